From an optimization exercise on the open Yosys and OpenROAD flow, aimed at small area, a short achievable clock period and few clock cycles; shortcuts taken in it are not production practice. Where RTL was checked, it was by simulation tests only, not by an equivalence proof against the original. Runs are listed by start time; runs that overlapped did not see each other's results, and the first one shown may already differ from the original design. Some runs may be left out. An edit can pass the tests and still lose a function that they never use. The RTL of runs 4 to 11, 13, 18, 19, 22, 24 and 25 was laid out without a check of its function. No driver is modelled on the clock port, so clocking that relies on it looks cheaper here than on a real chip.

File: flow/run.sh
#!/bin/bash
# synth_recipe.tcl (not shown) runs the flow's synth.tcl, then flattens the netlist and writes it again
# the make line also repeats each setting of config.mk as NAME=value (left out here)
make -C /OpenROAD-flow-scripts/flow DESIGN_CONFIG=/design/flow/config.mk WORK_HOME=/design/flow/orfs CLKGATE_MAP_FILE= SYNTH_SCRIPT=/design/flow/synth_recipe.tcl finish
File: flow/config.mk
export PLATFORM = sky130hd
export DESIGN_NAME = pcap_stream_deframer_core
export DESIGN_NICKNAME = pcap_stream_deframer_core
export VERILOG_FILES = /design/flow/design.v
export SDC_FILE = /design/flow/constraint.sdc
export NUM_CORES = 4
export LEC_CHECK = 0
export CAP_MARGIN = 20
export CORE_MARGIN = 2
export CORE_UTILIZATION = 40
export SLEW_MARGIN = 20
File: flow/constraint.sdc
create_clock -name core_clock -period 5.5 [get_ports {clk}]
set_input_delay 1.1000 -clock core_clock [delete_from_list [all_inputs] [get_ports {clk}]]
set_output_delay 1.1000 -clock core_clock [all_outputs]
set_load 0.01 [all_outputs]
File: flow/design.v
package psdf_pkg;
    localparam int unsigned CAP_W             = 19;
    localparam int unsigned OUT_DEPTH_DEFAULT = 1;
    localparam logic [CAP_W-1:0] MAX_CAP_RESET = 19'd65535;
endpackage
module pcap_stream_deframer_core
#(
    parameter int unsigned OUT_DEPTH = psdf_pkg::OUT_DEPTH_DEFAULT
)
(
    input  logic             clk,
    input  logic             rst_n,
    input  logic             s_tvalid,
    output logic             s_tready,
    input  logic [7:0]       s_tdata,    
    input  logic             s_tuser,    
    input  logic             s_tlast,    
    output logic             m_tvalid,
    input  logic             m_tready,
    output logic [159:0]     m_tdata,
    output logic [2:0]       m_tuser,    
    output logic             m_tlast,    
    input  logic             cfg_valid,
    output logic             cfg_ready,
    input  logic [psdf_pkg::CAP_W-1:0] cfg_data    
);
    localparam logic [1:0] PH_FILE = 2'd0;
    localparam logic [1:0] PH_REC  = 2'd1;
    localparam logic [1:0] PH_DATA = 2'd2;
    localparam logic [1:0] PH_STOP = 2'd3;
    logic        in_v, sk_v;
    logic [7:0]  in_b, sk_b;
    logic        in_bv, sk_bv;
    logic        in_eos, sk_eos;
    logic        o_v;
    logic [1:0]  o_kind;
    logic [3:0]  o_st;
    logic        o_lip;
    logic        o_loi;
    logic [1:0]  ph;
    logic [4:0]  idx;
    logic [1:0]  err;
    logic        nano;
    logic        gt;
    logic        hinz;
    logic [18:0] rem;
    logic [18:0] lim;
    logic [31:0] snap;
    logic [31:0] cnt;
    logic [95:0] sr;
    logic acc, go, pop, bstep, estep;
    assign s_tready  = !sk_v;
    assign cfg_ready = 1'b1;
    assign m_tvalid  = o_v;
    assign acc   = s_tvalid && !sk_v;
    assign go    = in_v && (!o_v || m_tready);
    assign bstep = go && in_bv;
    assign estep = go && !in_bv && in_eos;
    assign pop   = go && !(in_bv && in_eos);
    logic        fh_ok;
    logic [1:0]  fh_code;
    logic [1:0]  err_n;
    logic        rec_last;
    logic        over_lim;
    logic [3:0]  rec_st;
    logic        rem_one;
    logic        res;
    logic [1:0]  res_kind;
    logic [3:0]  res_st;
    logic        res_lip;
    logic        res_loi;
    logic [1:0]  ph_n;
    logic [4:0]  idx_n;
    logic        cnt_inc;
    logic        sr_en;
    logic        snap_en;
    logic        nano_n;
    always_comb
    begin
        case (idx)
            5'd0:    fh_ok = (in_b == 8'hd4) || (in_b == 8'h4d);
            5'd1:    fh_ok = in_b == (nano ? 8'h3c : 8'hc3);
            5'd2:    fh_ok = in_b == 8'hb2;
            5'd3:    fh_ok = in_b == 8'ha1;
            5'd4:    fh_ok = in_b == 8'h02;
            5'd5:    fh_ok = in_b == 8'h00;
            5'd6:    fh_ok = in_b == 8'h04;
            5'd7:    fh_ok = in_b == 8'h00;
            5'd20:   fh_ok = in_b == 8'h01;
            5'd21:   fh_ok = in_b == 8'h00;
            5'd22:   fh_ok = in_b == 8'h00;
            5'd23:   fh_ok = in_b[1:0] == 2'b00;
            default: fh_ok = 1'b1;
        endcase
        fh_code = idx[4] ? 2'd3 : (idx[2] ? 2'd2 : 2'd1);
        err_n   = (err == 2'd0 && !fh_ok) ? fh_code : err;
        over_lim = hinz || (rem > lim);
        rec_st   = gt ? 4'd4 : (over_lim ? 4'd5 : 4'd0);
        rec_last = idx[3:0] == 4'd15;
        rem_one  = rem == 19'd1;
        res      = 1'b0;
        res_kind = 2'd2;
        res_st   = 4'd0;
        res_lip  = 1'b0;
        res_loi  = 1'b1;
        ph_n     = ph;
        idx_n    = idx;
        cnt_inc  = 1'b0;
        sr_en    = 1'b0;
        snap_en  = 1'b0;
        nano_n   = nano;
        if (in_bv)
        begin
            case (ph)
                PH_FILE:
                begin
                    snap_en = idx[4:2] == 3'b100;
                    if (idx == 5'd0)
                        nano_n = in_b == 8'h4d;
                    else if (idx[4:2] == 3'b000 && !fh_ok)
                        nano_n = 1'b0;
                    if (idx == 5'd23)
                    begin
                        idx_n = 5'd0;
                        if (err_n != 2'd0)
                        begin
                            res    = 1'b1;
                            res_st = {2'b00, err_n};
                            ph_n   = PH_STOP;
                        end
                        else
                            ph_n = PH_REC;
                    end
                    else
                        idx_n = idx + 5'd1;
                end
                PH_REC:
                begin
                    sr_en   = idx[3:2] != 2'b10;
                    snap_en = idx[3:2] == 2'b10;
                    if (rec_last)
                    begin
                        idx_n = 5'd0;
                        res   = 1'b1;
                        if (rec_st != 4'd0)
                        begin
                            res_st = rec_st;
                            ph_n   = PH_STOP;
                        end
                        else
                        begin
                            res_kind = 2'd0;
                            res_loi  = !in_eos;
                            if (rem == 19'd0)
                            begin
                                res_lip = 1'b1;
                                cnt_inc = 1'b1;
                            end
                            else
                                ph_n = PH_DATA;
                        end
                    end
                    else
                        idx_n = idx + 5'd1;
                end
                PH_DATA:
                begin
                    sr_en    = 1'b1;
                    res      = 1'b1;
                    res_kind = 2'd1;
                    res_loi  = !in_eos;
                    if (rem_one)
                    begin
                        res_lip = 1'b1;
                        cnt_inc = 1'b1;
                        ph_n    = PH_REC;
                    end
                end
                default:
                begin
                end
            endcase
        end
        else if (in_eos && ph != PH_STOP)
        begin
            res  = 1'b1;
            ph_n = PH_STOP;
            case (ph)
                PH_FILE:
                begin
                    res_st = 4'd6;
                    nano_n = 1'b0;
                end
                PH_REC:  res_st = (idx != 5'd0) ? 4'd7 : 4'd9;
                default: res_st = 4'd8;
            endcase
        end
    end
    always_ff @(posedge clk or negedge rst_n)
    begin
        if (!rst_n)
        begin
            in_v <= 1'b0;
            sk_v <= 1'b0;
            o_v  <= 1'b0;
            ph   <= PH_FILE;
            idx  <= 5'd0;
            err  <= 2'd0;
            nano <= 1'b0;
            cnt  <= 32'd0;
            lim  <= psdf_pkg::MAX_CAP_RESET;
        end
        else
        begin
            if (pop)
            begin
                in_v <= sk_v || acc;
                sk_v <= 1'b0;
            end
            else if (acc)
            begin
                if (in_v)
                    sk_v <= 1'b1;
                else
                    in_v <= 1'b1;
            end
            if (go)
                o_v <= res;
            else if (m_tready)
                o_v <= 1'b0;
            if (go)
            begin
                ph   <= ph_n;
                idx  <= idx_n;
                nano <= nano_n;
                if (ph == PH_FILE && in_bv)
                    err <= err_n;
                if (cnt_inc)
                    cnt <= cnt + 32'd1;
            end
            if (cfg_valid)
                lim <= cfg_data;
        end
    end
    always_ff @(posedge clk)
    begin
        if (pop)
        begin
            if (sk_v)
            begin
                in_b   <= sk_b;
                in_bv  <= sk_bv;
                in_eos <= sk_eos;
            end
            else
            begin
                in_b   <= s_tdata;
                in_bv  <= s_tuser;
                in_eos <= s_tlast;
            end
        end
        else
        begin
            if (go)
                in_bv <= 1'b0;
            if (acc && !in_v)
            begin
                in_b   <= s_tdata;
                in_bv  <= s_tuser;
                in_eos <= s_tlast;
            end
        end
        if (acc && in_v && !pop)
        begin
            sk_b   <= s_tdata;
            sk_bv  <= s_tuser;
            sk_eos <= s_tlast;
        end
        if (go)
        begin
            o_kind <= res_kind;
            o_st   <= res_st;
            o_lip  <= res_lip;
            o_loi  <= res_loi;
        end
        if (bstep && sr_en)
            sr <= {in_b, sr[95:8]};
        if (bstep && snap_en)
            snap <= {(ph == PH_FILE) ? in_b : snap[7:0], snap[31:8]};
        if (bstep && ph == PH_REC && idx[3:2] == 2'b10)
        begin
            gt <= (in_b > snap[7:0]) || (in_b == snap[7:0] && gt && idx[1:0] != 2'd0);
            case (idx[1:0])
                2'd0: rem[7:0]   <= in_b;
                2'd1: rem[15:8]  <= in_b;
                2'd2:
                begin
                    rem[18:16] <= in_b[2:0];
                    hinz       <= in_b[7:3] != 5'd0;
                end
                default: hinz <= hinz || (in_b != 8'd0);
            endcase
        end
        if (bstep && ph == PH_DATA)
            rem <= rem - 19'd1;
    end
    logic is_hdr, is_pay;
    assign is_hdr = o_kind == 2'd0;
    assign is_pay = o_kind == 2'd1;
    assign m_tdata = {cnt,
                      o_st,
                      rem & {19{is_hdr}},
                      sr[95:64] & {32{is_hdr}},
                      nano,
                      sr[63:32] & {32{is_hdr}},
                      sr[31:0] & {32{is_hdr}},
                      sr[95:88] & {8{is_pay}}};
    assign m_tuser = {o_loi, o_kind};
    assign m_tlast = o_lip;
endmodule
==> results of run 1 <==
==> Yosys cell counts, types with 27 or more instances <==
cell / count
nand2_1: 74
ha_1: 40
edfxtp_1: 177
clkbuf_1: 37
and2_1: 126
dfrtp_1: 48
inv_1: 44
a21oi_1: 32
xnor2_1: 27
nor2_1: 34
nand3_1: 27
nand4_1: 30
nor3_1: 29
o21ai_0: 50
==> area by class of cell <==
class | instances | area [um2]
fill | 2404 | 13300
sequential | 241 | 6940
multi-input combinational | 621 | 4080
timing repair buffer | 206 | 2050
clock buffer | 39 | 761
tap | 378 | 473
inverter | 44 | 165
clock inverter | 7 | 108
==> kinds of logic (layout without fill, tap and decap cells) <==
logic type | after synthesis | in the layout | synth area share, %
DFF | 241 | 241 | 61.2
muxes | 16 | 16 | 1.56
AOI/OAI and AO/OA | 141 | 141 | 7.87
buffers and inverters | 87 | 296 | 2.99
xor gates and xnor gates | 45 | 45 | 3.48
adders and majority gates | 40 | 40 | 4.42
and+or+nand+nor | 378 | 378 | 18.5
other | 1 | 1 | 0.0331
==> layer usage <==
metal | track usage, % | share of wire (%) | vias up | wire length, um
met4 | 4.09 | 2.2 | 0 | 572
met1 | 23.8 | 46 | 3811 | 11900
li1 | - | - | 3796 | -
met2 | 27.9 | 46 | 211 | 12100
met3 | 3.23 | 6.0 | 39 | 1560
met5 | 0.174 | 0 | - | 0
==> worst max path at each step <==
stage / start / endpoint / slack [ps] / cells after the start
detailed placement: m_tready / sk_b[7]$_DFFE_PP_ / 1720 / 8
global placement: m_tready / sk_b[4]$_DFFE_PP_ / 1780 / 8
CTS: o_kind[0]$_SDFFCE_PN0P_ / m_tdata[57] / 1380 / 4
finish: o_kind[0]$_SDFFCE_PN0P_ / m_tdata[57] / 1480 / 4
floorplan: m_tready / sr[0]$_DFFE_PP_ / 1150 / 4
global route: o_kind[0]$_SDFFCE_PN0P_ / m_tdata[48] / 1220 / 4
==> sequential cells by signal (all words and copies together) (netlist names), 4 cells and up <==
register	flops
sr	96
lim	19
rem	19
in_b	8
idx	5
cnt	32
snap	32
o_st	4
sk_b	8
==> stage by stage <==
step / setup WS (ps) / cells / cell area (um2) / util, %
floorplan: 1150 / 949 / 11300 / -
global placement: 1780 / 1490 / 13700 / 49.2
detailed placement: 1720 / 1490 / 13700 / 49.2
CTS: 1380 / 1536 / 14600 / 52.3
global route: 1220 / 1536 / 14600 / 52.3
finish: 1480 / 1536 / 14600 / 52.3
==> results by group, run 1 <==
Synth
  • Mapped Nets: a little over 1000
  • Yosys warning count: 1
  • Synth Area per Inst: roughly 12 um2
  • Post-synth top area cell: edfxtp_1
  • Syn Inst Count: roughly 950
  • Fraction of registers with async set/reset: between 20% and 30%
  • Post-synth top area share: 46.9%
  • Dominant register cell in the synthesized netlist: edfxtp_1
  • Count of cell types in the netlist: 70
  • Post-synth EDFFs: between 150 and 200
  • Post-synthesis sequential area ratio: 61.2%
  • Top post-synthesis cells by area: edfxtp_1 47%, dfrtp_1 11%, and2_1 7.0%
  • FF+latch count, synth: 241
  • Mapped Area: 11300 um2

Floorplan
  • Die W: ~170 um
  • Io pins: around 200
  • Full die area: roughly 30000 um2
  • Core box area: between 20000 and 30000 um2
  • Die Ht: approximately 170 um
  • Initial cell density of the core: 40.7%
  • # rows: between 60 and 70

Global route
  • First-pass GRT wire length: between 40000 and 50000 um
  • Initial antenna violation count: 0
  • GRT Util Overall: about 17%
  • Number of global-route vias before repair: 7413
  • Congestion Overflow GR: 0
  • Largest net degree at the start of global routing: 85

STA
  • Setup-failing EPs final: 0
  • Setup TNS: 0 ps
  • Crit path time final: roughly 4000 ps
  • Final Hold Fails: 0
  • Final count of pins violating max slew: 0
  • Max-slew headroom: around a third
  • Final worst path period share: 73.2%
  • Fmax: about 0.25 GHz
  • Final hold slack: roughly 410 ps
  • RSZ-0062 raised after global routing: false
  • Clock skew: 9.37 ps
  • Worst-Margin Slew: between 900 and 1000 ps

Critical path
  • Worst Path Buf+Inv: 2
  • Critical path's slowest cell: nor2_4
  • Crit path arrival time: ~2900 ps
  • Worst reg2reg path endpoint: cnt[15]$_DFFE_PN0P_
  • Crit path launch type: register
  • Reg2reg start: lim[14]$_DFFE_PN1P_
  • Worst setup path category: register to output pin
  • Flop2flop setup slack: ~1900 ps
  • CP endpoint kind: output pin
  • Required @ worst endpoint: approximately 4400 ps
  • Worst-path maximum fanout: 53
  • Crit-path cells: nor2_4 -> buf_4 -> and2_1 -> clkdlybuf4s50_1
  • Register-to-Register Path Depth: 9
  • Top delay family on crit path: buffers and inverters
  • Crit-path max cell delay: 760 ps

Clock tree
  • Hold buffer count at cts: 0
  • CTS Buf Count: 26
  • Root buf cell: clkbuf_16
  • Post-CTS Setup Bufs: 0
  • Resize count post-CTS: 0
  • TritonCTS clock tree: built
  • CTS sink cnt: about 240
  • Reg clk slew, reported paths: 60 ps
  • Clock Tree Buf Depth: 3
  • Worst skew pair latency: 530 ps
  • H-tree levels: 1

Finish
  • Fraction of layout cells with a size suffix above 1: approximately 7.4%
  • NumNets Final: 1214
  • Commonest non-fill, non-tap cell in the layout: clkdlybuf4s50_1
  • Diode count: 0
  • Most frequent cells in the layout: 198 x clkdlybuf4s50_1, 177 x edfxtp_1, 126 x and2_1, 74 x nand2_1, 49 x o21ai_0
  • Area grow syn2layout: 28.6%

Routing
  • Post-route DRC violation count: 0
  • Post-route ant nets: 0
  • Starting DRT DRC Count: between 500 and 600
  • DR WL/cell: roughly 17 um
  • Pre-antenna DRT Iters: 5
  • Via/cell ratio: 5.12
  • Via count: between 7000 and 8000
  • WL final: 26200 um

Status
  • Status: finished clean

Run
  • Max-cap check violation count: 0

Place
  • HPWL Detailed: between 15000 and 20000 um
  • RD Place Congestion: between 0.8 and 0.9
  • Port Buf Inserts: approximately 200

Worst hold path
  • HP Start: snap[14]$_DFFE_PP_
  • Worst hold path type: register to register
  • Hold path depth: 0
  • Sink of the worst hold path: snap[6]$_DFFE_PP_
Testbench counts, summed over its fixed seeds: cycles 241,439.
Power of run 1 is not shown: the default activity estimate is doubtful for this run.
==> run 2, diff against run 1 <==
--- a/flow/config.mk
+++ b/flow/config.mk
@@ -5,7 +5,9 @@
 export SDC_FILE = /design/flow/constraint.sdc
 export NUM_CORES = 4
 export LEC_CHECK = 0
+export ABC_CLOCK_PERIOD_IN_PS = 2300
 export CAP_MARGIN = 20
 export CORE_MARGIN = 2
 export CORE_UTILIZATION = 40
+export SETUP_SLACK_MARGIN = 3.2
 export SLEW_MARGIN = 20
==> run 2 against run 1 <==
- flip-flop and latch count stayed put
- final cell count grew 12%
- still clean
- setup slack improved by 850 ps
- critical path depth grew 6
- register-to-register slack gained 670 ps
- clock skew up 13 ps
- routed wire length up 24%
- largest cell class unchanged
- design area grew 19%
- critical endpoint is now m_tdata[35]
- first-iteration DRC count is 14% higher
- area after synthesis unchanged
==> results by group, run 2 <==
Global route
  • Congestion Overflow GR: 0
  • First-pass GRT wire length: roughly 48000 um
  • Grt met2 use: about a third
  • Largest net degree at the start of global routing: 65
  • GR Util met1: roughly 28%
  • GR peak layer: met2
  • Met3 Use GR: about 3.2%
  • Initial antenna violation count: 1
  • GRT Util Overall: a little over a fifth
  • Number of global-route vias before repair: 8727

Synth
  • Yosys warning count: 1
  • Mapped Area: 11300 um2
  • Top post-synthesis cells by area: edfxtp_1 47%, dfrtp_1 11%, and2_1 7.0%
  • Fraction of registers with async set/reset: between 20% and 30%
  • Most common library cells after synthesis: 177 x edfxtp_1, 126 x and2_1, 74 x nand2_1
  • FF+latch count, synth: about 240
  • Count of cell types in the netlist: 70
  • Mapped Nets: a little over 1000
  • Post-synth top area share: 46.9%
  • Most common cell in the netlist: edfxtp_1
  • Post-synthesis sequential area ratio: between 60% and 70%
  • Dominant register cell in the synthesized netlist: edfxtp_1
  • Synth Area per Inst: ~12 um2
  • Syn Inst Count: roughly 950
  • Post-synth top area cell: edfxtp_1
  • Post-synth EDFFs: approximately 180

Floorplan
  • Die W: about 170 um
  • # rows: just over 60
  • Full die area: about 30000 um2
  • Initial cell density of the core: 40.7%
  • Die Ht: ~170 um
  • Core box area: 27900 um2
  • Io pins: 201

Critical path
  • CP endpoint kind: output pin
  • Crit path launch type: register
  • Register-to-Register Path Depth: 9
  • Required @ worst endpoint: 4400 ps
  • Reg2reg start: rem[1]$_DFFE_PP_
  • Flop2flop setup slack: roughly 2500 ps
  • Worst Setup SP: o_kind[0]$_SDFFCE_PN0P_
  • Crit path arrival time: 2070 ps
  • Worst setup path category: register to output pin
  • Worst reg2reg path endpoint: cnt[15]$_DFFE_PN0P_
  • Worst-path maximum fanout: 4

Place
  • RD Place Congestion: about 0.86
  • Placement Cell Area: 13900 um2
  • Port Buf Inserts: 199
  • HPWL Detailed: approximately 19000 um
  • Place WS: 1930 ps

Clock tree
  • Hold buffer count at cts: 0
  • Worst skew pair latency: roughly 540 ps
  • CTS Buf Count: 27
  • TritonCTS clock tree: built
  • Root buf cell: clkbuf_16
  • CTS sink cnt: between 200 and 250
  • Reg clk slew, reported paths: 60 ps
  • H-tree levels: 1
  • Clock Tree Buf Depth: 3

Finish
  • Biggest register: sr
  • Diode count: 0
  • Filler cells: around 2200
  • Max FFs per register: 96
  • Post-route cell area: ~17000 um2
  • Area grow syn2layout: 53.0%
  • NumNets Final: around 1400
  • Commonest non-fill, non-tap cell in the layout: edfxtp_1
  • Most frequent cells in the layout: 177 x edfxtp_1, 127 x buf_6, 107 x buf_4, 71 x and2_4, 67 x nand2_1
  • Biggest regs: sr x96, cnt x32, snap x32
  • Fraction of layout cells with a size suffix above 1: between 40% and 50%

STA
  • Setup-failing EPs final: 0
  • Final count of pins violating max slew: 0
  • Final Hold Fails: 0
  • Worst-Margin Slew: 873 ps
  • Max-slew headroom: a little over two fifths
  • RSZ-0062 raised after global routing: true
  • Final worst path period share: a little under 60%
  • Clock skew: 22.4 ps
  • Setup TNS: 0 ps
  • Crit path time final: roughly 3200 ps
  • Fmax: 0.315 GHz
  • Setup slack after layout: roughly 2300 ps

Status
  • Status: finished clean

Routing
  • WL final: between 30000 and 40000 um
  • Post-route ant nets: 0
  • Via count: between 8000 and 9000
  • Pre-antenna DRT Iters: 5
  • Starting DRT DRC Count: a little under 600
  • Post-route DRC violation count: 0
  • DR WL/cell: about 19 um
  • Via/cell ratio: between 5 and 6

Run
  • Max-cap check violation count: 0

Worst hold path
  • Worst hold path type: register to register
  • HP Start: snap[16]$_DFFE_PP_
  • Sink of the worst hold path: snap[8]$_DFFE_PP_
  • Hold path depth: 0
[run 2: changes by cell type in the layout (fill, tap and decap cells not counted), sizes merged, moves of 2 or more]
cell / previous run / this run
clkdlybuf4s50: 198 / 31
clkinv: 4 / 13
clkdlybuf4s15: 0 / 28
clkbuf: 39 / 52
or2: 2 / 4
clkinvlp: 0 / 3
buf: 8 / 294
[run 2: worst max path at each step]
stage / to / slack (ps) / depth (start not counted)
after floorplan: sr[0]$_DFFE_PP_ / 1320 / 4
after global placement: m_tdata[77] / 1930 / 4
after detailed placement: m_tdata[65] / 1930 / 4
after CTS: m_tdata[17] / 2300 / 8
after global routing: m_tdata[22] / 2270 / 8
final: m_tdata[35] / 2330 / 10
[run 2: area by class of cell]
class | instances | area [um2] | area share, %
Clock buffer | 28 | 679 | 3.92
Tap cell | 378 | 473 | 2.73
Sequential cell | 241 | 6950 | 40.1
Timing Repair Buffer | 378 | 3700 | 21.4
Inverter | 44 | 173 | 0.996
Multi-Input combinational cell | 625 | 5140 | 29.6
Clock inverter | 21 | 223 | 1.28
[run 2: cells by family (layout without fill, tap and decap cells)]
logic type	after synthesis	count (layout)	synth area share (%)
multiplexers	16	16	1.56
buffers and inverters	87	471	2.99
flip-flops	241	241	61.2
XOR/XNOR	45	45	3.48
other	1	1	0.0331
AO/OA/AOI/OAI	141	141	7.87
adder cells (fa/ha/maj)	40	40	4.42
AND/OR/NAND/NOR	378	382	18.5
[run 2: timing repair]
item                       4_1_cts  5_1_grt
setup endpoints to repair      412      263
pin swaps                       61       69
setup buffers                  126       30
gates resized for setup        679      292
gates cloned                    10        8
[run 2: critical path, stage by stage, from the launching register on]
cell and delay [ps]:
edfxtp_1 420, buf_6 150, nor2_4 170, buf_6 120
buf_8 100, buf_6 100, buf_6 80, buf_6 90
buf_6 80, and2_4 130, buf_6 90
[run 2: stage by stage]
step	util (%)	cells	hold slack, ps
6_report	62.2	1715	413
5_1_grt	62.2	1715	419
4_1_cts	60.0	1677	419
3_5_place_dp	50.0	1492	405
3_3_place_gp	50.0	1492	401
2_1_floorplan	-	949	400
[run 2: per-layer routing]
layer | vias up | part of all wire (%)
met5 | - | 0
met3 | 59 | 5.4
met1 | 4326 | 44
li1 | 4189 | -
met4 | 0 | 2.3
met2 | 294 | 48
Power of run 2 is not shown: the default activity estimate is doubtful for this run.
==> run 3, diff against run 2 <==
--- a/flow/config.mk
+++ b/flow/config.mk
@@ -5,9 +5,8 @@
 export SDC_FILE = /design/flow/constraint.sdc
 export NUM_CORES = 4
 export LEC_CHECK = 0
-export ABC_CLOCK_PERIOD_IN_PS = 2300
 export CAP_MARGIN = 20
 export CORE_MARGIN = 2
 export CORE_UTILIZATION = 40
-export SETUP_SLACK_MARGIN = 3.2
+export SETUP_SLACK_MARGIN = 2.5
 export SLEW_MARGIN = 20
==> run 3 against run 2 <==
- register-to-register slack got worse by 80 ps
- synthesized cell count did not move
- design area fell by 7.5%
- fmax fell by 1.1%
- core utilization fell by 4.6 points
==> results by group, run 3 <==
Routing
  • Via count: 8264
  • Starting DRT DRC Count: around 630
  • DR WL/cell: around 18 um
  • Post-route DRC violation count: 0
  • WL final: between 20000 and 30000 um
  • Post-route ant nets: 0
  • Pre-antenna DRT Iters: 5
  • Via/cell ratio: between 5 and 6

Critical path
  • Most common cell on crit path: buf_6
  • CP endpoint kind: output pin
  • Required @ worst endpoint: around 4400 ps
  • Crit path launch type: register
  • Crit-path max cell delay: approximately 460 ps
  • Worst setup path category: register to output pin
  • Worst-path maximum fanout: 4
  • Critical path's slowest cell: edfxtp_1
  • Crit-path cells: nor2_4 -> buf_6 -> buf_12 -> buf_12 -> buf_6 -> buf_16 -> buf_6 -> and2_4 -> buf_6
  • Worst Path Buf+Inv: 7
  • Top delay family on crit path: buffers and inverters
  • Crit path arrival time: between 2000 and 2500 ps

Synth
  • Synth Area per Inst: roughly 12 um2
  • Top post-synthesis cells by area: edfxtp_1 47%, dfrtp_1 11%, and2_1 7.0%
  • Most common library cells after synthesis: 177 x edfxtp_1, 126 x and2_1, 74 x nand2_1
  • Fraction of registers with async set/reset: roughly a quarter
  • Most common cell in the netlist: edfxtp_1
  • Mapped Nets: 1023
  • Post-synth top area cell: edfxtp_1
  • Post-synthesis sequential area ratio: 61.2%
  • Syn Inst Count: between 900 and 1000
  • Mapped Area: roughly 11000 um2
  • Dominant register cell in the synthesized netlist: edfxtp_1
  • Yosys warning count: 1
  • Count of cell types in the netlist: 70
  • Post-synth top area share: roughly 47%
  • FF+latch count, synth: approximately 240
  • Post-synth EDFFs: 177

Place
  • HPWL Detailed: between 15000 and 20000 um
  • RD Place Congestion: roughly 0.86
  • Port Buf Inserts: just under 200

Finish
  • Fraction of layout cells with a size suffix above 1: 31.2%
  • Biggest register: sr
  • Biggest regs: sr x96, cnt x32, snap x32
  • Commonest non-fill, non-tap cell in the layout: edfxtp_1
  • Diode count: 0
  • NumNets Final: ~1300
  • Max FFs per register: between 90 and 100
  • Area grow syn2layout: 41.6%
  • Most frequent cells in the layout: 177 x edfxtp_1, 101 x buf_6, 83 x and2_4, 80 x clkdlybuf4s50_1, 72 x nand2_1

STA
  • Final worst path period share: 58.3%
  • Final Hold Fails: 0
  • Clock skew: 21.2 ps
  • Setup-failing EPs final: 0
  • RSZ-0062 raised after global routing: true
  • Worst-Margin Slew: ~950 ps
  • Max-slew headroom: between 30 and 40%
  • Setup TNS: 0 ps
  • Fmax: ~0.31 GHz
  • Final count of pins violating max slew: 0
  • Crit path time final: 3210 ps

Clock tree
  • Clock Tree Buf Depth: 3
  • Root buf cell: clkbuf_16
  • TritonCTS clock tree: built
  • Worst skew pair latency: ~540 ps
  • CTS Buf Count: 27
  • Hold buffer count at cts: 0
  • CTS sink cnt: between 200 and 250
  • H-tree levels: 1
  • Reg clk slew, reported paths: 60 ps

Floorplan
  • Die W: between 150 and 200 um
  • Core box area: approximately 28000 um2
  • Full die area: around 30000 um2
  • Die Ht: around 170 um
  • Initial cell density of the core: 40.7%
  • # rows: 61
  • Io pins: ~200

Global route
  • Grt met2 use: 30.4%
  • GR Util met1: between 20% and 30%
  • Initial antenna violation count: 0
  • Met3 Use GR: around 2.9%
  • GR peak layer: met2
  • First-pass GRT wire length: roughly 43000 um
  • Number of global-route vias before repair: ~7900
  • Congestion Overflow GR: 0
  • GRT Util Overall: about a fifth
  • Largest net degree at the start of global routing: 65

Worst hold path
  • Worst hold path type: register to register

Run
  • Max-cap check violation count: 0

Status
  • Status: finished clean
-- run 3: cell counts after synthesis --
Identical to the previous run, type by type.
-- run 3: logic make-up after synthesis --
group | Yosys count | share of synthesized area (%)
XOR/XNOR | 45 | 3.48
adder cells (fa/ha/maj) | 40 | 4.42
buffers and inverters | 87 | 2.99
AO/OA/AOI/OAI | 141 | 7.87
other | 1 | 0.0331
flip-flops | 241 | 61.2
multiplexers | 16 | 1.56
AND/OR/NAND/NOR | 378 | 18.5
-- run 3: per-layer routing --
metal / vias up / routed length (um)
met2: 232 / 14100
met3: 45 / 1460
met5: - / 0
met4: 0 / 727
li1: 3981 / -
met1: 4006 / 13000
-- run 3: path summary, 6_finish.rpt --
check | startpoint | endpoint | slack [ps] | cells past startpoint
setup reg to reg | rem[14]$_DFFE_PP_ | cnt[15]$_DFFE_PN0P_ | 2450 | 8
max in group asynchronous | rst_n | nano$_DFFE_PN0P_ | 4100 | 2
hold / removal | snap[23]$_DFFE_PP_ | snap[15]$_DFFE_PP_ | 420 | 0
min in group asynchronous | rst_n | lim[16]$_DFFE_PN0P_ | 770 | 2
setup / recovery | o_kind[0]$_SDFFCE_PN0P_ | m_tdata[26] | 2290 | 9
hold reg to reg | snap[23]$_DFFE_PP_ | snap[15]$_DFFE_PP_ | 420 | 0
-- run 3: stage by stage --
| stage | cell area (um2) | util [%] | instances | hold slack, ps | setup slack, ps |
|---|---|---|---|---|---|
| after global placement | 13700 | 49.2 | 1490 | 401 | 1750 |
| after detailed placement | 13700 | 49.3 | 1491 | 405 | 1840 |
| final | 16000 | 57.6 | 1619 | 416 | 2290 |
| after CTS | 15100 | 54.2 | 1588 | 418 | 2300 |
| after global routing | 16000 | 57.6 | 1619 | 421 | 2210 |
| after floorplan | 11400 | - | 949 | 400 | 1320 |
-- run 3: area by class of cell --
type                            instances  area (um2)
Clock buffer                           37         723
Clock inverter                         13         165
Fill cell                            2287       11800
Inverter                               44         165
Multi-Input combinational cell        622        4560
Sequential cell                       241        6940
Tap cell                              378         473
Timing Repair Buffer                  284        3030
-- run 3: what timing repair did --
item | in CTS | in global routing
hold endpoints to repair | 0 | 0
gates cloned | 11 | 1
endpoints found under the setup margin | 145 | 174
gates resized for setup | 429 | 249
pin swaps | 21 | 52
setup buffers | 36 | 30
Power of run 3 is not shown: the default activity estimate is doubtful for this run.
==> run 4, diff against run 3 <==
--- a/flow/design.v
+++ b/flow/design.v
@@ -33,7 +33,8 @@
     logic        in_bv, sk_bv;
     logic        in_eos, sk_eos;
     logic        o_v;
-    logic [1:0]  o_kind;
+    logic        o_hdr;      
+    logic        o_pay;      
     logic [3:0]  o_st;
     logic        o_lip;
     logic        o_loi;
@@ -43,6 +44,8 @@
     logic        nano;
     logic        gt;
     logic        hinz;
+    logic        over_lim;   
+    logic        rem_zero;   
     logic [18:0] rem;
     logic [18:0] lim;
     logic [31:0] snap;
@@ -61,7 +64,6 @@
     logic [1:0]  fh_code;
     logic [1:0]  err_n;
     logic        rec_last;
-    logic        over_lim;
     logic [3:0]  rec_st;
     logic        rem_one;
     logic        res;
@@ -94,7 +96,6 @@
         endcase
         fh_code = idx[4] ? 2'd3 : (idx[2] ? 2'd2 : 2'd1);
         err_n   = (err == 2'd0 && !fh_ok) ? fh_code : err;
-        over_lim = hinz || (rem > lim);
         rec_st   = gt ? 4'd4 : (over_lim ? 4'd5 : 4'd0);
         rec_last = idx[3:0] == 4'd15;
         rem_one  = rem == 19'd1;
@@ -151,7 +152,7 @@
                         begin
                             res_kind = 2'd0;
                             res_loi  = !in_eos;
-                            if (rem == 19'd0)
+                            if (rem_zero)
                             begin
                                 res_lip = 1'b1;
                                 cnt_inc = 1'b1;
@@ -278,7 +279,8 @@
         end
         if (go)
         begin
-            o_kind <= res_kind;
+            o_hdr  <= res_kind == 2'd0;
+            o_pay  <= res_kind == 2'd1;
             o_st   <= res_st;
             o_lip  <= res_lip;
             o_loi  <= res_loi;
@@ -303,10 +305,12 @@
         end
         if (bstep && ph == PH_DATA)
             rem <= rem - 19'd1;
+        over_lim <= hinz || (rem > lim);
+        rem_zero <= rem == 19'd0;
     end
     logic is_hdr, is_pay;
-    assign is_hdr = o_kind == 2'd0;
-    assign is_pay = o_kind == 2'd1;
+    assign is_hdr = o_hdr;
+    assign is_pay = o_pay;
     assign m_tdata = {cnt,
                       o_st,
                       rem & {19{is_hdr}},
@@ -315,6 +319,6 @@
                       sr[63:32] & {32{is_hdr}},
                       sr[31:0] & {32{is_hdr}},
                       sr[95:88] & {8{is_pay}}};
-    assign m_tuser = {o_loi, o_kind};
+    assign m_tuser = {o_loi, !(o_hdr || o_pay), o_pay};
     assign m_tlast = o_lip;
 endmodule
--- a/flow/config.mk
+++ b/flow/config.mk
@@ -8,5 +8,5 @@
 export CAP_MARGIN = 20
 export CORE_MARGIN = 2
 export CORE_UTILIZATION = 40
-export SETUP_SLACK_MARGIN = 2.5
+export SETUP_SLACK_MARGIN = 3.0
 export SLEW_MARGIN = 20
==> run 4 against run 3 <==
- still clean
- global-route usage up 0.36 points
- design area shrank 1.2%
- setup slack improved by 240 ps
- via count shrank 2.4%
- synthesized cell count decreased by 3.6%
==> results by group, run 4 <==
Synth
  • Yosys warning count: 1
  • Most common cell in the netlist: edfxtp_1
  • Post-synth top area share: between 40% and 50%
  • Mapped Area: ~11000 um2
  • Most common library cells after synthesis: 177 x edfxtp_1, 127 x and2_1, 68 x nand2_1
  • Dominant register cell in the synthesized netlist: edfxtp_1
  • Post-synth top area cell: edfxtp_1
  • FF+latch count, synth: between 200 and 250
  • Count of cell types in the netlist: 71
  • Synth Area per Inst: about 12 um2
  • Top post-synthesis cells by area: edfxtp_1 47%, dfrtp_1 11%, and2_1 7.1%
  • Fraction of registers with async set/reset: 26.3%
  • Mapped Nets: around 990
  • Post-synth EDFFs: around 180
  • Syn Inst Count: 915
  • Post-synthesis sequential area ratio: between 60% and 70%

Place
  • Port Buf Inserts: 199
  • Place WS: roughly 1900 ps
  • Placed Cells: around 1500
  • RD Place Congestion: approximately 0.83
  • HPWL Detailed: 17800 um

Floorplan
  • Core box area: roughly 28000 um2
  • Die Ht: 172 um
  • Full die area: between 20000 and 30000 um2
  • Die W: 172 um
  • Initial cell density of the core: between 40% and 50%
  • # rows: 61
  • Io pins: 201

Critical path
  • Worst-path maximum fanout: 7
  • Critical path's slowest cell: edfxtp_1
  • Crit path arrival time: 1860 ps
  • Worst setup path category: register to output pin
  • Worst Path Buf+Inv: 6
  • Crit-path cells: buf_12 -> buf_6 -> buf_12 -> buf_16 -> buf_12 -> and2_4 -> buf_6
  • Required @ worst endpoint: between 4000 and 5000 ps
  • CP endpoint kind: output pin
  • Crit-path max cell delay: ~400 ps
  • Most common cell on crit path: buf_12
  • Top delay family on crit path: buffers and inverters
  • Crit path launch type: register

Routing
  • DR WL/cell: 18.5 um
  • Met3 WL: 1650 um
  • Met2 WL post-DR: around 14000 um
  • Starting DRT DRC Count: slightly above 600
  • Post-route ant nets: 0
  • Metal-1 WL: approximately 13000 um
  • WL final: just under 30000 um
  • Via count: ~8000
  • DR top layer: met4
  • Pre-antenna DRT Iters: 5
  • Via/cell ratio: 5.05
  • Post-route DRC violation count: 0

Finish
  • Biggest register: sr
  • Fraction of layout cells with a size suffix above 1: 34.0%
  • Max FFs per register: 96
  • Filler cells: 2333
  • Diode count: 0
  • Biggest regs: sr x96, cnt x32, snap x32
  • Final cell count without fillers: around 1600
  • Fin util: a little under three fifths
  • NumNets Final: about 1300
  • Commonest non-fill, non-tap cell in the layout: edfxtp_1
  • Area grow syn2layout: 40.7%
  • Most frequent cells in the layout: 177 x edfxtp_1, 104 x buf_6, 81 x and2_4, 63 x nand2_1, 46 x and2_1

STA
  • Crit path time final: around 3000 ps
  • Final count of pins violating max slew: 0
  • Max-slew headroom: 44.0%
  • Clock skew: 11.6 ps
  • Setup TNS: 0 ps
  • RSZ-0062 raised after global routing: true
  • Setup-failing EPs final: 0
  • Setup slack after layout: 2540 ps
  • Worst-Margin Slew: around 840 ps
  • Final worst path period share: between 50% and 60%
  • Final Hold Fails: 0
  • Fmax: 0.337 GHz

Clock tree
  • Reg clk slew, reported paths: around 60 ps
  • Root buf cell: clkbuf_16
  • H-tree levels: 1
  • TritonCTS clock tree: built
  • CTS sink cnt: roughly 240
  • Worst skew pair latency: about 530 ps
  • CTS Buf Count: 26
  • Clock Tree Buf Depth: 3

Global route
  • Congestion Overflow GR: 0
  • GRT Util Overall: a little under a fifth
  • Largest net degree at the start of global routing: 65
  • First-pass GRT wire length: about 44000 um
  • Initial antenna violation count: 3
  • Number of global-route vias before repair: between 7000 and 8000

Run
  • Max-cap check violation count: 0

Worst hold path
  • Worst hold path type: register to register

Status
  • Status: finished clean
run 4: cell count changes in the layout (fill, tap and decap cells not counted), sizes merged, moves of 7 or more:
cell,before,now
a21o,1,12
buf,174,203
clkdlybuf4s50,80,32
dlygate4sd2,15,41
nand4,30,12
nor3,29,15
nor4,12,5
xnor2,27,37
run 4: final timing paths:
check / from / end / slack (ps) / cells after the start
max in group asynchronous: rst_n / idx[2]$_DFFE_PN0P_ / 4090 / 2
min in group asynchronous: rst_n / cnt[25]$_DFFE_PN0P_ / 750 / 2
max: o_hdr$_DFFE_PP_ / m_tdata[76] / 2540 / 7
min reg2reg: snap[15]$_DFFE_PP_ / snap[7]$_DFFE_PP_ / 420 / 0
max reg2reg: idx[4]$_DFFE_PN0P_ / o_st[1]$_DFFE_PP_ / 2730 / 8
min: snap[15]$_DFFE_PP_ / snap[7]$_DFFE_PP_ / 420 / 0
run 4: repair_timing:
| item | in CTS | in global routing |
|---|---|---|
| hold buffers | 0 | 0 |
| pin swaps | 14 | 13 |
| endpoints found under the setup margin | 358 | 272 |
| gates cloned | 12 | 4 |
| hold endpoints to repair | 0 | 0 |
| setup buffers | 49 | 18 |
| gates resized for setup | 484 | 275 |
run 4: metrics by stage:
stage / hold WS [ps] / area (um2)
floorplan: 400 / 11300
global placement: 401 / 13700
detailed placement: 405 / 13700
CTS: 419 / 15300
global route: 426 / 15900
finish: 415 / 15900
run 4: final cells by class:
type,instances,area [um2],area share [%]
clock buffers,35,706,4.45
multi-input cells,596,4440,28.0
repair buffers,289,2940,18.6
inverters,42,170,1.07
well taps,378,473,2.98
clock inverters,13,135,0.852
flip-flops and latches,243,6990,44.1
run 4: metal layers:
metal | vias to the layer above | global-route usage [%]
met5 | - | 0
met2 | 244 | 31.7
met3 | 37 | 2.99
met4 | 0 | 3.69
met1 | 3942 | 26.6
li1 | 3842 | -
run 4: cell families after synthesis:
logic type | Yosys count | synth area share [%]
mux | 19 | 1.91
xor+xnor | 49 | 3.81
flops | 243 | 61.9
other cells | 1 | 0.0333
compound gates | 137 | 7.72
fa+ha+maj | 42 | 4.67
simple gates | 346 | 17.1
buf+inv | 78 | 2.84
Power of run 4 is not shown: the default activity estimate is doubtful for this run.
==> run 5, diff against run 4 <==
--- a/flow/design.v
+++ b/flow/design.v
@@ -28,13 +28,13 @@
     localparam logic [1:0] PH_REC  = 2'd1;
     localparam logic [1:0] PH_DATA = 2'd2;
     localparam logic [1:0] PH_STOP = 2'd3;
-    logic        in_v, sk_v;
+    logic        in_v, sk_v, rdy;
     logic [7:0]  in_b, sk_b;
     logic        in_bv, sk_bv;
     logic        in_eos, sk_eos;
     logic        o_v;
-    logic        o_hdr;      
     logic        o_pay;      
+    logic        o_stat;     
     logic [3:0]  o_st;
     logic        o_lip;
     logic        o_loi;
@@ -47,18 +47,19 @@
     logic        over_lim;   
     logic        rem_zero;   
     logic [18:0] rem;
+    logic [18:0] cl;
     logic [18:0] lim;
     logic [31:0] snap;
     logic [31:0] cnt;
     logic [95:0] sr;
-    logic acc, go, pop, bstep, estep;
-    assign s_tready  = !sk_v;
+    logic [7:0]  pb;
+    logic acc, go, pop, bstep;
+    assign s_tready  = rdy;
     assign cfg_ready = 1'b1;
     assign m_tvalid  = o_v;
-    assign acc   = s_tvalid && !sk_v;
+    assign acc   = s_tvalid && rdy;
     assign go    = in_v && (!o_v || m_tready);
     assign bstep = go && in_bv;
-    assign estep = go && !in_bv && in_eos;
     assign pop   = go && !(in_bv && in_eos);
     logic        fh_ok;
     logic [1:0]  fh_code;
@@ -66,15 +67,17 @@
     logic        rec_last;
     logic [3:0]  rec_st;
     logic        rem_one;
+    logic        cap_byte;
     logic        res;
-    logic [1:0]  res_kind;
+    logic        res_pay;
+    logic        res_stat;
     logic [3:0]  res_st;
     logic        res_lip;
     logic        res_loi;
     logic [1:0]  ph_n;
     logic [4:0]  idx_n;
     logic        cnt_inc;
-    logic        sr_en;
+    logic        sr_sh;
     logic        snap_en;
     logic        nano_n;
     always_comb
@@ -99,15 +102,17 @@
         rec_st   = gt ? 4'd4 : (over_lim ? 4'd5 : 4'd0);
         rec_last = idx[3:0] == 4'd15;
         rem_one  = rem == 19'd1;
+        cap_byte = idx[3:2] == 2'b10;
         res      = 1'b0;
-        res_kind = 2'd2;
+        res_pay  = 1'b0;
+        res_stat = 1'b1;
         res_st   = 4'd0;
         res_lip  = 1'b0;
         res_loi  = 1'b1;
         ph_n     = ph;
         idx_n    = idx;
         cnt_inc  = 1'b0;
-        sr_en    = 1'b0;
+        sr_sh    = 1'b0;
         snap_en  = 1'b0;
         nano_n   = nano;
         if (in_bv)
@@ -137,8 +142,8 @@
                 end
                 PH_REC:
                 begin
-                    sr_en   = idx[3:2] != 2'b10;
-                    snap_en = idx[3:2] == 2'b10;
+                    sr_sh   = !cap_byte;
+                    snap_en = cap_byte;
                     if (rec_last)
                     begin
                         idx_n = 5'd0;
@@ -147,10 +152,11 @@
                         begin
                             res_st = rec_st;
                             ph_n   = PH_STOP;
+                            sr_sh  = 1'b0;
                         end
                         else
                         begin
-                            res_kind = 2'd0;
+                            res_stat = 1'b0;
                             res_loi  = !in_eos;
                             if (rem_zero)
                             begin
@@ -166,9 +172,9 @@
                 end
                 PH_DATA:
                 begin
-                    sr_en    = 1'b1;
                     res      = 1'b1;
-                    res_kind = 2'd1;
+                    res_pay  = 1'b1;
+                    res_stat = 1'b0;
                     res_loi  = !in_eos;
                     if (rem_one)
                     begin
@@ -203,6 +209,7 @@
         begin
             in_v <= 1'b0;
             sk_v <= 1'b0;
+            rdy  <= 1'b1;
             o_v  <= 1'b0;
             ph   <= PH_FILE;
             idx  <= 5'd0;
@@ -217,11 +224,15 @@
             begin
                 in_v <= sk_v || acc;
                 sk_v <= 1'b0;
+                rdy  <= 1'b1;
             end
             else if (acc)
             begin
                 if (in_v)
+                begin
                     sk_v <= 1'b1;
+                    rdy  <= 1'b0;
+                end
                 else
                     in_v <= 1'b1;
             end
@@ -279,17 +290,35 @@
         end
         if (go)
         begin
-            o_hdr  <= res_kind == 2'd0;
-            o_pay  <= res_kind == 2'd1;
+            o_pay  <= res_pay;
+            o_stat <= res_stat;
             o_st   <= res_st;
             o_lip  <= res_lip;
             o_loi  <= res_loi;
         end
-        if (bstep && sr_en)
-            sr <= {in_b, sr[95:8]};
+        if (go)
+        begin
+            if (sr_sh)
+                sr <= {in_b, sr[95:8]};
+            else if (res && (res_stat || res_pay))
+                sr <= 96'd0;
+            if (res)
+                pb <= res_pay ? in_b : 8'd0;
+            if (bstep && ph == PH_REC && cap_byte)
+            begin
+                case (idx[1:0])
+                    2'd0: cl[7:0]   <= in_b;
+                    2'd1: cl[15:8]  <= in_b;
+                    2'd2: cl[18:16] <= in_b[2:0];
+                    default: ;
+                endcase
+            end
+            else if (res && (res_stat || res_pay))
+                cl <= 19'd0;
+        end
         if (bstep && snap_en)
             snap <= {(ph == PH_FILE) ? in_b : snap[7:0], snap[31:8]};
-        if (bstep && ph == PH_REC && idx[3:2] == 2'b10)
+        if (bstep && ph == PH_REC && cap_byte)
         begin
             gt <= (in_b > snap[7:0]) || (in_b == snap[7:0] && gt && idx[1:0] != 2'd0);
             case (idx[1:0])
@@ -308,17 +337,7 @@
         over_lim <= hinz || (rem > lim);
         rem_zero <= rem == 19'd0;
     end
-    logic is_hdr, is_pay;
-    assign is_hdr = o_hdr;
-    assign is_pay = o_pay;
-    assign m_tdata = {cnt,
-                      o_st,
-                      rem & {19{is_hdr}},
-                      sr[95:64] & {32{is_hdr}},
-                      nano,
-                      sr[63:32] & {32{is_hdr}},
-                      sr[31:0] & {32{is_hdr}},
-                      sr[95:88] & {8{is_pay}}};
-    assign m_tuser = {o_loi, !(o_hdr || o_pay), o_pay};
+    assign m_tdata = {cnt, o_st, cl, sr[95:64], nano, sr[63:32], sr[31:0], pb};
+    assign m_tuser = {o_loi, o_stat, o_pay};
     assign m_tlast = o_lip;
 endmodule
==> run 5 against run 4 <==
- core utilization decreased by 3.7 points
- final cell count increased by 4.2%
- non-clock buffer count fell by 43
- still clean on timing, DRC and antenna
- sequential share of layout area increased by 4.1 points
- first-iteration DRC count is 15% lower
==> results by group, run 5 <==
Routing
  • WL final: slightly above 30000 um
  • Via/cell ratio: between 5 and 6
  • Pre-antenna DRT Iters: 5
  • DR WL/cell: 18.7 um
  • Post-route DRC violation count: 0
  • Starting DRT DRC Count: about 520
  • Post-route ant nets: 0
  • Via count: 8657

Synth
  • Most common cell in the netlist: edfxtp_1
  • Post-synth top area share: between 40% and 50%
  • Mapped Area: ~12000 um2
  • Most common library cells after synthesis: 204 x edfxtp_1, 107 x and2_1, 81 x nand2_1
  • Post-synth EDFFs: 204
  • Syn Inst Count: about 1000
  • Top post-synthesis cells by area: edfxtp_1 50%, dfrtp_1 9.7%, and2_1 5.4%
  • Dominant register cell in the synthesized netlist: edfxtp_1
  • Mapped Nets: 1084
  • Count of cell types in the netlist: 76
  • Post-synth top area cell: edfxtp_1
  • Fraction of registers with async set/reset: a little under a quarter
  • FF+latch count, synth: between 200 and 300
  • Synth Area per Inst: 12.3 um2
  • Post-synthesis sequential area ratio: 63.2%
  • Yosys warning count: 1

Finish
  • Max FFs per register: 96
  • Area of the multi-input gates: 4580 um2
  • Biggest regs: sr x96, cnt x32, snap x32
  • Most frequent cells in the layout: 204 x edfxtp_1, 163 x dlygate4sd2_1, 107 x and2_1, 77 x nand2_1, 53 x nor2_1
  • Filler cells: 2682
  • Biggest register: sr
  • NumNets Final: 1318
  • Commonest non-fill, non-tap cell in the layout: edfxtp_1
  • Diode count: 0
  • Area grow syn2layout: 31.5%
  • FF+latch area: between 7000 and 8000 um2
  • Fraction of layout cells with a size suffix above 1: roughly 16%

Clock tree
  • H-tree levels: 1
  • CTS sink cnt: about 270
  • Hold buffer count at cts: 0
  • CTS Buf Count: 29
  • Worst skew pair latency: about 550 ps
  • Reg clk slew, reported paths: about 60 ps
  • Root buf cell: clkbuf_16
  • TritonCTS clock tree: built
  • Clock Tree Buf Depth: 3

STA
  • Worst-Margin Slew: roughly 840 ps
  • Setup TNS: 0 ps
  • Final hold slack: roughly 420 ps
  • Final worst path period share: roughly 53%
  • Fmax: 0.341 GHz
  • Setup-failing EPs final: 0
  • Final count of pins violating max slew: 0
  • Crit path time final: between 2000 and 3000 ps
  • Final Hold Fails: 0
  • Max-slew headroom: 44.2%
  • RSZ-0062 raised after global routing: true
  • Clock skew: about 14 ps

Place
  • HPWL Detailed: approximately 20000 um
  • RD Place Congestion: 0.928
  • Port Buf Inserts: ~200

Run
  • Max-cap check violation count: 0

Critical path
  • Crit-path max cell delay: approximately 540 ps
  • Worst Path Buf+Inv: 2
  • Crit path launch type: register
  • CP endpoint kind: register
  • Critical path's slowest cell: or4bb_1
  • Register-to-Register Path Depth: 10
  • Top delay family on crit path: compound AO/OA/AOI/OAI gates
  • Crit path arrival time: 3230 ps
  • Worst-path maximum fanout: 23
  • Worst setup path category: register to register
  • Required @ worst endpoint: 5800 ps
  • Crit-path cells: inv_2 -> ha_4 -> or4bb_1 -> a31oi_4 -> nor2b_1 -> a211o_1 -> and3_4 -> a21oi_4 -> a221o_4 -> buf_12
  • Worst path depth: 10

Floorplan
  • Die Ht: around 180 um
  • Io pins: about 200
  • Initial cell density of the core: 40.6%
  • Core box area: roughly 31000 um2
  • Die W: around 180 um
  • # rows: between 60 and 70
  • Full die area: approximately 32000 um2

Global route
  • Largest net degree at the start of global routing: 74
  • First-pass GRT wire length: 48900 um
  • GRT Util Overall: between 10% and 20%
  • Number of global-route vias before repair: ~8700
  • Initial antenna violation count: 0
  • Congestion Overflow GR: 0

Worst hold path
  • Hold path depth: 0
  • Worst hold path type: register to register

Status
  • Status: finished clean
## run 5: changes by cell type in the layout (fill, tap and decap cells not counted), moves of 27 or more
cell / delta
edfxtp_1: +27
buf_2: -32
buf_6: -100
dlygate4sd2_1: +122
and2_4: -81
and2_1: +61
## run 5: routing by layer
metal	vias up	GRT usage (%)	part of all wire, %
met5	-	0	0
met1	4230	25.9	44
li1	4090	-	-
met2	283	30.7	47
met3	54	3.26	6.4
met4	0	5.40	2.6
## run 5: through the flow
stage               utilization, %  instance area (um2)  setup WS [ps]  std cells
detailed placement            48.5                14800           1700       1563
global placement              48.5                14800           1780       1562
global route                  53.3                16300           2490       1663
finish                        53.3                16300           2570       1663
floorplan                        -                12500           2420       1010
CTS                           52.9                16100           2600       1657
## run 5: worst paths after layout
check                                        to               start  slack (ps)
max in group asynchronous    idx[2]$_DFFE_PN0P_               rst_n        4120
hold reg to reg              snap[10]$_DFFE_PP_  snap[18]$_DFFE_PP_         420
setup / recovery           sr[27]$_SDFFCE_PN0P_  idx[1]$_DFFE_PN0P_        2570
hold / removal               snap[10]$_DFFE_PP_  snap[18]$_DFFE_PP_         420
min in group asynchronous   lim[18]$_DFFE_PN0P_               rst_n         730
setup reg to reg           sr[27]$_SDFFCE_PN0P_  idx[1]$_DFFE_PN0P_        2570
## run 5: kinds of logic after synthesis
kind of cell	after synthesis	synth area share, %
flip-flops	271	63.2
AND/OR/NAND/NOR	387	17.1
other	1	0.0303
adder cells (fa/ha/maj)	40	4.04
buffers and inverters	99	3.29
multiplexers	17	1.51
XOR/XNOR	49	3.47
AO/OA/AOI/OAI	146	7.38
## run 5: timing repair
action	4_1_cts	5_1_grt
endpoints found under the setup margin	440	240
pin swaps	10	4
setup buffers	33	6
cloned	7	0
resized for setup	221	22
## run 5: final cells by class
type                       count  area share (%)
sequential                   271            48.1
multi-input combinational    646            28.2
timing repair buffer         246            13.7
clock buffer                  38            4.85
tap                          396            3.05
inverter                      50            1.27
clock inverter                16           0.884
Power of run 5 is not shown: the default activity estimate is doubtful for this run.
==> run 6, diff against run 5 <==
==> flow/flow/run.sh (new file) <==
#!/bin/bash
# The standard layout (standard.sh: the standard flow's synthesis and ORFS flow, with
# config.mk's settings), with one change: the port buffers that ORFS puts
# on every input and output are buf_2 cells instead of the cell buffer_ports
# picks by itself.
set -euo pipefail
export BUFFER_PORTS_ARGS="-buffer_cell sky130_fd_sc_hd__buf_2"
bash standard.sh > standard_flow.log 2>&1
==> flow/standard.sh (new file) <==
#!/bin/bash
# synth_recipe.tcl (not shown) runs the flow's synth.tcl, then flattens the netlist and writes it again
# the make line also repeats each setting of config.mk as NAME=value (left out here)
make -C /OpenROAD-flow-scripts/flow DESIGN_CONFIG=/design/flow/config.mk WORK_HOME=/design/flow/orfs CLKGATE_MAP_FILE= SYNTH_SCRIPT=/design/flow/synth_recipe.tcl "${@:-finish}"
--- a/flow/config.mk
+++ b/flow/config.mk
@@ -10,3 +10,4 @@
 export CORE_UTILIZATION = 40
 export SETUP_SLACK_MARGIN = 3.0
 export SLEW_MARGIN = 20
+export TNS_END_PERCENT = 10
removed: flow/run.sh
==> run 6 against run 5 <==
- still clean on timing, DRC and antenna
- first-iteration DRC count rose by 32%
- count of clock-buffer cells in the layout up 9
- clock skew up 4.9 ps
- synthesized cell count stayed put
- register-to-register slack lost 80 ps
- global-route usage shrank 0.45 points
==> results by group, run 6 <==
Critical path
  • Crit-path cells: inv_2 -> ha_4 -> or4bb_1 -> a31oi_2 -> nor2b_2 -> a211o_1 -> and3_4 -> a21oi_4 -> a221o_4 -> buf_12 -> buf_16
  • Crit path launch type: register
  • Worst setup path category: register to register
  • CP endpoint kind: register
  • Crit-path max cell delay: around 520 ps
  • Required @ worst endpoint: a little under 6000 ps
  • Crit path arrival time: around 3300 ps
  • Worst-path maximum fanout: 13
  • Critical path's slowest cell: or4bb_1

Floorplan
  • Initial cell density of the core: between 40% and 50%
  • Die W: roughly 180 um
  • Full die area: between 30000 and 40000 um2
  • Die Ht: approximately 180 um
  • # rows: between 60 and 70
  • Io pins: roughly 200
  • Core box area: slightly above 30000 um2

Clock tree
  • CTS sink cnt: between 200 and 300
  • Root buf cell: clkbuf_16
  • Worst skew pair latency: between 500 and 600 ps
  • Clock Tree Buf Depth: 3
  • Hold buffer count at cts: 0
  • H-tree levels: 1
  • TritonCTS clock tree: built
  • Reg clk slew, reported paths: roughly 60 ps
  • CTS Buf Count: 30

Synth
  • Post-synth top area share: 49.5%
  • Post-synthesis sequential area ratio: 63.2%
  • Dominant register cell in the synthesized netlist: edfxtp_1
  • Yosys warning count: 1
  • Fraction of registers with async set/reset: between 20% and 30%
  • Most common cell in the netlist: edfxtp_1
  • Top post-synthesis cells by area: edfxtp_1 50%, dfrtp_1 9.7%, and2_1 5.4%
  • Post-synth EDFFs: roughly 200
  • Count of cell types in the netlist: 76
  • Synth Area per Inst: 12.3 um2
  • Syn Inst Count: 1010
  • Post-synth top area cell: edfxtp_1
  • Mapped Nets: roughly 1100
  • FF+latch count, synth: 271
  • Most common library cells after synthesis: 204 x edfxtp_1, 107 x and2_1, 81 x nand2_1
  • Mapped Area: ~12000 um2

Finish
  • Biggest register: sr
  • Max FFs per register: 96
  • Most frequent cells in the layout: 204 x edfxtp_1, 199 x buf_2, 107 x and2_1, 80 x nand2_1, 54 x nor2_1
  • Area grow syn2layout: 23.1%
  • Filler cells: about 2700
  • NumNets Final: around 1300
  • Commonest non-fill, non-tap cell in the layout: edfxtp_1
  • Diode count: 0
  • Biggest regs: sr x96, cnt x32, snap x32
  • Fraction of layout cells with a size suffix above 1: between 20% and 30%

Global route
  • GRT Util Overall: 18.4%
  • Initial antenna violation count: 0
  • First-pass GRT wire length: around 48000 um
  • Congestion Overflow GR: 0
  • Number of global-route vias before repair: roughly 8300
  • Largest net degree at the start of global routing: 96

Routing
  • Metal-1 WL: 13300 um
  • DR WL/cell: 18.4 um
  • Starting DRT DRC Count: 690
  • WL final: 30200 um
  • Via count: roughly 8400
  • Via/cell ratio: around 5.1
  • Met2 WL post-DR: between 10000 and 15000 um
  • Pre-antenna DRT Iters: 5
  • Post-route DRC violation count: 0
  • DR top layer: met4
  • Met3 WL: approximately 1800 um
  • Post-route ant nets: 0

STA
  • Crit path time final: roughly 3000 ps
  • Setup-failing EPs final: 0
  • RSZ-0062 raised after global routing: true
  • Setup TNS: 0 ps
  • Final count of pins violating max slew: 0
  • Final Hold Fails: 0
  • Worst-Margin Slew: between 900 and 1000 ps
  • Clock skew: roughly 19 ps
  • Final worst path period share: 54.7%
  • Max-slew headroom: between 30% and 40%
  • Fmax: roughly 0.33 GHz

Place
  • HPWL Detailed: approximately 20000 um
  • Port Buf Inserts: 199
  • RD Place Congestion: about 0.9

Worst hold path
  • Worst hold path type: register to register

Status
  • Status: finished clean

Run
  • Max-cap check violation count: 0
-- run 6: cell count changes in the layout (fill, tap and decap cells not counted), sizes merged, moves of 4 or more --
| cell | change |
|---|---|
| a221o | -4 |
| clkinv | -4 |
| clkdlybuf4s50 | -31 |
| buf | +180 |
| clkbuf | +8 |
| dlygate4sd2 | -163 |
-- run 6: layer usage --
layer | vias to the layer above | GRT usage (%)
li1 | 4047 | -
met1 | 4096 | 25.7
met2 | 252 | 29.3
met3 | 53 | 3.12
met4 | 0 | 5.89
met5 | - | 0
-- run 6: final timing paths --
kind                                    startpoint                    to  slack, ps  cells past startpoint
worst max-delay path            idx[1]$_DFFE_PN0P_  sr[55]$_SDFFCE_PN0P_       2490                     11
worst min-delay path            snap[14]$_DFFE_PP_     snap[6]$_DFFE_PP_        410                      0
worst max register to register  idx[1]$_DFFE_PN0P_  sr[55]$_SDFFCE_PN0P_       2490                     11
worst min register to register  snap[14]$_DFFE_PP_     snap[6]$_DFFE_PP_        410                      0
max in group asynchronous                    rst_n    idx[4]$_DFFE_PN0P_       4130                      2
min in group asynchronous                    rst_n   lim[16]$_DFFE_PN0P_        740                      2
-- run 6: timing repair --
item                       CTS  global route
setup buffers               20             0
pin swaps                    7             1
gates cloned                 6             0
setup endpoints to repair  245           297
gates resized for setup     36             5
-- run 6: cells by family after synthesis --
family          after synthesis  share of synthesized area [%]
compound gates              146                           7.38
xor+xnor                     49                           3.47
fa+ha+maj                    40                           4.04
buf+inv                      99                           3.29
flops                       271                           63.2
mux                          17                           1.51
other cells                   1                         0.0303
simple gates                387                           17.1
-- run 6: worst max-delay path, delay by kind of cell (launching register included) --
| kind | cells | cell delay (ps) |
|---|---|---|
| compound gates | 4 | 840 |
| flops | 1 | 440 |
| buf+inv | 3 | 400 |
| simple gates | 3 | 890 |
| fa+ha+maj | 1 | 180 |
-- run 6: stage by stage --
step | hold slack, ps | setup slack (ps) | std cells | util (%) | cell area (um2)
after floorplan | 400 | 2420 | 1010 | - | 12400
after global placement | 400 | 1570 | 1562 | 45.0 | 13700
after detailed placement | 405 | 1530 | 1562 | 45.0 | 13700
after CTS | 415 | 2560 | 1644 | 49.8 | 15200
after global routing | 415 | 2440 | 1644 | 49.9 | 15200
final | 410 | 2490 | 1644 | 49.9 | 15200
-- run 6: area by class of cell --
cell class	count	area, um2	area share (%)
tap	396	495	3.25
multi-input combinational	642	4360	28.6
clock buffer	47	907	5.96
sequential	271	7820	51.3
clock inverter	9	82.6	0.542
inverter	50	191	1.26
timing repair buffer	229	1370	9.01
Power of run 6 is not shown: the default activity estimate is doubtful for this run.
==> run 7, diff against run 6 <==
--- a/flow/design.v
+++ b/flow/design.v
@@ -54,6 +54,7 @@
     logic [95:0] sr;
     logic [7:0]  pb;
     logic acc, go, pop, bstep;
+    logic cl_clr;
     assign s_tready  = rdy;
     assign cfg_ready = 1'b1;
     assign m_tvalid  = o_v;
@@ -61,6 +62,8 @@
     assign go    = in_v && (!o_v || m_tready);
     assign bstep = go && in_bv;
     assign pop   = go && !(in_bv && in_eos);
+    assign cl_clr = ph != PH_REC || (!in_bv && in_eos)
+                    || (in_bv && idx[3:0] == 4'd15 && (gt || over_lim));
     logic        fh_ok;
     logic [1:0]  fh_code;
     logic [1:0]  err_n;
@@ -298,23 +301,16 @@
         end
         if (go)
         begin
-            if (sr_sh)
-                sr <= {in_b, sr[95:8]};
-            else if (res && (res_stat || res_pay))
-                sr <= 96'd0;
-            if (res)
-                pb <= res_pay ? in_b : 8'd0;
-            if (bstep && ph == PH_REC && cap_byte)
-            begin
-                case (idx[1:0])
-                    2'd0: cl[7:0]   <= in_b;
-                    2'd1: cl[15:8]  <= in_b;
-                    2'd2: cl[18:16] <= in_b[2:0];
-                    default: ;
-                endcase
-            end
-            else if (res && (res_stat || res_pay))
-                cl <= 19'd0;
+            if (ph != PH_REC || (in_bv && !cap_byte) || (!in_bv && in_eos))
+                sr <= (ph == PH_REC && in_bv && !(rec_last && rec_st != 4'd0)) ?
+                      {in_b, sr[95:8]} : 96'd0;
+            pb <= (ph == PH_DATA && in_bv) ? in_b : 8'd0;
+            if (cl_clr || (ph == PH_REC && in_bv && cap_byte && idx[1:0] == 2'd0))
+                cl[7:0]   <= (ph == PH_REC && in_bv && cap_byte) ? in_b      : 8'd0;
+            if (cl_clr || (ph == PH_REC && in_bv && cap_byte && idx[1:0] == 2'd1))
+                cl[15:8]  <= (ph == PH_REC && in_bv && cap_byte) ? in_b      : 8'd0;
+            if (cl_clr || (ph == PH_REC && in_bv && cap_byte && idx[1:0] == 2'd2))
+                cl[18:16] <= (ph == PH_REC && in_bv && cap_byte) ? in_b[2:0] : 3'd0;
         end
         if (bstep && snap_en)
             snap <= {(ph == PH_FILE) ? in_b : snap[7:0], snap[31:8]};
==> flow/run.sh (new file) <==
#!/bin/bash
# synth_recipe.tcl (not shown) runs the flow's synth.tcl, then flattens the netlist and writes it again
# the make line also repeats each setting of config.mk as NAME=value (left out here)
make -C /OpenROAD-flow-scripts/flow DESIGN_CONFIG=/design/flow/config.mk WORK_HOME=/design/flow/orfs CLKGATE_MAP_FILE= SYNTH_SCRIPT=/design/flow/synth_recipe.tcl finish
removed: flow/flow/run.sh
removed: flow/standard.sh
==> run 7 against run 6 <==
- design area rose by 5.0%
- critical path type is now register to output pin
- die area shrank 0.58%
- setup slack improved by 340 ps
- core utilization rose by 2.7 points
- via count decreased by 1.0%
- area after synthesis decreased by 0.60%
- synthesized cell count shrank 1.8%
- non-clock buffer count down 10
- flip-flop and latch count is the same
==> results by group, run 7 <==
Routing
  • Via count: 8362
  • WL final: 29500 um
  • Pre-antenna DRT Iters: 5
  • Starting DRT DRC Count: 450
  • DR WL/cell: approximately 18 um
  • Post-route DRC violation count: 0
  • Via/cell ratio: 5.18
  • Post-route ant nets: 0

STA
  • Worst-Margin Slew: a little over 900 ps
  • Final Hold Fails: 0
  • Setup-failing EPs final: 0
  • Clock skew: 14.2 ps
  • Max-slew headroom: around two fifths
  • Setup slack after layout: around 2800 ps
  • Final count of pins violating max slew: 0
  • Setup TNS: 0 ps
  • Fmax: around 0.37 GHz
  • Crit path time final: around 2700 ps
  • Final worst path period share: between 40% and 50%
  • RSZ-0062 raised after global routing: true

Floorplan
  • Die W: about 180 um
  • Full die area: 32200 um2
  • Die Ht: roughly 180 um
  • Core box area: ~30000 um2
  • Initial cell density of the core: between 40% and 50%
  • # rows: 64
  • Io pins: 201

Synth
  • Fraction of registers with async set/reset: 24.0%
  • FF+latch count, synth: between 200 and 300
  • Syn Inst Count: between 900 and 1000
  • Synth Area per Inst: 12.4 um2
  • Top post-synthesis cells by area: edfxtp_1 50%, dfrtp_1 9.8%, and2_1 5.5%
  • Count of cell types in the netlist: slightly below 70
  • Most common library cells after synthesis: 204 x edfxtp_1, 108 x and2_1, 76 x nand2_1
  • Mapped Nets: 1067
  • Post-synth top area share: roughly half
  • Mapped Area: 12300 um2
  • Post-synthesis sequential area ratio: roughly 64%
  • Most common cell in the netlist: edfxtp_1
  • Post-synth EDFFs: between 200 and 250
  • Yosys warning count: 1
  • Dominant register cell in the synthesized netlist: edfxtp_1
  • Post-synth top area cell: edfxtp_1

Place
  • Placed Cells: between 1500 and 2000
  • Place WS: ~2000 ps
  • HPWL Detailed: 19300 um
  • Port Buf Inserts: slightly below 200
  • RD Place Congestion: around 0.85

Worst hold path
  • Worst hold path type: register to register

Critical path
  • Critical path's slowest cell: clkdlybuf4s50_1
  • Worst path depth: 1
  • Top delay family on crit path: buffers and inverters
  • Crit-path cells: clkdlybuf4s50_1
  • Worst reg2reg path endpoint: ph[1]$_DFFE_PN0P_
  • Worst setup path category: register to output pin
  • Worst Setup SP: nano$_DFFE_PN0P_
  • Crit path launch type: register
  • Flop2flop setup slack: slightly below 3000 ps
  • Worst-path maximum fanout: 9
  • CP endpoint kind: output pin
  • Reg2reg start: idx[1]$_DFFE_PN0P_
  • Crit-path max cell delay: between 500 and 600 ps
  • Critical Path End: m_tdata[72]
  • Crit path arrival time: about 1600 ps
  • Worst Path Buf+Inv: 1
  • Register-to-Register Path Depth: 7
  • Required @ worst endpoint: roughly 4400 ps

Clock tree
  • Reg clk slew, reported paths: approximately 60 ps
  • Root buf cell: clkbuf_16
  • Worst skew pair latency: around 550 ps
  • CTS sink cnt: approximately 270
  • CTS Buf Count: 30
  • Clock Tree Buf Depth: 3
  • TritonCTS clock tree: built
  • H-tree levels: 1

Global route
  • Initial antenna violation count: 0
  • GRT Util Overall: around 18%
  • Congestion Overflow GR: 0
  • Number of global-route vias before repair: approximately 8000
  • Largest net degree at the start of global routing: between 90 and 100
  • First-pass GRT wire length: 45000 um

Finish
  • Fraction of layout cells with a size suffix above 1: a little over an eighth
  • NumNets Final: between 1000 and 1500
  • Max FFs per register: 96
  • Most frequent cells in the layout: 204 x edfxtp_1, 195 x clkdlybuf4s50_1, 107 x and2_1, 71 x nand2_1, 49 x nor2_1
  • Area grow syn2layout: 30.0%
  • Biggest regs: sr x96, cnt x32, snap x32
  • Final cell count without fillers: approximately 1600
  • Commonest non-fill, non-tap cell in the layout: edfxtp_1
  • Diode count: 0
  • Biggest register: sr

Status
  • Status: finished clean

Run
  • Max-cap check violation count: 0
run 7: worst reg2reg max path: stages (launching register included):
cell and delay [ps]:
dfrtp_2 450, ha_4 210, or3b_4 430, a31oi_4 140, o21ai_0 110, o32a_4 410, o41ai_4 450, a41oi_1 200
run 7: layout make-up:
cell class	instances	area, um2
inverters	48	193
multi-input cells	626	4370
clock buffers	37	830
repair buffers	219	2160
well taps	396	495
fillers	2681	14400
flip-flops and latches	271	7830
clock inverters	18	116
run 7: how the worst min path moves through the flow:
| stage | from | endpoint | cells after the start |
|---|---|---|---|
| 6_report | snap[19]$_DFFE_PP_ | snap[11]$_DFFE_PP_ | 0 |
| 5_1_grt | snap[12]$_DFFE_PP_ | snap[4]$_DFFE_PP_ | 0 |
| 4_1_cts | snap[19]$_DFFE_PP_ | snap[11]$_DFFE_PP_ | 0 |
| 3_5_place_dp | snap[8]$_DFFE_PP_ | snap[0]$_DFFE_PP_ | 0 |
| 3_3_place_gp | snap[29]$_DFFE_PP_ | snap[21]$_DFFE_PP_ | 0 |
| 2_1_floorplan | snap[8]$_DFFE_PP_ | snap[0]$_DFFE_PP_ | 0 |
run 7: cells by family after synthesis:
group                      Yosys count  synth area share [%]
AOI/OAI and AO/OA                  143                  7.82
muxes                               16                  1.44
adders and majority gates           41                  4.17
xor gates and xnor gates            49                  3.49
DFF                                271                  63.5
buffers and inverters               97                  3.25
and+or+nand+nor                    374                  16.3
other                                1                0.0305
run 7: stage by stage:
stage / utilization (%) / hold slack (ps) / area [um2]
2_1_floorplan: - / 400 / 12300
3_3_place_gp: 48.2 / 401 / 14700
3_5_place_dp: 48.2 / 405 / 14700
4_1_cts: 51.9 / 415 / 15800
5_1_grt: 52.6 / 424 / 16000
6_report: 52.6 / 414 / 16000
run 7: repair_timing:
item / 4_1_cts / 5_1_grt
hold buffers: 0 / 0
resized for setup: 33 / 36
pin swaps: 5 / 9
cloned: 2 / 0
setup buffers: 5 / 8
endpoints found under the setup margin: 411 / 373
run 7: metal layers:
metal	GRT usage, %	vias up	part of all wire (%)
li1	-	3962	-
met1	25.1	4048	45
met2	28.8	299	45
met3	2.97	53	6.8
met4	5.85	0	2.8
met5	0	-	0
Power of run 7 is not shown: the default activity estimate is doubtful for this run.
==> run 8, diff against run 7 <==
--- a/flow/design.v
+++ b/flow/design.v
@@ -54,7 +54,6 @@
     logic [95:0] sr;
     logic [7:0]  pb;
     logic acc, go, pop, bstep;
-    logic cl_clr;
     assign s_tready  = rdy;
     assign cfg_ready = 1'b1;
     assign m_tvalid  = o_v;
@@ -62,8 +61,6 @@
     assign go    = in_v && (!o_v || m_tready);
     assign bstep = go && in_bv;
     assign pop   = go && !(in_bv && in_eos);
-    assign cl_clr = ph != PH_REC || (!in_bv && in_eos)
-                    || (in_bv && idx[3:0] == 4'd15 && (gt || over_lim));
     logic        fh_ok;
     logic [1:0]  fh_code;
     logic [1:0]  err_n;
@@ -301,16 +298,23 @@
         end
         if (go)
         begin
-            if (ph != PH_REC || (in_bv && !cap_byte) || (!in_bv && in_eos))
-                sr <= (ph == PH_REC && in_bv && !(rec_last && rec_st != 4'd0)) ?
-                      {in_b, sr[95:8]} : 96'd0;
-            pb <= (ph == PH_DATA && in_bv) ? in_b : 8'd0;
-            if (cl_clr || (ph == PH_REC && in_bv && cap_byte && idx[1:0] == 2'd0))
-                cl[7:0]   <= (ph == PH_REC && in_bv && cap_byte) ? in_b      : 8'd0;
-            if (cl_clr || (ph == PH_REC && in_bv && cap_byte && idx[1:0] == 2'd1))
-                cl[15:8]  <= (ph == PH_REC && in_bv && cap_byte) ? in_b      : 8'd0;
-            if (cl_clr || (ph == PH_REC && in_bv && cap_byte && idx[1:0] == 2'd2))
-                cl[18:16] <= (ph == PH_REC && in_bv && cap_byte) ? in_b[2:0] : 3'd0;
+            if (sr_sh)
+                sr <= {in_b, sr[95:8]};
+            else if (res && (res_stat || res_pay))
+                sr <= 96'd0;
+            if (res)
+                pb <= res_pay ? in_b : 8'd0;
+            if (bstep && ph == PH_REC && cap_byte)
+            begin
+                case (idx[1:0])
+                    2'd0: cl[7:0]   <= in_b;
+                    2'd1: cl[15:8]  <= in_b;
+                    2'd2: cl[18:16] <= in_b[2:0];
+                    default: ;
+                endcase
+            end
+            else if (res && (res_stat || res_pay))
+                cl <= 19'd0;
         end
         if (bstep && snap_en)
             snap <= {(ph == PH_FILE) ? in_b : snap[7:0], snap[31:8]};
==> flow/flow/run.sh (new file) <==
#!/bin/bash
# The standard layout (standard.sh: the standard flow's synthesis and ORFS flow, with
# config.mk's settings), with one change: the port buffers that ORFS puts
# on every input and output are buf_2 cells instead of the cell buffer_ports
# picks by itself.
set -euo pipefail
export BUFFER_PORTS_ARGS="-buffer_cell sky130_fd_sc_hd__buf_2"
bash standard.sh > standard_flow.log 2>&1
==> flow/standard.sh (new file) <==
#!/bin/bash
# synth_recipe.tcl (not shown) runs the flow's synth.tcl, then flattens the netlist and writes it again
# the make line also repeats each setting of config.mk as NAME=value (left out here)
make -C /OpenROAD-flow-scripts/flow DESIGN_CONFIG=/design/flow/config.mk WORK_HOME=/design/flow/orfs CLKGATE_MAP_FILE= SYNTH_SCRIPT=/design/flow/synth_recipe.tcl "${@:-finish}"
--- a/flow/config.mk
+++ b/flow/config.mk
@@ -8,6 +8,9 @@
 export CAP_MARGIN = 20
 export CORE_MARGIN = 2
 export CORE_UTILIZATION = 40
+export CTS_BUF_LIST = sky130_fd_sc_hd__clkbuf_4 sky130_fd_sc_hd__clkbuf_8
+export CTS_CLUSTER_DIAMETER = 60
+export CTS_CLUSTER_SIZE = 30
 export SETUP_SLACK_MARGIN = 3.0
 export SLEW_MARGIN = 20
 export TNS_END_PERCENT = 10
removed: flow/run.sh
==> run 8 against run 7 <==
- final cell count rose by 1.4%
- global-route usage up 0.29 points
- fmax is 12% lower
- hold slack better by 8.4 ps
- core utilization decreased by 3.8 points
- setup slack worse by 380 ps
- design area decreased by 7.1%
- clock skew is 14 ps higher
- critical path depth rose by 10
- highest routed layer unchanged
- still clean
==> results by group, run 8 <==
Critical path
  • Reg2reg start: idx[1]$_DFFE_PN0P_
  • Crit-path max cell delay: around 550 ps
  • Crit path launch type: register
  • Crit path arrival time: ~3400 ps
  • Critical path's slowest cell: or4bb_4
  • CP endpoint kind: register
  • Register-to-Register Path Depth: 11
  • Worst setup path category: register to register
  • Required @ worst endpoint: just under 6000 ps
  • Crit-path cells: inv_2 -> ha_4 -> or4bb_4 -> a31oi_4 -> nor2b_4 -> a211o_1 -> and3_4 -> a21oi_4 -> a221o_4 -> buf_6 -> buf_6
  • Worst Setup SP: idx[1]$_DFFE_PN0P_
  • Worst-path maximum fanout: 5
  • Most common cell on crit path: buf_6

Synth
  • Most common cell in the netlist: edfxtp_1
  • FF+latch count, synth: 271
  • Dominant register cell in the synthesized netlist: edfxtp_1
  • Count of cell types in the netlist: 76
  • Mapped Area: between 10000 and 15000 um2
  • Syn Inst Count: 1010
  • Top post-synthesis cells by area: edfxtp_1 50%, dfrtp_1 9.7%, and2_1 5.4%
  • Fraction of registers with async set/reset: roughly a quarter
  • Post-synth EDFFs: roughly 200
  • Post-synthesis sequential area ratio: a little over three fifths
  • Yosys warning count: 1
  • Most common library cells after synthesis: 204 x edfxtp_1, 107 x and2_1, 81 x nand2_1
  • Post-synth top area share: between 40% and 50%
  • Mapped Nets: ~1100
  • Post-synth top area cell: edfxtp_1
  • Synth Area per Inst: ~12 um2

STA
  • Final hold slack: roughly 420 ps
  • RSZ-0062 raised after global routing: true
  • Setup-failing EPs final: 0
  • Max-slew headroom: between 30% and 40%
  • Final worst path period share: 55.4%
  • Crit path time final: 3050 ps
  • Fmax: between 0.3 and 0.4 GHz
  • Final Hold Fails: 0
  • Setup TNS: 0 ps
  • Clock skew: about 29 ps
  • Final count of pins violating max slew: 0
  • Worst-Margin Slew: 939 ps

Clock tree
  • CTS Buf Count: 23
  • H-tree levels: 1
  • TritonCTS clock tree: built
  • Worst skew pair latency: about 590 ps
  • Clock Tree Buf Depth: 3
  • Reg clk slew, reported paths: between 100 and 150 ps
  • CTS sink cnt: between 200 and 300
  • Root buf cell: clkbuf_8

Routing
  • Via count: 8447
  • Pre-antenna DRT Iters: 6
  • Post-route ant nets: 0
  • Via/cell ratio: 5.16
  • WL final: just over 30000 um
  • DR WL/cell: 18.7 um
  • Post-route DRC violation count: 0
  • Starting DRT DRC Count: slightly above 800

Global route
  • Congestion Overflow GR: 0
  • Initial antenna violation count: 0
  • Number of global-route vias before repair: 8178
  • Largest net degree at the start of global routing: 96
  • GRT Util Overall: 18.3%
  • First-pass GRT wire length: 47400 um

Place
  • RD Place Congestion: a little under 0.9
  • Port Buf Inserts: between 150 and 200
  • HPWL Detailed: 20200 um

Finish
  • Fin util: between 40% and 50%
  • Commonest non-fill, non-tap cell in the layout: edfxtp_1
  • Biggest regs: sr x96, cnt x32, snap x32
  • Max FFs per register: 96
  • Most frequent cells in the layout: 204 x edfxtp_1, 199 x buf_2, 107 x and2_1, 80 x nand2_1, 55 x nor2_1
  • Fraction of layout cells with a size suffix above 1: approximately 30%
  • Filler cells: roughly 2800
  • Area grow syn2layout: 20.1%
  • Diode count: 0
  • NumNets Final: between 1000 and 1500
  • Biggest register: sr

Floorplan
  • Io pins: 201
  • Core box area: 30500 um2
  • Die W: around 180 um
  • Die Ht: roughly 180 um
  • Initial cell density of the core: approximately two fifths
  • # rows: 64
  • Full die area: about 32000 um2

Status
  • Status: finished clean

Run
  • Max-cap check violation count: 0

Worst hold path
  • HP Start: snap[26]$_DFFE_PP_
  • Hold path depth: 0
  • Worst hold path type: register to register
==> run 8: cell types whose count changed after synthesis, sizes merged, moves of 6 or more <==
| cell | before | now |
|---|---|---|
| nor2 | 52 | 59 |
| xnor2 | 18 | 31 |
| nand2 | 76 | 82 |
| and3 | 12 | 19 |
| nand3 | 22 | 30 |
| o21a | 6 | 0 |
| a21oi | 27 | 45 |
| xor2 | 31 | 18 |
==> run 8: cells by family (layout without fill, tap and decap cells) <==
family / Yosys count / after routing / share of synthesized area (%)
mux: 17 / 17 / 1.51
flops: 271 / 271 / 63.2
compound gates: 146 / 151 / 7.38
simple gates: 387 / 387 / 17.1
other cells: 1 / 1 / 0.0303
xor+xnor: 49 / 49 / 3.47
fa+ha+maj: 40 / 40 / 4.04
buf+inv: 99 / 326 / 3.29
==> run 8: final timing paths <==
check	end	slack, ps
min reg2reg	snap[18]$_DFFE_PP_	420
min in group asynchronous	lim[18]$_DFFE_PN0P_	720
max in group asynchronous	idx[2]$_DFFE_PN0P_	4120
min	snap[18]$_DFFE_PP_	420
max reg2reg	sr[75]$_SDFFCE_PN0P_	2450
max	sr[75]$_SDFFCE_PN0P_	2450
==> run 8: metal layers <==
layer / part of all wire (%) / vias up / GRT usage, %
met5: 0 / - / 0
met4: 1.7 / 0 / 4.78
met3: 5.6 / 32 / 2.88
met2: 48 / 218 / 29.7
met1: 45 / 4156 / 25.7
li1: - / 4041 / -
==> run 8: per-stage QoR <==
stage | std cells | setup slack, ps | instance area [um2]
floorplan | 1010 | 2420 | 12400
global placement | 1562 | 1570 | 13700
detailed placement | 1562 | 1530 | 13700
CTS | 1629 | 2530 | 14700
global route | 1638 | 2390 | 14900
finish | 1638 | 2450 | 14900
==> run 8: layout make-up <==
class | count | area [um2] | share of cell area [%]
Inverter | 50 | 191 | 1.29
Tap cell | 396 | 495 | 3.33
Sequential cell | 271 | 7820 | 52.6
Timing Repair Buffer | 234 | 1340 | 8.98
Clock buffer | 24 | 324 | 2.18
Multi-Input combinational cell | 645 | 4470 | 30.1
Clock inverter | 18 | 223 | 1.50
==> run 8: critical path: cells and delay by family (launching register included) <==
family / cells / cell delay (ps)
AOI/OAI and AO/OA: 4 / 920
adders and majority gates: 1 / 180
buffers and inverters: 3 / 350
DFF: 1 / 460
and+or+nand+nor: 3 / 920
==> run 8: repair_timing <==
action,in CTS,in global routing
setup endpoints to repair,214,274
hold buffers,0,0
setup buffers,22,6
pin swaps,8,4
gates cloned,3,3
gates resized for setup,34,21
Power of run 8 is not shown: the default activity estimate is doubtful for this run.
==> run 9, diff against run 8 <==
--- a/flow/design.v
+++ b/flow/design.v
@@ -54,6 +54,11 @@
     logic [95:0] sr;
     logic [7:0]  pb;
     logic acc, go, pop, bstep;
+    logic cl_clr;
+    logic [7:0] hd;
+    function automatic logic [3:0] hdr_pos(input int k);
+        hdr_pos = (k < 8) ? 4'(k) : 4'(k + 4);
+    endfunction
     assign s_tready  = rdy;
     assign cfg_ready = 1'b1;
     assign m_tvalid  = o_v;
@@ -61,6 +66,9 @@
     assign go    = in_v && (!o_v || m_tready);
     assign bstep = go && in_bv;
     assign pop   = go && !(in_bv && in_eos);
+    assign cl_clr = ph != PH_REC || (!in_bv && in_eos)
+                    || (in_bv && idx[3:0] == 4'd15 && (gt || over_lim));
+    assign hd     = cl_clr ? 8'd0 : in_b;
     logic        fh_ok;
     logic [1:0]  fh_code;
     logic [1:0]  err_n;
@@ -77,7 +85,6 @@
     logic [1:0]  ph_n;
     logic [4:0]  idx_n;
     logic        cnt_inc;
-    logic        sr_sh;
     logic        snap_en;
     logic        nano_n;
     always_comb
@@ -112,7 +119,6 @@
         ph_n     = ph;
         idx_n    = idx;
         cnt_inc  = 1'b0;
-        sr_sh    = 1'b0;
         snap_en  = 1'b0;
         nano_n   = nano;
         if (in_bv)
@@ -142,7 +148,6 @@
                 end
                 PH_REC:
                 begin
-                    sr_sh   = !cap_byte;
                     snap_en = cap_byte;
                     if (rec_last)
                     begin
@@ -152,7 +157,6 @@
                         begin
                             res_st = rec_st;
                             ph_n   = PH_STOP;
-                            sr_sh  = 1'b0;
                         end
                         else
                         begin
@@ -298,23 +302,16 @@
         end
         if (go)
         begin
-            if (sr_sh)
-                sr <= {in_b, sr[95:8]};
-            else if (res && (res_stat || res_pay))
-                sr <= 96'd0;
-            if (res)
-                pb <= res_pay ? in_b : 8'd0;
-            if (bstep && ph == PH_REC && cap_byte)
-            begin
-                case (idx[1:0])
-                    2'd0: cl[7:0]   <= in_b;
-                    2'd1: cl[15:8]  <= in_b;
-                    2'd2: cl[18:16] <= in_b[2:0];
-                    default: ;
-                endcase
-            end
-            else if (res && (res_stat || res_pay))
-                cl <= 19'd0;
+            for (int k = 0; k < 12; k++)
+                if (cl_clr || (ph == PH_REC && in_bv && idx[3:0] == hdr_pos(k)))
+                    sr[8*k +: 8] <= hd;
+            pb <= (ph == PH_DATA && in_bv) ? in_b : 8'd0;
+            if (cl_clr || (ph == PH_REC && in_bv && idx[3:0] == 4'd8))
+                cl[7:0]   <= hd;
+            if (cl_clr || (ph == PH_REC && in_bv && idx[3:0] == 4'd9))
+                cl[15:8]  <= hd;
+            if (cl_clr || (ph == PH_REC && in_bv && idx[3:0] == 4'd10))
+                cl[18:16] <= hd[2:0];
         end
         if (bstep && snap_en)
             snap <= {(ph == PH_FILE) ? in_b : snap[7:0], snap[31:8]};
--- a/flow/config.mk
+++ b/flow/config.mk
@@ -8,9 +8,6 @@
 export CAP_MARGIN = 20
 export CORE_MARGIN = 2
 export CORE_UTILIZATION = 40
-export CTS_BUF_LIST = sky130_fd_sc_hd__clkbuf_4 sky130_fd_sc_hd__clkbuf_8
-export CTS_CLUSTER_DIAMETER = 60
-export CTS_CLUSTER_SIZE = 30
 export SETUP_SLACK_MARGIN = 3.0
 export SLEW_MARGIN = 20
 export TNS_END_PERCENT = 10
==> run 9 against run 8 <==
- still clean
- via count shrank 7.3%
- routed wire length shrank 10%
- setup slack gained 460 ps
- core utilization grew 1.1 points
- non-clock buffer count shrank 18
- critical path type unchanged
- critical endpoint is now err[1]$_DFFE_PN0P_
- largest cell class unchanged
- highest routed layer unchanged
==> results by group, run 9 <==
Clock tree
  • Reg clk slew, reported paths: approximately 60 ps
  • CTS sink cnt: about 270
  • CTS Buf Count: 28
  • H-tree levels: 1
  • Clock Tree Buf Depth: 3
  • Worst skew pair latency: 540 ps
  • Root buf cell: clkbuf_16
  • TritonCTS clock tree: built

Critical path
  • Worst Path Buf+Inv: 2
  • Flop2flop setup slack: 2920 ps
  • Critical Path End: err[1]$_DFFE_PN0P_
  • Crit path launch type: register
  • Crit-path max cell delay: between 400 and 500 ps
  • Top delay family on crit path: simple AND/OR/NAND/NOR gates
  • Worst path depth: 10
  • Worst Setup SP: idx[0]$_DFFE_PN0P_
  • Worst setup path category: register to register
  • Worst reg2reg path endpoint: err[1]$_DFFE_PN0P_
  • Crit path arrival time: approximately 3000 ps
  • Crit-path cells: inv_2 -> ha_4 -> nor2b_1 -> o21ai_1 -> xnor2_1 -> and4b_1 -> nor3_4 -> o31ai_4 -> buf_4 -> o41ai_2
  • Critical path's slowest cell: dfrtp_2
  • Worst-path maximum fanout: 11
  • CP endpoint kind: register
  • Register-to-Register Path Depth: 10
  • Required @ worst endpoint: 5930 ps
  • Reg2reg start: idx[0]$_DFFE_PN0P_

Global route
  • Largest net degree at the start of global routing: 66
  • Initial antenna violation count: 0
  • First-pass GRT wire length: 42400 um
  • GRT Util Overall: roughly 17%
  • Number of global-route vias before repair: ~7500
  • Congestion Overflow GR: 0

Finish
  • Max FFs per register: between 90 and 100
  • Most frequent cells in the layout: 204 x edfxtp_1, 199 x buf_2, 85 x nand2_1, 50 x inv_1, 49 x o21ai_0
  • Filler cells: ~2500
  • Commonest non-fill, non-tap cell in the layout: edfxtp_1
  • Biggest register: sr
  • FF+latch area: between 7000 and 8000 um2
  • Diode count: 0
  • NumNets Final: 1186
  • Fraction of layout cells with a size suffix above 1: a little under a third
  • Post-route cell area: about 14000 um2
  • Area of the multi-input gates: around 3700 um2
  • Biggest regs: sr x96, cnt x32, snap x32
  • Area grow syn2layout: 22.2%

Status
  • Status: finished clean

STA
  • Fmax: approximately 0.39 GHz
  • Setup-failing EPs final: 0
  • Crit path time final: between 2000 and 3000 ps
  • Max-slew headroom: just over 40%
  • Final Hold Fails: 0
  • Clock skew: 9.77 ps
  • RSZ-0062 raised after global routing: true
  • Final count of pins violating max slew: 0
  • Setup TNS: 0 ps
  • Final worst path period share: a little under half
  • Worst-Margin Slew: just under 900 ps

Synth
  • Yosys warning count: 1
  • Top post-synthesis cells by area: edfxtp_1 52%, dfrtp_1 10%, ha_1 4.4%
  • Dominant register cell in the synthesized netlist: edfxtp_1
  • Most common cell in the netlist: edfxtp_1
  • Mapped Area: about 12000 um2
  • FF+latch count, synth: ~270
  • Mapped Nets: 977
  • Post-synth top area share: around 52%
  • Post-synth top area cell: edfxtp_1
  • Most common library cells after synthesis: 204 x edfxtp_1, 85 x nand2_1, 52 x inv_1, 52 x o21ai_0, 48 x dfrtp_1
  • Post-synthesis sequential area ratio: between 60% and 70%
  • Synth Area per Inst: between 10 and 15 um2
  • Fraction of registers with async set/reset: 24.0%
  • Count of cell types in the netlist: 76
  • Syn Inst Count: 902
  • Post-synth EDFFs: 204

Routing
  • WL final: roughly 27000 um
  • DR WL/cell: ~18 um
  • Via/cell ratio: 5.16
  • Via count: 7833
  • Starting DRT DRC Count: slightly above 800
  • Post-route DRC violation count: 0
  • Post-route ant nets: 0
  • Pre-antenna DRT Iters: 5

Floorplan
  • # rows: 62
  • Io pins: ~200
  • Full die area: just over 30000 um2
  • Die Ht: about 180 um
  • Core box area: 28800 um2
  • Die W: 175 um
  • Initial cell density of the core: slightly above 40%

Place
  • HPWL Detailed: 18600 um
  • Placement Cell Area: approximately 13000 um2
  • Port Buf Inserts: 199
  • RD Place Congestion: between 0.8 and 0.9

Worst hold path
  • Worst hold path type: register to register
  • HP Start: snap[11]$_DFFE_PP_

Run
  • Max-cap check violation count: 0
[run 9: what timing repair did]
item,4_1_cts,5_1_grt
setup buffers,9,4
hold buffers,0,0
pin swaps,2,1
resized for setup,20,14
cloned,1,0
hold endpoints to repair,0,0
setup endpoints to repair,325,349
[run 9: final cells by class]
cell class | instances | share of cell area (%)
flip-flops and latches | 271 | 54.5
multi-input cells | 541 | 26.0
repair buffers | 216 | 7.84
clock buffers | 33 | 5.17
well taps | 384 | 3.35
clock inverters | 19 | 1.71
inverters | 52 | 1.39
repair inverters | 1 | 0.0349
[run 9: per-stage QoR]
| stage | hold slack (ps) | worst slack, ps | utilization, % | cells |
|---|---|---|---|---|
| after global routing | 425 | 2760 | 49.8 | 1517 |
| after global placement | 401 | 2110 | 45.6 | 1451 |
| after detailed placement | 405 | 1990 | 45.6 | 1451 |
| after floorplan | 400 | 2860 | - | 902 |
| after CTS | 414 | 2750 | 49.6 | 1513 |
| final | 419 | 2920 | 49.8 | 1517 |
[run 9: cells by family (layout without fill, tap and decap cells)]
group,after synthesis,in the layout,synth area share [%]
AND/OR/NAND/NOR,275,275,12.1
flip-flops,271,271,66.6
AO/OA/AOI/OAI,162,162,8.67
buffers and inverters,90,321,3.33
XOR/XNOR,48,48,3.58
adder cells (fa/ha/maj),41,41,4.37
multiplexers,14,14,1.33
other,1,1,0.0320
[run 9: worst min path at each step]
stage / end / slack (ps) / cells after the start
after detailed placement: snap[18]$_DFFE_PP_ / 400 / 0
after floorplan: snap[0]$_DFFE_PP_ / 400 / 0
after CTS: snap[3]$_DFFE_PP_ / 410 / 0
after global routing: snap[22]$_DFFE_PP_ / 420 / 0
after global placement: snap[5]$_DFFE_PP_ / 400 / 0
final: snap[3]$_DFFE_PP_ / 420 / 0
[run 9: layer usage]
metal / GRT usage, % / wire length (um) / vias to the layer above
li1: - / - / 3697
met1: 25.0 / 12400 / 3783
met2: 27.7 / 12500 / 318
met3: 3.53 / 2200 / 35
met4: 3.78 / 393 / 0
met5: 0 / 0 / -
[run 9: worst register-to-register path, stage by stage, from the launching register on]
cell	delay [ps]
dfrtp_2	450
inv_2	130
ha_4	230
nor2b_1	230
o21ai_1	160
xnor2_1	170
and4b_1	260
nor3_4	270
o31ai_4	140
buf_4	150
o41ai_2	280
Power of run 9 is not shown: the default activity estimate is doubtful for this run.
==> run 10, diff against run 9 <==
--- a/flow/config.mk
+++ b/flow/config.mk
@@ -8,6 +8,6 @@
 export CAP_MARGIN = 20
 export CORE_MARGIN = 2
 export CORE_UTILIZATION = 40
-export SETUP_SLACK_MARGIN = 3.0
+export SETUP_SLACK_MARGIN = 3.2
 export SLEW_MARGIN = 20
-export TNS_END_PERCENT = 10
+export TNS_END_PERCENT = 100
==> run 10 against run 9 <==
- highest routed layer unchanged
- core utilization up 3.1 points
- hold slack worse by 1.6 ps
- global-route usage up 0.75 points
- critical path depth down 3
==> results by group, run 10 <==
Status
  • Status: finished clean

STA
  • Final worst path period share: about 44%
  • Worst-Margin Slew: 891 ps
  • Setup TNS: 0 ps
  • Final count of pins violating max slew: 0
  • Setup slack after layout: 3070 ps
  • Max-slew headroom: between 40% and 50%
  • Crit path time final: ~2400 ps
  • RSZ-0062 raised after global routing: true
  • Fmax: 0.412 GHz
  • Clock skew: 18.8 ps
  • Final Hold Fails: 0
  • Setup-failing EPs final: 0

Critical path
  • Crit-path cells: or4_4 -> and3b_2 -> nand4_2 -> a21oi_4 -> buf_4 -> and2_4 -> mux2_2
  • Top delay family on crit path: simple AND/OR/NAND/NOR gates
  • Crit path arrival time: around 2900 ps
  • CP endpoint kind: register
  • Worst Path Buf+Inv: 1
  • Required @ worst endpoint: approximately 5900 ps
  • Flop2flop setup slack: just over 3000 ps
  • Crit-path max cell delay: about 570 ps
  • Critical path's slowest cell: or4_4
  • Worst setup path category: register to register
  • Crit path launch type: register
  • Worst-path maximum fanout: 4

Clock tree
  • Reg clk slew, reported paths: about 60 ps
  • Worst skew pair latency: 560 ps
  • Hold buffer count at cts: 0
  • Root buf cell: clkbuf_16
  • CTS sink cnt: around 270
  • CTS Buf Count: 29
  • H-tree levels: 1
  • Clock Tree Buf Depth: 3
  • TritonCTS clock tree: built

Global route
  • Congestion Overflow GR: 0
  • Largest net degree at the start of global routing: 66
  • Initial antenna violation count: 0
  • GRT Util Overall: a little under a fifth
  • First-pass GRT wire length: about 44000 um
  • Number of global-route vias before repair: 7676

Synth
  • Adder-Cell Fraction of Synth Area: 4.37%
  • Fraction of registers with async set/reset: 24.0%
  • Yosys warning count: 1
  • Dominant register cell in the synthesized netlist: edfxtp_1
  • Post-synthesis xor/xnor area fraction: roughly 3.6%
  • Post-synth top area cell: edfxtp_1
  • Top post-synthesis cells by area: edfxtp_1 52%, dfrtp_1 10%, ha_1 4.4%
  • Most common library cells after synthesis: 204 x edfxtp_1, 85 x nand2_1, 52 x inv_1, 52 x o21ai_0, 48 x dfrtp_1
  • Count of cell types in the netlist: 76
  • Mux cell area share after synthesis: roughly 1.3%
  • FF+latch count, synth: 271
  • Complex-gate fraction of the synthesized area: under 10%
  • Mapped Area: approximately 12000 um2
  • Syn Inst Count: around 900
  • Post-synth EDFFs: 204
  • Most common cell in the netlist: edfxtp_1
  • Post-synthesis sequential area ratio: between 60% and 70%
  • Largest family of logic cells by synthesized area: simple AND/OR/NAND/NOR gates
  • Post-synthesis simple-gate area fraction: 12.1%
  • Mapped Nets: approximately 980
  • Synth Area per Inst: ~13 um2
  • Post-synth top area share: between 50% and 60%

Place
  • RD Place Congestion: around 0.86
  • HPWL Detailed: between 15000 and 20000 um
  • Port Buf Inserts: roughly 200
  • Place WS: between 2000 and 2500 ps

Finish
  • Commonest non-fill, non-tap cell in the layout: edfxtp_1
  • Diode count: 0
  • Biggest regs: sr x96, cnt x32, snap x32
  • Max FFs per register: 96
  • Area grow syn2layout: 29.8%
  • Biggest register: sr
  • Most frequent cells in the layout: 204 x edfxtp_1, 198 x buf_2, 73 x nand2_1, 49 x inv_1, 45 x buf_4
  • Fraction of layout cells with a size suffix above 1: between 30% and 40%
  • NumNets Final: about 1200

Routing
  • WL final: ~30000 um
  • Pre-antenna DRT Iters: 7
  • Post-route ant nets: 0
  • Starting DRT DRC Count: 572
  • Via count: 8108
  • DR WL/cell: 18.9 um
  • Via/cell ratio: 5.20
  • Post-route DRC violation count: 0

Floorplan
  • Initial cell density of the core: 40.8%
  • # rows: 62
  • Die W: between 150 and 200 um
  • Die Ht: approximately 180 um
  • Full die area: just over 30000 um2
  • Io pins: between 200 and 250
  • Core box area: roughly 29000 um2

Run
  • Max-cap check violation count: 0

Worst hold path
  • Worst hold path type: register to register
-- run 10: layer usage --
| metal | routed length (um) | GRT usage [%] |
|---|---|---|
| met3 | 2300 | 3.16 |
| met2 | 13400 | 28.2 |
| met5 | 0 | 0 |
| met1 | 13200 | 26.8 |
| met4 | 552 | 4.48 |
-- run 10: cell type report --
class	count	area, um2
inverter	52	201
clock buffer	42	832
sequential	271	7830
multi-input combinational	545	4300
fill	2496	13500
timing repair buffer	252	1440
timing repair inverter	1	5.00
clock inverter	12	145
tap	384	480
-- run 10: worst paths after layout --
check / startpoint / endpoint / cells after the start
max: rem[11]$_DFFE_PP_ / cnt[1]$_DFFE_PN0P_ / 7
min: snap[16]$_DFFE_PP_ / snap[8]$_DFFE_PP_ / 0
max reg2reg: rem[11]$_DFFE_PP_ / cnt[1]$_DFFE_PN0P_ / 7
min reg2reg: snap[16]$_DFFE_PP_ / snap[8]$_DFFE_PP_ / 0
max in group asynchronous: rst_n / cnt[2]$_DFFE_PN0P_ / 2
min in group asynchronous: rst_n / idx[1]$_DFFE_PN0P_ / 2
-- run 10: metrics by stage --
stage | hold WS [ps] | utilization, % | std cells | area [um2]
floorplan | 400 | - | 902 | 12000
global placement | 401 | 46.3 | 1450 | 13300
detailed placement | 405 | 46.3 | 1450 | 13300
CTS | 417 | 51.4 | 1535 | 14800
global route | 425 | 52.9 | 1559 | 15200
finish | 417 | 52.9 | 1559 | 15200
-- run 10: cell families (layout without fill, tap and decap cells) --
kind of cell             count (synthesis)  count (layout)
adder cells (fa/ha/maj)                 41              41
other                                    1               1
flip-flops                             271             271
buffers and inverters                   90             359
AND/OR/NAND/NOR                        275             278
AO/OA/AOI/OAI                          162             163
multiplexers                            14              14
XOR/XNOR                                48              48
-- run 10: repair_timing --
| item | CTS | global route |
|---|---|---|
| resized for setup | 68 | 63 |
| setup buffers | 29 | 21 |
| gates cloned | 2 | 3 |
| pin swaps | 15 | 29 |
| setup endpoints to repair | 373 | 353 |
Power of run 10 is not shown: the default activity estimate is doubtful for this run.
==> run 11, diff against run 10 <==
--- a/flow/config.mk
+++ b/flow/config.mk
@@ -5,9 +5,10 @@
 export SDC_FILE = /design/flow/constraint.sdc
 export NUM_CORES = 4
 export LEC_CHECK = 0
+export ABC_CLOCK_PERIOD_IN_PS = 2000
 export CAP_MARGIN = 20
 export CORE_MARGIN = 2
 export CORE_UTILIZATION = 40
-export SETUP_SLACK_MARGIN = 3.2
+export SETUP_SLACK_MARGIN = 3.0
 export SLEW_MARGIN = 20
-export TNS_END_PERCENT = 100
+export TNS_END_PERCENT = 10
==> run 11 against run 10 <==
- area after synthesis unchanged
- critical endpoint is now err[1]$_DFFE_PN0P_
- core utilization down 3.1 points
- first-iteration DRC count increased by 41%
- synthesized cell count unchanged
- fmax down 6.0%
- still clean on timing, DRC and antenna
- highest routed layer unchanged
- flip-flop and latch count is the same
- routed wire length shrank 6.7%
- sequential share of layout area grew 3.1 points
- setup slack got worse by 150 ps
- critical path depth is 3 higher
- final cell count decreased by 2.7%
- clock skew shrank 9.0 ps
==> results by group, run 11 <==
STA
  • Final Hold Fails: 0
  • Fmax: 0.387 GHz
  • Setup-failing EPs final: 0
  • Worst-Margin Slew: 889 ps
  • Max-slew headroom: about two fifths
  • Setup TNS: 0 ps
  • RSZ-0062 raised after global routing: true
  • Final count of pins violating max slew: 0
  • Clock skew: slightly below 10 ps
  • Final worst path period share: between 40 and 50%
  • Crit path time final: roughly 2600 ps

Synth
  • Mapped Area: ~12000 um2
  • Yosys warning count: 1
  • Post-synth top area cell: edfxtp_1
  • Post-synthesis sequential area ratio: about two thirds
  • Most common library cells after synthesis: 204 x edfxtp_1, 85 x nand2_1, 52 x inv_1, 52 x o21ai_0, 48 x dfrtp_1
  • Top post-synthesis cells by area: edfxtp_1 52%, dfrtp_1 10%, ha_1 4.4%
  • Count of cell types in the netlist: 76
  • Most common cell in the netlist: edfxtp_1
  • Syn Inst Count: ~900
  • Mapped Nets: approximately 980
  • FF+latch count, synth: 271
  • Synth Area per Inst: between 10 and 15 um2
  • Post-synth top area share: 52.2%
  • Fraction of registers with async set/reset: a little under a quarter
  • Post-synth EDFFs: 204
  • Dominant register cell in the synthesized netlist: edfxtp_1

Worst hold path
  • Hold path depth: 0
  • Worst hold path type: register to register
  • HP Start: snap[11]$_DFFE_PP_
  • Sink of the worst hold path: snap[3]$_DFFE_PP_

Floorplan
  • Core box area: 28800 um2
  • Full die area: slightly above 30000 um2
  • Initial cell density of the core: roughly two fifths
  • Die Ht: between 150 and 200 um
  • # rows: 62
  • Io pins: 201
  • Die W: around 180 um

Routing
  • Via/cell ratio: about 5.2
  • Starting DRT DRC Count: 805
  • Post-route ant nets: 0
  • Metal-1 WL: around 12000 um
  • Pre-antenna DRT Iters: 5
  • Via count: ~8000
  • WL final: between 20000 and 30000 um
  • DR top layer: met4
  • Met3 WL: around 2200 um
  • DR WL/cell: roughly 18 um
  • Met2 WL post-DR: between 10000 and 15000 um
  • Post-route DRC violation count: 0

Place
  • HPWL Detailed: 18600 um
  • Port Buf Inserts: approximately 200
  • RD Place Congestion: 0.882

Critical path
  • Crit path launch type: register
  • Crit-path max cell delay: around 450 ps
  • Worst-path maximum fanout: 11
  • Required @ worst endpoint: between 5000 and 6000 ps
  • Register-to-Register Path Depth: 10
  • Flop2flop setup slack: ~2900 ps
  • Worst reg2reg path endpoint: err[1]$_DFFE_PN0P_
  • Reg2reg start: idx[0]$_DFFE_PN0P_
  • CP endpoint kind: register
  • Crit-path cells: inv_2 -> ha_4 -> nor2b_1 -> o21ai_1 -> xnor2_1 -> and4b_1 -> nor3_4 -> o31ai_4 -> buf_4 -> o41ai_2
  • Worst setup path category: register to register
  • Crit path arrival time: ~3000 ps
  • Critical path's slowest cell: dfrtp_2

Finish
  • FF+latch area: a little under 8000 um2
  • Filler cells: 2537
  • Area grow syn2layout: 22.2%
  • Max FFs per register: 96
  • Most frequent cells in the layout: 204 x edfxtp_1, 199 x buf_2, 85 x nand2_1, 50 x inv_1, 49 x o21ai_0
  • Commonest non-fill, non-tap cell in the layout: edfxtp_1
  • Area of the multi-input gates: approximately 3700 um2
  • Fin util: roughly 50%
  • NumNets Final: 1186
  • Biggest register: sr
  • Fraction of layout cells with a size suffix above 1: between 30% and 40%
  • Biggest regs: sr x96, cnt x32, snap x32
  • Diode count: 0

Status
  • Status: finished clean

Global route
  • First-pass GRT wire length: between 40000 and 50000 um
  • Number of global-route vias before repair: ~7500
  • Largest net degree at the start of global routing: 66
  • Initial antenna violation count: 0
  • Congestion Overflow GR: 0
  • GRT Util Overall: 17.5%

Run
  • Max-cap check violation count: 0

Clock tree
  • Worst skew pair latency: between 500 and 600 ps
  • H-tree levels: 1
  • Root buf cell: clkbuf_16
  • CTS Buf Count: 28
  • Clock Tree Buf Depth: 3
  • CTS sink cnt: between 200 and 300
  • Hold buffer count at cts: 0
  • Reg clk slew, reported paths: about 60 ps
  • TritonCTS clock tree: built
-- run 11: per-stage QoR --
| step | hold WS [ps] | instances | worst slack (ps) | area, um2 |
|---|---|---|---|---|
| after global routing | 425 | 1517 | 2760 | 14300 |
| after CTS | 414 | 1513 | 2750 | 14300 |
| final | 419 | 1517 | 2920 | 14300 |
| after floorplan | 400 | 902 | 2860 | 11800 |
| after global placement | 401 | 1451 | 2110 | 13100 |
| after detailed placement | 405 | 1451 | 1990 | 13100 |
-- run 11: layer usage --
layer	track usage (%)	up-vias
li1	-	3697
met5	0	-
met3	3.53	35
met1	25.0	3783
met4	3.78	0
met2	27.7	318
-- run 11: final cells by class --
cell class | count | share of cell area (%)
repair inverters | 1 | 0.0349
multi-input cells | 541 | 26.0
inverters | 52 | 1.39
well taps | 384 | 3.35
repair buffers | 216 | 7.84
clock buffers | 33 | 5.17
clock inverters | 19 | 1.71
flip-flops and latches | 271 | 54.5
-- run 11: cells by family after synthesis --
| group | share of synthesized area (%) |
|---|---|
| AO/OA/AOI/OAI | 8.67 |
| XOR/XNOR | 3.58 |
| other | 0.0320 |
| buffers and inverters | 3.33 |
| adder cells (fa/ha/maj) | 4.37 |
| AND/OR/NAND/NOR | 12.1 |
| multiplexers | 1.33 |
| flip-flops | 66.6 |
-- run 11: worst max path at each step --
stage | start | end | slack, ps | depth (start not counted)
after floorplan | m_tready | cnt[27]$_DFFE_PN0P_ | 2860 | 8
after global placement | m_tready | in_b[3]$_DFFE_PP_ | 2110 | 7
after detailed placement | m_tready | in_b[3]$_DFFE_PP_ | 1990 | 7
after CTS | ph[1]$_DFFE_PN0P_ | cl[13]$_DFFE_PP_ | 2750 | 4
after global routing | idx[0]$_DFFE_PN0P_ | err[1]$_DFFE_PN0P_ | 2760 | 10
final | idx[0]$_DFFE_PN0P_ | err[1]$_DFFE_PN0P_ | 2920 | 10
-- run 11: what timing repair did --
item	CTS	global route
gates resized for setup	20	14
cloned	1	0
pin swaps	2	1
endpoints found under the setup margin	325	349
setup buffers	9	4
-- run 11: worst max-delay path: cells and delay by family, from the launching register on --
kind,cells,cell delay (ps)
compound gates,3,580
flops,1,450
buf+inv,2,280
xor+xnor,1,170
fa+ha+maj,1,230
simple gates,3,760
Power of run 11 is not shown: the default activity estimate is doubtful for this run.
==> run 12, diff against run 11 <==
--- a/flow/design.v
+++ b/flow/design.v
@@ -40,12 +40,14 @@
     logic        o_loi;
     logic [1:0]  ph;
     logic [4:0]  idx;
-    logic [1:0]  err;
+    logic [1:0]  err;        
+    logic        chk;        
     logic        nano;
     logic        gt;
     logic        hinz;
     logic        over_lim;   
     logic        rem_zero;   
+    logic        rem_one;    
     logic [18:0] rem;
     logic [18:0] cl;
     logic [18:0] lim;
@@ -72,9 +74,9 @@
     logic        fh_ok;
     logic [1:0]  fh_code;
     logic [1:0]  err_n;
+    logic [1:0]  fh_fin;
     logic        rec_last;
     logic [3:0]  rec_st;
-    logic        rem_one;
     logic        cap_byte;
     logic        res;
     logic        res_pay;
@@ -104,11 +106,11 @@
             5'd23:   fh_ok = in_b[1:0] == 2'b00;
             default: fh_ok = 1'b1;
         endcase
-        fh_code = idx[4] ? 2'd3 : (idx[2] ? 2'd2 : 2'd1);
-        err_n   = (err == 2'd0 && !fh_ok) ? fh_code : err;
+        fh_code = idx[4] ? 2'd3 : ((idx[3] || (idx[2] && idx[1:0] != 2'd0)) ? 2'd2 : 2'd1);
+        err_n   = (idx != 5'd0 && err == 2'd0 && chk) ? fh_code : err;
+        fh_fin  = (err != 2'd0) ? err : ((chk || in_b[1:0] != 2'b00) ? 2'd3 : 2'd0);
         rec_st   = gt ? 4'd4 : (over_lim ? 4'd5 : 4'd0);
         rec_last = idx[3:0] == 4'd15;
-        rem_one  = rem == 19'd1;
         cap_byte = idx[3:2] == 2'b10;
         res      = 1'b0;
         res_pay  = 1'b0;
@@ -129,15 +131,14 @@
                     snap_en = idx[4:2] == 3'b100;
                     if (idx == 5'd0)
                         nano_n = in_b == 8'h4d;
-                    else if (idx[4:2] == 3'b000 && !fh_ok)
-                        nano_n = 1'b0;
                     if (idx == 5'd23)
                     begin
-                        idx_n = 5'd0;
-                        if (err_n != 2'd0)
+                        idx_n  = 5'd0;
+                        nano_n = nano && err != 2'd1;
+                        if (fh_fin != 2'd0)
                         begin
                             res    = 1'b1;
-                            res_st = {2'b00, err_n};
+                            res_st = {2'b00, fh_fin};
                             ph_n   = PH_STOP;
                         end
                         else
@@ -331,6 +332,9 @@
         end
         if (bstep && ph == PH_DATA)
             rem <= rem - 19'd1;
+        if (bstep && ph == PH_FILE)
+            chk <= !fh_ok;
+        rem_one <= (bstep && ph == PH_DATA) ? (rem == 19'd2) : (rem == 19'd1);
         over_lim <= hinz || (rem > lim);
         rem_zero <= rem == 19'd0;
     end
--- a/flow/config.mk
+++ b/flow/config.mk
@@ -5,7 +5,6 @@
 export SDC_FILE = /design/flow/constraint.sdc
 export NUM_CORES = 4
 export LEC_CHECK = 0
-export ABC_CLOCK_PERIOD_IN_PS = 2000
 export CAP_MARGIN = 20
 export CORE_MARGIN = 2
 export CORE_UTILIZATION = 40
==> run 12 against run 11 <==
- still clean
- non-clock buffer count is 6 lower
- routed wire length barely moved
- register-to-register slack improved by 140 ps
- core utilization down 0.30 points
- area after synthesis decreased by 0.79%
- count of clock-buffer cells in the layout is 3 higher
- first-iteration DRC count shrank 9.7%
- critical endpoint is now sr[23]$_DFFE_PP_
- largest cell class unchanged
==> results by group, run 12 <==
Finish
  • Biggest regs: sr x96, cnt x32, snap x32
  • Biggest register: sr
  • Area grow syn2layout: 22.1%
  • Filler cells: roughly 2500
  • Max FFs per register: 96
  • Area of the multi-input gates: between 3000 and 4000 um2
  • Fraction of layout cells with a size suffix above 1: 30.5%
  • Most frequent cells in the layout: 205 x edfxtp_1, 200 x buf_2, 73 x nand2_1, 52 x o21ai_0, 47 x nor2_1
  • Final cell count without fillers: between 1000 and 1500
  • Diode count: 0
  • FF+latch area: approximately 7900 um2
  • Commonest non-fill, non-tap cell in the layout: edfxtp_1
  • NumNets Final: 1154

Global route
  • First-pass GRT wire length: about 42000 um
  • Number of global-route vias before repair: around 7300
  • GRT Util Overall: between 10% and 20%
  • Congestion Overflow GR: 0
  • Initial antenna violation count: 0
  • Largest net degree at the start of global routing: 66

Synth
  • Dominant register cell in the synthesized netlist: edfxtp_1
  • Syn Inst Count: a little under 900
  • Count of cell types in the netlist: 64
  • Mapped Nets: approximately 950
  • Post-synth top area share: about 53%
  • Top post-synthesis cells by area: edfxtp_1 53%, dfrtp_1 10%, ha_1 4.5%
  • Post-synthesis sequential area ratio: between 60% and 70%
  • Post-synth EDFFs: 205
  • Mapped Area: around 12000 um2
  • Synth Area per Inst: approximately 13 um2
  • Most common library cells after synthesis: 205 x edfxtp_1, 76 x nand2_1, 52 x o21ai_0
  • Most common cell in the netlist: edfxtp_1
  • Yosys warning count: 1
  • FF+latch count, synth: between 200 and 300
  • Fraction of registers with async set/reset: about a quarter
  • Post-synth top area cell: edfxtp_1

Worst hold path
  • Hold path depth: 0
  • Worst hold path type: register to register

Critical path
  • Crit-path cells: buf_2 -> nand2b_4 -> nand2_4 -> inv_8 -> nand3_2 -> nor3_1 -> a21o_2
  • Crit path arrival time: approximately 2700 ps
  • Worst setup path category: input port to register
  • Crit path launch type: input port
  • CP endpoint kind: register
  • Register-to-Register Path Depth: 6
  • Crit-path max cell delay: 520 ps
  • Critical path's slowest cell: nor3_1
  • Required @ worst endpoint: between 5000 and 6000 ps
  • Worst-path maximum fanout: 21

Routing
  • Starting DRT DRC Count: slightly above 700
  • WL final: between 20000 and 30000 um
  • Via count: 7624
  • Post-route ant nets: 0
  • DR WL/cell: approximately 19 um
  • Post-route DRC violation count: 0
  • Pre-antenna DRT Iters: 4
  • Via/cell ratio: around 5.1

Place
  • Placed Cells: about 1400
  • Port Buf Inserts: roughly 200
  • HPWL Detailed: 18600 um
  • RD Place Congestion: between 0.8 and 0.9

Clock tree
  • Worst skew pair latency: 550 ps
  • CTS Buf Count: 29
  • Clock Tree Buf Depth: 3
  • Hold buffer count at cts: 0
  • Reg clk slew, reported paths: 60 ps
  • H-tree levels: 1
  • Root buf cell: clkbuf_16
  • CTS sink cnt: about 270
  • TritonCTS clock tree: built

STA
  • Setup TNS: 0 ps
  • Final worst path period share: 44.5%
  • Max-slew headroom: a little under two fifths
  • Crit path time final: about 2400 ps
  • Final Hold Fails: 0
  • Clock skew: about 13 ps
  • RSZ-0062 raised after global routing: true
  • Final count of pins violating max slew: 0
  • Worst-Margin Slew: 929 ps
  • Fmax: 0.408 GHz
  • Setup-failing EPs final: 0

Status
  • Status: finished clean

Floorplan
  • Initial cell density of the core: about 40%
  • # rows: 62
  • Die W: 175 um
  • Core box area: 28700 um2
  • Io pins: about 200
  • Full die area: roughly 30000 um2
  • Die Ht: around 170 um

Run
  • Max-cap check violation count: 0
[run 12: cell families (layout without fill, tap and decap cells)]
family / after synthesis / count (layout) / synth area share (%)
AO/OA/AOI/OAI: 154 / 154 / 8.30
XOR/XNOR: 47 / 47 / 3.54
adder cells (fa/ha/maj): 42 / 42 / 4.51
buffers and inverters: 85 / 310 / 3.04
flip-flops: 273 / 273 / 67.6
multiplexers: 18 / 18 / 1.70
other: 1 / 1 / 0.0322
AND/OR/NAND/NOR: 256 / 256 / 11.3
[run 12: critical path: cells and delay by family]
| family | cells | cell delay (ps) |
|---|---|---|
| AND/OR/NAND/NOR | 4 | 960 |
| AO/OA/AOI/OAI | 1 | 350 |
| buffers and inverters | 2 | 270 |
[run 12: worst paths after layout]
check | startpoint | end | slack, ps
setup / recovery | m_tready | sr[23]$_DFFE_PP_ | 3050
hold / removal | snap[18]$_DFFE_PP_ | snap[10]$_DFFE_PP_ | 410
setup reg to reg | ph[0]$_DFFE_PN0P_ | rem[11]$_DFFE_PP_ | 3060
hold reg to reg | snap[18]$_DFFE_PP_ | snap[10]$_DFFE_PP_ | 410
max in group asynchronous | rst_n | idx[0]$_DFFE_PN0P_ | 4110
min in group asynchronous | rst_n | cnt[12]$_DFFE_PN0P_ | 750
[run 12: metrics by stage]
step / util [%] / hold slack [ps] / area, um2 / setup slack, ps
detailed placement: 45.3 / 405 / 13000 / 2190
floorplan: - / 400 / 11700 / 2790
CTS: 49.1 / 413 / 14100 / 2790
global placement: 45.3 / 401 / 13000 / 2220
finish: 49.5 / 413 / 14200 / 3050
global route: 49.5 / 417 / 14200 / 2870
[run 12: area by class of cell]
cell class / instances / area share (%)
clock buffers: 36 / 5.47
well taps: 384 / 3.38
repair buffers: 210 / 7.66
flip-flops and latches: 273 / 55.4
inverters: 46 / 1.27
clock inverters: 18 / 1.82
multi-input cells: 518 / 25.1
[run 12: timing repair]
item / CTS / global route
gates resized for setup: 13 / 24
setup buffers: 2 / 5
pin swaps: 2 / 2
endpoints found under the setup margin: 238 / 319
hold endpoints to repair: 0 / 0
[run 12: per-layer routing]
| metal | wire, um | track usage (%) | vias to the layer above |
|---|---|---|---|
| li1 | - | - | 3615 |
| met1 | 12900 | 26.0 | 3719 |
| met2 | 12200 | 26.6 | 260 |
| met3 | 1920 | 3.83 | 30 |
| met4 | 420 | 3.85 | 0 |
| met5 | 0 | 0 | - |
Testbench counts for the RTL of run 12, summed over its fixed seeds: cycles 241,439.
Power of run 12 is not shown: the default activity estimate is doubtful for this run.
==> run 13, diff against run 12 <==
--- a/flow/design.v
+++ b/flow/design.v
@@ -28,10 +28,14 @@
     localparam logic [1:0] PH_REC  = 2'd1;
     localparam logic [1:0] PH_DATA = 2'd2;
     localparam logic [1:0] PH_STOP = 2'd3;
-    logic        in_v, sk_v, rdy;
-    logic [7:0]  in_b, sk_b;
-    logic        in_bv, sk_bv;
-    logic        in_eos, sk_eos;
+    logic        sk_v, rdy;
+    logic [7:0]  sk_b;
+    logic        sk_bv;
+    logic        sk_eos;
+    logic        in_v;
+    logic [7:0]  in_b;
+    logic        in_bv;
+    logic        in_eos;
     logic        o_v;
     logic        o_pay;      
     logic        o_stat;     
@@ -55,7 +59,7 @@
     logic [31:0] cnt;
     logic [95:0] sr;
     logic [7:0]  pb;
-    logic acc, go, pop, bstep;
+    logic acc, go, split, bstep;
     logic cl_clr;
     logic [7:0] hd;
     function automatic logic [3:0] hdr_pos(input int k);
@@ -64,10 +68,14 @@
     assign s_tready  = rdy;
     assign cfg_ready = 1'b1;
     assign m_tvalid  = o_v;
+    assign in_v   = sk_v || s_tvalid;
+    assign in_b   = sk_v ? sk_b   : s_tdata;
+    assign in_bv  = sk_v ? sk_bv  : s_tuser;
+    assign in_eos = sk_v ? sk_eos : s_tlast;
     assign acc   = s_tvalid && rdy;
     assign go    = in_v && (!o_v || m_tready);
     assign bstep = go && in_bv;
-    assign pop   = go && !(in_bv && in_eos);
+    assign split = go && in_bv && in_eos;
     assign cl_clr = ph != PH_REC || (!in_bv && in_eos)
                     || (in_bv && idx[3:0] == 4'd15 && (gt || over_lim));
     assign hd     = cl_clr ? 8'd0 : in_b;
@@ -212,7 +220,6 @@
     begin
         if (!rst_n)
         begin
-            in_v <= 1'b0;
             sk_v <= 1'b0;
             rdy  <= 1'b1;
             o_v  <= 1'b0;
@@ -225,21 +232,15 @@
         end
         else
         begin
-            if (pop)
+            if (split || (acc && !go))
             begin
-                in_v <= sk_v || acc;
-                sk_v <= 1'b0;
-                rdy  <= 1'b1;
+                sk_v <= 1'b1;
+                rdy  <= 1'b0;
             end
-            else if (acc)
+            else if (go)
             begin
-                if (in_v)
-                begin
-                    sk_v <= 1'b1;
-                    rdy  <= 1'b0;
-                end
-                else
-                    in_v <= 1'b1;
+                sk_v <= 1'b0;
+                rdy  <= 1'b1;
             end
             if (go)
                 o_v <= res;
@@ -261,37 +262,11 @@
     end
     always_ff @(posedge clk)
     begin
-        if (pop)
-        begin
-            if (sk_v)
-            begin
-                in_b   <= sk_b;
-                in_bv  <= sk_bv;
-                in_eos <= sk_eos;
-            end
-            else
-            begin
-                in_b   <= s_tdata;
-                in_bv  <= s_tuser;
-                in_eos <= s_tlast;
-            end
-        end
-        else
-        begin
-            if (go)
-                in_bv <= 1'b0;
-            if (acc && !in_v)
-            begin
-                in_b   <= s_tdata;
-                in_bv  <= s_tuser;
-                in_eos <= s_tlast;
-            end
-        end
-        if (acc && in_v && !pop)
+        if (split || (acc && !go))
         begin
-            sk_b   <= s_tdata;
-            sk_bv  <= s_tuser;
-            sk_eos <= s_tlast;
+            sk_b   <= in_b;
+            sk_bv  <= in_bv && !go;
+            sk_eos <= in_eos;
         end
         if (go)
         begin
--- a/flow/config.mk
+++ b/flow/config.mk
@@ -8,6 +8,6 @@
 export CAP_MARGIN = 20
 export CORE_MARGIN = 2
 export CORE_UTILIZATION = 40
-export SETUP_SLACK_MARGIN = 3.0
+export SETUP_SLACK_MARGIN = 3.2
 export SLEW_MARGIN = 20
-export TNS_END_PERCENT = 10
+export TNS_END_PERCENT = 100
==> run 13 against run 12 <==
- setup slack got worse by 60 ps
- die area decreased by 2.8%
- final cell count increased by 5.4%
- critical path depth unchanged
- flip-flop and latch count decreased by 11
- clock skew decreased by 5.3 ps
- count of clock-buffer cells in the layout decreased by 8
- fmax decreased by 2.4%
- routed wire length increased by 5.6%
- register-to-register slack got worse by 70 ps
- first-iteration DRC count decreased by 14%
==> results by group, run 13 <==
Synth
  • FF+latch count, synth: approximately 260
  • Post-synth top area share: 51.8%
  • Most common library cells after synthesis: 195 x edfxtp_1, 85 x nand2_1, 76 x nor2_1
  • Top post-synthesis cells by area: edfxtp_1 52%, dfrtp_1 10%, ha_1 4.5%
  • Mapped Nets: about 960
  • Syn Inst Count: between 800 and 900
  • Dominant register cell in the synthesized netlist: edfxtp_1
  • Mapped Area: approximately 11000 um2
  • Count of cell types in the netlist: 69
  • Post-synth EDFFs: just under 200
  • Most common cell in the netlist: edfxtp_1
  • Fraction of registers with async set/reset: between 20 and 25%
  • Synth Area per Inst: ~13 um2
  • Yosys warning count: 1
  • Post-synth top area cell: edfxtp_1
  • Post-synthesis sequential area ratio: 66.6%

Routing
  • Via/cell ratio: 5.10
  • Via count: between 7000 and 8000
  • Pre-antenna DRT Iters: 5
  • Starting DRT DRC Count: a little over 600
  • Post-route DRC violation count: 0
  • Post-route ant nets: 0
  • DR WL/cell: ~19 um
  • WL final: 29000 um

STA
  • RSZ-0062 raised after global routing: true
  • Setup slack after layout: 2990 ps
  • Final worst path period share: 45.6%
  • Fmax: 0.399 GHz
  • Crit path time final: between 2000 and 3000 ps
  • Max-slew headroom: about 40%
  • Worst-Margin Slew: around 900 ps
  • Setup-failing EPs final: 0
  • Final count of pins violating max slew: 0
  • Clock skew: roughly 8 ps
  • Final Hold Fails: 0
  • Setup TNS: 0 ps

Status
  • Status: finished clean

Finish
  • Commonest non-fill, non-tap cell in the layout: buf_2
  • Max FFs per register: 96
  • NumNets Final: 1241
  • Fraction of layout cells with a size suffix above 1: between 40% and 50%
  • Area grow syn2layout: 32.4%
  • Biggest register: sr
  • Biggest regs: sr x96, cnt x32, snap x32
  • Most frequent cells in the layout: 198 x buf_2, 195 x edfxtp_1, 70 x buf_4, 65 x nor2_1, 64 x nand2_1
  • Diode count: 0

Critical path
  • Critical path's slowest cell: or4_1
  • Top delay family on crit path: simple AND/OR/NAND/NOR gates
  • Crit-path cells: ha_4 -> or3b_4 -> a31oi_4 -> o21ai_2 -> xnor2_1 -> or4_1 -> o31a_1
  • Crit path launch type: register
  • Crit-path max cell delay: ~510 ps
  • Worst Path Buf+Inv: 0
  • Required @ worst endpoint: about 5800 ps
  • Worst Setup SP: idx[1]$_DFFE_PN0P_
  • Crit path arrival time: between 2000 and 3000 ps
  • Worst setup path category: register to register
  • Worst-path maximum fanout: 4
  • Reg2reg start: idx[1]$_DFFE_PN0P_
  • CP endpoint kind: register

Clock tree
  • H-tree levels: 1
  • Root buf cell: clkbuf_16
  • CTS Buf Count: 27
  • CTS sink cnt: about 260
  • Clock Tree Buf Depth: 3
  • TritonCTS clock tree: built
  • Worst skew pair latency: between 500 and 600 ps
  • Reg clk slew, reported paths: 60 ps

Place
  • HPWL Detailed: around 20000 um
  • Place WS: a little over 2000 ps
  • Port Buf Inserts: approximately 200
  • RD Place Congestion: between 0.8 and 0.9

Global route
  • Largest net degree at the start of global routing: 65
  • Initial antenna violation count: 1
  • GRT Util Overall: a little under a fifth
  • First-pass GRT wire length: ~43000 um
  • Number of global-route vias before repair: 7610
  • Congestion Overflow GR: 0

Worst hold path
  • HP Start: snap[27]$_DFFE_PP_
  • Worst hold path type: register to register

Floorplan
  • Initial cell density of the core: between 40 and 50%
  • Full die area: roughly 30000 um2
  • Io pins: 201
  • Die W: around 170 um
  • Core box area: between 20000 and 30000 um2
  • # rows: slightly above 60
  • Die Ht: around 170 um

Run
  • Max-cap check violation count: 0
## run 13: cell count changes after synthesis, sizes merged, moves of 6 or more
cell / change
nor2: +28
a21oi: +17
and3: -15
a21o: -10
edfxtp: -10
mux2: -10
clkbuf: -9
inv: +9
mux2i: +8
nand2: +8
nor3: +7
nand2b: -6
## run 13: metal layers
layer	up-vias	part of all wire [%]	GRT usage, %
li1	3760	-	-
met5	-	0.045	0
met3	48	5.2	2.86
met2	244	48	31.1
met1	3932	44	26.5
met4	2	2.4	5.33
## run 13: cell type report
| class | count | area [um2] |
|---|---|---|
| Clock buffer | 28 | 679 |
| Clock inverter | 22 | 248 |
| Fill cell | 2444 | 12800 |
| Inverter | 55 | 224 |
| Multi-Input combinational cell | 545 | 4170 |
| Sequential cell | 262 | 7560 |
| Tap cell | 378 | 473 |
| Timing Repair Buffer | 275 | 1630 |
## run 13: cell families after synthesis
| kind of cell | after synthesis | synth area share (%) |
|---|---|---|
| XOR/XNOR | 49 | 3.79 |
| multiplexers | 16 | 1.46 |
| flip-flops | 262 | 66.6 |
| buffers and inverters | 83 | 3.00 |
| other | 1 | 0.0332 |
| AND/OR/NAND/NOR | 289 | 12.9 |
| AO/OA/AOI/OAI | 148 | 7.63 |
| adder cells (fa/ha/maj) | 41 | 4.54 |
## run 13: worst paths after layout
| kind | cells past startpoint | slack (ps) | end |
|---|---|---|---|
| max in group asynchronous | 2 | 4060 | idx[2]$_DFFE_PN0P_ |
| min | 0 | 420 | snap[19]$_DFFE_PP_ |
| max | 7 | 2990 | chk$_DFFE_PP_ |
| min in group asynchronous | 2 | 760 | cnt[17]$_DFFE_PN0P_ |
| max reg2reg | 7 | 2990 | chk$_DFFE_PP_ |
| min reg2reg | 0 | 420 | snap[19]$_DFFE_PP_ |
## run 13: through the flow
stage	cells	utilization (%)	area [um2]	hold WS [ps]
3_5_place_dp	1445	46.7	13000	405
6_report	1565	53.9	15000	416
5_1_grt	1565	53.9	15000	427
4_1_cts	1533	52.2	14500	421
3_3_place_gp	1445	46.7	13000	402
2_1_floorplan	889	-	11600	400
## run 13: what timing repair did
| item | 4_1_cts | 5_1_grt |
|---|---|---|
| setup buffers | 37 | 30 |
| resized for setup | 66 | 60 |
| hold buffers | 0 | 0 |
| pin swaps | 6 | 25 |
| setup endpoints to repair | 342 | 248 |
| gates cloned | 1 | 1 |
Power of run 13 is not shown: the default activity estimate is doubtful for this run.
==> run 14, diff against run 13 <==
==> flow/design.v: back to that of run 12 <==
==> run 14 against run 13 <==
- synthesized cell count fell by 1.5%
- critical path depth decreased by 6
- flip-flop and latch count is 11 higher
- final cell count is 3.6% lower
- area after synthesis grew 2.9%
- hold slack worse by 0.63 ps
- non-clock buffer count is 40 lower
- register-to-register slack improved by 280 ps
==> results by group, run 14 <==
STA
  • Setup-failing EPs final: 0
  • Final worst path period share: about two fifths
  • Clock skew: 13.6 ps
  • Worst-Margin Slew: 865 ps
  • Final hold slack: approximately 410 ps
  • RSZ-0062 raised after global routing: true
  • Final count of pins violating max slew: 0
  • Final Hold Fails: 0
  • Max-slew headroom: 42.3%
  • Setup TNS: 0 ps
  • Fmax: about 0.44 GHz
  • Crit path time final: between 2000 and 2500 ps

Clock tree
  • Clock Tree Buf Depth: 3
  • Root buf cell: clkbuf_16
  • CTS Buf Count: 28
  • Reg clk slew, reported paths: about 70 ps
  • Hold buffer count at cts: 0
  • Worst skew pair latency: roughly 540 ps
  • CTS sink cnt: between 200 and 300
  • TritonCTS clock tree: built
  • H-tree levels: 1

Finish
  • Post-route cell area: approximately 15000 um2
  • Commonest non-fill, non-tap cell in the layout: edfxtp_1
  • NumNets Final: between 1000 and 1500
  • Most frequent cells in the layout: 205 x edfxtp_1, 198 x buf_2, 70 x nand2_1, 50 x o21ai_0
  • Biggest regs: sr x96, cnt x32, snap x32
  • Biggest register: sr
  • Fraction of layout cells with a size suffix above 1: about 34%
  • Diode count: 0
  • Max FFs per register: 96
  • Area grow syn2layout: 25.9%

Floorplan
  • Die Ht: ~170 um
  • Die W: ~170 um
  • Core box area: roughly 29000 um2
  • # rows: 62
  • Initial cell density of the core: about two fifths
  • Io pins: 201
  • Full die area: between 30000 and 40000 um2

Synth
  • Most common cell in the netlist: edfxtp_1
  • Mapped Nets: approximately 950
  • Post-synth EDFFs: between 200 and 250
  • Fraction of registers with async set/reset: a little under a quarter
  • Top post-synthesis cells by area: edfxtp_1 53%, dfrtp_1 10%, ha_1 4.5%
  • Syn Inst Count: approximately 900
  • FF+latch count, synth: around 270
  • Yosys warning count: 1
  • Dominant register cell in the synthesized netlist: edfxtp_1
  • Synth Area per Inst: 13.3 um2
  • Post-synth top area share: between 50% and 60%
  • Most common library cells after synthesis: 205 x edfxtp_1, 76 x nand2_1, 52 x o21ai_0
  • Post-synthesis sequential area ratio: between 60% and 70%
  • Post-synth top area cell: edfxtp_1
  • Mapped Area: approximately 12000 um2
  • Count of cell types in the netlist: 64

Run
  • Max-cap check violation count: 0

Routing
  • Post-route DRC violation count: 0
  • Pre-antenna DRT Iters: 5
  • Via/cell ratio: 5.10
  • WL final: 27400 um
  • Starting DRT DRC Count: approximately 750
  • DR WL/cell: about 18 um
  • Via count: between 7000 and 8000
  • Post-route ant nets: 0

Status
  • Status: finished clean

Global route
  • First-pass GRT wire length: 41500 um
  • Initial antenna violation count: 0
  • GRT Util Overall: between 10% and 20%
  • Number of global-route vias before repair: 7210
  • Congestion Overflow GR: 0
  • Largest net degree at the start of global routing: between 60 and 70

Critical path
  • Required @ worst endpoint: between 4000 and 5000 ps
  • Critical path's slowest cell: dfstp_2
  • Worst-path maximum fanout: 2
  • CP endpoint kind: output pin
  • Crit path arrival time: about 1200 ps
  • Worst setup path category: register to output pin
  • Top delay family on crit path: flip-flops
  • Crit-path max cell delay: about 540 ps
  • Crit-path cells: buf_6
  • Worst Path Buf+Inv: 1
  • Crit path launch type: register

Place
  • Placement Cell Area: between 10000 and 15000 um2
  • RD Place Congestion: ~0.80
  • HPWL Detailed: 18100 um
  • Port Buf Inserts: roughly 200

Worst hold path
  • Worst hold path type: register to register
==> run 14: cell types whose count changed after synthesis, moves of 10 or more <==
cell	before	now
a21oi_1	53	37
edfxtp_1	195	205
nor2_1	76	48
and3_1	7	22
a21o_1	16	26
mux2_2	4	14
==> run 14: metal layers <==
metal	vias to the layer above	GRT usage, %	part of all wire [%]
met2	314	26.2	44
met3	38	2.83	6.7
met5	-	0	0
met4	0	4.20	2.0
li1	3658	-	-
met1	3683	26.0	48
==> run 14: worst paths after layout <==
path / startpoint / to / slack [ps] / cells after the start
worst min register to register: snap[26]$_DFFE_PP_ / snap[18]$_DFFE_PP_ / 410 / 0
worst max register to register: idx[1]$_DFFE_PN0P_ / chk$_DFFE_PP_ / 3270 / 9
min in group asynchronous: rst_n / err[0]$_DFFE_PN0P_ / 750 / 2
worst max-delay path: rdy$_DFFE_PN1P_ / s_tready / 3230 / 1
max in group asynchronous: rst_n / cnt[0]$_DFFE_PN0P_ / 4120 / 2
worst min-delay path: snap[26]$_DFFE_PP_ / snap[18]$_DFFE_PP_ / 410 / 0
==> run 14: layout make-up <==
type	count	area, um2
Clock buffer	35	768
Fill cell	2536	14000
Inverter	46	185
Clock inverter	17	285
Multi-Input combinational cell	518	3770
Timing Repair Buffer	235	1290
Timing Repair inverter	1	8.76
Tap cell	384	480
Sequential cell	273	7880
==> run 14: cell families (layout without fill, tap and decap cells) <==
logic type | Yosys count | after routing | share of synthesized area, %
AO/OA/AOI/OAI | 154 | 154 | 8.30
buffers and inverters | 85 | 334 | 3.04
other | 1 | 1 | 0.0322
flip-flops | 273 | 273 | 67.6
AND/OR/NAND/NOR | 256 | 256 | 11.3
adder cells (fa/ha/maj) | 42 | 42 | 4.51
XOR/XNOR | 47 | 47 | 3.54
multiplexers | 18 | 18 | 1.70
==> run 14: per-stage QoR <==
stage	std cells	utilization (%)	worst slack [ps]
6_report	1509	51.1	3230
5_1_grt	1509	51.1	3170
4_1_cts	1495	50.5	3180
3_5_place_dp	1424	45.5	2180
3_3_place_gp	1424	45.5	2200
2_1_floorplan	876	-	2790
==> run 14: what timing repair did <==
| action | 4_1_cts | 5_1_grt |
|---|---|---|
| endpoints found under the setup margin | 340 | 280 |
| pin swaps | 6 | 3 |
| gates resized for setup | 61 | 21 |
| cloned | 1 | 1 |
| setup buffers | 18 | 13 |
Testbench counts for the RTL of run 14, summed over its fixed seeds: cycles 241,439.
Power of run 14 is not shown: the default activity estimate is doubtful for this run.
==> run 15, diff against run 14 <==
--- a/flow/config.mk
+++ b/flow/config.mk
@@ -7,7 +7,7 @@
 export LEC_CHECK = 0
 export CAP_MARGIN = 20
 export CORE_MARGIN = 2
-export CORE_UTILIZATION = 40
+export CORE_UTILIZATION = 60
 export SETUP_SLACK_MARGIN = 3.2
 export SLEW_MARGIN = 20
 export TNS_END_PERCENT = 100
==> run 15 against run 14 <==
- register-to-register slack worse by 40 ps
- core utilization is 25 points higher
- critical endpoint unchanged
- still clean on timing, DRC and antenna
- largest cell class unchanged
- setup slack worse by 16 ps
- fmax is 0.72% lower
==> results by group, run 15 <==
Place
  • RD Place Congestion: around 0.86
  • Place WS: 2350 ps
  • HPWL Detailed: between 15000 and 20000 um
  • Port Buf Inserts: 199

Floorplan
  • Full die area: a little over 20000 um2
  • Die W: between 100 and 150 um
  • # rows: 50
  • Io pins: roughly 200
  • Core box area: about 19000 um2
  • Initial cell density of the core: 61.6%
  • Die Ht: about 140 um

STA
  • Worst-Margin Slew: ~870 ps
  • Final hold slack: between 400 and 500 ps
  • Setup TNS: 0 ps
  • Final Hold Fails: 0
  • Fmax: 0.438 GHz
  • Final count of pins violating max slew: 0
  • Final worst path period share: between 40% and 50%
  • RSZ-0062 raised after global routing: true
  • Setup-failing EPs final: 0
  • Max-slew headroom: between 40% and 50%
  • Clock skew: between 15 and 20 ps
  • Setup slack after layout: approximately 3200 ps
  • Crit path time final: 2280 ps

Clock tree
  • CTS sink cnt: 273
  • CTS Buf Count: 27
  • Hold buffer count at cts: 0
  • TritonCTS clock tree: built
  • Clock Tree Buf Depth: 3
  • Worst skew pair latency: 530 ps
  • H-tree levels: 1
  • Root buf cell: clkbuf_16
  • Reg clk slew, reported paths: ~60 ps

Finish
  • Diode count: 0
  • Commonest non-fill, non-tap cell in the layout: edfxtp_1
  • FF+latch area: between 7000 and 8000 um2
  • Biggest regs: sr x96, cnt x32, snap x32
  • Fraction of layout cells with a size suffix above 1: 33.8%
  • NumNets Final: 1179
  • Area of the multi-input gates: 3770 um2
  • Biggest register: sr
  • Filler cells: 1211
  • Area grow syn2layout: 24.2%
  • Most frequent cells in the layout: 205 x edfxtp_1, 199 x buf_2, 69 x nand2_1, 50 x o21ai_0
  • Max FFs per register: 96

Synth
  • FF+latch count, synth: 273
  • Post-synthesis sequential area ratio: just under 70%
  • Fraction of registers with async set/reset: 23.8%
  • Largest family of logic cells by synthesized area: simple AND/OR/NAND/NOR gates
  • Mapped Area: between 10000 and 15000 um2
  • Yosys warning count: 1
  • Mux cell area share after synthesis: 1.70%
  • Post-synth top area share: between 50% and 60%
  • Post-synth EDFFs: approximately 210
  • Post-synthesis xor/xnor area fraction: approximately 3.5%
  • Post-synthesis simple-gate area fraction: about 11%
  • Syn Inst Count: 876
  • Synth Area per Inst: between 10 and 15 um2
  • Complex-gate fraction of the synthesized area: ~8.3%
  • Dominant register cell in the synthesized netlist: edfxtp_1
  • Top post-synthesis cells by area: edfxtp_1 53%, dfrtp_1 10%, ha_1 4.5%
  • Count of cell types in the netlist: 64
  • Adder-Cell Fraction of Synth Area: between 4 and 5%
  • Post-synth top area cell: edfxtp_1
  • Most common library cells after synthesis: 205 x edfxtp_1, 76 x nand2_1, 52 x o21ai_0
  • Mapped Nets: about 950
  • Most common cell in the netlist: edfxtp_1

Routing
  • Post-route ant nets: 0
  • Post-route DRC violation count: 0
  • Starting DRT DRC Count: around 600
  • WL final: about 27000 um
  • Via count: between 7000 and 8000
  • Via/cell ratio: 5.67
  • Pre-antenna DRT Iters: 5
  • DR WL/cell: 19.6 um

Critical path
  • CP endpoint kind: output pin
  • Worst-path maximum fanout: 3
  • Worst setup path category: register to output pin
  • Reg2reg start: idx[2]$_DFFE_PN0P_
  • Crit-path cells: buf_6
  • Worst reg2reg path endpoint: chk$_DFFE_PP_
  • Worst Path Buf+Inv: 1
  • Crit path launch type: register
  • Top delay family on crit path: flip-flops
  • Register-to-Register Path Depth: 7
  • Required @ worst endpoint: between 4000 and 5000 ps
  • Flop2flop setup slack: 3230 ps
  • Crit path arrival time: 1180 ps
  • Critical path's slowest cell: dfstp_2
  • Crit-path max cell delay: about 550 ps
  • Worst Setup SP: rdy$_DFFE_PN1P_

Global route
  • GRT Util Overall: 25.6%
  • Number of global-route vias before repair: roughly 7400
  • Congestion Overflow GR: 0
  • First-pass GRT wire length: approximately 40000 um
  • Largest net degree at the start of global routing: 66
  • Initial antenna violation count: 0

Status
  • Status: finished clean

Worst hold path
  • HP Start: snap[19]$_DFFE_PP_
  • Hold path depth: 0
  • Worst hold path type: register to register
  • Sink of the worst hold path: snap[11]$_DFFE_PP_

Run
  • Max-cap check violation count: 0
-- run 15: cell counts after synthesis --
No cell type changed its count.
-- run 15: cell type report --
type,instances,share of cell area [%]
Clock buffer,31,4.85
Clock inverter,19,1.99
Inverter,46,1.28
Multi-Input combinational cell,518,26.1
Sequential cell,273,54.5
Tap cell,260,2.25
Timing Repair Buffer,236,9.05
Timing Repair inverter,1,0.0606
-- run 15: cell families after synthesis --
kind of cell               Yosys count
AOI/OAI and AO/OA                  154
xor gates and xnor gates            47
adders and majority gates           42
buffers and inverters               85
DFF                                273
muxes                               18
other                                1
and+or+nand+nor                    256
-- run 15: worst max path at each step --
stage	to	cells past startpoint	slack (ps)
4_1_cts	sr[93]$_DFFE_PP_	7	3040
6_report	s_tready	1	3220
3_3_place_gp	rem[4]$_DFFE_PP_	8	2350
2_1_floorplan	snap[0]$_DFFE_PP_	5	2790
5_1_grt	cl[17]$_DFFE_PP_	9	3130
3_5_place_dp	rem[4]$_DFFE_PP_	8	2350
-- run 15: per-layer routing --
metal,global-route usage (%),share of wire (%),wire length [um]
met1,36.6,43,11700
met2,41.6,47,12800
met3,3.99,6.6,1800
met4,7.02,2.9,778
met5,0,0,0
-- run 15: what timing repair did --
action,CTS,global route
endpoints found under the hold margin,0,0
endpoints found under the setup margin,338,321
setup buffers,7,25
cloned,1,1
gates resized for setup,50,32
pin swaps,3,7
-- run 15: through the flow --
| step | area (um2) | std cells | util [%] |
|---|---|---|---|
| after global placement | 12900 | 1300 | 68.2 |
| after global routing | 14500 | 1384 | 76.5 |
| after CTS | 14100 | 1358 | 74.8 |
| final | 14500 | 1384 | 76.5 |
| after floorplan | 11700 | 876 | - |
| after detailed placement | 12900 | 1300 | 68.2 |
Power of run 15 is not shown: the default activity estimate is doubtful for this run.
==> run 16, diff against run 15 <==
--- a/flow/config.mk
+++ b/flow/config.mk
@@ -7,7 +7,9 @@
 export LEC_CHECK = 0
 export CAP_MARGIN = 20
 export CORE_MARGIN = 2
-export CORE_UTILIZATION = 60
+export CORE_UTILIZATION = 40
+export CTS_CLUSTER_DIAMETER = 70
+export CTS_CLUSTER_SIZE = 25
 export SETUP_SLACK_MARGIN = 3.2
 export SLEW_MARGIN = 20
 export TNS_END_PERCENT = 100
==> run 16 against run 15 <==
- sequential share of layout area grew 0.57 points
- core utilization down 27 points
- flip-flop and latch count unchanged
- critical endpoint unchanged
- count of clock-buffer cells in the layout decreased by 12
- highest routed layer unchanged
- critical path depth unchanged
- hold slack improved by 6.9 ps
==> results by group, run 16 <==
Routing
  • Pre-antenna DRT Iters: 5
  • WL final: approximately 27000 um
  • Via/cell ratio: between 5 and 6
  • Via count: 7643
  • Starting DRT DRC Count: about 610
  • Post-route DRC violation count: 0
  • Post-route ant nets: 0
  • DR WL/cell: ~18 um

Synth
  • Syn Inst Count: a little under 900
  • Yosys warning count: 1
  • Dominant register cell in the synthesized netlist: edfxtp_1
  • Most common library cells after synthesis: 205 x edfxtp_1, 76 x nand2_1, 52 x o21ai_0
  • Synth Area per Inst: about 13 um2
  • Post-synthesis sequential area ratio: between 60% and 70%
  • Post-synth top area cell: edfxtp_1
  • FF+latch count, synth: roughly 270
  • Most common cell in the netlist: edfxtp_1
  • Mapped Area: about 12000 um2
  • Count of cell types in the netlist: between 60 and 70
  • Post-synth top area share: between 50% and 60%
  • Fraction of registers with async set/reset: a little under a quarter
  • Mapped Nets: about 950
  • Post-synth EDFFs: 205
  • Top post-synthesis cells by area: edfxtp_1 53%, dfrtp_1 10%, ha_1 4.5%

Global route
  • GRT Util Overall: approximately 17%
  • Congestion Overflow GR: 0
  • Largest net degree at the start of global routing: 66
  • First-pass GRT wire length: between 40000 and 50000 um
  • Initial antenna violation count: 0
  • Number of global-route vias before repair: between 7000 and 8000

Critical path
  • Worst-path maximum fanout: 2
  • Worst Path Buf+Inv: 1
  • Top delay family on crit path: flip-flops
  • Required @ worst endpoint: about 4400 ps
  • CP endpoint kind: output pin
  • Flop2flop setup slack: ~3300 ps
  • Register-to-Register Path Depth: 10
  • Crit path arrival time: between 1000 and 1500 ps
  • Reg2reg start: idx[1]$_DFFE_PN0P_
  • Critical path's slowest cell: dfstp_2
  • Worst setup path category: register to output pin
  • Crit-path max cell delay: 540 ps
  • Crit path launch type: register
  • Worst reg2reg path endpoint: cl[17]$_DFFE_PP_
  • Crit-path cells: buf_2

Place
  • Port Buf Inserts: 199
  • HPWL Detailed: 18100 um
  • RD Place Congestion: 0.804

STA
  • Max-slew headroom: approximately 43%
  • RSZ-0062 raised after global routing: false
  • Crit path time final: ~2300 ps
  • Clock skew: around 11 ps
  • Final worst path period share: 41.1%
  • Final Hold Fails: 0
  • Fmax: ~0.44 GHz
  • Worst-Margin Slew: around 860 ps
  • Setup-failing EPs final: 0
  • Final count of pins violating max slew: 0
  • Setup TNS: 0 ps

Clock tree
  • CTS sink cnt: around 270
  • Hold buffer count at cts: 0
  • H-tree levels: 1
  • CTS Buf Count: 18
  • Clock Tree Buf Depth: 3
  • Worst skew pair latency: around 510 ps
  • Reg clk slew, reported paths: 90 ps
  • TritonCTS clock tree: built
  • Root buf cell: clkbuf_16

Finish
  • Area grow syn2layout: 22.9%
  • Most frequent cells in the layout: 205 x edfxtp_1, 200 x buf_2, 69 x nand2_1, 50 x o21ai_0
  • Biggest register: sr
  • Biggest regs: sr x96, cnt x32, snap x32
  • Commonest non-fill, non-tap cell in the layout: edfxtp_1
  • Diode count: 0
  • Fraction of layout cells with a size suffix above 1: about a third
  • NumNets Final: approximately 1200
  • Max FFs per register: 96

Worst hold path
  • Sink of the worst hold path: snap[1]$_DFFE_PP_
  • Hold path depth: 0
  • HP Start: snap[9]$_DFFE_PP_
  • Worst hold path type: register to register

Run
  • Max-cap check violation count: 0

Floorplan
  • Die Ht: 175 um
  • Core box area: around 29000 um2
  • Die W: between 150 and 200 um
  • Io pins: 201
  • Full die area: about 30000 um2
  • Initial cell density of the core: 40.6%
  • # rows: slightly above 60

Status
  • Status: finished clean
[run 16: layer usage]
layer	track usage (%)	vias up	part of all wire, %
met1	26.0	3700	47
met4	3.61	0	1.3
met2	26.5	295	45
met3	2.57	21	7.2
met5	0	-	0
li1	-	3627	-
[run 16: cell type report]
cell class                 instances  area [um2]
fill                            2554       14400
sequential                       273        7870
multi-input combinational        518        3800
timing repair buffer             238        1330
tap                              384         480
clock buffer                      19         475
inverter                          46         185
clock inverter                    11         151
timing repair inverter             1        8.76
[run 16: stage by stage]
step                      hold WS, ps  utilization, %  instance area, um2  setup WS, ps  cells
after global routing              431            49.8               14300          3200   1490
after floorplan                   400               -               11700          2790    876
after global placement            400            45.5               13000          2200   1424
final                             425            49.8               14300          3240   1490
after CTS                         426            49.2               14100          3200   1475
after detailed placement          405            45.5               13000          2180   1424
[run 16: worst max path at each step]
stage	start	endpoint	slack, ps	depth (start not counted)
finish	rdy$_DFFE_PN1P_	s_tready	3240	1
global route	idx[1]$_DFFE_PN0P_	sr[39]$_DFFE_PP_	3200	7
CTS	rdy$_DFFE_PN1P_	s_tready	3200	1
detailed placement	m_tready	rem[3]$_DFFE_PP_	2180	8
global placement	m_tready	rem[3]$_DFFE_PP_	2200	8
floorplan	m_tready	snap[0]$_DFFE_PP_	2790	5
[run 16: timing repair]
item	in CTS	in global routing
hold endpoints to repair	0	0
setup buffers	20	14
endpoints found under the setup margin	339	264
gates resized for setup	62	21
gates cloned	1	1
pin swaps	5	4
[run 16: kinds of logic after synthesis]
kind of cell	Yosys count	share of synthesized area, %
xor+xnor	47	3.54
flops	273	67.6
buf+inv	85	3.04
compound gates	154	8.30
mux	18	1.70
other cells	1	0.0322
fa+ha+maj	42	4.51
simple gates	256	11.3
Power of run 16 is not shown: the default activity estimate is doubtful for this run.
==> run 17, diff against run 16 <==
--- a/flow/config.mk
+++ b/flow/config.mk
@@ -8,8 +8,8 @@
 export CAP_MARGIN = 20
 export CORE_MARGIN = 2
 export CORE_UTILIZATION = 40
-export CTS_CLUSTER_DIAMETER = 70
-export CTS_CLUSTER_SIZE = 25
-export SETUP_SLACK_MARGIN = 3.2
+export CTS_CLUSTER_DIAMETER = 80
+export CTS_CLUSTER_SIZE = 30
+export SETUP_SLACK_MARGIN = 3.35
 export SLEW_MARGIN = 20
 export TNS_END_PERCENT = 100
==> run 17 against run 16 <==
- still clean
- critical endpoint unchanged
- final cell count increased by 3.8%
- clock skew increased by 16 ps
- sequential share of layout area decreased by 2.0 points
- highest routed layer unchanged
==> results by group, run 17 <==
Synth
  • Synth Area per Inst: about 13 um2
  • Syn Inst Count: between 800 and 900
  • Yosys warning count: 1
  • Most common cell in the netlist: edfxtp_1
  • Dominant register cell in the synthesized netlist: edfxtp_1
  • FF+latch count, synth: 273
  • Top post-synthesis cells by area: edfxtp_1 53%, dfrtp_1 10%, ha_1 4.5%
  • Mapped Area: around 12000 um2
  • Post-synthesis sequential area ratio: 67.6%
  • Most common library cells after synthesis: 205 x edfxtp_1, 76 x nand2_1, 52 x o21ai_0
  • Fraction of registers with async set/reset: between 20% and 30%
  • Post-synth top area cell: edfxtp_1
  • Post-synth top area share: between 50 and 60%
  • Count of cell types in the netlist: between 60 and 70
  • Post-synth EDFFs: between 200 and 250
  • Mapped Nets: around 950

Finish
  • Area grow syn2layout: 27.7%
  • Most frequent cells in the layout: 205 x edfxtp_1, 188 x buf_2, 93 x buf_4, 65 x nand2_1, 50 x o21ai_0
  • Post-route cell area: approximately 15000 um2
  • Fraction of layout cells with a size suffix above 1: between 30 and 40%
  • Biggest register: sr
  • Commonest non-fill, non-tap cell in the layout: edfxtp_1
  • Max FFs per register: between 90 and 100
  • Diode count: 0
  • Filler cells: ~2500
  • Area of the multi-input gates: 3960 um2
  • Fin util: 51.8%
  • FF+latch area: roughly 7900 um2
  • Biggest regs: sr x96, cnt x32, snap x32
  • NumNets Final: 1230

Global route
  • GRT Util Overall: 17.9%
  • Number of global-route vias before repair: between 7000 and 8000
  • Congestion Overflow GR: 0
  • Initial antenna violation count: 0
  • First-pass GRT wire length: 42900 um
  • Largest net degree at the start of global routing: 66

Clock tree
  • H-tree levels: 1
  • CTS Buf Count: 15
  • Clock Tree Buf Depth: 3
  • TritonCTS clock tree: built
  • Root buf cell: clkbuf_16
  • CTS sink cnt: between 200 and 300
  • Reg clk slew, reported paths: about 110 ps
  • Worst skew pair latency: approximately 520 ps

Routing
  • WL final: 28500 um
  • Via count: 7986
  • Pre-antenna DRT Iters: 5
  • DR WL/cell: 18.4 um
  • Post-route DRC violation count: 0
  • Post-route ant nets: 0
  • Via/cell ratio: ~5.2
  • Starting DRT DRC Count: 635

Floorplan
  • Die Ht: 175 um
  • Full die area: 30500 um2
  • Io pins: 201
  • # rows: 62
  • Die W: between 150 and 200 um
  • Initial cell density of the core: 40.6%
  • Core box area: 28700 um2

Critical path
  • Crit path arrival time: ~1200 ps
  • Worst-path maximum fanout: 2
  • Critical path's slowest cell: dfstp_2
  • Worst Setup SP: rdy$_DFFE_PN1P_
  • Worst Path Buf+Inv: 1
  • Crit-path cells: buf_6
  • Flop2flop setup slack: 3410 ps
  • Crit-path max cell delay: about 550 ps
  • Register-to-Register Path Depth: 9
  • Worst setup path category: register to output pin
  • Crit path launch type: register
  • Reg2reg start: idx[0]$_DFFE_PN0P_
  • Worst reg2reg path endpoint: sr[64]$_DFFE_PP_
  • CP endpoint kind: output pin
  • Required @ worst endpoint: about 4400 ps
  • Top delay family on crit path: flip-flops

Place
  • Port Buf Inserts: 199
  • Place WS: between 2000 and 2500 ps
  • RD Place Congestion: roughly 0.82
  • Placement Cell Area: 13100 um2
  • HPWL Detailed: 18000 um

Worst hold path
  • Worst hold path type: register to register
  • Hold path depth: 0
  • HP Start: snap[26]$_DFFE_PP_
  • Sink of the worst hold path: snap[18]$_DFFE_PP_

STA
  • Final count of pins violating max slew: 0
  • Setup slack after layout: 3240 ps
  • Setup-failing EPs final: 0
  • Final worst path period share: around two fifths
  • Clock skew: around 27 ps
  • Setup TNS: 0 ps
  • Worst-Margin Slew: between 800 and 900 ps
  • Max-slew headroom: 41.8%
  • RSZ-0062 raised after global routing: true
  • Final Hold Fails: 0
  • Fmax: 0.442 GHz
  • Crit path time final: ~2300 ps

Run
  • Max-cap check violation count: 0

Status
  • Status: finished clean
==> run 17: cell counts after synthesis <==
No cell type changed its count.
==> run 17: repair_timing <==
item / in CTS / in global routing
cloned: 3 / 0
endpoints found under the setup margin: 452 / 371
setup buffers: 58 / 36
pin swaps: 8 / 14
gates resized for setup: 91 / 47
hold buffers: 0 / 0
==> run 17: layout make-up <==
type / instances / share of cell area, %
timing repair inverter: 1 / 0.0589
timing repair buffer: 298 / 12.3
multi-input combinational: 519 / 26.6
tap: 384 / 3.23
sequential: 273 / 53.0
clock buffer: 15 / 2.53
inverter: 46 / 1.30
clock inverter: 10 / 0.909
==> run 17: per-stage QoR <==
step                std cells  hold WS [ps]
floorplan                 876           400
global placement         1424           402
detailed placement       1424           405
CTS                      1510           419
global route             1546           429
finish                   1546           416
==> run 17: worst reg2reg max path, cell delays in order (launching register included) <==
cell and delay, ps:
dfrtp_2 420, ha_4 190, and3_4 220, inv_4 50
o21ai_4 130, o21ai_2 100, and2_4 180, nor2_4 170
buf_8 170, a21o_4 170
==> run 17: worst max-delay path by stage <==
stage | to | slack, ps | cells past startpoint
floorplan | snap[0]$_DFFE_PP_ | 2790 | 5
global placement | rem[3]$_DFFE_PP_ | 2250 | 8
detailed placement | rem[2]$_DFFE_PP_ | 2230 | 8
CTS | s_tready | 3220 | 1
global route | s_tready | 3200 | 1
finish | s_tready | 3240 | 1
==> run 17: kinds of logic (layout without fill, tap and decap cells) <==
group | count (synthesis) | count (layout) | synth area share [%]
buffers and inverters | 85 | 370 | 3.04
AND/OR/NAND/NOR | 256 | 256 | 11.3
adder cells (fa/ha/maj) | 42 | 42 | 4.51
XOR/XNOR | 47 | 47 | 3.54
multiplexers | 18 | 18 | 1.70
AO/OA/AOI/OAI | 154 | 155 | 8.30
flip-flops | 273 | 273 | 67.6
other | 1 | 1 | 0.0322
==> run 17: per-layer routing <==
metal	vias to the layer above	part of all wire, %	global-route usage [%]
met5	-	0	0
met4	0	1.2	3.06
met3	29	6.4	2.48
met2	297	46	28.4
met1	3919	47	26.7
li1	3741	-	-
Power of run 17 is not shown: the default activity estimate is doubtful for this run.
==> run 18, diff against run 17 <==
--- a/flow/design.v
+++ b/flow/design.v
@@ -35,6 +35,7 @@
     logic        o_v;
     logic        o_pay;      
     logic        o_stat;     
+    logic        o_hdr;      
     logic [3:0]  o_st;
     logic        o_lip;
     logic        o_loi;
@@ -49,14 +50,13 @@
     logic        rem_zero;   
     logic        rem_one;    
     logic [18:0] rem;
-    logic [18:0] cl;
     logic [18:0] lim;
     logic [31:0] snap;
     logic [31:0] cnt;
     logic [95:0] sr;
     logic [7:0]  pb;
     logic acc, go, pop, bstep;
-    logic cl_clr;
+    logic hdr_clr;
     logic [7:0] hd;
     function automatic logic [3:0] hdr_pos(input int k);
         hdr_pos = (k < 8) ? 4'(k) : 4'(k + 4);
@@ -68,9 +68,9 @@
     assign go    = in_v && (!o_v || m_tready);
     assign bstep = go && in_bv;
     assign pop   = go && !(in_bv && in_eos);
-    assign cl_clr = ph != PH_REC || (!in_bv && in_eos)
+    assign hdr_clr = ph != PH_REC || (!in_bv && in_eos)
                     || (in_bv && idx[3:0] == 4'd15 && (gt || over_lim));
-    assign hd     = cl_clr ? 8'd0 : in_b;
+    assign hd     = hdr_clr ? 8'd0 : in_b;
     logic        fh_ok;
     logic [1:0]  fh_code;
     logic [1:0]  err_n;
@@ -297,6 +297,7 @@
         begin
             o_pay  <= res_pay;
             o_stat <= res_stat;
+            o_hdr  <= !res_pay && !res_stat;
             o_st   <= res_st;
             o_lip  <= res_lip;
             o_loi  <= res_loi;
@@ -304,15 +305,9 @@
         if (go)
         begin
             for (int k = 0; k < 12; k++)
-                if (cl_clr || (ph == PH_REC && in_bv && idx[3:0] == hdr_pos(k)))
+                if (hdr_clr || (ph == PH_REC && in_bv && idx[3:0] == hdr_pos(k)))
                     sr[8*k +: 8] <= hd;
             pb <= (ph == PH_DATA && in_bv) ? in_b : 8'd0;
-            if (cl_clr || (ph == PH_REC && in_bv && idx[3:0] == 4'd8))
-                cl[7:0]   <= hd;
-            if (cl_clr || (ph == PH_REC && in_bv && idx[3:0] == 4'd9))
-                cl[15:8]  <= hd;
-            if (cl_clr || (ph == PH_REC && in_bv && idx[3:0] == 4'd10))
-                cl[18:16] <= hd[2:0];
         end
         if (bstep && snap_en)
             snap <= {(ph == PH_FILE) ? in_b : snap[7:0], snap[31:8]};
@@ -338,7 +333,7 @@
         over_lim <= hinz || (rem > lim);
         rem_zero <= rem == 19'd0;
     end
-    assign m_tdata = {cnt, o_st, cl, sr[95:64], nano, sr[63:32], sr[31:0], pb};
+    assign m_tdata = {cnt, o_st, rem & {19{o_hdr}}, sr[95:64], nano, sr[63:32], sr[31:0], pb};
     assign m_tuser = {o_loi, o_stat, o_pay};
     assign m_tlast = o_lip;
 endmodule
--- a/flow/config.mk
+++ b/flow/config.mk
@@ -8,8 +8,8 @@
 export CAP_MARGIN = 20
 export CORE_MARGIN = 2
 export CORE_UTILIZATION = 40
-export CTS_CLUSTER_DIAMETER = 80
-export CTS_CLUSTER_SIZE = 30
-export SETUP_SLACK_MARGIN = 3.35
+export CTS_CLUSTER_DIAMETER = 70
+export CTS_CLUSTER_SIZE = 25
+export SETUP_SLACK_MARGIN = 3.2
 export SLEW_MARGIN = 20
 export TNS_END_PERCENT = 100
==> run 18 against run 17 <==
- via count decreased by 2.3%
- hold slack improved by 7.5 ps
- critical path type unchanged
- register-to-register slack worse by 160 ps
- flip-flop and latch count down 18
- routed wire length fell by 3.8%
- setup slack got worse by 240 ps
- non-clock buffer count down 40
- fmax down 9.4%
- first-iteration DRC count is 2.8% lower
- count of clock-buffer cells in the layout grew 4
- area after synthesis decreased by 3.4%
- final cell count down 1.0%
==> results by group, run 18 <==
Status
  • Status: finished clean

STA
  • Fmax: around 0.40 GHz
  • RSZ-0062 raised after global routing: true
  • Worst-Margin Slew: 874 ps
  • Final hold slack: approximately 420 ps
  • Final worst path period share: between 40 and 50%
  • Crit path time final: 2500 ps
  • Setup TNS: 0 ps
  • Final Hold Fails: 0
  • Clock skew: 14.1 ps
  • Max-slew headroom: 41.7%
  • Final count of pins violating max slew: 0
  • Setup-failing EPs final: 0

Synth
  • FF+latch count, synth: about 260
  • Most common library cells after synthesis: 187 x edfxtp_1, 97 x nand2_1, 54 x a21oi_1
  • Post-synth top area cell: edfxtp_1
  • Dominant register cell in the synthesized netlist: edfxtp_1
  • Top post-synthesis cells by area: edfxtp_1 50%, dfrtp_1 11%, ha_1 4.7%
  • Post-synthesis sequential area ratio: between 60% and 70%
  • Mapped Area: ~11000 um2
  • Mapped Nets: ~1000
  • Count of cell types in the netlist: 58
  • Most common cell in the netlist: edfxtp_1
  • Post-synth EDFFs: about 190
  • Syn Inst Count: roughly 900
  • Yosys warning count: 1
  • Post-synth top area share: 49.9%
  • Synth Area per Inst: 12.4 um2
  • Fraction of registers with async set/reset: 25.5%

Worst hold path
  • Worst hold path type: register to register
  • Hold path depth: 0
  • Sink of the worst hold path: snap[11]$_DFFE_PP_
  • HP Start: snap[19]$_DFFE_PP_

Critical path
  • Required @ worst endpoint: 4400 ps
  • Flop2flop setup slack: around 3300 ps
  • Worst-path maximum fanout: 19
  • Crit path arrival time: 1400 ps
  • Reg2reg start: idx[0]$_DFFE_PN0P_
  • Register-to-Register Path Depth: 8
  • Worst reg2reg path endpoint: chk$_DFFE_PP_
  • CP endpoint kind: output pin
  • Worst setup path category: register to output pin
  • Crit path launch type: register

Floorplan
  • Initial cell density of the core: approximately two fifths
  • Io pins: 201
  • # rows: between 60 and 70
  • Die Ht: 172 um
  • Die W: ~170 um
  • Core box area: between 20000 and 30000 um2
  • Full die area: 29500 um2

Run
  • Max-cap check violation count: 0

Global route
  • Number of global-route vias before repair: 7233
  • GRT Util Overall: 17.9%
  • Grt met2 use: slightly below 30%
  • GR Util met1: 25.3%
  • Met3 Use GR: 2.44%
  • Largest net degree at the start of global routing: 66
  • GR peak layer: met2
  • Initial antenna violation count: 0
  • Congestion Overflow GR: 0
  • First-pass GRT wire length: approximately 41000 um

Finish
  • Diode count: 0
  • Biggest regs: sr x96, cnt x32, snap x32
  • Biggest register: sr
  • NumNets Final: about 1200
  • Fin util: slightly above 50%
  • Fraction of layout cells with a size suffix above 1: between 30% and 40%
  • Most frequent cells in the layout: 198 x buf_2, 187 x edfxtp_1, 87 x nand2_1, 50 x buf_4, 49 x o21ai_0
  • Max FFs per register: 96
  • Final cell count without fillers: about 1500
  • Commonest non-fill, non-tap cell in the layout: buf_2
  • Area grow syn2layout: 26.1%

Clock tree
  • TritonCTS clock tree: built
  • Hold buffer count at cts: 0
  • CTS Buf Count: 18
  • CTS sink cnt: 255
  • H-tree levels: 1
  • Root buf cell: clkbuf_16
  • Worst skew pair latency: around 500 ps
  • Clock Tree Buf Depth: 3
  • Reg clk slew, reported paths: 80 ps

Place
  • Port Buf Inserts: 199
  • HPWL Detailed: 18100 um
  • Placed Cells: between 1000 and 1500
  • RD Place Congestion: 0.835

Routing
  • Pre-antenna DRT Iters: 5
  • Post-route ant nets: 0
  • DR WL/cell: ~18 um
  • Post-route DRC violation count: 0
  • Via count: between 7000 and 8000
  • WL final: 27400 um
  • Via/cell ratio: a little over 5
  • Starting DRT DRC Count: between 600 and 700
[run 18: layer usage]
layer	vias to the layer above	part of all wire, %
met5	-	0
met4	0	2.0
met3	41	6.9
met2	291	47
met1	3759	44
li1	3712	-
[run 18: cell families (layout without fill, tap and decap cells)]
kind of cell	after synthesis	after routing	share of synthesized area (%)
buffers and inverters	91	336	3.38
xor gates and xnor gates	49	49	3.81
adders and majority gates	42	42	4.67
other	1	1	0.0333
DFF	255	255	65.1
and+or+nand+nor	305	307	13.9
muxes	18	18	1.76
AOI/OAI and AO/OA	143	144	7.33
[run 18: worst max-delay path by stage]
stage                          from                  end  slack [ps]
finish              o_hdr$_DFFE_PP_         m_tdata[119]        3000
global route        o_hdr$_DFFE_PP_         m_tdata[119]        2950
CTS                 o_hdr$_DFFE_PP_         m_tdata[105]        2980
detailed placement         m_tready    in_b[4]$_DFFE_PP_        2260
global placement           m_tready   snap[13]$_DFFE_PP_        2310
floorplan                  m_tready  cnt[22]$_DFFE_PN0P_        2870
[run 18: layout make-up]
class                      count  area, um2
timing repair inverter         1       5.00
tap                          378        473
sequential                   255       7330
fill                        2394      13500
clock buffer                  19        475
multi-input combinational    561       4030
timing repair buffer         258       1550
clock inverter                12        144
inverter                      46        176
[run 18: per-stage QoR]
stage / worst slack [ps] / area (um2)
after CTS: 2980 / 13900
after detailed placement: 2260 / 12700
after global routing: 2950 / 14200
after global placement: 2310 / 12700
after floorplan: 2870 / 11400
final: 3000 / 14200
[run 18: critical path, stage by stage, from the launching register on]
cell,delay (ps)
edfxtp_1,420
buf_12,170
and2_1,160
buf_2,140
[run 18: repair_timing]
| action | in CTS | in global routing |
|---|---|---|
| gates cloned | 2 | 2 |
| setup buffers | 34 | 24 |
| pin swaps | 16 | 15 |
| resized for setup | 61 | 16 |
| endpoints found under the setup margin | 345 | 230 |
| endpoints found under the hold margin | 0 | 0 |
Power of run 18 is not shown: the default activity estimate is doubtful for this run.
==> run 19, diff against run 18 <==
--- a/flow/config.mk
+++ b/flow/config.mk
@@ -8,8 +8,8 @@
 export CAP_MARGIN = 20
 export CORE_MARGIN = 2
 export CORE_UTILIZATION = 40
-export CTS_CLUSTER_DIAMETER = 70
-export CTS_CLUSTER_SIZE = 25
+export CTS_CLUSTER_DIAMETER = 80
+export CTS_CLUSTER_SIZE = 30
 export SETUP_SLACK_MARGIN = 3.2
 export SLEW_MARGIN = 20
 export TNS_END_PERCENT = 100
==> run 19 against run 18 <==
- final cell count fell by 0.46%
- setup slack got worse by 19 ps
- flip-flop and latch count did not move
- core utilization fell by 0.40 points
- area after synthesis did not move
- via count fell by 1.1%
- register-to-register slack barely moved
- count of clock-buffer cells in the layout fell by 4
- first-iteration DRC count rose by 3.7%
- synthesized cell count did not move
- die area did not move
- global-route usage fell by 0.11 points
- largest cell class unchanged
==> results by group, run 19 <==
Status
  • Status: finished clean

Finish
  • FF+latch area: 7330 um2
  • Most frequent cells in the layout: 198 x buf_2, 187 x edfxtp_1, 87 x nand2_1, 52 x buf_4, 49 x o21ai_0
  • Final cell count without fillers: between 1500 and 2000
  • Diode count: 0
  • Area grow syn2layout: 25.1%
  • Filler cells: approximately 2400
  • Area of the multi-input gates: just over 4000 um2
  • NumNets Final: between 1000 and 1500
  • Max FFs per register: between 90 and 100
  • Fraction of layout cells with a size suffix above 1: between 30% and 40%
  • Fin util: around half
  • Commonest non-fill, non-tap cell in the layout: buf_2
  • Biggest register: sr
  • Biggest regs: sr x96, cnt x32, snap x32

Floorplan
  • Full die area: about 29000 um2
  • # rows: just over 60
  • Die Ht: 172 um
  • Core box area: around 28000 um2
  • Io pins: around 200
  • Die W: between 150 and 200 um
  • Initial cell density of the core: 40.6%

Clock tree
  • Root buf cell: clkbuf_16
  • CTS sink cnt: roughly 260
  • TritonCTS clock tree: built
  • Worst skew pair latency: approximately 520 ps
  • CTS Buf Count: 15
  • Reg clk slew, reported paths: 110 ps
  • H-tree levels: 1
  • Clock Tree Buf Depth: 3
  • Hold buffer count at cts: 0

Critical path
  • Required @ worst endpoint: 4400 ps
  • CP endpoint kind: output pin
  • Crit path launch type: register
  • Reg2reg start: ph[1]$_DFFE_PN0P_
  • Worst-path maximum fanout: 19
  • Worst reg2reg path endpoint: cnt[22]$_DFFE_PN0P_
  • Worst setup path category: register to output pin
  • Crit path arrival time: 1420 ps
  • Register-to-Register Path Depth: 8
  • Flop2flop setup slack: between 3000 and 4000 ps

Global route
  • First-pass GRT wire length: about 41000 um
  • Initial antenna violation count: 0
  • GRT Util Overall: ~18%
  • Congestion Overflow GR: 0
  • Largest net degree at the start of global routing: 66
  • Number of global-route vias before repair: 7162

Synth
  • Post-synth top area cell: edfxtp_1
  • Mux cell area share after synthesis: approximately 1.8%
  • Post-synthesis simple-gate area fraction: ~14%
  • Largest family of logic cells by synthesized area: simple AND/OR/NAND/NOR gates
  • Post-synthesis xor/xnor area fraction: under 10%
  • Yosys warning count: 1
  • Syn Inst Count: approximately 900
  • Post-synth top area share: between 40% and 50%
  • Mapped Nets: 980
  • Fraction of registers with async set/reset: between 20 and 30%
  • Top post-synthesis cells by area: edfxtp_1 50%, dfrtp_1 11%, ha_1 4.7%
  • Post-synthesis sequential area ratio: 65.1%
  • Adder-Cell Fraction of Synth Area: under 10%
  • Post-synth EDFFs: 187
  • Most common library cells after synthesis: 187 x edfxtp_1, 97 x nand2_1, 54 x a21oi_1
  • Dominant register cell in the synthesized netlist: edfxtp_1
  • Synth Area per Inst: approximately 12 um2
  • FF+latch count, synth: approximately 260
  • Count of cell types in the netlist: slightly below 60
  • Complex-gate fraction of the synthesized area: under 10%
  • Mapped Area: ~11000 um2
  • Most common cell in the netlist: edfxtp_1

Worst hold path
  • HP Start: snap[12]$_DFFE_PP_
  • Worst hold path type: register to register
  • Hold path depth: 0
  • Sink of the worst hold path: snap[4]$_DFFE_PP_

Routing
  • Via count: 7721
  • Post-route ant nets: 0
  • DR WL/cell: 17.9 um
  • WL final: between 20000 and 30000 um
  • Metal-1 WL: 12400 um
  • Pre-antenna DRT Iters: 7
  • Post-route DRC violation count: 0
  • Met3 WL: ~1600 um
  • Starting DRT DRC Count: 640
  • Met2 WL post-DR: about 13000 um
  • DR top layer: met4
  • Via/cell ratio: slightly above 5

STA
  • Worst-Margin Slew: 864 ps
  • Setup-failing EPs final: 0
  • Final worst path period share: between 40% and 50%
  • Setup TNS: 0 ps
  • Fmax: ~0.4 GHz
  • Final Hold Fails: 0
  • Crit path time final: about 2500 ps
  • Max-slew headroom: a little over two fifths
  • Final count of pins violating max slew: 0
  • Clock skew: around 48 ps
  • RSZ-0062 raised after global routing: true

Place
  • Placed Cells: between 1000 and 1500
  • RD Place Congestion: approximately 0.84
  • HPWL Detailed: between 15000 and 20000 um
  • Port Buf Inserts: about 200

Run
  • Max-cap check violation count: 0
-- run 19: cell counts after synthesis --
Identical to the previous run, type by type.
-- run 19: cells by family (layout without fill, tap and decap cells) --
group,after synthesis,in the layout
and+or+nand+nor,305,306
xor gates and xnor gates,49,49
muxes,18,18
adders and majority gates,42,42
other,1,1
DFF,255,255
AOI/OAI and AO/OA,143,144
buffers and inverters,91,330
-- run 19: final cells by class --
| cell class | count | area share, % |
|---|---|---|
| clock buffer | 15 | 2.67 |
| clock inverter | 9 | 0.933 |
| sequential | 255 | 52.1 |
| timing repair buffer | 259 | 11.0 |
| timing repair inverter | 1 | 0.0356 |
| tap | 378 | 3.36 |
| multi-input combinational | 560 | 28.6 |
| inverter | 46 | 1.25 |
-- run 19: what timing repair did --
action | in CTS | in global routing
setup buffers | 29 | 30
resized for setup | 57 | 19
gates cloned | 2 | 1
pin swaps | 13 | 13
setup endpoints to repair | 346 | 245
endpoints found under the hold margin | 0 | 0
-- run 19: layer usage --
layer,vias to the layer above,track usage (%)
li1,3703,-
met1,3726,25.5
met2,256,28.8
met3,36,2.37
met4,0,4.42
met5,-,0
-- run 19: per-stage QoR --
step	setup slack, ps	instance area (um2)	hold slack, ps
2_1_floorplan	2870	11400	400
3_3_place_gp	2310	12700	403
3_5_place_dp	2260	12700	405
4_1_cts	2970	13700	377
5_1_grt	2930	14100	377
6_report	2980	14100	379
-- run 19: how the worst max path moves through the flow --
stage / cells after the start / slack (ps) / endpoint / startpoint
after detailed placement: 6 / 2260 / in_b[4]$_DFFE_PP_ / m_tready
final: 3 / 2980 / m_tdata[119] / o_hdr$_DFFE_PP_
after global placement: 7 / 2310 / snap[13]$_DFFE_PP_ / m_tready
after CTS: 3 / 2970 / m_tdata[105] / o_hdr$_DFFE_PP_
after global routing: 3 / 2930 / m_tdata[119] / o_hdr$_DFFE_PP_
after floorplan: 8 / 2870 / cnt[22]$_DFFE_PN0P_ / m_tready
-- run 19: critical path: stages, from the launching register on --
cell and delay (ps):
edfxtp_1 440, buf_12 170, and2_1 160, buf_2 140
Power of run 19 is not shown: the default activity estimate is doubtful for this run.
==> run 20, diff against run 19 <==
==> flow/design.v: back to that of run 12 <==
==> run 20 against run 19 <==
- sequential share of layout area grew 3.3 points
- final cell count shrank 2.4%
- core utilization shrank 1.3 points
- area after synthesis grew 3.5%
- hold slack gained 32 ps
- critical path depth shrank 2
- global-route usage shrank 0.54 points
- die area grew 3.4%
- fmax grew 11%
- register-to-register slack is essentially flat
- count of clock-buffer cells in the layout grew 2
- non-clock buffer count shrank 21
- critical endpoint is now s_tready
- highest routed layer unchanged
==> results by group, run 20 <==
Synth
  • FF+latch count, synth: 273
  • Mapped Area: 11600 um2
  • Post-synthesis sequential area ratio: approximately two thirds
  • Top post-synthesis cells by area: edfxtp_1 53%, dfrtp_1 10%, ha_1 4.5%
  • Most common library cells after synthesis: 205 x edfxtp_1, 76 x nand2_1, 52 x o21ai_0
  • Post-synth top area cell: edfxtp_1
  • Mapped Nets: approximately 950
  • Yosys warning count: 1
  • Post-synthesis xor/xnor area fraction: approximately 3.5%
  • Post-synth top area share: between 50% and 60%
  • Post-synth EDFFs: ~200
  • Dominant register cell in the synthesized netlist: edfxtp_1
  • Fraction of registers with async set/reset: a little under a quarter
  • Syn Inst Count: slightly below 900
  • Complex-gate fraction of the synthesized area: just over 8%
  • Largest family of logic cells by synthesized area: simple AND/OR/NAND/NOR gates
  • Adder-Cell Fraction of Synth Area: 4.51%
  • Synth Area per Inst: 13.3 um2
  • Mux cell area share after synthesis: about 1.7%
  • Count of cell types in the netlist: between 60 and 70
  • Post-synthesis simple-gate area fraction: around 11%
  • Most common cell in the netlist: edfxtp_1

Routing
  • Post-route DRC violation count: 0
  • Pre-antenna DRT Iters: 5
  • Via count: 7624
  • Via/cell ratio: 5.13
  • Starting DRT DRC Count: ~620
  • DR WL/cell: ~18 um
  • WL final: between 20000 and 30000 um
  • Post-route ant nets: 0

Clock tree
  • Hold buffer count at cts: 0
  • TritonCTS clock tree: built
  • Worst skew pair latency: ~530 ps
  • Clock Tree Buf Depth: 3
  • H-tree levels: 1
  • CTS sink cnt: roughly 270
  • Reg clk slew, reported paths: roughly 120 ps
  • Root buf cell: clkbuf_16
  • CTS Buf Count: 15

Floorplan
  • Initial cell density of the core: between 40% and 50%
  • Io pins: about 200
  • # rows: between 60 and 70
  • Full die area: approximately 30000 um2
  • Core box area: roughly 29000 um2
  • Die Ht: around 170 um
  • Die W: 175 um

Critical path
  • CP endpoint kind: output pin
  • Critical path's slowest cell: dfstp_2
  • Flop2flop setup slack: ~3300 ps
  • Reg2reg start: idx[0]$_DFFE_PN0P_
  • Worst reg2reg path endpoint: sr[9]$_DFFE_PP_
  • Worst setup path category: register to output pin
  • Register-to-Register Path Depth: 10
  • Worst Path Buf+Inv: 1
  • Required @ worst endpoint: ~4400 ps
  • Crit path launch type: register
  • Crit-path cells: buf_6
  • Crit path arrival time: between 1000 and 1500 ps
  • Worst-path maximum fanout: 2
  • Crit-path max cell delay: 550 ps
  • Top delay family on crit path: flip-flops

Worst hold path
  • HP Start: snap[18]$_DFFE_PP_
  • Hold path depth: 0
  • Sink of the worst hold path: snap[10]$_DFFE_PP_
  • Worst hold path type: register to register

STA
  • Final count of pins violating max slew: 0
  • Max-slew headroom: a little over two fifths
  • Crit path time final: about 2300 ps
  • Clock skew: ~29 ps
  • Final worst path period share: between 40% and 50%
  • Setup TNS: 0 ps
  • Final Hold Fails: 0
  • Fmax: 0.442 GHz
  • Setup slack after layout: 3240 ps
  • Setup-failing EPs final: 0
  • Worst-Margin Slew: roughly 860 ps
  • RSZ-0062 raised after global routing: true

Finish
  • Area grow syn2layout: 22.1%
  • NumNets Final: around 1200
  • Biggest regs: sr x96, cnt x32, snap x32
  • Commonest non-fill, non-tap cell in the layout: edfxtp_1
  • Diode count: 0
  • Biggest register: sr
  • Filler cells: 2573
  • Fraction of layout cells with a size suffix above 1: 33.8%
  • Max FFs per register: 96
  • Most frequent cells in the layout: 205 x edfxtp_1, 198 x buf_2, 69 x nand2_1, 50 x o21ai_0, 44 x nor2_1

Global route
  • Largest net degree at the start of global routing: 66
  • First-pass GRT wire length: a little over 40000 um
  • Number of global-route vias before repair: approximately 7100
  • Congestion Overflow GR: 0
  • GRT Util Overall: between 15 and 20%
  • Initial antenna violation count: 0

Place
  • Port Buf Inserts: between 150 and 200
  • HPWL Detailed: around 18000 um
  • RD Place Congestion: 0.804
  • Place WS: 2180 ps

Run
  • Max-cap check violation count: 0

Status
  • Status: finished clean
run 20: worst max path at each step:
stage                       start                   to  slack, ps  depth (start not counted)
6_report          rdy$_DFFE_PN1P_             s_tready       3240                          1
3_5_place_dp             m_tready     rem[3]$_DFFE_PP_       2180                          8
2_1_floorplan            m_tready    snap[0]$_DFFE_PP_       2790                          5
3_3_place_gp             m_tready     rem[3]$_DFFE_PP_       2200                          8
5_1_grt         ph[1]$_DFFE_PN0P_  cnt[28]$_DFFE_PN0P_       3140                          8
4_1_cts        idx[0]$_DFFE_PN0P_     sr[10]$_DFFE_PP_       3170                         10
run 20: cell type report:
type | count | area [um2] | area share, %
Sequential cell | 273 | 7870 | 55.4
Multi-Input combinational cell | 518 | 3810 | 26.8
Timing Repair Buffer | 238 | 1360 | 9.54
Tap cell | 384 | 480 | 3.38
Clock buffer | 17 | 383 | 2.69
Inverter | 46 | 185 | 1.30
Clock inverter | 9 | 114 | 0.801
Timing Repair inverter | 1 | 8.76 | 0.0616
run 20: routing by layer:
| metal | share of wire [%] | track usage [%] |
|---|---|---|
| met5 | 0 | 0 |
| met4 | 1.5 | 3.96 |
| met3 | 7.1 | 2.70 |
| met2 | 44 | 26.7 |
| met1 | 47 | 25.9 |
run 20: kinds of logic after synthesis:
| group | Yosys count |
|---|---|
| DFF | 273 |
| and+or+nand+nor | 256 |
| AOI/OAI and AO/OA | 154 |
| buffers and inverters | 85 |
| xor gates and xnor gates | 47 |
| adders and majority gates | 42 |
| muxes | 18 |
| other | 1 |
run 20: metrics by stage:
| stage | cell area, um2 | util, % | std cells | hold slack [ps] |
|---|---|---|---|---|
| global placement | 13000 | 45.5 | 1424 | 400 |
| detailed placement | 13000 | 45.5 | 1424 | 405 |
| floorplan | 11700 | - | 876 | 400 |
| global route | 14200 | 49.5 | 1486 | 431 |
| CTS | 14100 | 49.0 | 1478 | 417 |
| finish | 14200 | 49.5 | 1486 | 411 |
run 20: what timing repair did:
item,in CTS,in global routing
pin swaps,6,3
setup buffers,27,7
cloned,1,1
gates resized for setup,65,29
endpoints found under the hold margin,0,0
setup endpoints to repair,341,266
Testbench counts for the RTL of run 20, summed over its fixed seeds: cycles 241,439.
Power of run 20 is not shown: the default activity estimate is doubtful for this run.
==> run 21, diff against run 20 <==
==> flow/flow/run.sh (replaced) <==
#!/bin/bash
# The standard layout (standard.sh: the standard flow's synthesis and ORFS flow, with
# config.mk's settings), with two changes:
#  - the port buffers that ORFS puts on every input and output are buf_2
#    cells instead of the cell buffer_ports picks by itself;
#  - after CTS, the middle level of the clock tree is removed, so the root
#    clock buffer drives the leaf clock buffers directly (flatten_clock.tcl).
#    Every register still gets the clock through the same number of buffers.
set -euo pipefail
export BUFFER_PORTS_ARGS="-buffer_cell sky130_fd_sc_hd__buf_2"
bash standard.sh cts > standard_cts.log 2>&1
RES=orfs/results/${FLOW_PLATFORM}/pcap_stream_deframer_core/base
CTS_DB=$RES/4_1_cts.odb CLK_NET=clk openroad -no_init -exit flow/flatten_clock.tcl > flatten_clock.log 2>&1
cp $RES/4_1_cts.odb $RES/4_cts.odb
bash standard.sh finish > standard_finish.log 2>&1
==> flow/flow/flatten_clock.tcl (new file) <==
# Removes the middle level of the clock tree that CTS built: the leaf
# clock buffers are driven straight from the root buffer, so the clock
# reaches every register through two buffers instead of three. Every
# register still gets the clock through the same number of buffers.
set db_file $::env(CTS_DB)
read_db $db_file
set block [ord::get_db_block]
set clk [$block findNet $::env(CLK_NET)]
set roots {}
foreach it [$clk getITerms] { lappend roots [$it getInst] }
puts "clock port drives [llength $roots] cell(s): [lmap r $roots {$r getName}]"
if {[llength $roots] != 1} { puts "unexpected tree, left as is"; exit 0 }
set root [lindex $roots 0]
proc out_net {inst} {
  foreach it [$inst getITerms] {
    if {[$it isOutputSignal] && [$it getNet] ne "NULL"} { return [$it getNet] }
  }
  return "NULL"
}
set rnet [out_net $root]
puts "root [$root getName] ([[$root getMaster] getName]) drives net [$rnet getName] with [llength [$rnet getITerms]] pins"
set moved 0
set removed 0
foreach it [$rnet getITerms] {
  set inst [$it getInst]
  if {$inst eq $root} continue
  if {![$it isInputSignal]} continue
  set m [[$inst getMaster] getName]
  if {![string match "*clkbuf*" $m]} { puts "  [$inst getName] ($m) kept on root net"; continue }
  set n [out_net $inst]
  if {$n eq "NULL"} { puts "  [$inst getName] ($m) has no output net"; continue }
  # only a middle buffer: one that drives other clock buffers
  set drives_bufs 0
  foreach jt [$n getITerms] {
    if {[$jt getInst] ne $inst && [string match "*clkbuf*" [[[$jt getInst] getMaster] getName]]} { set drives_bufs 1 }
  }
  if {!$drives_bufs} { puts "  [$inst getName] ($m) is a leaf, kept"; continue }
  foreach jt [$n getITerms] {
    if {[$jt getInst] eq $inst} continue
    $jt disconnect
    $jt connect $rnet
    incr moved
  }
  $it disconnect
  odb::dbInst_destroy $inst
  odb::dbNet_destroy $n
  incr removed
}
puts "removed $removed middle buffer(s), moved $moved pin(s) to the root net"
write_db $db_file
==> run 21 against run 20 <==
- non-clock buffer count up 2
- still clean
- final cell count unchanged
- critical path type is now register to register
- fmax is 1.4% higher
- critical endpoint is now sr[54]$_DFFE_PP_
- global-route usage up 0.57 points
- register-to-register slack barely moved
==> results by group, run 21 <==
Status
  • Status: finished clean

Synth
  • Count of cell types in the netlist: 64
  • Most common cell in the netlist: edfxtp_1
  • Most common library cells after synthesis: 205 x edfxtp_1, 76 x nand2_1, 52 x o21ai_0
  • Post-synth top area share: a little over half
  • Mux cell area share after synthesis: ~1.7%
  • Fraction of registers with async set/reset: 23.8%
  • FF+latch count, synth: 273
  • Yosys warning count: 1
  • Post-synthesis xor/xnor area fraction: about 3.5%
  • Post-synth EDFFs: 205
  • Dominant register cell in the synthesized netlist: edfxtp_1
  • Complex-gate fraction of the synthesized area: approximately 8.3%
  • Synth Area per Inst: 13.3 um2
  • Adder-Cell Fraction of Synth Area: approximately 4.5%
  • Largest family of logic cells by synthesized area: simple AND/OR/NAND/NOR gates
  • Post-synthesis sequential area ratio: roughly two thirds
  • Post-synthesis simple-gate area fraction: a little under an eighth
  • Mapped Area: between 10000 and 15000 um2
  • Syn Inst Count: around 880
  • Post-synth top area cell: edfxtp_1
  • Top post-synthesis cells by area: edfxtp_1 53%, dfrtp_1 10%, ha_1 4.5%
  • Mapped Nets: around 950

Run
  • Max-cap check violation count: 0

Finish
  • Commonest non-fill, non-tap cell in the layout: edfxtp_1
  • Diode count: 0
  • Biggest register: sr
  • Fraction of layout cells with a size suffix above 1: 33.7%
  • Max FFs per register: between 90 and 100
  • Biggest regs: sr x96, cnt x32, snap x32
  • Most frequent cells in the layout: 205 x edfxtp_1, 198 x buf_2, 69 x nand2_1, 50 x o21ai_0
  • Post-route cell area: around 14000 um2
  • Area grow syn2layout: 21.8%
  • NumNets Final: around 1200
  • Fin util: around half

Clock tree
  • Root buf cell: clkbuf_16
  • H-tree levels: 1
  • Clock Tree Buf Depth: 3
  • Reg clk slew, reported paths: roughly 120 ps
  • TritonCTS clock tree: built
  • Worst skew pair latency: about 480 ps
  • CTS Buf Count: 15
  • CTS sink cnt: approximately 270
  • Hold buffer count at cts: 0

Routing
  • Post-route DRC violation count: 0
  • Post-route ant nets: 0
  • Via/cell ratio: approximately 5.1
  • Via count: 7648
  • WL final: ~27000 um
  • Starting DRT DRC Count: between 600 and 700
  • DR WL/cell: ~18 um
  • Pre-antenna DRT Iters: 5

STA
  • Crit path time final: around 2200 ps
  • Final hold slack: slightly above 400 ps
  • RSZ-0062 raised after global routing: true
  • Max-slew headroom: between 40 and 50%
  • Final Hold Fails: 0
  • Setup TNS: 0 ps
  • Final count of pins violating max slew: 0
  • Worst-Margin Slew: 863 ps
  • Clock skew: 26.2 ps
  • Final worst path period share: between 40% and 50%
  • Fmax: ~0.45 GHz
  • Setup-failing EPs final: 0

Floorplan
  • # rows: 62
  • Core box area: 28700 um2
  • Initial cell density of the core: between 40% and 50%
  • Die W: 175 um
  • Io pins: between 200 and 250
  • Full die area: 30500 um2
  • Die Ht: about 170 um

Critical path
  • Worst-path maximum fanout: 8
  • Crit path arrival time: between 2000 and 2500 ps
  • Crit-path max cell delay: 400 ps
  • Worst setup path category: register to register
  • Reg2reg start: idx[0]$_DFFE_PN0P_
  • Top delay family on crit path: simple AND/OR/NAND/NOR gates
  • Crit-path cells: buf_12 -> ha_4 -> and3_4 -> inv_2 -> o21ai_2 -> o21ai_2 -> and2_4 -> nor2_4 -> buf_8 -> a21o_4
  • Crit path launch type: register
  • Worst Path Buf+Inv: 3
  • Most common cell on crit path: o21ai_2
  • CP endpoint kind: register
  • Required @ worst endpoint: ~5700 ps
  • Worst Setup SP: idx[0]$_DFFE_PN0P_
  • Critical path's slowest cell: dfrtp_2

Global route
  • GRT Util Overall: between 10% and 20%
  • Number of global-route vias before repair: between 7000 and 8000
  • First-pass GRT wire length: ~41000 um
  • Largest net degree at the start of global routing: 66
  • Initial antenna violation count: 0
  • Congestion Overflow GR: 0

Worst hold path
  • HP Start: snap[18]$_DFFE_PP_
  • Worst hold path type: register to register

Place
  • Port Buf Inserts: ~200
  • Placement Cell Area: around 13000 um2
  • HPWL Detailed: 18100 um
  • RD Place Congestion: 0.804
==> run 21: worst reg2reg max path, cell delays in order, from the launching register on <==
cell and delay, ps:
dfrtp_2 400, buf_12 110, ha_4 170, and3_4 220
inv_2 60, o21ai_2 140, o21ai_2 70, and2_4 190
nor2_4 230, buf_8 190, a21o_4 170
==> run 21: kinds of logic after synthesis <==
logic type,after synthesis
flops,273
simple gates,256
compound gates,154
buf+inv,85
xor+xnor,47
fa+ha+maj,42
mux,18
other cells,1
==> run 21: per-stage QoR <==
stage / std cells / setup WS (ps)
global route: 1486 / 3140
finish: 1486 / 3270
floorplan: 876 / 2790
global placement: 1424 / 2200
CTS: 1478 / 3170
detailed placement: 1424 / 2180
==> run 21: layout make-up <==
class	count	area, um2
fill	2573	14500
inverter	46	185
clock buffer	15	333
timing repair buffer	240	1370
timing repair inverter	1	8.76
multi-input combinational	518	3810
tap	384	480
clock inverter	9	114
sequential	273	7870
==> run 21: path summary, 6_finish.rpt <==
kind                                       to  slack, ps  depth (start not counted)
hold reg to reg            snap[10]$_DFFE_PP_        410                          0
hold / removal             snap[10]$_DFFE_PP_        410                          0
setup reg to reg             sr[54]$_DFFE_PP_       3270                         10
setup / recovery             sr[54]$_DFFE_PP_       3270                         10
max in group asynchronous  idx[2]$_DFFE_PN0P_       4090                          2
min in group asynchronous  idx[4]$_DFFE_PN0P_        790                          2
==> run 21: metal layers <==
metal | vias up | global-route usage, % | wire (um)
met5 | - | 0 | 0
met1 | 3711 | 25.9 | 12800
met4 | 0 | 7.22 | 570
li1 | 3633 | - | -
met2 | 278 | 26.5 | 12100
met3 | 26 | 3.48 | 1720
==> run 21: timing repair <==
| item | CTS | global route |
|---|---|---|
| hold endpoints to repair | 0 | 0 |
| pin swaps | 6 | 6 |
| gates resized for setup | 65 | 28 |
| cloned | 1 | 1 |
| setup buffers | 27 | 9 |
| endpoints found under the setup margin | 341 | 265 |
Power of run 21 is not shown: the default activity estimate is doubtful for this run.
==> run 22, diff against run 21 <==
--- a/flow/design.v
+++ b/flow/design.v
@@ -3,6 +3,21 @@
     localparam int unsigned OUT_DEPTH_DEFAULT = 1;
     localparam logic [CAP_W-1:0] MAX_CAP_RESET = 19'd65535;
 endpackage
+module psdf_gate
+#(
+    parameter int unsigned N = 1
+)
+(
+    input  logic         in_v,       
+    input  logic         o_v,        
+    input  logic         m_tready,
+    input  logic [N-1:0] cond,
+    output logic         go,
+    output logic [N-1:0] en
+);
+    assign go = in_v && (!o_v || m_tready);
+    assign en = cond & {N{go}};
+endmodule
 module pcap_stream_deframer_core
 #(
     parameter int unsigned OUT_DEPTH = psdf_pkg::OUT_DEPTH_DEFAULT
@@ -56,6 +71,8 @@
     logic [95:0] sr;
     logic [7:0]  pb;
     logic acc, go, pop, bstep;
+    logic [18:0] rem_dec;
+    assign rem_dec = rem - 19'd1;
     logic cl_clr;
     logic [7:0] hd;
     function automatic logic [3:0] hdr_pos(input int k);
@@ -65,12 +82,49 @@
     assign cfg_ready = 1'b1;
     assign m_tvalid  = o_v;
     assign acc   = s_tvalid && rdy;
-    assign go    = in_v && (!o_v || m_tready);
     assign bstep = go && in_bv;
-    assign pop   = go && !(in_bv && in_eos);
     assign cl_clr = ph != PH_REC || (!in_bv && in_eos)
                     || (in_bv && idx[3:0] == 4'd15 && (gt || over_lim));
     assign hd     = cl_clr ? 8'd0 : in_b;
+    localparam int unsigned E_SR   = 0;     
+    localparam int unsigned E_CL   = 12;    
+    localparam int unsigned E_REM  = 15;    
+    localparam int unsigned E_SNAP = 18;
+    localparam int unsigned E_CAP  = 19;    
+    localparam int unsigned E_FH   = 20;    
+    localparam int unsigned E_CNT  = 21;
+    localparam int unsigned E_POP  = 22;    
+    localparam int unsigned NE     = 23;
+    logic [NE-1:0] cond, en;
+    logic          rec_b, data_b;
+    assign rec_b  = ph == PH_REC && in_bv;
+    assign data_b = ph == PH_DATA && in_bv;
+    always_comb
+    begin
+        for (int k = 0; k < 12; k++)
+            cond[E_SR + k] = cl_clr || (rec_b && idx[3:0] == hdr_pos(k));
+        for (int k = 0; k < 3; k++)
+        begin
+            cond[E_CL + k]  = cl_clr || (rec_b && idx[3:0] == 4'(8 + k));
+            cond[E_REM + k] = data_b || (rec_b && idx[3:0] == 4'(8 + k));
+        end
+        cond[E_SNAP] = in_bv && snap_en;
+        cond[E_CAP]  = rec_b && cap_byte;
+        cond[E_FH]   = ph == PH_FILE && in_bv;
+        cond[E_CNT]  = cnt_inc;
+        cond[E_POP]  = !(in_bv && in_eos);
+    end
+    psdf_gate #(
+        .N (NE)
+    ) u_gate (
+        .in_v     (in_v),
+        .o_v      (o_v),
+        .m_tready (m_tready),
+        .cond     (cond),
+        .go       (go),
+        .en       (en)
+    );
+    assign pop = en[E_POP];
     logic        fh_ok;
     logic [1:0]  fh_code;
     logic [1:0]  err_n;
@@ -250,11 +304,11 @@
                 ph   <= ph_n;
                 idx  <= idx_n;
                 nano <= nano_n;
-                if (ph == PH_FILE && in_bv)
-                    err <= err_n;
-                if (cnt_inc)
-                    cnt <= cnt + 32'd1;
             end
+            if (en[E_FH])
+                err <= err_n;
+            if (en[E_CNT])
+                cnt <= cnt + 32'd1;
             if (cfg_valid)
                 lim <= cfg_data;
         end
@@ -301,38 +355,31 @@
             o_lip  <= res_lip;
             o_loi  <= res_loi;
         end
+        for (int k = 0; k < 12; k++)
+            if (en[E_SR + k])
+                sr[8*k +: 8] <= hd;
         if (go)
-        begin
-            for (int k = 0; k < 12; k++)
-                if (cl_clr || (ph == PH_REC && in_bv && idx[3:0] == hdr_pos(k)))
-                    sr[8*k +: 8] <= hd;
-            pb <= (ph == PH_DATA && in_bv) ? in_b : 8'd0;
-            if (cl_clr || (ph == PH_REC && in_bv && idx[3:0] == 4'd8))
-                cl[7:0]   <= hd;
-            if (cl_clr || (ph == PH_REC && in_bv && idx[3:0] == 4'd9))
-                cl[15:8]  <= hd;
-            if (cl_clr || (ph == PH_REC && in_bv && idx[3:0] == 4'd10))
-                cl[18:16] <= hd[2:0];
-        end
-        if (bstep && snap_en)
+            pb <= data_b ? in_b : 8'd0;
+        if (en[E_CL])
+            cl[7:0]   <= hd;
+        if (en[E_CL + 1])
+            cl[15:8]  <= hd;
+        if (en[E_CL + 2])
+            cl[18:16] <= hd[2:0];
+        if (en[E_SNAP])
             snap <= {(ph == PH_FILE) ? in_b : snap[7:0], snap[31:8]};
-        if (bstep && ph == PH_REC && cap_byte)
+        if (en[E_CAP])
         begin
-            gt <= (in_b > snap[7:0]) || (in_b == snap[7:0] && gt && idx[1:0] != 2'd0);
-            case (idx[1:0])
-                2'd0: rem[7:0]   <= in_b;
-                2'd1: rem[15:8]  <= in_b;
-                2'd2:
-                begin
-                    rem[18:16] <= in_b[2:0];
-                    hinz       <= in_b[7:3] != 5'd0;
-                end
-                default: hinz <= hinz || (in_b != 8'd0);
-            endcase
+            gt   <= (in_b > snap[7:0]) || (in_b == snap[7:0] && gt && idx[1:0] != 2'd0);
+            hinz <= (idx[1:0] == 2'd2) ? (in_b[7:3] != 5'd0) : (hinz || (idx[1:0] == 2'd3 && in_b != 8'd0));
         end
-        if (bstep && ph == PH_DATA)
-            rem <= rem - 19'd1;
-        if (bstep && ph == PH_FILE)
+        if (en[E_REM])
+            rem[7:0]   <= (ph == PH_DATA) ? rem_dec[7:0]   : in_b;
+        if (en[E_REM + 1])
+            rem[15:8]  <= (ph == PH_DATA) ? rem_dec[15:8]  : in_b;
+        if (en[E_REM + 2])
+            rem[18:16] <= (ph == PH_DATA) ? rem_dec[18:16] : in_b[2:0];
+        if (en[E_FH])
             chk <= !fh_ok;
         rem_one <= (bstep && ph == PH_DATA) ? (rem == 19'd2) : (rem == 19'd1);
         over_lim <= hinz || (rem > lim);
--- a/flow/config.mk
+++ b/flow/config.mk
@@ -12,4 +12,5 @@
 export CTS_CLUSTER_SIZE = 30
 export SETUP_SLACK_MARGIN = 3.2
 export SLEW_MARGIN = 20
+export SYNTH_HIERARCHICAL = 1
 export TNS_END_PERCENT = 100
==> run 22 against run 21 <==
- still clean
- fmax fell by 14%
- area after synthesis is 0.84% higher
- die area up 0.82%
- setup slack worse by 360 ps
- clock skew down 1.6 ps
- routed wire length rose by 1.3%
- critical path depth rose by 1
- final cell count increased by 2.4%
- global-route usage rose by 0.051 points
- sequential share of layout area is 0.28 points lower
- largest cell class unchanged
- highest routed layer unchanged
==> results by group, run 22 <==
Place
  • RD Place Congestion: a little under 0.9
  • Port Buf Inserts: approximately 200
  • Placement Cell Area: about 13000 um2
  • Place WS: between 2000 and 2500 ps
  • HPWL Detailed: roughly 18000 um

Finish
  • Max FFs per register: 96
  • Fraction of layout cells with a size suffix above 1: a little over a third
  • Biggest regs: sr x96, cnt x32, snap x32
  • Post-route cell area: 14300 um2
  • Biggest register: sr
  • Area grow syn2layout: 21.5%
  • NumNets Final: approximately 1200
  • Filler cells: roughly 2600
  • Commonest non-fill, non-tap cell in the layout: edfxtp_1
  • Fin util: between 40% and 50%
  • Diode count: 0
  • Most frequent cells in the layout: 205 x edfxtp_1, 200 x buf_2, 94 x nand2_1, 47 x nor2_1, 46 x o21ai_0

Global route
  • GR peak layer: met2
  • GRT Util Overall: between 10% and 20%
  • Initial antenna violation count: 0
  • Congestion Overflow GR: 0
  • Met3 Use GR: about 3.6%
  • Grt met2 use: between 20% and 30%
  • GR Util met1: between 20% and 30%
  • Largest net degree at the start of global routing: 66
  • Number of global-route vias before repair: ~7000
  • First-pass GRT wire length: approximately 41000 um

Critical path
  • Worst-path maximum fanout: 6
  • Required @ worst endpoint: roughly 5900 ps
  • CP endpoint kind: register
  • Worst setup path category: register to register
  • Crit path launch type: register
  • Crit path arrival time: slightly below 3000 ps

Floorplan
  • Initial cell density of the core: just over 40%
  • Io pins: 201
  • Die Ht: 175 um
  • Full die area: approximately 30000 um2
  • # rows: between 60 and 70
  • Die W: 175 um
  • Core box area: between 20000 and 30000 um2

STA
  • Final worst path period share: ~47%
  • Final count of pins violating max slew: 0
  • Crit path time final: 2590 ps
  • Clock skew: ~25 ps
  • Fmax: between 0.3 and 0.4 GHz
  • RSZ-0062 raised after global routing: true
  • Setup-failing EPs final: 0
  • Setup TNS: 0 ps
  • Max-slew headroom: a little over two fifths
  • Setup slack after layout: a little under 3000 ps
  • Final Hold Fails: 0
  • Worst-Margin Slew: 850 ps

Synth
  • Post-synth top area share: between 50% and 60%
  • Dominant register cell in the synthesized netlist: edfxtp_1
  • Mapped Area: between 10000 and 15000 um2
  • Post-synth top area cell: edfxtp_1
  • Post-synth EDFFs: just over 200
  • Mapped Nets: just under 1000
  • Count of cell types in the netlist: 71
  • Syn Inst Count: roughly 900
  • FF+latch count, synth: about 270
  • Most common library cells after synthesis: 205 x edfxtp_1, 97 x nand2_1, 53 x nor2_1
  • Fraction of registers with async set/reset: between 20% and 30%
  • Top post-synthesis cells by area: edfxtp_1 52%, dfrtp_1 10%, ha_1 4.5%
  • Synth Area per Inst: 13.0 um2
  • Yosys warning count: 7
  • Post-synthesis sequential area ratio: around 67%
  • Most common cell in the netlist: edfxtp_1

Clock tree
  • Hold buffer count at cts: 0
  • CTS sink cnt: roughly 270
  • Worst skew pair latency: between 400 and 500 ps
  • Reg clk slew, reported paths: between 100 and 150 ps
  • Root buf cell: clkbuf_16
  • H-tree levels: 1
  • CTS Buf Count: 15
  • Clock Tree Buf Depth: 3
  • TritonCTS clock tree: built

Run
  • Max-cap check violation count: 0

Routing
  • WL final: approximately 27000 um
  • Via/cell ratio: between 5 and 6
  • DR WL/cell: 18.1 um
  • Post-route DRC violation count: 0
  • Via count: a little under 8000
  • Post-route ant nets: 0
  • Starting DRT DRC Count: about 670
  • Pre-antenna DRT Iters: 7

Worst hold path
  • Worst hold path type: register to register

Status
  • Status: finished clean
[run 22: cell count changes after synthesis, sizes merged, moves of 5 or more]
cell   delta
xnor2    +11
a21o     -19
nor2      +5
and2      +8
nand2    +20
and3     +11
xor2      -9
[run 22: kinds of logic (layout without fill, tap and decap cells)]
logic type                 Yosys count  count (layout)  share of synthesized area [%]
and+or+nand+nor                    298             298                           13.1
DFF                                273             273                           67.0
adders and majority gates           42              42                           4.48
muxes                               20              20                           1.88
xor gates and xnor gates            49              49                           3.66
AOI/OAI and AO/OA                  135             135                           6.83
buffers and inverters               85             319                           3.04
other                                1               1                         0.0319
[run 22: final timing paths]
kind / start / end / slack (ps) / cells after the start
worst max register to register: gt$_DFFE_PP_ / cnt[23]$_DFFE_PN0P_ / 2910 / 11
max in group asynchronous: rst_n / idx[4]$_DFFE_PN0P_ / 4080 / 2
min in group asynchronous: rst_n / lim[16]$_DFFE_PN0P_ / 800 / 2
worst min-delay path: snap[17]$_DFFE_PP_ / snap[9]$_DFFE_PP_ / 410 / 0
worst min register to register: snap[17]$_DFFE_PP_ / snap[9]$_DFFE_PP_ / 410 / 0
worst max-delay path: gt$_DFFE_PP_ / cnt[23]$_DFFE_PN0P_ / 2910 / 11
[run 22: what timing repair did]
item,4_1_cts,5_1_grt
hold endpoints to repair,0,0
gates resized for setup,32,55
pin swaps,15,31
setup buffers,21,25
setup endpoints to repair,309,269
gates cloned,1,1
[run 22: final cells by class]
cell class / count / area, um2 / share of cell area, %
Inverter: 47 / 181 / 1.27
Clock inverter: 8 / 95.1 / 0.667
Multi-Input combinational cell: 545 / 3840 / 26.9
Tap cell: 384 / 480 / 3.37
Sequential cell: 273 / 7880 / 55.3
Timing Repair Buffer: 250 / 1430 / 10.0
Clock buffer: 14 / 350 / 2.46
[run 22: per-stage QoR]
| stage | hold slack, ps | instances |
|---|---|---|
| 5_1_grt | 421 | 1521 |
| 4_1_cts | 394 | 1497 |
| 3_3_place_gp | 402 | 1451 |
| 6_report | 413 | 1521 |
| 3_5_place_dp | 405 | 1451 |
| 2_1_floorplan | 400 | 903 |
[run 22: metal layers]
metal | part of all wire [%] | vias up
met1 | 46 | 3728
met5 | 0 | -
met3 | 6.4 | 37
met2 | 45 | 294
met4 | 2.2 | 0
li1 | - | 3700
[run 22: critical path, cell delays in order (launching register included)]
cell and delay [ps]:
edfxtp_1 490, or2_4 290, nor2_4 120, nand3_2 80, a21oi_2 140, and3_4 210, and4_4 250, nand4_1 180
nor3_4 350, buf_4 180, nand3_2 70, xnor2_1 130
Power of run 22 is not shown: the default activity estimate is doubtful for this run.
==> run 23, diff against run 22 <==
==> flow/design.v: back to that of run 12 <==
==> flow/flow/run.sh (replaced) <==
#!/bin/bash
# The standard layout (standard.sh: the standard flow's synthesis and ORFS flow, with
# config.mk's settings), with one change: the port buffers that ORFS puts
# on every input and output are buf_2 cells instead of the cell buffer_ports
# picks by itself.
set -euo pipefail
export BUFFER_PORTS_ARGS="-buffer_cell sky130_fd_sc_hd__buf_2"
bash standard.sh > standard_flow.log 2>&1
--- a/flow/config.mk
+++ b/flow/config.mk
@@ -10,7 +10,7 @@
 export CORE_UTILIZATION = 40
 export CTS_CLUSTER_DIAMETER = 80
 export CTS_CLUSTER_SIZE = 30
+export PLACE_DENSITY = 0.8
 export SETUP_SLACK_MARGIN = 3.2
 export SLEW_MARGIN = 20
-export SYNTH_HIERARCHICAL = 1
 export TNS_END_PERCENT = 100
removed: flow/flow/flatten_clock.tcl
==> run 23 against run 22 <==
- still clean on timing, DRC and antenna
- sequential share of layout area is 0.25 points higher
- design area is 0.49% lower
- hold slack better by 15 ps
- final cell count is 2.0% lower
- critical path depth is 10 lower
- synthesized cell count is 3.0% lower
- register-to-register slack better by 380 ps
- flip-flop and latch count stayed put
- core utilization is 0.11 points lower
- die area is 0.81% lower
- count of clock-buffer cells in the layout is 2 higher
- critical endpoint is now s_tready
- largest cell class unchanged
==> results by group, run 23 <==
Clock tree
  • CTS Buf Count: 15
  • CTS sink cnt: between 200 and 300
  • TritonCTS clock tree: built
  • Clock Tree Buf Depth: 3
  • Worst skew pair latency: around 500 ps
  • Hold buffer count at cts: 0
  • Root buf cell: clkbuf_16
  • H-tree levels: 1
  • Reg clk slew, reported paths: 110 ps

Global route
  • Initial antenna violation count: 0
  • Largest net degree at the start of global routing: a little over 40
  • Congestion Overflow GR: 0
  • GRT Util Overall: 17.7%
  • First-pass GRT wire length: 42300 um
  • Number of global-route vias before repair: 7543

Finish
  • Max FFs per register: 96
  • Diode count: 0
  • NumNets Final: ~1200
  • Area grow syn2layout: 21.9%
  • Biggest register: sr
  • Filler cells: between 2000 and 2500
  • Commonest non-fill, non-tap cell in the layout: edfxtp_1
  • Post-route cell area: roughly 14000 um2
  • Fraction of layout cells with a size suffix above 1: approximately 33%
  • Most frequent cells in the layout: 205 x edfxtp_1, 199 x buf_2, 69 x nand2_1, 50 x o21ai_0, 44 x nor2_1
  • Final cell count without fillers: roughly 1500
  • Biggest regs: sr x96, cnt x32, snap x32

Floorplan
  • # rows: between 60 and 70
  • Core box area: between 20000 and 30000 um2
  • Full die area: 30500 um2
  • Initial cell density of the core: 40.6%
  • Io pins: approximately 200
  • Die W: 175 um
  • Die Ht: between 150 and 200 um

Worst hold path
  • Worst hold path type: register to register

Synth
  • Yosys warning count: 1
  • FF+latch count, synth: 273
  • Post-synth EDFFs: slightly above 200
  • Top post-synthesis cells by area: edfxtp_1 53%, dfrtp_1 10%, ha_1 4.5%
  • Synth Area per Inst: 13.3 um2
  • Most common cell in the netlist: edfxtp_1
  • Fraction of registers with async set/reset: a little under a quarter
  • Count of cell types in the netlist: 64
  • Most common library cells after synthesis: 205 x edfxtp_1, 76 x nand2_1, 52 x o21ai_0
  • Syn Inst Count: roughly 880
  • Post-synth top area cell: edfxtp_1
  • Post-synthesis sequential area ratio: about 68%
  • Dominant register cell in the synthesized netlist: edfxtp_1
  • Post-synth top area share: between 50% and 60%
  • Mapped Nets: approximately 950
  • Mapped Area: 11600 um2

Routing
  • Post-route DRC violation count: 0
  • Via count: just under 8000
  • Starting DRT DRC Count: just under 800
  • DR WL/cell: 18.5 um
  • Via/cell ratio: approximately 5.2
  • Post-route ant nets: 0
  • WL final: ~28000 um
  • Pre-antenna DRT Iters: 5

Critical path
  • Crit path launch type: register
  • Worst-path maximum fanout: 2
  • Required @ worst endpoint: 4400 ps
  • Worst Path Buf+Inv: 1
  • CP endpoint kind: output pin
  • Crit path arrival time: 1170 ps
  • Critical path's slowest cell: dfstp_2
  • Top delay family on crit path: flip-flops
  • Worst setup path category: register to output pin
  • Crit-path cells: buf_2
  • Crit-path max cell delay: around 540 ps
  • Flop2flop setup slack: 3290 ps

STA
  • RSZ-0062 raised after global routing: true
  • Max-slew headroom: around 40%
  • Setup TNS: 0 ps
  • Final count of pins violating max slew: 0
  • Clock skew: between 20 and 25 ps
  • Crit path time final: between 2000 and 2500 ps
  • Worst-Margin Slew: 903 ps
  • Final worst path period share: 41.2%
  • Final Hold Fails: 0
  • Setup-failing EPs final: 0
  • Fmax: ~0.44 GHz

Status
  • Status: finished clean

Place
  • RD Place Congestion: between 0.8 and 0.9
  • Port Buf Inserts: between 150 and 200
  • HPWL Detailed: 18800 um
  • Placed Cells: roughly 1400
  • Placement Cell Area: 13000 um2

Run
  • Max-cap check violation count: 0
==> run 23: cell count changes after synthesis, sizes merged, moves of 4 or more <==
| cell | before | now |
|---|---|---|
| xnor2 | 42 | 31 |
| and2 | 12 | 4 |
| nand2 | 97 | 77 |
| xor2 | 7 | 16 |
| o21ai | 49 | 53 |
| a21o | 7 | 26 |
| nor2 | 53 | 48 |
| o21a | 1 | 5 |
| and3 | 33 | 22 |
==> run 23: final timing paths <==
path                                    start                  end  cells after the start
max                           rdy$_DFFE_PN1P_             s_tready                      1
min                        snap[18]$_DFFE_PP_   snap[10]$_DFFE_PP_                      0
max reg2reg                 ph[1]$_DFFE_PN0P_  cnt[28]$_DFFE_PN0P_                      8
min reg2reg                snap[18]$_DFFE_PP_   snap[10]$_DFFE_PP_                      0
max in group asynchronous               rst_n   idx[2]$_DFFE_PN0P_                      2
min in group asynchronous               rst_n  cnt[21]$_DFFE_PN0P_                      1
==> run 23: per-layer routing <==
metal	up-vias	wire length, um	global-route usage, %
li1	3646	-	-
met1	3744	12000	24.6
met2	385	13000	29.2
met3	46	2060	2.87
met4	0	579	4.20
met5	-	0	0
==> run 23: layout make-up <==
class | count | area, um2 | area share [%]
flip-flops and latches | 273 | 7870 | 55.5
multi-input cells | 518 | 3780 | 26.7
repair buffers | 244 | 1350 | 9.48
well taps | 384 | 480 | 3.39
clock buffers | 16 | 379 | 2.67
inverters | 46 | 189 | 1.33
clock inverters | 8 | 128 | 0.900
repair inverters | 1 | 8.76 | 0.0617
==> run 23: timing repair <==
action | in CTS | in global routing
resized for setup | 57 | 23
pin swaps | 5 | 6
setup endpoints to repair | 339 | 202
gates cloned | 1 | 1
setup buffers | 21 | 19
endpoints found under the hold margin | 0 | 0
==> run 23: cells by family (layout without fill, tap and decap cells) <==
family,count (synthesis),in the layout,share of synthesized area [%]
flip-flops,273,273,67.6
AND/OR/NAND/NOR,256,256,11.3
AO/OA/AOI/OAI,154,154,8.30
buffers and inverters,85,315,3.04
XOR/XNOR,47,47,3.54
adder cells (fa/ha/maj),42,42,4.51
multiplexers,18,18,1.70
other,1,1,0.0322
==> run 23: per-stage QoR <==
step	hold slack [ps]	utilization [%]	worst slack, ps
floorplan	400	-	2790
global placement	401	45.5	2210
detailed placement	405	45.5	2180
CTS	429	48.6	3170
global route	432	49.4	3190
finish	428	49.4	3230
Testbench counts for the RTL of run 23, summed over its fixed seeds: cycles 241,439.
Power of run 23 is not shown: the default activity estimate is doubtful for this run.
==> run 24, diff against run 23 <==
--- a/flow/design.v
+++ b/flow/design.v
@@ -3,6 +3,72 @@
     localparam int unsigned OUT_DEPTH_DEFAULT = 1;
     localparam logic [CAP_W-1:0] MAX_CAP_RESET = 19'd65535;
 endpackage
+module psdf_step
+#(
+    parameter int unsigned N = 1,    
+    parameter int unsigned W = 1     
+)
+(
+    input  logic         in_v,       
+    input  logic         in_split,   
+    input  logic         sk_v,       
+    input  logic         rdy,        
+    input  logic         o_v,        
+    input  logic         res,        
+    input  logic         s_tvalid,
+    input  logic         m_tready,
+    input  logic [N-1:0] cond,
+    input  logic [W-1:0] st_q,       
+    input  logic [W-1:0] st_n,       
+    output logic         go,
+    output logic [N-1:0] en,
+    output logic         in_load,    
+    output logic         in_en,      
+    output logic         sk_load,    
+    output logic         in_v_d,
+    output logic         sk_v_d,
+    output logic         rdy_d,
+    output logic         o_v_d,
+    output logic [W-1:0] st_d
+);
+    logic acc, pop;
+    assign go      = in_v && (!o_v || m_tready);
+    assign acc     = s_tvalid && rdy;
+    assign pop     = go && !in_split;
+    assign en      = cond & {N{go}};
+    assign in_load = pop || (acc && !in_v);
+    assign in_en   = go || (acc && !in_v);
+    assign sk_load = acc && in_v && !pop;
+    always_comb
+    begin
+        in_v_d = in_v;
+        sk_v_d = sk_v;
+        rdy_d  = rdy;
+        if (pop)
+        begin
+            in_v_d = sk_v || acc;
+            sk_v_d = 1'b0;
+            rdy_d  = 1'b1;
+        end
+        else if (acc)
+        begin
+            if (in_v)
+            begin
+                sk_v_d = 1'b1;
+                rdy_d  = 1'b0;
+            end
+            else
+                in_v_d = 1'b1;
+        end
+        if (go)
+            o_v_d = res;
+        else if (m_tready)
+            o_v_d = 1'b0;
+        else
+            o_v_d = o_v;
+        st_d = go ? st_n : st_q;
+    end
+endmodule
 module pcap_stream_deframer_core
 #(
     parameter int unsigned OUT_DEPTH = psdf_pkg::OUT_DEPTH_DEFAULT
@@ -55,7 +121,9 @@
     logic [31:0] cnt;
     logic [95:0] sr;
     logic [7:0]  pb;
-    logic acc, go, pop, bstep;
+    logic go;
+    logic [18:0] rem_dec;
+    assign rem_dec = rem - 19'd1;
     logic cl_clr;
     logic [7:0] hd;
     function automatic logic [3:0] hdr_pos(input int k);
@@ -64,10 +132,6 @@
     assign s_tready  = rdy;
     assign cfg_ready = 1'b1;
     assign m_tvalid  = o_v;
-    assign acc   = s_tvalid && rdy;
-    assign go    = in_v && (!o_v || m_tready);
-    assign bstep = go && in_bv;
-    assign pop   = go && !(in_bv && in_eos);
     assign cl_clr = ph != PH_REC || (!in_bv && in_eos)
                     || (in_bv && idx[3:0] == 4'd15 && (gt || over_lim));
     assign hd     = cl_clr ? 8'd0 : in_b;
@@ -208,6 +272,68 @@
             endcase
         end
     end
+    localparam int unsigned E_SR   = 0;     
+    localparam int unsigned E_CL   = 12;    
+    localparam int unsigned E_REM  = 15;    
+    localparam int unsigned E_DEC  = 18;    
+    localparam int unsigned E_SNAP = 19;
+    localparam int unsigned E_CAP  = 20;    
+    localparam int unsigned E_FH   = 21;    
+    localparam int unsigned NE     = 22;
+    localparam int unsigned W_ST   = 2 + 5 + 2 + 1 + 32;
+    logic [NE-1:0]   cond, en;
+    logic            rec_b, data_b;
+    logic            in_load, in_en, sk_load;
+    logic            in_v_d, sk_v_d, rdy_d, o_v_d;
+    logic [W_ST-1:0] st_q, st_n, st_d;
+    logic [1:0]      err_s;
+    logic [31:0]     cnt_s;
+    assign rec_b  = ph == PH_REC && in_bv;
+    assign data_b = ph == PH_DATA && in_bv;
+    assign err_s  = (ph == PH_FILE && in_bv) ? err_n : err;
+    assign cnt_s  = cnt_inc ? cnt + 32'd1 : cnt;
+    assign st_q   = {ph, idx, err, nano, cnt};
+    assign st_n   = {ph_n, idx_n, err_s, nano_n, cnt_s};
+    always_comb
+    begin
+        for (int k = 0; k < 12; k++)
+            cond[E_SR + k] = cl_clr || (rec_b && idx[3:0] == hdr_pos(k));
+        for (int k = 0; k < 3; k++)
+        begin
+            cond[E_CL + k]  = cl_clr || (rec_b && idx[3:0] == 4'(8 + k));
+            cond[E_REM + k] = data_b || (rec_b && idx[3:0] == 4'(8 + k));
+        end
+        cond[E_DEC]  = data_b;
+        cond[E_SNAP] = in_bv && snap_en;
+        cond[E_CAP]  = rec_b && cap_byte;
+        cond[E_FH]   = ph == PH_FILE && in_bv;
+    end
+    psdf_step #(
+        .N (NE),
+        .W (W_ST)
+    ) u_step (
+        .in_v     (in_v),
+        .in_split (in_bv && in_eos),
+        .sk_v     (sk_v),
+        .rdy      (rdy),
+        .o_v      (o_v),
+        .res      (res),
+        .s_tvalid (s_tvalid),
+        .m_tready (m_tready),
+        .cond     (cond),
+        .st_q     (st_q),
+        .st_n     (st_n),
+        .go       (go),
+        .en       (en),
+        .in_load  (in_load),
+        .in_en    (in_en),
+        .sk_load  (sk_load),
+        .in_v_d   (in_v_d),
+        .sk_v_d   (sk_v_d),
+        .rdy_d    (rdy_d),
+        .o_v_d    (o_v_d),
+        .st_d     (st_d)
+    );
     always_ff @(posedge clk or negedge rst_n)
     begin
         if (!rst_n)
@@ -225,69 +351,25 @@
         end
         else
         begin
-            if (pop)
-            begin
-                in_v <= sk_v || acc;
-                sk_v <= 1'b0;
-                rdy  <= 1'b1;
-            end
-            else if (acc)
-            begin
-                if (in_v)
-                begin
-                    sk_v <= 1'b1;
-                    rdy  <= 1'b0;
-                end
-                else
-                    in_v <= 1'b1;
-            end
-            if (go)
-                o_v <= res;
-            else if (m_tready)
-                o_v <= 1'b0;
-            if (go)
-            begin
-                ph   <= ph_n;
-                idx  <= idx_n;
-                nano <= nano_n;
-                if (ph == PH_FILE && in_bv)
-                    err <= err_n;
-                if (cnt_inc)
-                    cnt <= cnt + 32'd1;
-            end
+            in_v <= in_v_d;
+            sk_v <= sk_v_d;
+            rdy  <= rdy_d;
+            o_v  <= o_v_d;
+            {ph, idx, err, nano, cnt} <= st_d;
             if (cfg_valid)
                 lim <= cfg_data;
         end
     end
     always_ff @(posedge clk)
     begin
-        if (pop)
+        if (in_load)
         begin
-            if (sk_v)
-            begin
-                in_b   <= sk_b;
-                in_bv  <= sk_bv;
-                in_eos <= sk_eos;
-            end
-            else
-            begin
-                in_b   <= s_tdata;
-                in_bv  <= s_tuser;
-                in_eos <= s_tlast;
-            end
+            in_b   <= sk_v ? sk_b   : s_tdata;
+            in_eos <= sk_v ? sk_eos : s_tlast;
         end
-        else
-        begin
-            if (go)
-                in_bv <= 1'b0;
-            if (acc && !in_v)
-            begin
-                in_b   <= s_tdata;
-                in_bv  <= s_tuser;
-                in_eos <= s_tlast;
-            end
-        end
-        if (acc && in_v && !pop)
+        if (in_en)
+            in_bv <= (in_v && in_bv && in_eos) ? 1'b0 : (sk_v ? sk_bv : s_tuser);
+        if (sk_load)
         begin
             sk_b   <= s_tdata;
             sk_bv  <= s_tuser;
@@ -300,41 +382,34 @@
             o_st   <= res_st;
             o_lip  <= res_lip;
             o_loi  <= res_loi;
+            pb     <= data_b ? in_b : 8'd0;
         end
-        if (go)
-        begin
-            for (int k = 0; k < 12; k++)
-                if (cl_clr || (ph == PH_REC && in_bv && idx[3:0] == hdr_pos(k)))
-                    sr[8*k +: 8] <= hd;
-            pb <= (ph == PH_DATA && in_bv) ? in_b : 8'd0;
-            if (cl_clr || (ph == PH_REC && in_bv && idx[3:0] == 4'd8))
-                cl[7:0]   <= hd;
-            if (cl_clr || (ph == PH_REC && in_bv && idx[3:0] == 4'd9))
-                cl[15:8]  <= hd;
-            if (cl_clr || (ph == PH_REC && in_bv && idx[3:0] == 4'd10))
-                cl[18:16] <= hd[2:0];
-        end
-        if (bstep && snap_en)
+        for (int k = 0; k < 12; k++)
+            if (en[E_SR + k])
+                sr[8*k +: 8] <= hd;
+        if (en[E_CL])
+            cl[7:0]   <= hd;
+        if (en[E_CL + 1])
+            cl[15:8]  <= hd;
+        if (en[E_CL + 2])
+            cl[18:16] <= hd[2:0];
+        if (en[E_SNAP])
             snap <= {(ph == PH_FILE) ? in_b : snap[7:0], snap[31:8]};
-        if (bstep && ph == PH_REC && cap_byte)
+        if (en[E_CAP])
         begin
-            gt <= (in_b > snap[7:0]) || (in_b == snap[7:0] && gt && idx[1:0] != 2'd0);
-            case (idx[1:0])
-                2'd0: rem[7:0]   <= in_b;
-                2'd1: rem[15:8]  <= in_b;
-                2'd2:
-                begin
-                    rem[18:16] <= in_b[2:0];
-                    hinz       <= in_b[7:3] != 5'd0;
-                end
-                default: hinz <= hinz || (in_b != 8'd0);
-            endcase
+            gt   <= (in_b > snap[7:0]) || (in_b == snap[7:0] && gt && idx[1:0] != 2'd0);
+            hinz <= (idx[1:0] == 2'd2) ? (in_b[7:3] != 5'd0)
+                                       : (hinz || (idx[1:0] == 2'd3 && in_b != 8'd0));
         end
-        if (bstep && ph == PH_DATA)
-            rem <= rem - 19'd1;
-        if (bstep && ph == PH_FILE)
+        if (en[E_REM])
+            rem[7:0]   <= (ph == PH_DATA) ? rem_dec[7:0]   : in_b;
+        if (en[E_REM + 1])
+            rem[15:8]  <= (ph == PH_DATA) ? rem_dec[15:8]  : in_b;
+        if (en[E_REM + 2])
+            rem[18:16] <= (ph == PH_DATA) ? rem_dec[18:16] : in_b[2:0];
+        if (en[E_FH])
             chk <= !fh_ok;
-        rem_one <= (bstep && ph == PH_DATA) ? (rem == 19'd2) : (rem == 19'd1);
+        rem_one <= en[E_DEC] ? (rem == 19'd2) : (rem == 19'd1);
         over_lim <= hinz || (rem > lim);
         rem_zero <= rem == 19'd0;
     end
--- a/flow/config.mk
+++ b/flow/config.mk
@@ -10,7 +10,7 @@
 export CORE_UTILIZATION = 40
 export CTS_CLUSTER_DIAMETER = 80
 export CTS_CLUSTER_SIZE = 30
-export PLACE_DENSITY = 0.8
 export SETUP_SLACK_MARGIN = 3.2
 export SLEW_MARGIN = 20
+export SYNTH_HIERARCHICAL = 1
 export TNS_END_PERCENT = 100
==> run 24 against run 23 <==
- still clean
- clock skew barely moved
- sequential share of layout area is 3.5 points lower
- register-to-register slack worse by 230 ps
- synthesized cell count is 11% higher
- hold slack lost 2.3 ps
- area after synthesis up 6.8%
- flip-flop and latch count stayed put
- via count increased by 6.5%
- design area rose by 6.8%
==> results by group, run 24 <==
Floorplan
  • Full die area: between 30000 and 40000 um2
  • Initial cell density of the core: 40.6%
  • Io pins: 201
  • Die W: approximately 180 um
  • Core box area: 30600 um2
  • # rows: 64
  • Die Ht: 180 um

Worst hold path
  • Hold path depth: 0
  • Worst hold path type: register to register

STA
  • Final Hold Fails: 0
  • Clock skew: 23.2 ps
  • Max-slew headroom: 43.0%
  • Final hold slack: around 430 ps
  • Worst-Margin Slew: roughly 860 ps
  • Fmax: ~0.41 GHz
  • Final count of pins violating max slew: 0
  • Crit path time final: roughly 2400 ps
  • RSZ-0062 raised after global routing: true
  • Final worst path period share: between 40% and 50%
  • Setup TNS: 0 ps
  • Setup-failing EPs final: 0

Routing
  • Post-route DRC violation count: 0
  • Via/cell ratio: a little over 5
  • DR WL/cell: between 15 and 20 um
  • Pre-antenna DRT Iters: 6
  • Via count: 8326
  • Post-route ant nets: 0
  • WL final: ~29000 um
  • Starting DRT DRC Count: ~610

Finish
  • Filler cells: 2741
  • Biggest register: sr
  • Fin util: 49.5%
  • Diode count: 0
  • Max FFs per register: 96
  • Most frequent cells in the layout: 205 x edfxtp_1, 198 x buf_2, 102 x nand2_1, 58 x nor2_1, 55 x buf_4
  • Biggest regs: sr x96, cnt x32, snap x32
  • Commonest non-fill, non-tap cell in the layout: edfxtp_1
  • Fraction of layout cells with a size suffix above 1: between 30% and 40%
  • NumNets Final: around 1300
  • Area grow syn2layout: 21.9%

Critical path
  • CP endpoint kind: register
  • Crit path launch type: register
  • Worst-path maximum fanout: 4
  • Worst setup path category: register to register
  • Crit path arrival time: about 2800 ps
  • Register-to-Register Path Depth: 10
  • Required @ worst endpoint: approximately 5900 ps

Clock tree
  • Reg clk slew, reported paths: 110 ps
  • Worst skew pair latency: slightly above 500 ps
  • CTS Buf Count: 15
  • TritonCTS clock tree: built
  • Root buf cell: clkbuf_16
  • CTS sink cnt: ~270
  • Clock Tree Buf Depth: 3
  • H-tree levels: 1

Synth
  • Complex-gate fraction of the synthesized area: roughly 6.8%
  • Top post-synthesis cells by area: edfxtp_1 50%, dfrtp_1 9.7%, mux2_4 4.6%
  • Mapped Nets: roughly 1000
  • Count of cell types in the netlist: between 60 and 70
  • Mux cell area share after synthesis: under 10%
  • Adder-Cell Fraction of Synth Area: 4.13%
  • FF+latch count, synth: 273
  • Post-synth top area cell: edfxtp_1
  • Largest family of logic cells by synthesized area: simple AND/OR/NAND/NOR gates
  • Yosys warning count: 8
  • Post-synth EDFFs: 205
  • Synth Area per Inst: 12.8 um2
  • Dominant register cell in the synthesized netlist: edfxtp_1
  • Most common library cells after synthesis: 205 x edfxtp_1, 106 x nand2_1, 64 x nor2_1
  • Mapped Area: between 10000 and 15000 um2
  • Post-synthesis sequential area ratio: 63.3%
  • Post-synthesis xor/xnor area fraction: under 10%
  • Syn Inst Count: between 900 and 1000
  • Post-synthesis simple-gate area fraction: between 10 and 15%
  • Fraction of registers with async set/reset: between 20% and 30%
  • Post-synth top area share: between 40 and 50%
  • Most common cell in the netlist: edfxtp_1

Place
  • Port Buf Inserts: ~200
  • HPWL Detailed: around 19000 um
  • RD Place Congestion: approximately 0.83

Global route
  • Number of global-route vias before repair: about 7800
  • First-pass GRT wire length: approximately 46000 um
  • GRT Util Overall: approximately 18%
  • Congestion Overflow GR: 0
  • Initial antenna violation count: 0
  • Largest net degree at the start of global routing: 66

Run
  • Max-cap check violation count: 0

Status
  • Status: finished clean
## run 24: cell types whose count changed in the layout (fill, tap and decap cells not counted), sizes merged, moves of 13 or more
cell / previous run / this run
and3: 22 / 35
a21o: 26 / 9
nor2: 48 / 64
nand2: 77 / 107
buf: 244 / 258
mux2: 14 / 55
## run 24: what timing repair did
item	in CTS	in global routing
setup buffers	28	25
gates resized for setup	68	46
pin swaps	16	13
setup endpoints to repair	312	206
gates cloned	3	0
hold buffers	0	0
## run 24: path summary, 6_finish.rpt
check | from | end | slack, ps
max | ph[1]$_DFF_PN0_ | cnt[25]$_DFF_PN0_ | 3060
min | snap[27]$_DFFE_PP_ | snap[19]$_DFFE_PP_ | 430
max reg2reg | ph[1]$_DFF_PN0_ | cnt[25]$_DFF_PN0_ | 3060
min reg2reg | snap[27]$_DFFE_PP_ | snap[19]$_DFFE_PP_ | 430
max in group asynchronous | rst_n | idx[3]$_DFF_PN0_ | 4100
min in group asynchronous | rst_n | cnt[23]$_DFF_PN0_ | 780
## run 24: logic make-up (layout without fill, tap and decap cells)
kind of cell	count (synthesis)	after routing
other	1	1
buffers and inverters	95	331
DFF	273	273
AOI/OAI and AO/OA	139	139
adders and majority gates	41	41
and+or+nand+nor	310	312
xor gates and xnor gates	51	51
muxes	58	58
## run 24: final cells by class
type	count	area [um2]	share of cell area [%]
tap	396	495	3.27
timing repair buffer	259	1510	9.97
clock buffer	16	379	2.50
inverter	48	194	1.28
multi-input combinational	602	4560	30.1
clock inverter	8	130	0.859
sequential	273	7880	52.0
## run 24: worst max-delay path: stages (launching register included)
cell	delay, ps
dfrtp_2	450
inv_4	90
ha_4	150
nand2_4	50
o41ai_4	400
nor4bb_4	290
buf_4	160
and3b_2	250
nand3_2	90
xnor2_1	130
mux2_4	260
## run 24: per-stage QoR
| stage | std cells | cell area [um2] | setup WS, ps |
|---|---|---|---|
| final | 1602 | 15200 | 3060 |
| after global routing | 1602 | 15200 | 2960 |
| after CTS | 1577 | 14800 | 3010 |
| after detailed placement | 1522 | 13800 | 2360 |
| after global placement | 1522 | 13800 | 2400 |
| after floorplan | 968 | 12500 | 3010 |
## run 24: layer usage
layer | part of all wire, % | routed length, um | track usage, % | vias up
met3 | 6.4 | 1890 | 2.32 | 26
met2 | 46 | 13600 | 27.9 | 314
li1 | - | - | - | 3940
met1 | 46 | 13600 | 26.4 | 4046
met5 | 0 | 0 | 0 | -
met4 | 1.3 | 373 | 2.81 | 0
Power of run 24 is not shown: the default activity estimate is doubtful for this run.
==> run 25, diff against run 24 <==
--- a/flow/config.mk
+++ b/flow/config.mk
@@ -12,5 +12,4 @@
 export CTS_CLUSTER_SIZE = 30
 export SETUP_SLACK_MARGIN = 3.2
 export SLEW_MARGIN = 20
-export SYNTH_HIERARCHICAL = 1
 export TNS_END_PERCENT = 100
==> run 25 against run 24 <==
- die area shrank 6.5%
- fmax grew 5.7%
- critical endpoint is now chk$_DFFE_PP_
- clock skew grew 10 ps
- via count shrank 8.4%
- sequential share of layout area grew 3.9 points
- largest cell class unchanged
- area after synthesis shrank 6.7%
- count of clock-buffer cells in the layout is the same
==> results by group, run 25 <==
Status
  • Status: finished clean

Critical path
  • Flop2flop setup slack: ~3200 ps
  • Crit-path max cell delay: around 440 ps
  • Crit-path cells: inv_2 -> ha_4 -> nor4b_4 -> and2_4 -> o21ai_0 -> a2111oi_2 -> o221a_2 -> a31oi_1
  • Register-to-Register Path Depth: 8
  • Required @ worst endpoint: roughly 5700 ps
  • Worst-path maximum fanout: 7
  • Worst Setup SP: idx[0]$_DFFE_PN0P_
  • Critical path's slowest cell: dfrtp_1
  • Worst setup path category: register to register
  • Worst reg2reg path endpoint: chk$_DFFE_PP_
  • Reg2reg start: idx[0]$_DFFE_PN0P_
  • CP endpoint kind: register
  • Crit path launch type: register
  • Crit path arrival time: around 2500 ps

Routing
  • Post-route ant nets: 0
  • DR WL/cell: approximately 18 um
  • WL final: between 20000 and 30000 um
  • Post-route DRC violation count: 0
  • Starting DRT DRC Count: 655
  • Via count: approximately 7600
  • Via/cell ratio: 5.09
  • Pre-antenna DRT Iters: 5

Finish
  • Area of the multi-input gates: 3710 um2
  • Max FFs per register: 96
  • Filler cells: roughly 2500
  • Most frequent cells in the layout: 205 x edfxtp_1, 199 x buf_2, 86 x nand2_1, 49 x inv_1, 49 x o21ai_0
  • Biggest register: sr
  • Commonest non-fill, non-tap cell in the layout: edfxtp_1
  • FF+latch area: ~8000 um2
  • Biggest regs: sr x96, cnt x32, snap x32
  • Post-route cell area: 14100 um2
  • Diode count: 0
  • Fraction of layout cells with a size suffix above 1: 32.9%
  • NumNets Final: 1185
  • Area grow syn2layout: 21.3%

Synth
  • Largest family of logic cells by synthesized area: simple AND/OR/NAND/NOR gates
  • FF+latch count, synth: around 270
  • Syn Inst Count: approximately 890
  • Most common library cells after synthesis: 205 x edfxtp_1, 97 x nand2_1, 53 x nor2_1
  • Mapped Area: ~12000 um2
  • Dominant register cell in the synthesized netlist: edfxtp_1
  • Post-synth top area share: roughly 53%
  • Post-synthesis simple-gate area fraction: ~12%
  • Complex-gate fraction of the synthesized area: around 7%
  • Synth Area per Inst: around 13 um2
  • Count of cell types in the netlist: 62
  • Post-synth top area cell: edfxtp_1
  • Adder-Cell Fraction of Synth Area: 4.53%
  • Mapped Nets: 962
  • Post-synthesis xor/xnor area fraction: between 3 and 4%
  • Top post-synthesis cells by area: edfxtp_1 53%, dfrtp_1 10%, ha_1 4.5%
  • Post-synth EDFFs: between 200 and 250
  • Yosys warning count: 2
  • Most common cell in the netlist: edfxtp_1
  • Fraction of registers with async set/reset: between 20% and 30%
  • Post-synthesis sequential area ratio: 67.8%
  • Mux cell area share after synthesis: about 1.9%

Place
  • RD Place Congestion: about 0.86
  • Port Buf Inserts: approximately 200
  • Placement Cell Area: between 10000 and 15000 um2
  • HPWL Detailed: 18000 um

STA
  • Clock skew: around 34 ps
  • Crit path time final: approximately 2300 ps
  • Setup TNS: 0 ps
  • Worst-Margin Slew: approximately 860 ps
  • RSZ-0062 raised after global routing: true
  • Final Hold Fails: 0
  • Final worst path period share: ~42%
  • Fmax: 0.433 GHz
  • Max-slew headroom: approximately 43%
  • Final count of pins violating max slew: 0
  • Setup-failing EPs final: 0

Floorplan
  • # rows: slightly above 60
  • Die W: 174 um
  • Core box area: between 20000 and 30000 um2
  • Initial cell density of the core: about two fifths
  • Io pins: ~200
  • Die Ht: roughly 170 um
  • Full die area: between 30000 and 40000 um2

Clock tree
  • H-tree levels: 1
  • CTS sink cnt: between 200 and 300
  • Root buf cell: clkbuf_16
  • Clock Tree Buf Depth: 3
  • Reg clk slew, reported paths: 110 ps
  • TritonCTS clock tree: built
  • CTS Buf Count: 15
  • Hold buffer count at cts: 0
  • Worst skew pair latency: about 500 ps

Worst hold path
  • Worst hold path type: register to register
  • HP Start: snap[11]$_DFFE_PP_
  • Sink of the worst hold path: snap[3]$_DFFE_PP_
  • Hold path depth: 0

Global route
  • Congestion Overflow GR: 0
  • Initial antenna violation count: 0
  • Number of global-route vias before repair: ~7300
  • First-pass GRT wire length: between 40000 and 50000 um
  • GRT Util Overall: between 10% and 20%
  • Largest net degree at the start of global routing: 66

Run
  • Max-cap check violation count: 0
## run 25: changes by cell type in the layout (fill, tap and decap cells not counted), sizes merged, moves of 8 or more
cell	change
a31oi	+8
and3	-24
buf	-21
mux2	-40
nand2	-10
nor2	-10
## run 25: layout make-up
cell class,count,area share (%)
repair buffers,237,9.37
flip-flops and latches,273,56.0
multi-input cells,531,26.4
clock inverters,8,0.712
well taps,384,3.42
inverters,51,1.45
clock buffers,16,2.70
## run 25: what timing repair did
| item | 4_1_cts | 5_1_grt |
|---|---|---|
| resized for setup | 30 | 39 |
| setup buffers | 18 | 17 |
| pin swaps | 9 | 8 |
| cloned | 1 | 0 |
| setup endpoints to repair | 317 | 194 |
## run 25: critical path: cells and delay by family (launching register included)
family                   cells  cell delay (ps)
adder cells (fa/ha/maj)      1              200
buffers and inverters        1              140
AND/OR/NAND/NOR              2              440
flip-flops                   1              440
AO/OA/AOI/OAI                4              810
## run 25: worst max-delay path by stage
stage / end / slack [ps] / cells after the start
after global placement: snap[30]$_DFFE_PP_ / 2400 / 7
after detailed placement: snap[29]$_DFFE_PP_ / 2380 / 7
after CTS: sr[14]$_DFFE_PP_ / 3040 / 8
after floorplan: snap[0]$_DFFE_PP_ / 2790 / 6
after global routing: chk$_DFFE_PP_ / 3080 / 7
final: chk$_DFFE_PP_ / 3190 / 8
## run 25: cells by family after synthesis
group / Yosys count
adder cells (fa/ha/maj): 42
buffers and inverters: 83
other: 1
flip-flops: 273
XOR/XNOR: 49
AND/OR/NAND/NOR: 281
AO/OA/AOI/OAI: 137
multiplexers: 20
## run 25: routing by layer
layer | up-vias | GRT usage (%) | wire, um
met5 | - | 0 | 0
met4 | 0 | 5.32 | 675
met3 | 40 | 3.15 | 1870
met2 | 282 | 27.4 | 12800
met1 | 3665 | 24.7 | 12100
li1 | 3641 | - | -
## run 25: metrics by stage
step	util (%)	instances	hold slack [ps]	worst slack [ps]
5_1_grt	49.1	1500	433	3080
3_5_place_dp	45.5	1440	405	2380
4_1_cts	48.2	1483	423	3040
6_report	49.1	1500	425	3190
2_1_floorplan	-	886	400	2790
3_3_place_gp	45.5	1440	403	2400
Power of run 25 is not shown: the default activity estimate is doubtful for this run.
==> run 26, diff against run 25 <==
==> flow/design.v: back to that of run 12 <==
==> flow/flow/run.sh (replaced) <==
#!/bin/bash
# The standard layout (standard.sh: the standard flow's synthesis and ORFS flow, with
# config.mk's settings), with one change: the port buffers that ORFS puts
# on every input and output are buf_1 cells instead of the cell buffer_ports
# picks by itself.
set -euo pipefail
export BUFFER_PORTS_ARGS="-buffer_cell sky130_fd_sc_hd__buf_1"
bash standard.sh > standard_flow.log 2>&1
==> run 26 against run 25 <==
- critical path depth is 2 higher
- fmax is 0.57% higher
- critical endpoint is now rem[16]$_DFFE_PP_
- core utilization is 0.78 points lower
- highest routed layer unchanged
- final cell count is 1.1% lower
- non-clock buffer count is 1 lower
- sequential share of layout area is 0.78 points higher
- synthesized cell count is 1.1% lower
- register-to-register slack better by 100 ps
- still clean on timing, DRC and antenna
- first-iteration DRC count is 6.9% lower
- design area is 1.3% lower
==> results by group, run 26 <==
Finish
  • Area grow syn2layout: 19.3%
  • Biggest regs: sr x96, cnt x32, snap x32
  • Biggest register: sr
  • Fraction of layout cells with a size suffix above 1: approximately 15%
  • Filler cells: 2608
  • Commonest non-fill, non-tap cell in the layout: edfxtp_1
  • Diode count: 0
  • Max FFs per register: 96
  • NumNets Final: 1167
  • Final cell count without fillers: 1484
  • Most frequent cells in the layout: 205 x edfxtp_1, 197 x buf_1, 70 x nand2_1, 50 x o21ai_0, 44 x nor2_1

Critical path
  • Worst Setup SP: m_tready
  • Required @ worst endpoint: roughly 5700 ps
  • Crit-path max cell delay: around 220 ps
  • Worst-path maximum fanout: 11
  • Crit path launch type: input port
  • Flop2flop setup slack: roughly 3300 ps
  • CP endpoint kind: register
  • Critical path's slowest cell: nor3b_4
  • Crit-path cells: buf_1 -> nand2b_4 -> nand2_4 -> inv_12 -> nand3_4 -> nor3b_4 -> buf_4 -> buf_4 -> nand2_1 -> nand2_1
  • Register-to-Register Path Depth: 9
  • Top delay family on crit path: simple AND/OR/NAND/NOR gates
  • Worst setup path category: input port to register
  • Reg2reg start: idx[0]$_DFFE_PN0P_
  • Crit path arrival time: around 2500 ps
  • Worst Path Buf+Inv: 4
  • Worst reg2reg path endpoint: cl[17]$_DFFE_PP_

Synth
  • Post-synth top area cell: edfxtp_1
  • Mapped Area: approximately 12000 um2
  • Mapped Nets: 952
  • Most common cell in the netlist: edfxtp_1
  • Fraction of registers with async set/reset: a little under a quarter
  • Most common library cells after synthesis: 205 x edfxtp_1, 76 x nand2_1, 52 x o21ai_0
  • FF+latch count, synth: ~270
  • Post-synthesis sequential area ratio: between 60% and 70%
  • Top post-synthesis cells by area: edfxtp_1 53%, dfrtp_1 10%, ha_1 4.5%
  • Synth Area per Inst: around 13 um2
  • Count of cell types in the netlist: 64
  • Post-synth top area share: approximately 53%
  • Post-synth EDFFs: approximately 210
  • Yosys warning count: 1
  • Dominant register cell in the synthesized netlist: edfxtp_1
  • Syn Inst Count: 876

Routing
  • Via/cell ratio: around 5.2
  • Starting DRT DRC Count: between 600 and 700
  • Post-route ant nets: 0
  • Post-route DRC violation count: 0
  • WL final: around 28000 um
  • DR WL/cell: 18.6 um
  • Via count: approximately 7700
  • Pre-antenna DRT Iters: 5

STA
  • Setup slack after layout: ~3200 ps
  • Final hold slack: 412 ps
  • Final worst path period share: 41.8%
  • Final count of pins violating max slew: 0
  • RSZ-0062 raised after global routing: true
  • Clock skew: 36.9 ps
  • Setup TNS: 0 ps
  • Max-slew headroom: between 40% and 50%
  • Crit path time final: around 2300 ps
  • Final Hold Fails: 0
  • Worst-Margin Slew: around 870 ps
  • Fmax: around 0.44 GHz
  • Setup-failing EPs final: 0

Floorplan
  • Die Ht: about 170 um
  • Io pins: approximately 200
  • Initial cell density of the core: 40.6%
  • Full die area: 30500 um2
  • Die W: ~170 um
  • Core box area: 28700 um2
  • # rows: 62

Global route
  • Initial antenna violation count: 0
  • GRT Util Overall: 17.6%
  • Congestion Overflow GR: 0
  • First-pass GRT wire length: between 40000 and 50000 um
  • Number of global-route vias before repair: ~7200
  • Largest net degree at the start of global routing: 66

Place
  • HPWL Detailed: between 15000 and 20000 um
  • RD Place Congestion: between 0.7 and 0.8
  • Place WS: about 2200 ps
  • Placed Cells: between 1000 and 1500
  • Port Buf Inserts: slightly below 200

Clock tree
  • Clock Tree Buf Depth: 3
  • Worst skew pair latency: 530 ps
  • CTS Buf Count: 15
  • Reg clk slew, reported paths: approximately 100 ps
  • H-tree levels: 1
  • TritonCTS clock tree: built
  • Hold buffer count at cts: 0
  • CTS sink cnt: between 200 and 300
  • Root buf cell: clkbuf_16

Run
  • Max-cap check violation count: 0

Worst hold path
  • Worst hold path type: register to register
  • Sink of the worst hold path: snap[14]$_DFFE_PP_
  • HP Start: snap[22]$_DFFE_PP_
  • Hold path depth: 0

Status
  • Status: finished clean
[run 26: cell count changes after synthesis, sizes merged, moves of 4 or more]
| cell | before | now |
|---|---|---|
| a21o | 10 | 26 |
| nand3 | 28 | 24 |
| inv | 50 | 46 |
| a31oi | 11 | 7 |
| nor2 | 53 | 48 |
| xnor2 | 35 | 31 |
| and3 | 11 | 22 |
| and2 | 12 | 4 |
| o21a | 1 | 5 |
| nand2 | 97 | 77 |
| buf | 9 | 15 |
[run 26: layer usage]
| layer | vias up | GRT usage, % | wire (um) |
|---|---|---|---|
| li1 | 3624 | - | - |
| met5 | - | 0 | 0 |
| met4 | 0 | 3.06 | 429 |
| met3 | 30 | 3.15 | 2000 |
| met2 | 299 | 27.3 | 12400 |
| met1 | 3753 | 26.5 | 12700 |
[run 26: logic make-up (layout without fill, tap and decap cells)]
group	Yosys count	in the layout	share of synthesized area, %
buffers and inverters	85	309	3.04
flip-flops	273	273	67.6
XOR/XNOR	47	47	3.54
other	1	1	0.0322
multiplexers	18	18	1.70
AND/OR/NAND/NOR	256	256	11.3
adder cells (fa/ha/maj)	42	42	4.51
AO/OA/AOI/OAI	154	154	8.30
[run 26: layout make-up]
class / instances / area, um2 / share of cell area, %
Clock buffer: 18 / 387 / 2.79
Clock inverter: 8 / 113 / 0.811
Inverter: 46 / 185 / 1.33
Multi-Input combinational cell: 518 / 3780 / 27.3
Sequential cell: 273 / 7880 / 56.7
Tap cell: 384 / 480 / 3.46
Timing Repair Buffer: 236 / 1050 / 7.55
Timing Repair inverter: 1 / 8.76 / 0.0631
[run 26: worst max path at each step]
stage               slack [ps]                end  cells past startpoint
finish                    3200  rem[16]$_DFFE_PP_                     10
CTS                       3160   sr[93]$_DFFE_PP_                      7
global placement          2240   rem[3]$_DFFE_PP_                      8
floorplan                 2790  snap[0]$_DFFE_PP_                      5
detailed placement        2230   rem[3]$_DFFE_PP_                      8
global route              3130  rem[11]$_DFFE_PP_                      6
[run 26: per-stage QoR]
stage,instance area (um2),util (%)
final,13900,48.4
after global routing,13900,48.4
after CTS,13800,48.0
after detailed placement,12800,44.6
after global placement,12800,44.6
after floorplan,11700,-
[run 26: worst reg2reg max path, cell delays in order, from the launching register on]
cell	delay, ps
dfrtp_2	450
ha_4	190
and3_4	220
inv_2	60
o21ai_2	140
o21ai_2	110
and2_4	210
nor2_4	180
buf_6	180
a21o_1	170
[run 26: what timing repair did]
item                                    4_1_cts  5_1_grt
setup buffers                                26        5
gates resized for setup                      66       24
pin swaps                                     6        5
endpoints found under the setup margin      341      289
gates cloned                                  1        1
Testbench counts for the RTL of run 26, summed over its fixed seeds: cycles 241,439.
Power of run 26 is not shown: the default activity estimate is doubtful for this run.
==> run 27, diff against run 26 <==
==> flow/flow/run.sh (replaced) <==
#!/bin/bash
# The standard layout (standard.sh: the standard flow's synthesis and ORFS flow, with
# config.mk's settings), with one change: the port buffers that ORFS puts
# on every input and output are buf_2 cells instead of the cell buffer_ports
# picks by itself.
set -euo pipefail
export BUFFER_PORTS_ARGS="-buffer_cell sky130_fd_sc_hd__buf_2"
bash standard.sh > standard_flow.log 2>&1
--- a/flow/config.mk
+++ b/flow/config.mk
@@ -8,8 +8,9 @@
 export CAP_MARGIN = 20
 export CORE_MARGIN = 2
 export CORE_UTILIZATION = 40
-export CTS_CLUSTER_DIAMETER = 80
-export CTS_CLUSTER_SIZE = 30
+export CTS_BUF_LIST = sky130_fd_sc_hd__clkbuf_8
+export CTS_CLUSTER_DIAMETER = 60
+export CTS_CLUSTER_SIZE = 20
 export SETUP_SLACK_MARGIN = 3.2
 export SLEW_MARGIN = 20
 export TNS_END_PERCENT = 100
==> run 27 against run 26 <==
- still clean on timing, DRC and antenna
- clock skew down 16 ps
- non-clock buffer count up 25
- flip-flop and latch count unchanged
- routed wire length down 0.69%
- area after synthesis unchanged
- fmax down 0.38%
- register-to-register slack worse by 30 ps
- setup slack worse by 8.7 ps
- die area unchanged
- final cell count up 2.5%
- hold slack better by 12 ps
- global-route usage down 0.46 points
- critical endpoint is now s_tready
- largest cell class unchanged
==> results by group, run 27 <==
Clock tree
  • TritonCTS clock tree: built
  • H-tree levels: 1
  • Worst skew pair latency: roughly 560 ps
  • CTS Buf Count: 22
  • Root buf cell: clkbuf_8
  • Reg clk slew, reported paths: 110 ps
  • CTS sink cnt: approximately 270
  • Clock Tree Buf Depth: 3

Synth
  • Dominant register cell in the synthesized netlist: edfxtp_1
  • Top post-synthesis cells by area: edfxtp_1 53%, dfrtp_1 10%, ha_1 4.5%
  • Post-synthesis sequential area ratio: 67.6%
  • Mapped Nets: between 900 and 1000
  • Mapped Area: 11600 um2
  • Post-synth top area share: 52.9%
  • Syn Inst Count: slightly below 900
  • Most common library cells after synthesis: 205 x edfxtp_1, 76 x nand2_1, 52 x o21ai_0
  • Complex-gate fraction of the synthesized area: 8.30%
  • Synth Area per Inst: 13.3 um2
  • Yosys warning count: 1
  • FF+latch count, synth: 273
  • Mux cell area share after synthesis: around 1.7%
  • Adder-Cell Fraction of Synth Area: 4.51%
  • Fraction of registers with async set/reset: 23.8%
  • Post-synth EDFFs: just over 200
  • Post-synthesis simple-gate area fraction: 11.3%
  • Most common cell in the netlist: edfxtp_1
  • Largest family of logic cells by synthesized area: simple AND/OR/NAND/NOR gates
  • Post-synthesis xor/xnor area fraction: 3.54%
  • Count of cell types in the netlist: 64
  • Post-synth top area cell: edfxtp_1

STA
  • Fmax: about 0.43 GHz
  • Final hold slack: between 400 and 500 ps
  • Final worst path period share: 41.9%
  • Max-slew headroom: 42.8%
  • RSZ-0062 raised after global routing: true
  • Final Hold Fails: 0
  • Crit path time final: roughly 2300 ps
  • Clock skew: roughly 21 ps
  • Setup TNS: 0 ps
  • Setup slack after layout: between 3000 and 4000 ps
  • Final count of pins violating max slew: 0
  • Worst-Margin Slew: between 800 and 900 ps
  • Setup-failing EPs final: 0

Finish
  • Fin util: 49.9%
  • Max FFs per register: 96
  • Biggest register: sr
  • Commonest non-fill, non-tap cell in the layout: edfxtp_1
  • Diode count: 0
  • NumNets Final: 1198
  • Biggest regs: sr x96, cnt x32, snap x32
  • Most frequent cells in the layout: 205 x edfxtp_1, 198 x buf_2, 70 x nand2_1, 58 x buf_4, 50 x o21ai_0
  • Filler cells: ~2600
  • Area grow syn2layout: 23.0%
  • Fraction of layout cells with a size suffix above 1: a little over a third

Routing
  • DR WL/cell: 18.0 um
  • Starting DRT DRC Count: ~650
  • Via/cell ratio: 5.04
  • WL final: approximately 27000 um
  • Pre-antenna DRT Iters: 5
  • Post-route DRC violation count: 0
  • Post-route ant nets: 0
  • Via count: roughly 7700

Global route
  • Initial antenna violation count: 0
  • Number of global-route vias before repair: between 7000 and 8000
  • Congestion Overflow GR: 0
  • First-pass GRT wire length: 41300 um
  • GRT Util Overall: between 15 and 20%
  • Largest net degree at the start of global routing: 66

Place
  • HPWL Detailed: 18100 um
  • Place WS: roughly 2200 ps
  • Port Buf Inserts: 199
  • RD Place Congestion: approximately 0.8

Critical path
  • Top delay family on crit path: flip-flops
  • Worst setup path category: register to output pin
  • CP endpoint kind: output pin
  • Crit path arrival time: 1210 ps
  • Crit path launch type: register
  • Worst-path maximum fanout: 2
  • Crit-path max cell delay: roughly 560 ps
  • Worst Path Buf+Inv: 1
  • Crit-path cells: buf_6
  • Critical path's slowest cell: dfstp_2
  • Required @ worst endpoint: 4400 ps

Floorplan
  • Die W: between 150 and 200 um
  • Io pins: between 200 and 250
  • Initial cell density of the core: between 40% and 50%
  • Full die area: approximately 30000 um2
  • Die Ht: 175 um
  • # rows: 62
  • Core box area: roughly 29000 um2

Run
  • Max-cap check violation count: 0

Worst hold path
  • Worst hold path type: register to register

Status
  • Status: finished clean
[run 27: cell counts after synthesis]
No cell type changed its count.
[run 27: cells by family after synthesis]
group | after synthesis
flip-flops | 273
AND/OR/NAND/NOR | 256
AO/OA/AOI/OAI | 154
buffers and inverters | 85
XOR/XNOR | 47
adder cells (fa/ha/maj) | 42
multiplexers | 18
other | 1
[run 27: timing repair]
action,4_1_cts,5_1_grt
gates cloned,1,0
endpoints found under the setup margin,350,300
pin swaps,5,5
resized for setup,57,39
hold buffers,0,0
setup buffers,22,35
[run 27: layer usage]
layer / vias to the layer above / track usage, % / wire (um)
met5: - / 0 / 0
met2: 302 / 26.0 / 12000
met4: 0 / 4.20 / 485
met1: 3657 / 26.0 / 12900
met3: 33 / 2.81 / 2000
li1: 3677 / - / -
[run 27: area by class of cell]
class | count | area [um2] | share of cell area (%)
sequential | 273 | 7880 | 55.1
timing repair buffer | 261 | 1490 | 10.4
inverter | 46 | 189 | 1.32
clock buffer | 23 | 317 | 2.21
multi-input combinational | 518 | 3780 | 26.4
tap | 384 | 480 | 3.36
clock inverter | 16 | 170 | 1.19
[run 27: worst paths after layout]
kind,from,to,slack [ps],depth (start not counted)
min,snap[27]$_DFFE_PP_,snap[19]$_DFFE_PP_,420,0
min in group asynchronous,rst_n,idx[4]$_DFFE_PN0P_,710,2
min reg2reg,snap[27]$_DFFE_PP_,snap[19]$_DFFE_PP_,420,0
max in group asynchronous,rst_n,cnt[2]$_DFFE_PN0P_,4150,2
max,rdy$_DFFE_PN1P_,s_tready,3190,1
max reg2reg,idx[0]$_DFFE_PN0P_,cl[15]$_DFFE_PP_,3260,9
[run 27: stage by stage]
stage / cells / area (um2)
6_report: 1521 / 14300
5_1_grt: 1521 / 14300
4_1_cts: 1486 / 13900
3_5_place_dp: 1424 / 13000
3_3_place_gp: 1424 / 13000
2_1_floorplan: 876 / 11700
Power of run 27 is not shown: the default activity estimate is doubtful for this run.

static timing again, ports no longer ideal:
Ports are ideal in the flow. The routed layouts listed here were re-timed in OpenROAD. Step 1, drivers: a clkbuf_16 drives clk and a buf_2 each remaining input, both assumed. Step 2 adds t to the input delays and takes it off the output delays; t is the mean of the earliest and latest rising clock arrival at the registers after step 1. Input paths then give back, and output paths get back, about the clock's delay inside the block. Three values: no drivers, after step 1, after step 2; two values: the first two.
run | shift t [ns] | setup slack, ns | slew at the worst register clock pin (ns)
run 1 | 0.571 | 1.477 / 1.429 / 1.734 | 0.06 / 0.06
run 2 | 0.581 | 2.327 / 2.276 / 2.338 | 0.07 / 0.07
run 3 | 0.577 | 2.292 / 2.242 / 2.060 | 0.06 / 0.06
run 4 | 0.568 | 2.536 / 2.489 / 2.529 | 0.06 / 0.06
run 5 | 0.595 | 2.568 / 2.568 / 2.066 | 0.06 / 0.06
run 6 | 0.605 | 2.492 / 2.492 / 2.042 | 0.06 / 0.06
run 7 | 0.599 | 2.827 / 2.777 / 2.364 | 0.06 / 0.06
run 8 | 0.621 | 2.452 / 2.452 / 1.984 | 0.12 / 0.12
run 9 | 0.585 | 2.917 / 2.917 / 2.404 | 0.06 / 0.06
run 10 | 0.597 | 3.071 / 3.071 / 2.616 | 0.06 / 0.06
run 11 | 0.585 | 2.917 / 2.917 / 2.404 | 0.06 / 0.06
run 12 | 0.588 | 3.051 / 3.060 / 2.482 | 0.07 / 0.07
run 13 | 0.591 | 2.991 / 2.991 / 2.655 | 0.06 / 0.06
run 14 | 0.584 | 3.234 / 3.183 / 2.710 | 0.07 / 0.07
run 15 | 0.571 | 3.218 / 3.173 / 2.735 | 0.07 / 0.07
run 16 | 0.552 | 3.239 / 3.189 / 2.728 | 0.09 / 0.09
run 17 | 0.551 | 3.238 / 3.189 / 2.851 | 0.12 / 0.12
run 18 | 0.540 | 3.003 / 2.958 / 2.790 | 0.09 / 0.09
run 19 | 0.538 | 2.984 / 2.942 / 2.777 | 0.11 / 0.11
run 20 | 0.555 | 3.236 / 3.187 / 2.744 | 0.12 / 0.12
run 21 | 0.520 | 3.268 / 3.221 / 2.780 | 0.12 / 0.12
run 22 | 0.516 | 2.907 / 2.907 / 2.507 | 0.11 / 0.11
run 23 | 0.542 | 3.235 / 3.185 / 2.737 | 0.11 / 0.11
run 24 | 0.546 | 3.058 / 3.058 / 2.868 | 0.12 / 0.12
run 25 | 0.542 | 3.189 / 3.180 / 2.677 | 0.12 / 0.12
run 26 | 0.554 | 3.202 / 3.185 / 2.673 | 0.12 / 0.12
run 27 | 0.602 | 3.193 / 3.145 / 2.720 | 0.12 / 0.12
After both steps setup and hold are still met in every run listed. The setup slack of run 12, which loses most, moves by +0.009 ns with the drivers and by -0.569 ns with both steps.
